Background: an optimization exercise with open tools, aiming at a short achievable clock period and few clock cycles per item. Do not read the settings as production practice.
Where RTL was checked, it was by simulation tests only, not by an equivalence proof against the original.
The runs stand in the order in which they began. Some may have run side by side, so a run need not build on the results above it, and the first need not be the original design.
The series may have gaps, and a smaller design here may also do less where the tests do not look.
Only the layout flow was run in runs 2 and 3; the RTL was not checked for function there.
In runs 12 to 18 the design's own scripts or RTL, not TritonCTS, make the clock network.
No driver is modelled on the clock port, so clock power and skew are understated where the tree is cut down; a real chip needs a root buffer or a tree.

## design.v

```verilog
package cpu_pkg;
  typedef struct packed {
    logic [5:0]              opcode;
    logic [5-1:0] rs;
    logic [5-1:0] rt;
    logic [5-1:0] rd;
    logic [4:0]              shamt;
    logic [5:0]              funct;
  } r_fmt_t;
  typedef struct packed {
    logic [5:0]              opcode;
    logic [5-1:0] rs;
    logic [5-1:0] rt;
    logic [15:0]             imm;
  } i_fmt_t;
  typedef struct packed {
    logic [5:0]  opcode;
    logic [25:0] target;
  } j_fmt_t;
  typedef union packed {
    r_fmt_t r;
    i_fmt_t i;
    j_fmt_t j;
  } instr_u;
  typedef enum logic [3:0] {
    ALU_ADD, ALU_SUB, ALU_MUL, ALU_SLL, ALU_SRL, ALU_SLLV, ALU_SRLV,
    ALU_AND, ALU_OR, ALU_XOR, ALU_NOR, ALU_SLT, ALU_SLTU
  } alu_op_e;
  typedef struct packed {
    alu_op_e                 alu_op;
    logic                    src_imm;
    logic                    src_shamt;
    logic                    shift_var;    
    logic [32-1:0]    imm_value;
    logic                    reg_wr;
    logic [5-1:0] wr_addr;
    logic                    is_beq;
    logic                    is_bne;
    logic                    is_jump;
    logic                    illegal;
  } ctrl_t;
  typedef struct packed {
    logic [32-1:0]    pc;
    instr_u                  instr;
    logic [32-1:0]    result;
    logic                    reg_wr;
    logic [5-1:0] wr_addr;
    logic                    illegal;
  } retire_t;
endpackage
`timescale 1ns/100ps
module fetch_unit (
  input  logic                 clk,
  input  logic                 rst_n,
  input  logic                 accept,
  input  cpu_pkg::instr_u      instr,
  input  cpu_pkg::ctrl_t       ctrl,
  input  logic                 rs_eq_rt,
  output logic [32-1:0] fetch_pc
);
  logic [32-1:0] seq_pc;
  logic [32-1:0] br_off;
  logic [32-1:0] br_pc;
  logic [32-1:0] jmp_pc;
  logic [32-1:0] next_pc;
  logic                 taken;
  assign seq_pc = fetch_pc + 32'd4;
  assign br_off = {{(32-18){instr.i.imm[15]}}, instr.i.imm, 2'b00};
  assign br_pc  = seq_pc + br_off;
  assign jmp_pc = {seq_pc[32-1:28], instr.j.target, 2'b00};
  assign taken = (ctrl.is_beq & rs_eq_rt) | (ctrl.is_bne & ~rs_eq_rt);
  always_comb begin
    if (ctrl.is_jump) begin
      next_pc = jmp_pc;
    end else if (taken) begin
      next_pc = br_pc;
    end else begin
      next_pc = seq_pc;    
    end
  end
  always_ff @(posedge clk or negedge rst_n) begin
    if (!rst_n) begin
      fetch_pc <= '0;
    end else if (accept) begin
      fetch_pc <= next_pc;
    end
  end
endmodule
`timescale 1ns/100ps
module instr_decoder (
  input  cpu_pkg::instr_u instr,
  output cpu_pkg::ctrl_t  ctrl
);
  logic [32-1:0]    sext_imm;
  logic [32-1:0]    zext_imm;
  logic                    zero_ext;
  logic                    writes;
  logic [5-1:0] dest;
  assign sext_imm = {{(32-16){instr.i.imm[15]}}, instr.i.imm};
  assign zext_imm = {{(32-16){1'b0}}, instr.i.imm};
  assign zero_ext = (instr.i.opcode == 6'h0c) || (instr.i.opcode == 6'h0d) ||
                    (instr.i.opcode == 6'h0e);
  always_comb begin
    ctrl           = '0;
    ctrl.alu_op    = cpu_pkg::ALU_ADD;
    ctrl.imm_value = zero_ext ? zext_imm : sext_imm;
    writes         = 1'b0;
    dest           = instr.i.rt;
    case (instr.r.opcode)
      6'h00: begin
        writes = 1'b1;
        dest   = instr.r.rd;
        case (instr.r.funct)
          6'h20:  ctrl.alu_op = cpu_pkg::ALU_ADD;
          6'h22:  ctrl.alu_op = cpu_pkg::ALU_SUB;
          6'h18:  ctrl.alu_op = cpu_pkg::ALU_MUL;
          6'h24:  ctrl.alu_op = cpu_pkg::ALU_AND;
          6'h25:   ctrl.alu_op = cpu_pkg::ALU_OR;
          6'h26:  ctrl.alu_op = cpu_pkg::ALU_XOR;
          6'h27:  ctrl.alu_op = cpu_pkg::ALU_NOR;
          6'h2a:  ctrl.alu_op = cpu_pkg::ALU_SLT;
          6'h2b: ctrl.alu_op = cpu_pkg::ALU_SLTU;
          6'h00, 6'h02: begin
            ctrl.alu_op    = (instr.r.funct == 6'h00) ? cpu_pkg::ALU_SLL
                                                             : cpu_pkg::ALU_SRL;
            ctrl.src_shamt = 1'b1;
          end
          6'h04, 6'h06: begin
            ctrl.alu_op    = (instr.r.funct == 6'h04) ? cpu_pkg::ALU_SLLV
                                                              : cpu_pkg::ALU_SRLV;
            ctrl.shift_var = 1'b1;
          end
          default: begin
            writes       = 1'b0;
            ctrl.illegal = 1'b1;
          end
        endcase
      end
      6'h08, 6'h0a, 6'h0b,
      6'h0c, 6'h0d, 6'h0e: begin
        writes       = 1'b1;
        ctrl.src_imm = 1'b1;
        case (instr.i.opcode)
          6'h0a:  ctrl.alu_op = cpu_pkg::ALU_SLT;
          6'h0b: ctrl.alu_op = cpu_pkg::ALU_SLTU;
          6'h0c:  ctrl.alu_op = cpu_pkg::ALU_AND;
          6'h0d:   ctrl.alu_op = cpu_pkg::ALU_OR;
          6'h0e:  ctrl.alu_op = cpu_pkg::ALU_XOR;
          default:       ctrl.alu_op = cpu_pkg::ALU_ADD;    
        endcase
      end
      6'h04: ctrl.is_beq  = 1'b1;
      6'h05: ctrl.is_bne  = 1'b1;
      6'h02:   ctrl.is_jump = 1'b1;
      default:     ctrl.illegal = 1'b1;
    endcase
    ctrl.reg_wr  = writes && (dest != '0);
    ctrl.wr_addr = writes ? dest : '0;
  end
endmodule
`timescale 1ns/100ps
module reg_file (
  input  logic                    clk,
  input  logic                    rst_n,
  input  logic [5-1:0] rs_addr,
  input  logic [5-1:0] rt_addr,
  output logic [32-1:0]    rs_data,
  output logic [32-1:0]    rt_data,
  input  logic                    wr_en,
  input  logic [5-1:0] wr_addr,
  input  logic [32-1:0]    wr_data
);
  logic [32-1:0] regs [32];
  always_ff @(posedge clk or negedge rst_n) begin
    if (!rst_n) begin
      for (int i = 0; i < 32; i++) begin
        regs[i] <= '0;
      end
    end else if (wr_en) begin
      regs[wr_addr] <= wr_data;
    end
  end
  assign rs_data = (rs_addr == '0) ? '0 : regs[rs_addr];
  assign rt_data = (rt_addr == '0) ? '0 : regs[rt_addr];
endmodule
`timescale 1ns/100ps
module alu (
  input  cpu_pkg::alu_op_e     op,
  input  logic [32-1:0] a,
  input  logic [32-1:0] b,
  output logic [32-1:0] result
);
  logic [4:0]           shamt;
  logic [32-1:0] a_lo;
  logic [32-1:0] b_lo;
  assign shamt = b[4:0];
  assign a_lo  = {{(32-16){1'b0}}, a[15:0]};
  assign b_lo  = {{(32-16){1'b0}}, b[15:0]};
  always_comb begin
    case (op)
      cpu_pkg::ALU_ADD:  result = a + b;
      cpu_pkg::ALU_SUB:  result = a - b;
      cpu_pkg::ALU_MUL:  result = a_lo * b_lo;
      cpu_pkg::ALU_SLL,
      cpu_pkg::ALU_SLLV: result = a << shamt;
      cpu_pkg::ALU_SRL,
      cpu_pkg::ALU_SRLV: result = a >> shamt;     
      cpu_pkg::ALU_AND:  result = a & b;
      cpu_pkg::ALU_OR:   result = a | b;
      cpu_pkg::ALU_XOR:  result = a ^ b;
      cpu_pkg::ALU_NOR:  result = ~(a | b);
      cpu_pkg::ALU_SLT: begin
        result = {{(32-1){1'b0}}, $signed(a) < $signed(b)};
      end
      cpu_pkg::ALU_SLTU: begin
        result = {{(32-1){1'b0}}, a < b};
      end
      default:           result = '0;
    endcase
  end
endmodule
`timescale 1ns/100ps
module processor (
  input  logic                    clk,
  input  logic                    rst_n,
  input  logic [32-1:0]    instr_word,
  input  logic                    instr_valid,
  output logic                    instr_ready,
  output logic [32-1:0]    fetch_pc,
  output logic [32-1:0]    retire_pc,
  output logic [32-1:0]    retire_instr,
  output logic [32-1:0]    retire_result,
  output logic                    retire_reg_wr,
  output logic [5-1:0] retire_wr_addr,
  output logic                    retire_illegal,
  output logic                    retire_valid,
  input  logic                    retire_ready
);
  cpu_pkg::instr_u      instr;
  cpu_pkg::retire_t     retire;
  assign instr          = instr_word;
  assign retire_pc      = retire.pc;
  assign retire_instr   = retire.instr;
  assign retire_result  = retire.result;
  assign retire_reg_wr  = retire.reg_wr;
  assign retire_wr_addr = retire.wr_addr;
  assign retire_illegal = retire.illegal;
  cpu_pkg::ctrl_t       ctrl;
  logic                 accept;
  logic [32-1:0] rs_data;
  logic [32-1:0] rt_data;
  logic [32-1:0] alu_a;
  logic [32-1:0] alu_b;
  logic [32-1:0] alu_result;
  logic                 rs_eq_rt;
  assign instr_ready = ~retire_valid | retire_ready;
  assign accept      = instr_valid & instr_ready;
  assign rs_eq_rt    = (rs_data == rt_data);
  fetch_unit u_fetch (
    .clk      (clk),
    .rst_n    (rst_n),
    .accept   (accept),
    .instr    (instr),
    .ctrl     (ctrl),
    .rs_eq_rt (rs_eq_rt),
    .fetch_pc (fetch_pc)
  );
  instr_decoder u_dec (
    .instr (instr),
    .ctrl  (ctrl)
  );
  reg_file u_rf (
    .clk     (clk),
    .rst_n   (rst_n),
    .rs_addr (instr.r.rs),
    .rt_addr (instr.r.rt),
    .rs_data (rs_data),
    .rt_data (rt_data),
    .wr_en   (accept & ctrl.reg_wr),    
    .wr_addr (ctrl.wr_addr),
    .wr_data (alu_result)
  );
  always_comb begin
    if (ctrl.src_imm) begin
      alu_a = rs_data;
      alu_b = ctrl.imm_value;
    end else if (ctrl.src_shamt) begin
      alu_a = rt_data;
      alu_b = {{(32-5){1'b0}}, instr.r.shamt};
    end else if (ctrl.shift_var) begin
      alu_a = rt_data;
      alu_b = rs_data;
    end else begin
      alu_a = rs_data;
      alu_b = rt_data;
    end
  end
  alu u_alu (
    .op     (ctrl.alu_op),
    .a      (alu_a),
    .b      (alu_b),
    .result (alu_result)
  );
  always_ff @(posedge clk or negedge rst_n) begin
    if (!rst_n) begin
      retire_valid <= 1'b0;
    end else if (accept) begin
      retire_valid <= 1'b1;
    end else if (retire_ready) begin
      retire_valid <= 1'b0;
    end
  end
  always_ff @(posedge clk) begin
    if (accept) begin
      retire.pc      <= fetch_pc;
      retire.instr   <= instr;
      retire.result  <= alu_result;
      retire.reg_wr  <= ctrl.reg_wr;
      retire.wr_addr <= ctrl.wr_addr;
      retire.illegal <= ctrl.illegal;
    end
  end
endmodule
```

## run.sh

```bash
#!/bin/bash
# synth_recipe.tcl (not shown) runs the flow's synth.tcl, then flattens the netlist and writes it again
# the make line also repeats each setting of config.mk as NAME=value (left out here)
make -C /OpenROAD-flow-scripts/flow DESIGN_CONFIG=/design/flow/config.mk WORK_HOME=/design/flow/orfs CLKGATE_MAP_FILE= SYNTH_SCRIPT=/design/flow/synth_recipe.tcl finish
```

## config.mk

```make
export PLATFORM = sky130hd
export DESIGN_NAME = processor
export DESIGN_NICKNAME = processor
export VERILOG_FILES = /design/flow/design.v
export SDC_FILE = /design/flow/constraint.sdc
export NUM_CORES = 8
export LEC_CHECK = 0
export CAP_MARGIN = 20
export CORE_MARGIN = 2
export CORE_UTILIZATION = 40
export SLEW_MARGIN = 20
```

## constraint.sdc

```tcl
create_clock -name core_clock -period 13.0 [get_ports {clk}]
set_input_delay 2.6000 -clock core_clock [delete_from_list [all_inputs] [get_ports {clk}]]
set_output_delay 2.6000 -clock core_clock [all_outputs]
set_load 0.01 [all_outputs]
```

==> results of run 1 <==
==> final cells by class <==
type	count	area, µm²
multi-input combinational	6627	44090
clock buffer	181	3769
tap	2526	3161
sequential	1124	28630
fill	18650	102900
clock inverter	52	762.0
timing repair buffer	804	7382
inverter	383	1446
antenna	26	65.06
==> metal layers <==
layer	vias to the layer above	track usage	routed length, µm
li1	32610	-	-
met1	39810	0.5267	158600
met2	6979	0.6261	180900
met3	2229	0.1655	59480
met4	18	0.3568	45430
met5	-	0.01343	339
==> layout by cell type, fill, tap and decap left out, drive strengths merged, types with 41 or more instances in the layout <==
| cell type | count |
|---|---|
| nand4 | 236 |
| nor2 | 1151 |
| and3 | 539 |
| a31oi | 80 |
| xnor2 | 93 |
| and2 | 43 |
| a2111oi | 154 |
| a22o | 47 |
| clkbuf | 182 |
| dfrtp | 1023 |
| mux2i | 67 |
| nor4 | 75 |
| mux2 | 216 |
| edfxtp | 101 |
| or3 | 41 |
| clkdlybuf4s50 | 157 |
| nand3 | 706 |
| ha | 231 |
| a21o | 48 |
| nor3 | 144 |
| a21oi | 940 |
| o21ai | 263 |
| buf | 646 |
| nand2 | 443 |
| inv | 384 |
| a211oi | 43 |
| fa | 197 |
| a221oi | 53 |
| a22oi | 204 |
| o211ai | 42 |
==> worst register-to-register path: cells and delay by family (launching register included) <==
kind | cells | cell delay (ns)
compound gates | 12 | 3.09
simple gates | 6 | 1.72
xor+xnor | 1 | 0.20
flops | 1 | 0.35
fa+ha+maj | 7 | 3.21
buf+inv | 9 | 1.32
==> metrics by stage <==
stage / util / std cells / cell area, µm² / hold slack (ns)
CTS: 0.4637 / 11690 / 89120 / 0.5049
detailed placement: 0.4401 / 11460 / 84580 / 0.4917
global placement: 0.4393 / 11450 / 84430 / 0.4810
global route: 0.4644 / 11700 / 89250 / 0.5374
finish: 0.4647 / 11720 / 89310 / 0.5044
floorplan: - / 8942 / 77180 / 0.4553
==> final timing paths <==
kind | to | cells past startpoint | slack (ns) | from
max | retire[38] | 38 | 0.50 | instr_word[22]
min | u_rf.regs[1][6] | 2 | 0.50 | u_rf.regs[1][6]
max reg2reg | retire[38] | 35 | 2.88 | u_rf.regs[16][7]
min reg2reg | u_rf.regs[1][6] | 2 | 0.50 | u_rf.regs[1][6]
max in group asynchronous | u_fetch.fetch_pc[7] | 3 | 8.83 | rst_n
min in group asynchronous | u_rf.regs[21][26] | 1 | 1.77 | rst_n
==> cells by family after synthesis <==
logic type / share of synthesized area
flops: 0.3710
simple gates: 0.2290
fa+ha+maj: 0.08869
xor+xnor: 0.01385
other cells: 0.00004859
compound gates: 0.1893
mux: 0.04092
buf+inv: 0.06719
==> sequential cells by signal (all words and copies together), names as in the netlist <==
register	count
u_fetch.fetch_pc	30
retire_valid	1
u_rf.regs	992
retire	101
==> impl_metrics.toml, run 1 <==
[setup_path]
cp_top_family = "adder cells"
worst_ep_arrival_time_ns = 13.06
path_class = "input pin to flip-flop"
cp-end-kind = "flip-flop"
slowest_stage = "nor3b_4"
crit_fanout = 32
worst_path_most_repeated_cell = "fa_1"
cp.buffers_inverters = 11
crit_path_max_incr_delay_ns = 0.94
cp-start-kind = "input pin"
cp.required_ns = 13.56

[detailed_routing]
ant_nets = 0
first_pass_iters = 10
vias = 81650
drcViolationCount = 0
drt_iter0_drc = 13930
routed_wl_mm = 444.8
detail_route.wl_per_cell_um = 37.94
viasPerCell = 6.965

[sta]
finalCritPeriodShare = 0.9614
slew_headroom = 0.08558
rsz0062_at_grt = "false"
fin_setup_tns_ns = 0
fin_skew_ns = 0.06587
fmax_mhz = 80.01
worst_pin_slew_ns = 1.368
hold_viol_final = 0
finalSetupViolCount = 0
setup_ws_ns = 0.5015
min_period_ns = 12.50
slew_violations = 0

[die]
die-area_um2 = 196500
start_util = 0.4016
io_pins = 173
die_x_um = 443.2
core_um2 = 192200
rows = 161
chipHeight_um = 443.2

[synth]
syn-cell-area_um2 = 77170
synth-edff-count = 101
synthTopCellsByArea = "dfrtp_1 33%, a21oi_1 5.9%, nor2_1 5.6%"
synthFlopType = "dfrtp_1"
yosysUniqueCellTypes = 121
yosys.area.top_type = "dfrtp_1"
async_reset_ff_frac = 0.9101
synth_warnings = 6
synthDominantCellAreaShare = 0.3317
yosysMostFrequentCell = "nor2_1"
synth_seq_area_share = 0.3710
synth_common_cells = "1144 x nor2_1, 1023 x dfrtp_1, 909 x a21oi_1"
synth-seq-cells = 1124
avgSynthCellArea_um2 = 8.633
synthCells = 8939

[global_routing]
grt.total_usage = 0.4394
grt_max_degree = 166
globalRouteOverflowTotal = 0
antenna_found_initial = 34
grt_pass1_wl_mm = 612.4
grt_pass1_vias = 76750

[clock_tree]
cts_tree = "done"
htree_levels = 4
clk_pin_slew_worst_paths_ns = 0.06
postCtsHoldBufs = 0
insertion_delay_ns = 0.82
cts_resized = 0
cts-root-buf = "clkbuf_16"
post_cts_buffers = 0
clock_sinks = 1124
numCtsBuffers = 131
clockBufferDepth = 3

[layout]
nets = 9535
area_growth_pct = 15.73
drive_gt1_frac = 0.1449

[placement]
routabilityCongestion = 1.100
pre_cts_ws_ns = 0.1135
io_buffers = 168
dp_hpwl_mm = 312.9

[hold_path]
hold_path_class = "flip-flop to flip-flop"

[run]
maxCapViolCount = 0

[outcome]
status = "timing/DRC/antenna clean"
Testbench counts, summed over its fixed seeds: cycles 24,008, items 24,000.
Power of run 1 is not shown: the default activity estimate is doubtful for this run.
==> run 2, diff against run 1 <==
==> design.v (replaced) <==
package cpu_pkg;
  typedef struct packed {
    logic [5:0]              opcode;
    logic [5-1:0] rs;
    logic [5-1:0] rt;
    logic [5-1:0] rd;
    logic [4:0]              shamt;
    logic [5:0]              funct;
  } r_fmt_t;
  typedef struct packed {
    logic [5:0]              opcode;
    logic [5-1:0] rs;
    logic [5-1:0] rt;
    logic [15:0]             imm;
  } i_fmt_t;
  typedef struct packed {
    logic [5:0]  opcode;
    logic [25:0] target;
  } j_fmt_t;
  typedef union packed {
    r_fmt_t r;
    i_fmt_t i;
    j_fmt_t j;
  } instr_u;
  typedef enum logic [3:0] {
    ALU_ADD, ALU_SUB, ALU_MUL, ALU_SLL, ALU_SRL, ALU_SLLV, ALU_SRLV,
    ALU_AND, ALU_OR, ALU_XOR, ALU_NOR, ALU_SLT, ALU_SLTU
  } alu_op_e;
  typedef struct packed {
    alu_op_e                 alu_op;
    logic                    src_imm;
    logic                    src_shamt;
    logic                    shift_var;    
    logic [32-1:0]    imm_value;
    logic                    reg_wr;
    logic [5-1:0] wr_addr;
    logic                    is_beq;
    logic                    is_bne;
    logic                    is_jump;
    logic                    illegal;
  } ctrl_t;
  typedef struct packed {
    logic [32-1:0]    pc;
    instr_u                  instr;
    logic [32-1:0]    result;
    logic                    reg_wr;
    logic [5-1:0] wr_addr;
    logic                    illegal;
  } retire_t;
endpackage
`timescale 1ns/100ps
module fetch_unit #(
  parameter int N  = 64,
  parameter int IW = 6,
  parameter int TW = 12,
  parameter int GW = 14
) (
  input  logic          clk,
  input  logic          rst_n,
  input  logic [31:2]   rd_pc,
  output logic          hit,
  output logic [IW-1:0] hit_idx,
  output logic          taken,
  output logic [31:2]   target,
  input  logic          wr_en,
  input  logic          wr_hit,
  input  logic [IW-1:0] wr_hit_idx,
  input  logic [31:2]   wr_pc,
  input  logic          wr_valid,
  input  logic          wr_taken,
  input  logic [31:2]   wr_target
);
  logic          e_valid [N];
  logic          e_taken [N];
  logic [TW-1:0] e_tag   [N];
  logic [GW-1:0] e_tgt   [N];
  logic [N-1:0]  match;
  logic [IW-1:0] ptr;
  logic [IW-1:0] wr_idx;
  assign wr_idx = wr_hit ? wr_hit_idx : ptr;
  always_ff @(posedge clk or negedge rst_n) begin
    if (!rst_n) begin
      ptr <= '0;
    end else if (wr_en && !wr_hit && wr_valid) begin
      ptr <= ptr + 1'b1;
    end
  end
  for (genvar i = 0; i < N; i++) begin : g_ent
    always_ff @(posedge clk or negedge rst_n) begin
      if (!rst_n) begin
        e_valid[i] <= 1'b0;
      end else if (wr_en && (wr_idx == i)) begin
        e_valid[i] <= wr_valid;
      end
    end
    always_ff @(posedge clk) begin
      if (wr_en && (wr_idx == i)) begin
        e_taken[i] <= wr_taken;
        e_tag[i]   <= wr_pc[TW+1:2];
        e_tgt[i]   <= wr_target[GW+1:2];
      end
    end
    assign match[i] = e_valid[i] && (e_tag[i] == rd_pc[TW+1:2]);
  end
  always_comb begin
    logic          t;
    logic [GW-1:0] g;
    logic [IW-1:0] x;
    t = 1'b0;
    g = '0;
    x = '0;
    for (int i = 0; i < N; i++) begin
      t = t | (match[i] & e_taken[i]);
      g = g | ({GW{match[i]}} & e_tgt[i]);
      x = x | ({IW{match[i]}} & IW'(i));
    end
    hit     = |match;
    hit_idx = x;
    taken   = t;
    target  = {rd_pc[31:GW+2], g};
  end
endmodule
`timescale 1ns/100ps
module instr_decoder (
  input  logic [32-1:0]    ir,
  output logic                    c_add,
  output logic                    c_sub,
  output logic                    c_slt,
  output logic                    c_sltu,
  output logic                    c_and,
  output logic                    c_or,
  output logic                    c_xor,
  output logic                    c_nor,
  output logic                    c_sll,
  output logic                    c_srl,
  output logic                    c_mul,
  output logic                    sh_var,
  output logic                    src_imm,
  output logic [32-1:0]    imm_value,
  output logic                    uses_rs,
  output logic                    uses_rt,
  output logic                    reg_wr,
  output logic [5-1:0] wr_addr,
  output logic                    illegal,
  output logic                    is_beq,
  output logic                    is_bne,
  output logic                    is_jump
);
  logic [5:0] op;
  logic [5:0] fn;
  logic       rtype;
  logic       alu;
  logic [5-1:0] dest;
  assign op    = ir[31:26];
  assign fn    = ir[5:0];
  assign rtype = (op == 6'h00);
  always_comb begin
    c_add   = 1'b0;
    c_sub   = 1'b0;
    c_slt   = 1'b0;
    c_sltu  = 1'b0;
    c_and   = 1'b0;
    c_or    = 1'b0;
    c_xor   = 1'b0;
    c_nor   = 1'b0;
    c_sll   = 1'b0;
    c_srl   = 1'b0;
    c_mul   = 1'b0;
    sh_var  = 1'b0;
    src_imm = 1'b0;
    alu     = 1'b1;
    is_beq  = 1'b0;
    is_bne  = 1'b0;
    is_jump = 1'b0;
    uses_rs = 1'b1;
    uses_rt = 1'b1;
    case (op)
      6'h00: begin
        case (fn)
          6'h20:  c_add  = 1'b1;
          6'h22:  c_sub  = 1'b1;
          6'h18:  c_mul  = 1'b1;
          6'h24:  c_and  = 1'b1;
          6'h25:   c_or   = 1'b1;
          6'h26:  c_xor  = 1'b1;
          6'h27:  c_nor  = 1'b1;
          6'h2a:  c_slt  = 1'b1;
          6'h2b: c_sltu = 1'b1;
          6'h00: begin c_sll = 1'b1; uses_rs = 1'b0; end
          6'h02: begin c_srl = 1'b1; uses_rs = 1'b0; end
          6'h04: begin c_sll = 1'b1; sh_var = 1'b1; end
          6'h06: begin c_srl = 1'b1; sh_var = 1'b1; end
          default: begin alu = 1'b0; c_add = 1'b1; end
        endcase
      end
      6'h08:  begin c_add  = 1'b1; src_imm = 1'b1; uses_rt = 1'b0; end
      6'h0a:  begin c_slt  = 1'b1; src_imm = 1'b1; uses_rt = 1'b0; end
      6'h0b: begin c_sltu = 1'b1; src_imm = 1'b1; uses_rt = 1'b0; end
      6'h0c:  begin c_and  = 1'b1; src_imm = 1'b1; uses_rt = 1'b0; end
      6'h0d:   begin c_or   = 1'b1; src_imm = 1'b1; uses_rt = 1'b0; end
      6'h0e:  begin c_xor  = 1'b1; src_imm = 1'b1; uses_rt = 1'b0; end
      6'h04:   begin c_add  = 1'b1; alu = 1'b0; is_beq = 1'b1; end
      6'h05:   begin c_add  = 1'b1; alu = 1'b0; is_bne = 1'b1; end
      6'h02:     begin c_add  = 1'b1; alu = 1'b0; is_jump = 1'b1; end
      default:       begin c_add  = 1'b1; alu = 1'b0; end
    endcase
  end
  assign imm_value = ((op == 6'h0c) || (op == 6'h0d) || (op == 6'h0e))
                   ? {16'b0, ir[15:0]} : {{16{ir[15]}}, ir[15:0]};
  assign dest    = rtype ? ir[15:11] : ir[20:16];
  assign wr_addr = alu ? dest : '0;
  assign reg_wr  = alu && (dest != '0);
  assign illegal = !alu && !is_beq && !is_bne && !is_jump;
endmodule
`timescale 1ns/100ps
module reg_file (
  input  logic                    clk,
  input  logic                    rst_n,
  input  logic [5-1:0] rs_addr,
  input  logic [5-1:0] rt_addr,
  output logic [32-1:0]    rs_data,
  output logic [32-1:0]    rt_data,
  input  logic                    wr_en,
  input  logic [5-1:0] wr_addr,
  input  logic [32-1:0]    wr_data
);
  logic [32-1:0] regs [1:32-1];
  for (genvar i = 1; i < 32; i++) begin : g_reg
    always_ff @(posedge clk or negedge rst_n) begin
      if (!rst_n) begin
        regs[i] <= '0;
      end else if (wr_en && (wr_addr == i)) begin
        regs[i] <= wr_data;
      end
    end
  end
  always_comb begin
    rs_data = '0;
    rt_data = '0;
    for (int i = 1; i < 32; i++) begin
      rs_data = rs_data | ({32{rs_addr == i}} & regs[i]);
      rt_data = rt_data | ({32{rt_addr == i}} & regs[i]);
    end
  end
endmodule
`timescale 1ns/100ps
module alu (
  input  logic                 c_add,
  input  logic                 c_sub,
  input  logic                 c_slt,
  input  logic                 c_sltu,
  input  logic                 c_and,
  input  logic                 c_or,
  input  logic                 c_xor,
  input  logic                 c_nor,
  input  logic                 c_sll,
  input  logic                 c_srl,
  input  logic [4:0]           shamt,
  input  logic [32-1:0] a,
  input  logic [32-1:0] b,
  output logic [32-1:0] result
);
  logic [32-1:0] sum;
  logic [32-1:0] dif;
  logic                 lt_u;
  logic                 lt_s;
  logic [32-1:0] shl;
  logic [32-1:0] shr;
  assign sum  = a + b;
  assign dif  = a - b;
  assign lt_u = a < b;
  assign lt_s = $signed(a) < $signed(b);
  assign shl  = b << shamt;
  assign shr  = b >> shamt;
  assign result = ({32{c_add}} & sum)
                | ({32{c_sub}} & dif)
                | ({32{c_and}} & (a & b))
                | ({32{c_or}}  & (a | b))
                | ({32{c_xor}} & (a ^ b))
                | ({32{c_nor}} & ~(a | b))
                | ({32{c_sll}} & shl)
                | ({32{c_srl}} & shr)
                | {{(32-1){1'b0}}, (c_slt & lt_s) | (c_sltu & lt_u)};
endmodule
module mul_stage1 (
  input  logic [15:0] a,
  input  logic [15:0] b,
  output logic [19:0] p0,
  output logic [19:0] p1,
  output logic [19:0] p2,
  output logic [19:0] p3
);
  function automatic logic [19:0] mul16x4(input logic [15:0] x, input logic [3:0] y);
    logic [19:0] r0, r1, r2, r3, s1, c1, s2, c2;
    r0 = y[0] ? {4'b0, x}        : 20'b0;
    r1 = y[1] ? {3'b0, x, 1'b0}  : 20'b0;
    r2 = y[2] ? {2'b0, x, 2'b0}  : 20'b0;
    r3 = y[3] ? {1'b0, x, 3'b0}  : 20'b0;
    s1 = r0 ^ r1 ^ r2;
    c1 = ((r0 & r1) | (r0 & r2) | (r1 & r2)) << 1;
    s2 = s1 ^ c1 ^ r3;
    c2 = ((s1 & c1) | (s1 & r3) | (c1 & r3)) << 1;
    mul16x4 = s2 + c2;
  endfunction
  assign p0 = mul16x4(a, b[3:0]);
  assign p1 = mul16x4(a, b[7:4]);
  assign p2 = mul16x4(a, b[11:8]);
  assign p3 = mul16x4(a, b[15:12]);
endmodule
module mul_stage2 (
  input  logic [19:0]          p0,
  input  logic [19:0]          p1,
  input  logic [19:0]          p2,
  input  logic [19:0]          p3,
  output logic [32-1:0] prod
);
  logic [31:0] r0, r1, r2, r3, s1, c1, s2, c2;
  assign r0 = {12'b0, p0};
  assign r1 = {8'b0, p1, 4'b0};
  assign r2 = {4'b0, p2, 8'b0};
  assign r3 = {p3, 12'b0};
  assign s1 = r0 ^ r1 ^ r2;
  assign c1 = ((r0 & r1) | (r0 & r2) | (r1 & r2)) << 1;
  assign s2 = s1 ^ c1 ^ r3;
  assign c2 = ((s1 & c1) | (s1 & r3) | (c1 & r3)) << 1;
  assign prod = s2 + c2;
endmodule
`timescale 1ns/100ps
module processor (
  input  logic                    clk,
  input  logic                    rst_n,
  input  logic [32-1:0]    instr_word,
  input  logic                    instr_valid,
  output logic                    instr_ready,
  output logic [32-1:0]    fetch_pc,
  output logic [32-1:0]    retire_pc,
  output logic [32-1:0]    retire_instr,
  output logic [32-1:0]    retire_result,
  output logic                    retire_reg_wr,
  output logic [5-1:0] retire_wr_addr,
  output logic                    retire_illegal,
  output logic                    retire_valid,
  input  logic                    retire_ready
);
  localparam int BTB_N  = 64;
  localparam int BTB_IW = 6;
  logic [31:2] pc_f;
  logic [31:2] pc4_f;
  logic        ready_q;
  logic        accept;
  logic        hit_f;
  logic [BTB_IW-1:0] hidx_f;
  logic        taken_f;
  logic [31:2] btb_tgt_f;
  logic [31:2] next_f;
  logic        v_d;
  logic [31:0] ir_d;
  logic [31:2] pc_d;
  logic [31:2] pc4_d;
  logic        hit_d;
  logic [BTB_IW-1:0] hidx_d;
  logic        taken_d;
  logic        done_d;
  logic        v_e;
  logic [31:0] ir_e;
  logic [31:2] pc_e;
  logic [31:2] pc4_e;
  logic [31:2] btgt_e;
  logic        mt_e;
  logic        mn_e;
  logic        hit_e;
  logic [BTB_IW-1:0] hidx_e;
  logic        is_beq_e, is_bne_e, is_jump_e;
  logic [31:0] opa_e, opb_e;
  logic        fa_m_e, fa_w_e, fb_m_e, fb_w_e;
  logic        c_add_e, c_sub_e, c_slt_e, c_sltu_e, c_and_e, c_or_e, c_xor_e,
               c_nor_e, c_sll_e, c_srl_e, c_mul_e, sh_var_e;
  logic [4:0]  shamt_e;
  logic        reg_wr_e;
  logic [4:0]  wr_addr_e;
  logic        illegal_e;
  logic        v_m;
  logic [31:0] ir_m;
  logic [31:2] pc_m;
  logic [31:0] res_m;
  logic        mul_m;
  logic [19:0] p0_m, p1_m, p2_m, p3_m;
  logic        reg_wr_m;
  logic [4:0]  wr_addr_m;
  logic        illegal_m;
  logic        v_w;
  logic [31:0] ir_w;
  logic [31:2] pc_w;
  logic [31:0] res_w;
  logic        reg_wr_w;
  logic [4:0]  wr_addr_w;
  logic        illegal_w;
  logic        v_s;
  logic [31:0] ir_s;
  logic [31:2] pc_s;
  logic [31:0] res_s;
  logic        reg_wr_s;
  logic [4:0]  wr_addr_s;
  logic        illegal_s;
  logic        adv;
  logic        r_free;
  assign fetch_pc    = {pc_f, 2'b00};
  assign instr_ready = ready_q;
  assign accept      = instr_valid & ready_q;
  assign pc4_f       = pc_f + 30'd1;
  logic        btb_we;
  logic        btb_whit;
  logic [BTB_IW-1:0] btb_whidx;
  logic [31:2] btb_wpc;
  logic        btb_wvalid;
  logic        btb_wtaken;
  logic [31:2] btb_wtgt;
  fetch_unit #(.N(BTB_N), .IW(BTB_IW)) u_btb (
    .clk        (clk),
    .rst_n      (rst_n),
    .rd_pc      (pc_f),
    .hit        (hit_f),
    .hit_idx    (hidx_f),
    .taken      (taken_f),
    .target     (btb_tgt_f),
    .wr_en      (btb_we),
    .wr_hit     (btb_whit),
    .wr_hit_idx (btb_whidx),
    .wr_pc     (btb_wpc),
    .wr_valid  (btb_wvalid),
    .wr_taken  (btb_wtaken),
    .wr_target (btb_wtgt)
  );
  logic        word_j;
  logic [31:2] jtgt_f;
  logic [31:2] pred_f;
  assign word_j = (instr_word[31:26] == 6'h02);
  assign jtgt_f = {pc4_f[31:28], instr_word[25:0]};
  assign pred_f = taken_f ? btb_tgt_f : pc4_f;
  assign next_f = word_j ? jtgt_f : pred_f;
  logic        c_add_d, c_sub_d, c_slt_d, c_sltu_d, c_and_d, c_or_d, c_xor_d,
               c_nor_d, c_sll_d, c_srl_d, c_mul_d, sh_var_d, src_imm_d;
  logic [31:0] imm_d;
  logic        uses_rs_d, uses_rt_d;
  logic        reg_wr_d;
  logic [4:0]  wr_addr_d;
  logic        illegal_d;
  logic        is_beq_d, is_bne_d, is_jump_d, is_br_d;
  logic [4:0]  rs_d, rt_d;
  assign rs_d = ir_d[25:21];
  assign rt_d = ir_d[20:16];
  instr_decoder u_dec (
    .ir        (ir_d),
    .c_add     (c_add_d),
    .c_sub     (c_sub_d),
    .c_slt     (c_slt_d),
    .c_sltu    (c_sltu_d),
    .c_and     (c_and_d),
    .c_or      (c_or_d),
    .c_xor     (c_xor_d),
    .c_nor     (c_nor_d),
    .c_sll     (c_sll_d),
    .c_srl     (c_srl_d),
    .c_mul     (c_mul_d),
    .sh_var    (sh_var_d),
    .src_imm   (src_imm_d),
    .imm_value (imm_d),
    .uses_rs   (uses_rs_d),
    .uses_rt   (uses_rt_d),
    .reg_wr    (reg_wr_d),
    .wr_addr   (wr_addr_d),
    .illegal   (illegal_d),
    .is_beq    (is_beq_d),
    .is_bne    (is_bne_d),
    .is_jump   (is_jump_d)
  );
  assign is_br_d = is_beq_d | is_bne_d;
  logic [31:0] rf_rs, rf_rt;
  logic        rf_we;
  assign rf_we = adv & v_w & reg_wr_w;
  reg_file u_rf (
    .clk     (clk),
    .rst_n   (rst_n),
    .rs_addr (rs_d),
    .rt_addr (rt_d),
    .rs_data (rf_rs),
    .rt_data (rf_rt),
    .wr_en   (rf_we),
    .wr_addr (wr_addr_w),
    .wr_data (res_w)
  );
  logic [31:0] rs_val, rt_val;
  assign rs_val = (v_w && reg_wr_w && (wr_addr_w == rs_d)) ? res_w : rf_rs;
  assign rt_val = (v_w && reg_wr_w && (wr_addr_w == rt_d)) ? res_w : rf_rt;
  logic fa_m_d, fa_w_d, fb_m_d, fb_w_d;
  assign fa_m_d = v_e && reg_wr_e && (wr_addr_e == rs_d);
  assign fa_w_d = v_m && reg_wr_m && (wr_addr_m == rs_d);
  assign fb_m_d = !src_imm_d && v_e && reg_wr_e && (wr_addr_e == rt_d);
  assign fb_w_d = !src_imm_d && v_m && reg_wr_m && (wr_addr_m == rt_d);
  logic hz;
  assign hz = v_d && v_e && c_mul_e && reg_wr_e &&
              ((uses_rs_d && (wr_addr_e == rs_d)) || (uses_rt_d && (wr_addr_e == rt_d)));
  logic [31:2] btgt_d;
  logic        static_t_d;
  logic        d_cond;
  logic        d_redirect;
  logic [31:2] d_next;
  logic        e_redirect;
  logic [31:2] e_tgt;
  assign btgt_d     = pc4_d + {{14{ir_d[15]}}, ir_d[15:0]};
  assign static_t_d = is_beq_d ? (rs_d == rt_d) : (rs_d != rt_d);
  always_comb begin
    if (is_jump_d) begin
      d_cond = 1'b0;
    end else if (is_br_d) begin
      d_cond = !hit_d && static_t_d;
    end else begin
      d_cond = taken_d;
    end
  end
  assign d_redirect = v_d && d_cond && !done_d && !e_redirect;
  assign d_next     = is_br_d ? btgt_d : pc4_d;
  logic mt_d, mn_d;
  logic br_redir_d;
  assign br_redir_d = !hit_d && static_t_d && !done_d;
  assign mt_d = br_redir_d ? 1'b1 : (btgt_d == pc_f);
  assign mn_d = br_redir_d ? (ir_d[15:0] == 16'd0) : (pc4_d == pc_f);
  logic [31:0] a_e, b_e;
  logic [31:0] alu_res_e;
  logic [19:0] p0_e, p1_e, p2_e, p3_e;
  logic        eq_e;
  logic        taken_e;
  logic        mispred_e;
  assign a_e = fa_m_e ? res_m : (fa_w_e ? res_w : opa_e);
  assign b_e = fb_m_e ? res_m : (fb_w_e ? res_w : opb_e);
  alu u_alu (
    .c_add  (c_add_e),
    .c_sub  (c_sub_e),
    .c_slt  (c_slt_e),
    .c_sltu (c_sltu_e),
    .c_and  (c_and_e),
    .c_or   (c_or_e),
    .c_xor  (c_xor_e),
    .c_nor  (c_nor_e),
    .c_sll  (c_sll_e),
    .c_srl  (c_srl_e),
    .shamt  (sh_var_e ? a_e[4:0] : shamt_e),
    .a      (a_e),
    .b      (b_e),
    .result (alu_res_e)
  );
  mul_stage1 u_mul1 (
    .a  (a_e[15:0]),
    .b  (b_e[15:0]),
    .p0 (p0_e),
    .p1 (p1_e),
    .p2 (p2_e),
    .p3 (p3_e)
  );
  assign eq_e       = (a_e == b_e);
  assign taken_e    = (is_beq_e && eq_e) || (is_bne_e && !eq_e);
  assign mispred_e  = (is_beq_e || is_bne_e) && (taken_e ? !mt_e : !mn_e);
  assign e_redirect = v_e && adv && mispred_e;
  assign e_tgt      = taken_e ? btgt_e : pc4_e;
  assign btb_we     = v_e && adv && (is_beq_e || is_bne_e || hit_e);
  assign btb_whit   = hit_e;
  assign btb_whidx  = hidx_e;
  assign btb_wpc    = pc_e;
  assign btb_wvalid = is_beq_e || is_bne_e;
  assign btb_wtaken = taken_e;
  assign btb_wtgt   = btgt_e;
  logic [31:0] prod_m;
  logic [31:0] final_m;
  mul_stage2 u_mul2 (
    .p0   (p0_m),
    .p1   (p1_m),
    .p2   (p2_m),
    .p3   (p3_m),
    .prod (prod_m)
  );
  assign final_m = mul_m ? prod_m : res_m;
  logic d_hold;
  logic d_load;
  logic v_s_next;
  logic ready_next;
  logic hz_next;
  logic word_dep;
  assign adv    = !v_s;
  assign r_free = !retire_valid || retire_ready;
  assign d_hold = v_d && (hz || !adv);
  assign d_load = !d_hold;
  assign v_s_next = !r_free && (v_s || v_w);
  logic word_imm;
  assign word_imm = (instr_word[31:26] == 6'h08) ||
                    (instr_word[31:26] == 6'h0a) ||
                    (instr_word[31:26] == 6'h0b) ||
                    (instr_word[31:26] == 6'h0c) ||
                    (instr_word[31:26] == 6'h0d) ||
                    (instr_word[31:26] == 6'h0e);
  assign word_dep = (instr_word[25:21] == wr_addr_d) ||
                    ((instr_word[20:16] == wr_addr_d) && !word_imm);
  assign hz_next  = (v_d && c_mul_d && reg_wr_d && ready_q && !e_redirect && word_dep) ||
                    (hz && !adv);
  assign ready_next = !v_s_next && !hz_next;
  always_ff @(posedge clk or negedge rst_n) begin
    if (!rst_n) begin
      pc_f    <= '0;
      ready_q <= 1'b1;
      v_d     <= 1'b0;
      done_d  <= 1'b0;
      v_e     <= 1'b0;
      v_m     <= 1'b0;
      v_w     <= 1'b0;
      v_s     <= 1'b0;
      retire_valid <= 1'b0;
    end else begin
      ready_q <= ready_next;
      if (e_redirect) begin
        pc_f <= e_tgt;
      end else if (d_redirect) begin
        pc_f <= d_next;
      end else if (accept) begin
        pc_f <= next_f;
      end
      if (e_redirect) begin
        v_d    <= 1'b0;
        done_d <= 1'b0;
      end else if (d_hold) begin
        done_d <= done_d || d_redirect;
      end else begin
        v_d    <= accept && !d_redirect;
        done_d <= 1'b0;
      end
      if (adv) begin
        v_e <= v_d && !hz && !e_redirect;
        v_m <= v_e;
        v_w <= v_m;
      end
      if (r_free) begin
        retire_valid <= v_s || (adv && v_w);
        v_s          <= 1'b0;
      end else if (adv && v_w) begin
        v_s <= 1'b1;
      end
    end
  end
  always_ff @(posedge clk) begin
    if (d_load) begin
      ir_d    <= instr_word;
      pc_d    <= pc_f;
      pc4_d   <= pc4_f;
      hit_d   <= hit_f;
      hidx_d  <= hidx_f;
      taken_d <= taken_f;
    end
    if (adv) begin
      ir_e      <= ir_d;
      pc_e      <= pc_d;
      pc4_e     <= pc4_d;
      btgt_e    <= btgt_d;
      mt_e      <= mt_d;
      mn_e      <= mn_d;
      hit_e     <= hit_d;
      hidx_e    <= hidx_d;
      is_beq_e  <= is_beq_d;
      is_bne_e  <= is_bne_d;
      is_jump_e <= is_jump_d;
      opa_e     <= rs_val;
      opb_e     <= src_imm_d ? imm_d : rt_val;
      fa_m_e    <= fa_m_d;
      fa_w_e    <= fa_w_d;
      fb_m_e    <= fb_m_d;
      fb_w_e    <= fb_w_d;
      c_add_e   <= c_add_d;
      c_sub_e   <= c_sub_d;
      c_slt_e   <= c_slt_d;
      c_sltu_e  <= c_sltu_d;
      c_and_e   <= c_and_d;
      c_or_e    <= c_or_d;
      c_xor_e   <= c_xor_d;
      c_nor_e   <= c_nor_d;
      c_sll_e   <= c_sll_d;
      c_srl_e   <= c_srl_d;
      c_mul_e   <= c_mul_d;
      sh_var_e  <= sh_var_d;
      shamt_e   <= ir_d[10:6];
      reg_wr_e  <= reg_wr_d;
      wr_addr_e <= wr_addr_d;
      illegal_e <= illegal_d;
      ir_m      <= ir_e;
      pc_m      <= pc_e;
      res_m     <= alu_res_e;
      mul_m     <= c_mul_e;
      p0_m      <= p0_e;
      p1_m      <= p1_e;
      p2_m      <= p2_e;
      p3_m      <= p3_e;
      reg_wr_m  <= reg_wr_e;
      wr_addr_m <= wr_addr_e;
      illegal_m <= illegal_e;
      ir_w      <= ir_m;
      pc_w      <= pc_m;
      res_w     <= final_m;
      reg_wr_w  <= reg_wr_m;
      wr_addr_w <= wr_addr_m;
      illegal_w <= illegal_m;
    end
    if (r_free) begin
      if (v_s) begin
        retire_pc      <= {pc_s, 2'b00};
        retire_instr   <= ir_s;
        retire_result  <= res_s;
        retire_reg_wr  <= reg_wr_s;
        retire_wr_addr <= wr_addr_s;
        retire_illegal <= illegal_s;
      end else begin
        retire_pc      <= {pc_w, 2'b00};
        retire_instr   <= ir_w;
        retire_result  <= res_w;
        retire_reg_wr  <= reg_wr_w;
        retire_wr_addr <= wr_addr_w;
        retire_illegal <= illegal_w;
      end
    end else if (adv && v_w) begin
      pc_s      <= pc_w;
      ir_s      <= ir_w;
      res_s     <= res_w;
      reg_wr_s  <= reg_wr_w;
      wr_addr_s <= wr_addr_w;
      illegal_s <= illegal_w;
    end
  end
endmodule
--- a/config.mk
+++ b/config.mk
@@ -6,4 +6,5 @@
 export NUM_CORES = 8
 export LEC_CHECK = 0
+export ABC_CLOCK_PERIOD_IN_PS = 3000
 export CAP_MARGIN = 20
 export CORE_MARGIN = 2
==> run 2 against run 1 <==
Setup slack improved by 5.3 ns. Die area grew 120%. Critical path depth fell by 21. Non-clock buffer count down 177. Design area increased by 120%. Flip-flop and latch count rose by 2523. Critical endpoint is now pc_f[8]. Largest cell class is now registers. Via count up 48%. Routed wire length up 52%. Synthesized area rose by 120%. Critical path type is now flip-flop to flip-flop.
==> impl_metrics.toml, run 2 <==
[setup_path]
cp_top_family = "simple AND/OR/NAND/NOR gates"
crit_chain = "buf_4, mux2i_1, o21ai_1, inv_1, ha_1, nor4_1, nand4_1, nor3_1, mux2i_4, buf_4, mux2i_1, nand3_1, nand2_1, a21oi_1, nor2_1, nand3_1, o221ai_1"
path_class = "flip-flop to flip-flop"
cp-start-kind = "flip-flop"
slowest_stage = "a21oi_1"
cp-end-kind = "flip-flop"
cp.required_ns = 13.85
worst_ep_arrival_time_ns = 8.07
cp.buffers_inverters = 3
crit_fanout = 32
crit_path_max_incr_delay_ns = 0.94

[global_routing]
grt_pass1_vias = 114600
grt.total_usage = 0.3073
grtUsageMet1 = 0.3983
top_usage_layer = "met2"
grt_max_degree = 156
globalRouteOverflowTotal = 0
antenna_found_initial = 56
grt_pass1_wl_mm = 927.8
met3_usage = 0.09273
met2_usage = 0.4547

[die]
chipHeight_um = 654.8
rows = 238
core_um2 = 421100
die-area_um2 = 428700
die_x_um = 654.8
start_util = 0.4023
io_pins = 173

[detailed_routing]
detail_route.wl_per_cell_um = 36.26
routed_wl_mm = 678.1
vias = 121200
ant_nets = 0
drt_iter0_drc = 20780
viasPerCell = 6.482
drcViolationCount = 0
first_pass_iters = 13

[sta]
finalCritPeriodShare = 0.5551
fin_skew_ns = 0.08652
hold_viol_final = 0
slew_violations = 0
fmax_mhz = 138.6
slew_headroom = 0.1174
fin_setup_tns_ns = 0
min_period_ns = 7.216
finalSetupViolCount = 0
worst_pin_slew_ns = 1.324
rsz0062_at_grt = "false"

[synth]
syn-cell-area_um2 = 169400
synthFlopType = "edfxtp_1"
synth_warnings = 10
synth-edff-count = 2533
synthCells = 12540
yosys.area.top_type = "edfxtp_1"
synthDominantCellAreaShare = 0.4490
async_reset_ff_frac = 0.3016
yosysUniqueCellTypes = 99
avgSynthCellArea_um2 = 13.50
synth_seq_area_share = 0.6132
yosysMostFrequentCell = "edfxtp_1"
synth_common_cells = "2533 x edfxtp_1, 1144 x mux2_2, 1099 x dfrtp_1"
synth-seq-cells = 3647
synthTopCellsByArea = "edfxtp_1 45%, dfrtp_1 16%, mux2_2 7.6%"

[clock_tree]
htree_levels = 5
cts_tree = "done"
cts-root-buf = "clkbuf_16"
clockBufferDepth = 4
post_cts_buffers = 0
numCtsBuffers = 385
clk_pin_slew_worst_paths_ns = 0.06
postCtsHoldBufs = 0
insertion_delay_ns = 1.03
cts_resized = 0
clock_sinks = 3647

[layout]
area_growth_pct = 13.69
final_util = 0.4574
largest_reg_flops = 992
drive_gt1_frac = 0.1899
top_register = "u_rf.regs"
reg_top3 = "u_rf.regs (992), u_btb.e_tgt (896), u_btb.e_tag (768)"
final_common_cell = "edfxtp_1"
layout_common_cells = "2533 x edfxtp_1, 1144 x mux2_2, 1086 x dfrtp_1"
nets = 13130
fin_area_um2 = 192600
fillers = 37710

[placement]
dp_hpwl_mm = 405.7
io_buffers = 168
routabilityCongestion = 0.9646
place_area_um2 = 180000

[hold_path]
hold_path_class = "flip-flop to flip-flop"

[run]
maxCapViolCount = 0

[outcome]
status = "timing/DRC/antenna clean"
-- run 2: cell types whose count changed after synthesis, sizes merged, moves of 124 or more --
cell,change
buf,-124
a22o,+342
a221oi,+373
edfxtp,+2432
a2111oi,-146
a21oi,-614
mux2,+931
nand3,-439
and3,-504
xnor2,+816
a22oi,+429
clkbuf,+172
mux2i,+161
nor2,-435
-- run 2: worst register-to-register path, cell delays in order (launching register included) --
cell      delay, ns
edfxtp_1       0.33
buf_4          0.59
mux2i_1        0.20
o21ai_1        0.35
inv_1          0.11
ha_1           0.55
nor4_1         0.92
nand4_1        0.18
nor3_1         0.78
mux2i_4        0.33
buf_4          0.50
mux2i_1        0.28
nand3_1        0.13
nand2_1        0.39
a21oi_1        0.94
nor2_1         0.27
nand3_1        0.14
o221ai_1       0.11
-- run 2: kinds of logic (layout without fill, tap and decap cells) --
logic type,after synthesis,count (layout),synth area share
other,1,36,0.00002214
AO/OA/AOI/OAI,2505,2505,0.1114
adder cells (fa/ha/maj),393,393,0.03563
XOR/XNOR,1018,1018,0.05264
flip-flops,3647,3647,0.6132
buffers and inverters,1275,1756,0.03025
multiplexers,1376,1376,0.08986
AND/OR/NAND/NOR,2329,2329,0.06702
-- run 2: metrics by stage --
stage,hold slack (ns),std cells,worst slack (ns)
detailed placement,0.4045,17960,6.025
CTS,0.3741,18670,6.013
global placement,0.4001,17950,6.085
finish,0.3787,18700,5.784
floorplan,0.4003,12550,2.642
global route,0.3807,18680,5.516
-- run 2: final timing paths --
path	start	to	slack, ns	cells past startpoint
worst max-delay path	fb_w_e	pc_f[8]	5.78	17
worst min-delay path	ir_m[29]	ir_w[29]	0.38	0
worst max register to register	fb_w_e	pc_f[8]	5.78	17
worst min register to register	ir_m[29]	ir_w[29]	0.38	0
max in group asynchronous	rst_n	u_rf.regs[1][29]	8.89	3
min in group asynchronous	rst_n	pc_f[20]	1.54	1
-- run 2: cell type report --
cell class / instances / area [µm²] / area share
inverter: 419 / 1577 / 0.008186
clock inverter: 187 / 1834 / 0.009525
antenna: 32 / 80.08 / 0.0004158
tap: 5640 / 7057 / 0.03664
timing repair buffer: 627 / 5259 / 0.02731
sequential: 3647 / 103900 / 0.5396
multi-input combinational: 7625 / 62210 / 0.3230
clock buffer: 523 / 10640 / 0.05527
-- run 2: metal layers --
metal	wire length, µm	vias to the layer above
li1	-	48100
met2	289500	9143
met3	86500	2358
met5	236	-
met1	252400	61580
met4	49520	34
Power of run 2 is not shown: the default activity estimate is doubtful for this run.
==> run 3, diff against run 2 <==
--- a/design.v
+++ b/design.v
@@ -51,73 +51,34 @@
 `timescale 1ns/100ps
 module fetch_unit #(
-  parameter int N  = 64,
-  parameter int IW = 6,
-  parameter int TW = 12,
-  parameter int GW = 14
+  parameter int IW = 8
 ) (
-  input  logic          clk,
-  input  logic          rst_n,
-  input  logic [31:2]   rd_pc,
-  output logic          hit,
-  output logic [IW-1:0] hit_idx,
-  output logic          taken,
-  output logic [31:2]   target,
-  input  logic          wr_en,
-  input  logic          wr_hit,
-  input  logic [IW-1:0] wr_hit_idx,
-  input  logic [31:2]   wr_pc,
-  input  logic          wr_valid,
-  input  logic          wr_taken,
-  input  logic [31:2]   wr_target
+  input  logic         clk,
+  input  logic         rst_n,
+  input  logic [31:2]  rd_pc,
+  output logic         flip,
+  input  logic         wr_en,
+  input  logic [31:2]  wr_pc,
+  input  logic         wr_wrong
 );
-  logic          e_valid [N];
-  logic          e_taken [N];
-  logic [TW-1:0] e_tag   [N];
-  logic [GW-1:0] e_tgt   [N];
-  logic [N-1:0]  match;
-  logic [IW-1:0] ptr;
+  localparam int N = 1 << IW;
+  logic [1:0]    ctr [N];
+  logic [IW-1:0] rd_idx;
   logic [IW-1:0] wr_idx;
-  assign wr_idx = wr_hit ? wr_hit_idx : ptr;
-  always_ff @(posedge clk or negedge rst_n) begin
-    if (!rst_n) begin
-      ptr <= '0;
-    end else if (wr_en && !wr_hit && wr_valid) begin
-      ptr <= ptr + 1'b1;
-    end
-  end
+  assign rd_idx = rd_pc[IW+1:2];
+  assign wr_idx = wr_pc[IW+1:2];
   for (genvar i = 0; i < N; i++) begin : g_ent
     always_ff @(posedge clk or negedge rst_n) begin
       if (!rst_n) begin
-        e_valid[i] <= 1'b0;
+        ctr[i] <= 2'd0;
       end else if (wr_en && (wr_idx == i)) begin
-        e_valid[i] <= wr_valid;
+        if (wr_wrong) begin
+          if (ctr[i] != 2'd3) ctr[i] <= ctr[i] + 2'd1;
+        end else begin
+          if (ctr[i] != 2'd0) ctr[i] <= ctr[i] - 2'd1;
+        end
       end
     end
-    always_ff @(posedge clk) begin
-      if (wr_en && (wr_idx == i)) begin
-        e_taken[i] <= wr_taken;
-        e_tag[i]   <= wr_pc[TW+1:2];
-        e_tgt[i]   <= wr_target[GW+1:2];
-      end
-    end
-    assign match[i] = e_valid[i] && (e_tag[i] == rd_pc[TW+1:2]);
-  end
-  always_comb begin
-    logic          t;
-    logic [GW-1:0] g;
-    logic [IW-1:0] x;
-    t = 1'b0;
-    g = '0;
-    x = '0;
-    for (int i = 0; i < N; i++) begin
-      t = t | (match[i] & e_taken[i]);
-      g = g | ({GW{match[i]}} & e_tgt[i]);
-      x = x | ({IW{match[i]}} & IW'(i));
-    end
-    hit     = |match;
-    hit_idx = x;
-    taken   = t;
-    target  = {rd_pc[31:GW+2], g};
   end
+  assign flip = ctr[rd_idx][1];
 endmodule
 `timescale 1ns/100ps
@@ -343,14 +304,10 @@
   input  logic                    retire_ready
 );
-  localparam int BTB_N  = 64;
-  localparam int BTB_IW = 6;
+  localparam int DIR_IW = 8;
   logic [31:2] pc_f;
   logic [31:2] pc4_f;
   logic        ready_q;
   logic        accept;
-  logic        hit_f;
-  logic [BTB_IW-1:0] hidx_f;
-  logic        taken_f;
-  logic [31:2] btb_tgt_f;
+  logic        flip_f;
   logic [31:2] next_f;
   logic        v_d;
@@ -358,8 +315,7 @@
   logic [31:2] pc_d;
   logic [31:2] pc4_d;
-  logic        hit_d;
-  logic [BTB_IW-1:0] hidx_d;
-  logic        taken_d;
-  logic        done_d;
+  logic [31:2] btgt_d;
+  logic        pred_d;
+  logic        stat_d;
   logic        v_e;
   logic [31:0] ir_e;
@@ -367,8 +323,6 @@
   logic [31:2] pc4_e;
   logic [31:2] btgt_e;
-  logic        mt_e;
-  logic        mn_e;
-  logic        hit_e;
-  logic [BTB_IW-1:0] hidx_e;
+  logic        pred_e;
+  logic        stat_e;
   logic        is_beq_e, is_bne_e, is_jump_e;
   logic [31:0] opa_e, opb_e;
@@ -409,34 +363,41 @@
   assign accept      = instr_valid & ready_q;
   assign pc4_f       = pc_f + 30'd1;
-  logic        btb_we;
-  logic        btb_whit;
-  logic [BTB_IW-1:0] btb_whidx;
-  logic [31:2] btb_wpc;
-  logic        btb_wvalid;
-  logic        btb_wtaken;
-  logic [31:2] btb_wtgt;
-  fetch_unit #(.N(BTB_N), .IW(BTB_IW)) u_btb (
-    .clk        (clk),
-    .rst_n      (rst_n),
-    .rd_pc      (pc_f),
-    .hit        (hit_f),
-    .hit_idx    (hidx_f),
-    .taken      (taken_f),
-    .target     (btb_tgt_f),
-    .wr_en      (btb_we),
-    .wr_hit     (btb_whit),
-    .wr_hit_idx (btb_whidx),
-    .wr_pc     (btb_wpc),
-    .wr_valid  (btb_wvalid),
-    .wr_taken  (btb_wtaken),
-    .wr_target (btb_wtgt)
+  logic        dir_we;
+  logic        dir_wrong;
+  fetch_unit #(.IW(DIR_IW)) u_dir (
+    .clk      (clk),
+    .rst_n    (rst_n),
+    .rd_pc    (pc_f),
+    .flip     (flip_f),
+    .wr_en    (dir_we),
+    .wr_pc    (pc_e),
+    .wr_wrong (dir_wrong)
   );
+  logic [5:0]  op_f;
   logic        word_j;
+  logic        word_br;
+  logic        stat_f;
+  logic        pred_f;
   logic [31:2] jtgt_f;
-  logic [31:2] pred_f;
-  assign word_j = (instr_word[31:26] == 6'h02);
-  assign jtgt_f = {pc4_f[31:28], instr_word[25:0]};
-  assign pred_f = taken_f ? btb_tgt_f : pc4_f;
-  assign next_f = word_j ? jtgt_f : pred_f;
+  logic [31:2] btgt_f;
+  logic [16:0] blo_f;
+  logic [31:18] bhi_f;
+  assign op_f    = instr_word[31:26];
+  assign word_j  = (op_f == 6'h02);
+  assign word_br = (op_f == 6'h04) || (op_f == 6'h05);
+  assign stat_f  = (op_f[0] == 1'b0) ? (instr_word[25:21] == instr_word[20:16])
+                                     : (instr_word[25:21] != instr_word[20:16]);
+  assign pred_f  = word_br && (stat_f ^ flip_f);
+  assign jtgt_f  = {pc4_f[31:28], instr_word[25:0]};
+  assign blo_f   = {1'b0, pc4_f[17:2]} + {1'b0, instr_word[15:0]};
+  always_comb begin
+    case ({blo_f[16], instr_word[15]})
+      2'b10:   bhi_f = pc4_f[31:18] + 14'd1;
+      2'b01:   bhi_f = pc4_f[31:18] - 14'd1;
+      default: bhi_f = pc4_f[31:18];
+    endcase
+  end
+  assign btgt_f  = {bhi_f, blo_f[15:0]};
+  assign next_f  = word_j ? jtgt_f : (pred_f ? btgt_f : pc4_f);
   logic        c_add_d, c_sub_d, c_slt_d, c_sltu_d, c_and_d, c_or_d, c_xor_d,
                c_nor_d, c_sll_d, c_srl_d, c_mul_d, sh_var_d, src_imm_d;
@@ -501,29 +462,6 @@
   assign hz = v_d && v_e && c_mul_e && reg_wr_e &&
               ((uses_rs_d && (wr_addr_e == rs_d)) || (uses_rt_d && (wr_addr_e == rt_d)));
-  logic [31:2] btgt_d;
-  logic        static_t_d;
-  logic        d_cond;
-  logic        d_redirect;
-  logic [31:2] d_next;
   logic        e_redirect;
   logic [31:2] e_tgt;
-  assign btgt_d     = pc4_d + {{14{ir_d[15]}}, ir_d[15:0]};
-  assign static_t_d = is_beq_d ? (rs_d == rt_d) : (rs_d != rt_d);
-  always_comb begin
-    if (is_jump_d) begin
-      d_cond = 1'b0;
-    end else if (is_br_d) begin
-      d_cond = !hit_d && static_t_d;
-    end else begin
-      d_cond = taken_d;
-    end
-  end
-  assign d_redirect = v_d && d_cond && !done_d && !e_redirect;
-  assign d_next     = is_br_d ? btgt_d : pc4_d;
-  logic mt_d, mn_d;
-  logic br_redir_d;
-  assign br_redir_d = !hit_d && static_t_d && !done_d;
-  assign mt_d = br_redir_d ? 1'b1 : (btgt_d == pc_f);
-  assign mn_d = br_redir_d ? (ir_d[15:0] == 16'd0) : (pc4_d == pc_f);
   logic [31:0] a_e, b_e;
   logic [31:0] alu_res_e;
@@ -560,14 +498,9 @@
   assign eq_e       = (a_e == b_e);
   assign taken_e    = (is_beq_e && eq_e) || (is_bne_e && !eq_e);
-  assign mispred_e  = (is_beq_e || is_bne_e) && (taken_e ? !mt_e : !mn_e);
+  assign mispred_e  = (is_beq_e || is_bne_e) && (taken_e != pred_e);
   assign e_redirect = v_e && adv && mispred_e;
   assign e_tgt      = taken_e ? btgt_e : pc4_e;
-  assign btb_we     = v_e && adv && (is_beq_e || is_bne_e || hit_e);
-  assign btb_whit   = hit_e;
-  assign btb_whidx  = hidx_e;
-  assign btb_wpc    = pc_e;
-  assign btb_wvalid = is_beq_e || is_bne_e;
-  assign btb_wtaken = taken_e;
-  assign btb_wtgt   = btgt_e;
+  assign dir_we    = v_e && adv && (is_beq_e || is_bne_e);
+  assign dir_wrong = (taken_e != stat_e);
   logic [31:0] prod_m;
   logic [31:0] final_m;
@@ -608,5 +541,4 @@
       ready_q <= 1'b1;
       v_d     <= 1'b0;
-      done_d  <= 1'b0;
       v_e     <= 1'b0;
       v_m     <= 1'b0;
@@ -618,17 +550,11 @@
       if (e_redirect) begin
         pc_f <= e_tgt;
-      end else if (d_redirect) begin
-        pc_f <= d_next;
       end else if (accept) begin
         pc_f <= next_f;
       end
       if (e_redirect) begin
-        v_d    <= 1'b0;
-        done_d <= 1'b0;
-      end else if (d_hold) begin
-        done_d <= done_d || d_redirect;
-      end else begin
-        v_d    <= accept && !d_redirect;
-        done_d <= 1'b0;
+        v_d <= 1'b0;
+      end else if (!d_hold) begin
+        v_d <= accept;
       end
       if (adv) begin
@@ -650,7 +576,7 @@
       pc_d    <= pc_f;
       pc4_d   <= pc4_f;
-      hit_d   <= hit_f;
-      hidx_d  <= hidx_f;
-      taken_d <= taken_f;
+      btgt_d  <= btgt_f;
+      pred_d  <= pred_f;
+      stat_d  <= stat_f;
     end
     if (adv) begin
@@ -659,8 +585,6 @@
       pc4_e     <= pc4_d;
       btgt_e    <= btgt_d;
-      mt_e      <= mt_d;
-      mn_e      <= mn_d;
-      hit_e     <= hit_d;
-      hidx_e    <= hidx_d;
+      pred_e    <= pred_d;
+      stat_e    <= stat_d;
       is_beq_e  <= is_beq_d;
       is_bne_e  <= is_bne_d;
==> flow/run.sh (new file) <==
#!/bin/bash
# The standard layout, with timing repair aimed below the clock period:
# repair_timing treats every path with less than MARGIN ns of slack as failing.
set -euo pipefail
MARGIN=9.2
sed "s|\"\${@:-finish}\"|SETUP_SLACK_MARGIN=$MARGIN \"\${@:-finish}\"|" standard.sh > standard_margin.sh
grep -q "SETUP_SLACK_MARGIN=$MARGIN" standard_margin.sh
bash standard_margin.sh > layout.log 2>&1
==> standard.sh (new file) <==
#!/bin/bash
# synth_recipe.tcl (not shown) runs the flow's synth.tcl, then flattens the netlist and writes it again
# the make line also repeats each setting of config.mk as NAME=value (left out here)
make -C /OpenROAD-flow-scripts/flow DESIGN_CONFIG=/design/flow/config.mk WORK_HOME=/design/flow/orfs CLKGATE_MAP_FILE= SYNTH_SCRIPT=/design/flow/synth_recipe.tcl "${@:-finish}"
--- a/config.mk
+++ b/config.mk
@@ -6,5 +6,5 @@
 export NUM_CORES = 8
 export LEC_CHECK = 0
-export ABC_CLOCK_PERIOD_IN_PS = 3000
+export ABC_CLOCK_PERIOD_IN_PS = 3500
 export CAP_MARGIN = 20
 export CORE_MARGIN = 2
removed: run.sh
==> run 3 against run 2 <==
Still clean. Clock-buffer cell count down 172. Design area decreased by 13%. Cell count decreased by 7.6%. Global-route usage is 5.0 points higher. Non-clock buffer count is 765 higher. Die area decreased by 24%. Fmax rose by 4.3%. Synthesized area is 24% lower.
==> impl_metrics.toml, run 3 <==
[detailed_routing]
viasPerCell = 6.934
routed_wl_mm = 613.5
drcViolationCount = 0
ant_nets = 0
vias = 119700
first_pass_iters = 12
drt_iter0_drc = 21100
detail_route.wl_per_cell_um = 35.52

[setup_path]
cp-end-kind = "flip-flop"
worst_ep_arrival_time_ns = 7.74
slowest_stage = "fa_2"
crit_fanout = 2
path_class = "input pin to flip-flop"
cp_top_family = "buffers and inverters"
cp.buffers_inverters = 31
crit_path_max_incr_delay_ns = 0.35
cp.required_ns = 13.83
cp-start-kind = "input pin"
worst_path_most_repeated_cell = "buf_6"

[synth]
synth_seq_area_share = 0.4940
synth_common_cells = "1540 x dfrtp_1, 1159 x mux2_2, 933 x nand2_1"
yosysUniqueCellTypes = 95
syn-cell-area_um2 = 128600
yosysMostFrequentCell = "dfrtp_1"
synthDominantCellAreaShare = 0.2996
synthCells = 12170
synth-edff-count = 822
synth_warnings = 7
async_reset_ff_frac = 0.6483
yosys.area.top_type = "dfrtp_1"
synthTopCellsByArea = "dfrtp_1 30%, edfxtp_1 19%, mux2_2 10%"
synthFlopType = "dfrtp_1"
avgSynthCellArea_um2 = 10.57
synth-seq-cells = 2377

[die]
rows = 208
start_util = 0.4011
core_um2 = 320600
io_pins = 173
die_x_um = 571.0
chipHeight_um = 571.0
die-area_um2 = 326100

[global_routing]
grt.total_usage = 0.3568
grt_pass1_wl_mm = 845.8
globalRouteOverflowTotal = 0
grt_pass1_vias = 115400
antenna_found_initial = 40
grt_max_degree = 164

[layout]
layout_common_cells = "1510 x dfrtp_1, 1151 x mux2_2, 822 x edfxtp_1"
reg_top3 = "u_rf.regs (992), u_dir.ctr (512)"
largest_reg_flops = 992
top_register = "u_rf.regs"
area_growth_pct = 30.49
final_common_cell = "dfrtp_1"
nets = 13170
drive_gt1_frac = 0.3722

[sta]
slew_headroom = 0.09206
worst_pin_slew_ns = 1.362
hold_viol_final = 0
rsz0062_at_grt = "true"
fin_setup_tns_ns = 0
fmax_mhz = 144.6
finalSetupViolCount = 0
finalCritPeriodShare = 0.5320
slew_violations = 0
fin_skew_ns = 0.1428
min_period_ns = 6.916
holdWs_ns = 0.3882

[hold_path]
hold_path_class = "flip-flop to flip-flop"

[clock_tree]
htree_levels = 4
cts-root-buf = "clkbuf_16"
clockBufferDepth = 4
cts_tree = "done"
clock_sinks = 2377
postCtsHoldBufs = 0
clk_pin_slew_worst_paths_ns = 0.07
numCtsBuffers = 249
insertion_delay_ns = 1.02

[outcome]
status = "timing/DRC/antenna clean"

[placement]
dp_hpwl_mm = 318.0
io_buffers = 168
routabilityCongestion = 0.9552

[run]
maxCapViolCount = 0
==> run 3: final timing paths <==
| check | from | slack (ns) | depth (start not counted) | end |
|---|---|---|---|---|
| max in group asynchronous | rst_n | 9.40 | 3 | u_dir.ctr[126][0] |
| max | instr_word[0] | 6.08 | 41 | pc_f[8] |
| max reg2reg | pc_f[5] | 6.52 | 28 | pc_f[30] |
| min reg2reg | btgt_d[10] | 0.39 | 0 | btgt_e[10] |
| min in group asynchronous | rst_n | 1.65 | 1 | u_rf.regs[21][10] |
| min | btgt_d[10] | 0.39 | 0 | btgt_e[10] |
==> run 3: cells by family (layout without fill, tap and decap cells) <==
logic type                 after synthesis  in the layout  share of synthesized area
AOI/OAI and AO/OA                     3157           3157                     0.1699
DFF                                   2377           2377                     0.4940
xor gates and xnor gates               173            173                    0.01178
buffers and inverters                 1479           2253                    0.04439
and+or+nand+nor                       3203           3205                     0.1138
muxes                                 1379           1379                     0.1188
other                                    1             24                 0.00002916
adders and majority gates              397            397                    0.04736
==> run 3: layout make-up <==
| class | count | area (µm²) |
|---|---|---|
| Antenna cell | 20 | 50.05 |
| Clock buffer | 351 | 7253 |
| Clock inverter | 109 | 1205 |
| Fill cell | 26770 | 152800 |
| Inverter | 400 | 1592 |
| Multi-Input combinational cell | 8315 | 71340 |
| Sequential cell | 2377 | 63580 |
| Tap cell | 4305 | 5386 |
| Timing Repair Buffer | 1392 | 17400 |
| Timing Repair inverter | 1 | 16.27 |
==> run 3: what timing repair did <==
| item | in CTS | in global routing |
|---|---|---|
| cloned | 174 | 16 |
| pin swaps | 766 | 811 |
| endpoints found under the setup margin | 1794 | 1404 |
| setup buffers | 520 | 178 |
| resized for setup | 2217 | 1520 |
==> run 3: worst reg2reg max path: cells and delay by family (launching register included) <==
kind	cells	cell delay, ns
buffers and inverters	3	0.24
xor gates and xnor gates	2	0.28
adders and majority gates	3	0.92
and+or+nand+nor	7	2.27
DFF	1	0.42
muxes	2	0.44
AOI/OAI and AO/OA	11	1.78
==> run 3: per-stage QoR <==
stage	cell area [µm²]	util	setup WS [ns]	std cells
5_1_grt	167800	0.5233	6.041	17260
4_1_cts	159200	0.4964	6.331	17060
6_report	167800	0.5234	6.084	17270
3_5_place_dp	135900	0.4239	4.502	15900
2_1_floorplan	129800	-	4.426	12170
3_3_place_gp	135900	0.4238	4.382	15900
==> run 3: metal layers <==
layer | GRT usage | share of wire
met5 | 0.0008818 | 0.00056
met4 | 0.2743 | 0.099
met3 | 0.1311 | 0.14
met2 | 0.5240 | 0.42
met1 | 0.4241 | 0.34
Power of run 3 is not shown: the default activity estimate is doubtful for this run.
==> run 4, diff against run 3 <==
--- a/design.v
+++ b/design.v
@@ -82,4 +82,64 @@
   assign flip = ctr[rd_idx][1];
 endmodule
+module copy_reg #(
+  parameter int W = 1,
+  parameter logic [W-1:0] INIT = '0
+) (
+  input  logic         clk,
+  input  logic         rst_n,
+  input  logic         en,
+  input  logic [W-1:0] d,
+  output logic [W-1:0] q
+);
+  always_ff @(posedge clk or negedge rst_n) begin
+    if (!rst_n) begin
+      q <= INIT;
+    end else if (en) begin
+      q <= d;
+    end
+  end
+endmodule
+module addr_reg (
+  input  logic        clk,
+  input  logic        en,
+  input  logic [4:0]  addr,
+  output logic [31:1] sel
+);
+  always_ff @(posedge clk) begin
+    if (en) begin
+      for (int i = 1; i < 32; i++) sel[i] <= (addr == i);
+    end
+  end
+endmodule
+module out_reg #(
+  parameter int W = 1,
+  parameter logic [W-1:0] INIT = '0
+) (
+  input  logic         clk,
+  input  logic         rst_n,
+  input  logic [W-1:0] d,
+  output logic [W-1:0] q
+);
+  always_ff @(posedge clk or negedge rst_n) begin
+    if (!rst_n) begin
+      q <= INIT;
+    end else begin
+      q <= d;
+    end
+  end
+endmodule
+module aosel #(
+  parameter int W = 32,
+  parameter int N = 2
+) (
+  input  logic [N-1:0]   sel,
+  input  logic [N*W-1:0] d,
+  output logic [W-1:0]   y
+);
+  always_comb begin
+    y = '0;
+    for (int k = 0; k < N; k++) y = y | ({W{sel[k]}} & d[k*W +: W]);
+  end
+endmodule
 `timescale 1ns/100ps
 module instr_decoder (
@@ -178,6 +238,8 @@
   input  logic                    clk,
   input  logic                    rst_n,
-  input  logic [5-1:0] rs_addr,
-  input  logic [5-1:0] rt_addr,
+  input  logic [31:1]             rs_sel_lo,
+  input  logic [31:1]             rs_sel_hi,
+  input  logic [31:1]             rt_sel_lo,
+  input  logic [31:1]             rt_sel_hi,
   output logic [32-1:0]    rs_data,
   output logic [32-1:0]    rt_data,
@@ -200,6 +262,8 @@
     rt_data = '0;
     for (int i = 1; i < 32; i++) begin
-      rs_data = rs_data | ({32{rs_addr == i}} & regs[i]);
-      rt_data = rt_data | ({32{rt_addr == i}} & regs[i]);
+      rs_data[15:0]  = rs_data[15:0]  | ({16{rs_sel_lo[i]}} & regs[i][15:0]);
+      rs_data[31:16] = rs_data[31:16] | ({16{rs_sel_hi[i]}} & regs[i][31:16]);
+      rt_data[15:0]  = rt_data[15:0]  | ({16{rt_sel_lo[i]}} & regs[i][15:0]);
+      rt_data[31:16] = rt_data[31:16] | ({16{rt_sel_hi[i]}} & regs[i][31:16]);
     end
   end
@@ -228,19 +292,23 @@
   logic [32-1:0] shl;
   logic [32-1:0] shr;
-  assign sum  = a + b;
-  assign dif  = a - b;
-  assign lt_u = a < b;
-  assign lt_s = $signed(a) < $signed(b);
+  logic                 no_borrow;
+  ks_add #(.W(32)) u_add (.a(a), .b(b),  .cin(1'b0), .sum(sum), .cout());
+  ks_add #(.W(32)) u_sub (.a(a), .b(~b), .cin(1'b1), .sum(dif), .cout(no_borrow));
+  assign lt_u = !no_borrow;
+  assign lt_s = (a[32-1] != b[32-1]) ? a[32-1] : dif[32-1];
   assign shl  = b << shamt;
   assign shr  = b >> shamt;
-  assign result = ({32{c_add}} & sum)
-                | ({32{c_sub}} & dif)
-                | ({32{c_and}} & (a & b))
-                | ({32{c_or}}  & (a | b))
-                | ({32{c_xor}} & (a ^ b))
-                | ({32{c_nor}} & ~(a | b))
-                | ({32{c_sll}} & shl)
-                | ({32{c_srl}} & shr)
-                | {{(32-1){1'b0}}, (c_slt & lt_s) | (c_sltu & lt_u)};
+  logic [32-1:0] lg;
+  logic                 lt;
+  assign lg = ({32{c_and}} & (a & b))
+            | ({32{c_or}}  & (a | b))
+            | ({32{c_xor}} & (a ^ b))
+            | ({32{c_nor}} & ~(a | b));
+  assign lt = (c_slt & lt_s) | (c_sltu & lt_u);
+  aosel #(.W(32), .N(6)) u_rsel (
+    .sel ({c_add, c_sub, c_sll, c_srl, 1'b1, 1'b1}),
+    .d   ({sum, dif, shl, shr, lg, {{(32-1){1'b0}}, lt}}),
+    .y   (result)
+  );
 endmodule
 module mul_stage1 (
@@ -252,20 +320,21 @@
   output logic [19:0] p3
 );
-  function automatic logic [19:0] mul16x4(input logic [15:0] x, input logic [3:0] y);
+  logic [19:0] p [4];
+  for (genvar k = 0; k < 4; k++) begin : g_grp
     logic [19:0] r0, r1, r2, r3, s1, c1, s2, c2;
-    r0 = y[0] ? {4'b0, x}        : 20'b0;
-    r1 = y[1] ? {3'b0, x, 1'b0}  : 20'b0;
-    r2 = y[2] ? {2'b0, x, 2'b0}  : 20'b0;
-    r3 = y[3] ? {1'b0, x, 3'b0}  : 20'b0;
-    s1 = r0 ^ r1 ^ r2;
-    c1 = ((r0 & r1) | (r0 & r2) | (r1 & r2)) << 1;
-    s2 = s1 ^ c1 ^ r3;
-    c2 = ((s1 & c1) | (s1 & r3) | (c1 & r3)) << 1;
-    mul16x4 = s2 + c2;
-  endfunction
-  assign p0 = mul16x4(a, b[3:0]);
-  assign p1 = mul16x4(a, b[7:4]);
-  assign p2 = mul16x4(a, b[11:8]);
-  assign p3 = mul16x4(a, b[15:12]);
+    assign r0 = b[4*k]   ? {4'b0, a}       : 20'b0;
+    assign r1 = b[4*k+1] ? {3'b0, a, 1'b0} : 20'b0;
+    assign r2 = b[4*k+2] ? {2'b0, a, 2'b0} : 20'b0;
+    assign r3 = b[4*k+3] ? {1'b0, a, 3'b0} : 20'b0;
+    assign s1 = r0 ^ r1 ^ r2;
+    assign c1 = ((r0 & r1) | (r0 & r2) | (r1 & r2)) << 1;
+    assign s2 = s1 ^ c1 ^ r3;
+    assign c2 = ((s1 & c1) | (s1 & r3) | (c1 & r3)) << 1;
+    ks_add #(.W(20)) u_cpa (.a(s2), .b(c2), .cin(1'b0), .sum(p[k]), .cout());
+  end
+  assign p0 = p[0];
+  assign p1 = p[1];
+  assign p2 = p[2];
+  assign p3 = p[3];
 endmodule
 module mul_stage2 (
@@ -285,5 +354,38 @@
   assign s2 = s1 ^ c1 ^ r3;
   assign c2 = ((s1 & c1) | (s1 & r3) | (c1 & r3)) << 1;
-  assign prod = s2 + c2;
+  ks_add #(.W(32)) u_cpa (.a(s2), .b(c2), .cin(1'b0), .sum(prod), .cout());
+endmodule
+module ks_add #(
+  parameter int W = 32
+) (
+  input  logic [W-1:0] a,
+  input  logic [W-1:0] b,
+  input  logic         cin,
+  output logic [W-1:0] sum,
+  output logic         cout
+);
+  logic [W-1:0] p0;
+  logic [W:0]   c;
+  assign p0 = a ^ b;
+  always_comb begin
+    logic [W-1:0] g, p, gn, pn;
+    g = a & b;
+    p = p0;
+    g[0] = g[0] | (p[0] & cin);
+    for (int d = 1; d < W; d = d * 2) begin
+      gn = g;
+      pn = p;
+      for (int i = d; i < W; i++) begin
+        gn[i] = g[i] | (p[i] & g[i-d]);
+        pn[i] = p[i] & p[i-d];
+      end
+      g = gn;
+      p = pn;
+    end
+    c[0] = cin;
+    for (int i = 0; i < W; i++) c[i+1] = g[i];
+  end
+  assign sum  = p0 ^ c[W-1:0];
+  assign cout = c[W];
 endmodule
 `timescale 1ns/100ps
@@ -310,5 +412,4 @@
   logic        accept;
   logic        flip_f;
-  logic [31:2] next_f;
   logic        v_d;
   logic [31:0] ir_d;
@@ -327,5 +428,6 @@
   logic        is_beq_e, is_bne_e, is_jump_e;
   logic [31:0] opa_e, opb_e;
-  logic        fa_m_e, fa_w_e, fb_m_e, fb_w_e;
+  logic [15:0] mula_e, mulb_e;
+  logic [31:0] cmpa_e, cmpb_e;
   logic        c_add_e, c_sub_e, c_slt_e, c_sltu_e, c_and_e, c_or_e, c_xor_e,
                c_nor_e, c_sll_e, c_srl_e, c_mul_e, sh_var_e;
@@ -359,10 +461,35 @@
   logic        adv;
   logic        r_free;
-  assign fetch_pc    = {pc_f, 2'b00};
-  assign instr_ready = ready_q;
+  logic        d_load;
+  logic [31:0] alu_res_e;
+  logic [31:0] final_m;
+  logic [31:2] pc_f_next;
+  logic [31:2] fetch_pc_q;
+  logic        ready_next;
+  out_reg #(.W(30)) u_fetch_pc (
+    .clk (clk), .rst_n (rst_n), .d (pc_f_next), .q (fetch_pc_q)
+  );
+  out_reg #(.W(1), .INIT(1'b1)) u_ready (
+    .clk (clk), .rst_n (rst_n), .d (ready_next), .q (instr_ready)
+  );
+  assign fetch_pc    = {fetch_pc_q, 2'b00};
   assign accept      = instr_valid & ready_q;
-  assign pc4_f       = pc_f + 30'd1;
+  ks_add #(.W(30)) u_inc (.a(pc_f), .b(30'd0), .cin(1'b1), .sum(pc4_f), .cout());
   logic        dir_we;
   logic        dir_wrong;
+  logic        dir_we_q;
+  logic [31:2] dir_pc_q;
+  logic        dir_wrong_q;
+  always_ff @(posedge clk or negedge rst_n) begin
+    if (!rst_n) begin
+      dir_we_q <= 1'b0;
+    end else begin
+      dir_we_q <= dir_we;
+    end
+  end
+  always_ff @(posedge clk) begin
+    dir_pc_q    <= pc_e;
+    dir_wrong_q <= dir_wrong;
+  end
   fetch_unit #(.IW(DIR_IW)) u_dir (
     .clk      (clk),
@@ -370,7 +497,7 @@
     .rd_pc    (pc_f),
     .flip     (flip_f),
-    .wr_en    (dir_we),
-    .wr_pc    (pc_e),
-    .wr_wrong (dir_wrong)
+    .wr_en    (dir_we_q),
+    .wr_pc    (dir_pc_q),
+    .wr_wrong (dir_wrong_q)
   );
   logic [5:0]  op_f;
@@ -381,6 +508,4 @@
   logic [31:2] jtgt_f;
   logic [31:2] btgt_f;
-  logic [16:0] blo_f;
-  logic [31:18] bhi_f;
   assign op_f    = instr_word[31:26];
   assign word_j  = (op_f == 6'h02);
@@ -390,14 +515,6 @@
   assign pred_f  = word_br && (stat_f ^ flip_f);
   assign jtgt_f  = {pc4_f[31:28], instr_word[25:0]};
-  assign blo_f   = {1'b0, pc4_f[17:2]} + {1'b0, instr_word[15:0]};
-  always_comb begin
-    case ({blo_f[16], instr_word[15]})
-      2'b10:   bhi_f = pc4_f[31:18] + 14'd1;
-      2'b01:   bhi_f = pc4_f[31:18] - 14'd1;
-      default: bhi_f = pc4_f[31:18];
-    endcase
-  end
-  assign btgt_f  = {bhi_f, blo_f[15:0]};
-  assign next_f  = word_j ? jtgt_f : (pred_f ? btgt_f : pc4_f);
+  ks_add #(.W(30)) u_btgt (.a(pc_f), .b({{14{instr_word[15]}}, instr_word[15:0]}), .cin(1'b1),
+                           .sum(btgt_f), .cout());
   logic        c_add_d, c_sub_d, c_slt_d, c_sltu_d, c_and_d, c_or_d, c_xor_d,
                c_nor_d, c_sll_d, c_srl_d, c_mul_d, sh_var_d, src_imm_d;
@@ -440,9 +557,16 @@
   logic        rf_we;
   assign rf_we = adv & v_w & reg_wr_w;
+  logic [31:1] rs_sel_lo, rs_sel_hi, rt_sel_lo, rt_sel_hi;
+  addr_reg u_rs_lo (.clk(clk), .en(d_load), .addr(instr_word[25:21]), .sel(rs_sel_lo));
+  addr_reg u_rs_hi (.clk(clk), .en(d_load), .addr(instr_word[25:21]), .sel(rs_sel_hi));
+  addr_reg u_rt_lo (.clk(clk), .en(d_load), .addr(instr_word[20:16]), .sel(rt_sel_lo));
+  addr_reg u_rt_hi (.clk(clk), .en(d_load), .addr(instr_word[20:16]), .sel(rt_sel_hi));
   reg_file u_rf (
-    .clk     (clk),
-    .rst_n   (rst_n),
-    .rs_addr (rs_d),
-    .rt_addr (rt_d),
+    .clk       (clk),
+    .rst_n     (rst_n),
+    .rs_sel_lo (rs_sel_lo),
+    .rs_sel_hi (rs_sel_hi),
+    .rt_sel_lo (rt_sel_lo),
+    .rt_sel_hi (rt_sel_hi),
     .rs_data (rf_rs),
     .rt_data (rf_rt),
@@ -451,7 +575,7 @@
     .wr_data (res_w)
   );
-  logic [31:0] rs_val, rt_val;
-  assign rs_val = (v_w && reg_wr_w && (wr_addr_w == rs_d)) ? res_w : rf_rs;
-  assign rt_val = (v_w && reg_wr_w && (wr_addr_w == rt_d)) ? res_w : rf_rt;
+  logic bw_rs, bw_rt;
+  assign bw_rs = v_w && reg_wr_w && (wr_addr_w == rs_d);
+  assign bw_rt = v_w && reg_wr_w && (wr_addr_w == rt_d);
   logic fa_m_d, fa_w_d, fb_m_d, fb_w_d;
   assign fa_m_d = v_e && reg_wr_e && (wr_addr_e == rs_d);
@@ -459,4 +583,26 @@
   assign fb_m_d = !src_imm_d && v_e && reg_wr_e && (wr_addr_e == rt_d);
   assign fb_w_d = !src_imm_d && v_m && reg_wr_m && (wr_addr_m == rt_d);
+  logic        sa_e, sa_m, sa_w, sa_r;
+  logic        sb_e, sb_m, sb_w, sb_r, sb_i;
+  logic [31:0] opa_d, opb_d;
+  assign sa_e = fa_m_d;
+  assign sa_m = !fa_m_d && fa_w_d;
+  assign sa_w = !fa_m_d && !fa_w_d && bw_rs;
+  assign sa_r = !fa_m_d && !fa_w_d && !bw_rs;
+  assign sb_i = src_imm_d;
+  assign sb_e = fb_m_d;
+  assign sb_m = !src_imm_d && !fb_m_d && fb_w_d;
+  assign sb_w = !src_imm_d && !fb_m_d && !fb_w_d && bw_rt;
+  assign sb_r = !src_imm_d && !fb_m_d && !fb_w_d && !bw_rt;
+  aosel #(.W(32), .N(4)) u_asel (
+    .sel ({sa_e, sa_m, sa_w, sa_r}),
+    .d   ({alu_res_e, final_m, res_w, rf_rs}),
+    .y   (opa_d)
+  );
+  aosel #(.W(32), .N(5)) u_bsel (
+    .sel ({sb_e, sb_m, sb_w, sb_r, sb_i}),
+    .d   ({alu_res_e, final_m, res_w, rf_rt, imm_d}),
+    .y   (opb_d)
+  );
   logic hz;
   assign hz = v_d && v_e && c_mul_e && reg_wr_e &&
@@ -465,11 +611,10 @@
   logic [31:2] e_tgt;
   logic [31:0] a_e, b_e;
-  logic [31:0] alu_res_e;
   logic [19:0] p0_e, p1_e, p2_e, p3_e;
   logic        eq_e;
   logic        taken_e;
   logic        mispred_e;
-  assign a_e = fa_m_e ? res_m : (fa_w_e ? res_w : opa_e);
-  assign b_e = fb_m_e ? res_m : (fb_w_e ? res_w : opb_e);
+  assign a_e = opa_e;
+  assign b_e = opb_e;
   alu u_alu (
     .c_add  (c_add_e),
@@ -489,6 +634,6 @@
   );
   mul_stage1 u_mul1 (
-    .a  (a_e[15:0]),
-    .b  (b_e[15:0]),
+    .a  (mula_e),
+    .b  (mulb_e),
     .p0 (p0_e),
     .p1 (p1_e),
@@ -496,5 +641,5 @@
     .p3 (p3_e)
   );
-  assign eq_e       = (a_e == b_e);
+  assign eq_e       = (cmpa_e == cmpb_e);
   assign taken_e    = (is_beq_e && eq_e) || (is_bne_e && !eq_e);
   assign mispred_e  = (is_beq_e || is_bne_e) && (taken_e != pred_e);
@@ -504,5 +649,4 @@
   assign dir_wrong = (taken_e != stat_e);
   logic [31:0] prod_m;
-  logic [31:0] final_m;
   mul_stage2 u_mul2 (
     .p0   (p0_m),
@@ -514,7 +658,5 @@
   assign final_m = mul_m ? prod_m : res_m;
   logic d_hold;
-  logic d_load;
   logic v_s_next;
-  logic ready_next;
   logic hz_next;
   logic word_dep;
@@ -536,4 +678,15 @@
                     (hz && !adv);
   assign ready_next = !v_s_next && !hz_next;
+  logic s_e, s_h, s_b, s_j, s_4;
+  assign s_e = e_redirect;
+  assign s_h = !e_redirect && !accept;
+  assign s_b = !e_redirect && accept && pred_f;
+  assign s_j = !e_redirect && accept && word_j;
+  assign s_4 = !e_redirect && accept && !word_j && !pred_f;
+  aosel #(.W(30), .N(5)) u_pcsel (
+    .sel ({s_e, s_h, s_b, s_j, s_4}),
+    .d   ({e_tgt, pc_f, btgt_f, jtgt_f, pc4_f}),
+    .y   (pc_f_next)
+  );
   always_ff @(posedge clk or negedge rst_n) begin
     if (!rst_n) begin
@@ -548,9 +701,5 @@
     end else begin
       ready_q <= ready_next;
-      if (e_redirect) begin
-        pc_f <= e_tgt;
-      end else if (accept) begin
-        pc_f <= next_f;
-      end
+      pc_f <= pc_f_next;
       if (e_redirect) begin
         v_d <= 1'b0;
@@ -571,4 +720,10 @@
     end
   end
+  copy_reg #(.W(32)) u_opa  (.clk(clk), .rst_n(rst_n), .en(adv), .d(opa_d),        .q(opa_e));
+  copy_reg #(.W(32)) u_opb  (.clk(clk), .rst_n(rst_n), .en(adv), .d(opb_d),        .q(opb_e));
+  copy_reg #(.W(32)) u_cmpa (.clk(clk), .rst_n(rst_n), .en(adv), .d(opa_d),        .q(cmpa_e));
+  copy_reg #(.W(32)) u_cmpb (.clk(clk), .rst_n(rst_n), .en(adv), .d(opb_d),        .q(cmpb_e));
+  copy_reg #(.W(16)) u_mula (.clk(clk), .rst_n(rst_n), .en(adv), .d(opa_d[15:0]), .q(mula_e));
+  copy_reg #(.W(16)) u_mulb (.clk(clk), .rst_n(rst_n), .en(adv), .d(opb_d[15:0]), .q(mulb_e));
   always_ff @(posedge clk) begin
     if (d_load) begin
@@ -590,10 +745,4 @@
       is_bne_e  <= is_bne_d;
       is_jump_e <= is_jump_d;
-      opa_e     <= rs_val;
-      opb_e     <= src_imm_d ? imm_d : rt_val;
-      fa_m_e    <= fa_m_d;
-      fa_w_e    <= fa_w_d;
-      fb_m_e    <= fb_m_d;
-      fb_w_e    <= fb_w_d;
       c_add_e   <= c_add_d;
       c_sub_e   <= c_sub_d;
@@ -630,5 +779,14 @@
       illegal_w <= illegal_m;
     end
-    if (r_free) begin
+  end
+  always_ff @(posedge clk or negedge rst_n) begin
+    if (!rst_n) begin
+      retire_pc      <= '0;
+      retire_instr   <= '0;
+      retire_result  <= '0;
+      retire_reg_wr  <= 1'b0;
+      retire_wr_addr <= '0;
+      retire_illegal <= 1'b0;
+    end else if (r_free) begin
       if (v_s) begin
         retire_pc      <= {pc_s, 2'b00};
@@ -646,5 +804,8 @@
         retire_illegal <= illegal_w;
       end
-    end else if (adv && v_w) begin
+    end
+  end
+  always_ff @(posedge clk) begin
+    if (!r_free && adv && v_w) begin
       pc_s      <= pc_w;
       ir_s      <= ir_w;
==> flow/run.sh (replaced) <==
#!/bin/bash
# Standard synthesis, unchanged; then the standard layout steps with
# timing repair aimed well below the clock period (every path with less
# than SETUP_SLACK_MARGIN ns of slack is repaired), and plain buffers on
# the ports.
set -euo pipefail
bash standard.sh synth > synth.log 2>&1
bash standard.sh \
  SETUP_SLACK_MARGIN=8.8 \
  TNS_END_PERCENT=20 \
  "BUFFER_PORTS_ARGS=-buffer_cell sky130_fd_sc_hd__buf_4" \
  finish > layout.log 2>&1
--- a/config.mk
+++ b/config.mk
@@ -6,7 +6,8 @@
 export NUM_CORES = 8
 export LEC_CHECK = 0
-export ABC_CLOCK_PERIOD_IN_PS = 3500
+export ABC_CLOCK_PERIOD_IN_PS = 1000
 export CAP_MARGIN = 20
 export CORE_MARGIN = 2
 export CORE_UTILIZATION = 40
 export SLEW_MARGIN = 20
+export SYNTH_HIERARCHICAL = 1
==> run 4 against run 3 <==
Still clean. Synthesized area up 11%. Fmax rose by 50%. Register-to-register slack better by 1.9 ns. Design area fell by 4.7%. Flip-flop and latch count is 243 higher. Routed wire length fell by 20%. Cell count increased by 3.9%. Sequential share of layout area is 5.5 points higher. Clock skew decreased by 0.031 ns. Critical endpoint is now pc_f[3]. Largest cell class is now registers.
==> impl_metrics.toml, run 4 <==
[global_routing]
grt.total_usage = 0.2639
antenna_found_initial = 25
globalRouteOverflowTotal = 0
grt_max_degree = 155
grt_pass1_vias = 104900
grt_pass1_wl_mm = 720.0

[clock_tree]
cts-root-buf = "clkbuf_16"
clockBufferDepth = 4
clk_pin_slew_worst_paths_ns = 0.07
clock_sinks = 2620
htree_levels = 5
cts_tree = "done"
insertion_delay_ns = 0.98
numCtsBuffers = 299

[sta]
rsz0062_at_grt = "true"
slew_violations = 0
finalCritPeriodShare = 0.3551
hold_viol_final = 0
min_period_ns = 4.616
worst_pin_slew_ns = 1.144
fmax_mhz = 216.6
finalSetupViolCount = 0
fin_skew_ns = 0.1118
fin_setup_tns_ns = 0
slew_headroom = 0.2309

[die]
start_util = 0.4019
rows = 219
core_um2 = 355900
die-area_um2 = 362400
chipHeight_um = 602.0
io_pins = 173
die_x_um = 602.0

[layout]
nets = 13450
reg_top3 = "u_rf.regs (992), u_dir.ctr (512)"
area_growth_pct = 11.85
seq_area_um2 = 69450
layout_common_cells = "1813 x dfrtp_1, 1117 x nand2_1, 1094 x a22oi_1"
drive_gt1_frac = 0.1929
fillers = 32950
top_register = "u_rf.regs"
largest_reg_flops = 992
multiInputGateArea_um2 = 69330
final_cells = 17940
final_common_cell = "dfrtp_1"

[detailed_routing]
viasPerCell = 6.203
vias = 111300
ant_nets = 0
first_pass_iters = 10
routed_wl_mm = 492.9
drcViolationCount = 0
detail_route.wl_per_cell_um = 27.48
drt_iter0_drc = 13910

[hold_path]
whs_path_depth = 0
hold_path_class = "flip-flop to flip-flop"

[setup_path]
ff2ff_path_depth = 20
cp.required_ns = 13.87
path_class = "flip-flop to flip-flop"
cp-end-kind = "flip-flop"
crit_fanout = 30
cp-start-kind = "flip-flop"
worst_ep_arrival_time_ns = 5.49

[synth]
synth_warnings = 26
syn-cell-area_um2 = 143100
avgSynthCellArea_um2 = 10.99
synthCells = 13020

[run]
maxCapViolCount = 0

[placement]
io_buffers = 168
dp_hpwl_mm = 331.9
dp.cells = 17310
routabilityCongestion = 0.9662

[outcome]
status = "timing/DRC/antenna clean"
[run 4: cell count changes in the layout (fill, tap and decap cells not counted), moves of 200 or more]
cell,change
a21oi_1,+469
a21oi_2,-313
a221oi_1,-200
a22oi_1,+644
buf_4,-229
buf_6,-266
dfrtp_1,+303
nand2_1,+446
nand3_2,-320
o21ai_0,+655
o21ai_1,-241
[run 4: cell type report]
class                      count  area share
clock buffer                 428     0.05282
antenna                       11   0.0001720
tap                         4751     0.03715
clock inverter               117    0.008915
timing repair buffer         457     0.02566
inverter                     332    0.007898
sequential                  2620      0.4341
multi-input combinational   9223      0.4333
[run 4: path summary, 6_finish.rpt]
check | startpoint | to | slack [ns]
min reg2reg | pc_e[3] | dir_pc_q[3] | 0.37
min in group asynchronous | rst_n | u_dir.ctr[145][1] | 1.60
max reg2reg | pc_f[2] | pc_f[3] | 8.38
max in group asynchronous | rst_n | retire_result[26] | 9.08
max | pc_f[2] | pc_f[3] | 8.38
min | pc_e[3] | dir_pc_q[3] | 0.37
[run 4: repair_timing]
action	CTS	global route
setup endpoints to repair	724	788
hold buffers	0	0
resized for setup	178	60
cloned	6	2
setup buffers	49	19
pin swaps	57	25
[run 4: stage by stage]
step | area (µm²) | util | setup WS [ns] | hold WS (ns)
finish | 160000 | 0.4495 | 8.384 | 0.3725
floorplan | 143500 | - | 4.661 | 0.3435
global route | 160000 | 0.4495 | 8.266 | 0.3998
CTS | 159500 | 0.4480 | 8.386 | 0.3781
detailed placement | 148200 | 0.4163 | 7.381 | 0.3587
global placement | 148100 | 0.4161 | 7.366 | 0.3549
[run 4: per-layer routing]
layer / GRT usage / vias up / share of wire
met5: 0 / - / 0.00023
met4: 0.1415 / 16 / 0.061
met3: 0.05483 / 1209 / 0.086
met2: 0.4040 / 5094 / 0.45
met1: 0.3509 / 56230 / 0.41
li1: - / 48720 / -
[run 4: critical path, cell delays in order, from the launching register on]
cell and delay (ns):
dfrtp_2 0.51, buf_12 0.17, buf_16 0.13, nor4b_4 0.13, buf_6 0.15, buf_4 0.17, a22oi_2 0.14, o22ai_2 0.13
nand4b_1 0.22, nor4_2 0.33, nand4_1 0.19, or4_4 0.49, mux2_4 0.35, nand4bb_4 0.23, mux2i_4 0.24, buf_4 0.15
buf_4 0.11, and3b_1 0.21, buf_12 0.23, a22oi_1 0.09, nand2_1 0.14
Testbench counts for the RTL of run 4, summed over its fixed seeds: cycles 24,688, items 24,000.
Power of run 4 is not shown: the default activity estimate is doubtful for this run.
==> run 5, diff against run 4 <==
--- a/design.v
+++ b/design.v
@@ -142,4 +142,25 @@
   end
 endmodule
+module mux2w #(
+  parameter int W = 32
+) (
+  input  logic         s,
+  input  logic [W-1:0] d0,
+  input  logic [W-1:0] d1,
+  output logic [W-1:0] y
+);
+  assign y = s ? d1 : d0;
+endmodule
+module plain_reg #(
+  parameter int W = 1
+) (
+  input  logic         clk,
+  input  logic [W-1:0] d,
+  output logic [W-1:0] q
+);
+  always_ff @(posedge clk) begin
+    q <= d;
+  end
+endmodule
 `timescale 1ns/100ps
 module instr_decoder (
@@ -284,12 +305,14 @@
   input  logic [32-1:0] a,
   input  logic [32-1:0] b,
+  output logic [32-1:0] sum,
+  output logic [32-1:0] dif,
+  output logic [32-1:0] shl,
+  output logic [32-1:0] shr,
+  output logic [32-1:0] lg,
+  output logic                 lt,
   output logic [32-1:0] result
 );
-  logic [32-1:0] sum;
-  logic [32-1:0] dif;
   logic                 lt_u;
   logic                 lt_s;
-  logic [32-1:0] shl;
-  logic [32-1:0] shr;
   logic                 no_borrow;
   ks_add #(.W(32)) u_add (.a(a), .b(b),  .cin(1'b0), .sum(sum), .cout());
@@ -299,6 +322,4 @@
   assign shl  = b << shamt;
   assign shr  = b >> shamt;
-  logic [32-1:0] lg;
-  logic                 lt;
   assign lg = ({32{c_and}} & (a & b))
             | ({32{c_or}}  & (a | b))
@@ -389,4 +410,26 @@
   assign cout = c[W];
 endmodule
+module br_target (
+  input  logic [31:2] pc,
+  input  logic [15:0] imm,
+  output logic [31:2] tgt,
+  output logic        xhi
+);
+  logic [8:0] lo;
+  logic [8:0] m0, m1;
+  logic       c16;
+  ks_add #(.W(8)) u_lo (.a(pc[9:2]),   .b(imm[7:0]),  .cin(1'b1), .sum(lo[7:0]), .cout(lo[8]));
+  ks_add #(.W(8)) u_m0 (.a(pc[17:10]), .b(imm[15:8]), .cin(1'b0), .sum(m0[7:0]), .cout(m0[8]));
+  ks_add #(.W(8)) u_m1 (.a(pc[17:10]), .b(imm[15:8]), .cin(1'b1), .sum(m1[7:0]), .cout(m1[8]));
+  assign c16   = lo[8] ? m1[8] : m0[8];
+  assign xhi = c16 != imm[15];
+  assign tgt   = {pc[31:18], lo[8] ? m1[7:0] : m0[7:0], lo[7:0]};
+endmodule
+module pc_inc (
+  input  logic [31:2] a,
+  output logic [31:2] y
+);
+  assign y = a + 30'd1;
+endmodule
 `timescale 1ns/100ps
 module processor (
@@ -417,6 +460,9 @@
   logic [31:2] pc4_d;
   logic [31:2] btgt_d;
+  logic        cross_d;
   logic        pred_d;
   logic        stat_d;
+  logic [DIR_IW-1:0] lk_d;
+  logic        use_d;
   logic        v_e;
   logic [31:0] ir_e;
@@ -426,4 +472,6 @@
   logic        pred_e;
   logic        stat_e;
+  logic [DIR_IW-1:0] lk_e;
+  logic        use_e;
   logic        is_beq_e, is_bne_e, is_jump_e;
   logic [31:0] opa_e, opb_e;
@@ -461,23 +509,45 @@
   logic        adv;
   logic        r_free;
+  logic        e_redirect;
+  logic [31:2] e_tgt;
   logic        d_load;
   logic [31:0] alu_res_e;
+  logic [31:0] sum_e, dif_e, shl_e, shr_e, lg_e;
+  logic        lt_e;
   logic [31:0] final_m;
+  logic [31:0] prod_m;
   logic [31:2] pc_f_next;
   logic [31:2] fetch_pc_q;
   logic        ready_next;
-  out_reg #(.W(30)) u_fetch_pc (
-    .clk (clk), .rst_n (rst_n), .d (pc_f_next), .q (fetch_pc_q)
+  plain_reg #(.W(30)) u_fetch_pc (
+    .clk (clk), .d (pc_f_next), .q (fetch_pc_q)
   );
-  out_reg #(.W(1), .INIT(1'b1)) u_ready (
+  out_reg #(.W(1), .INIT(1'b0)) u_ready (
     .clk (clk), .rst_n (rst_n), .d (ready_next), .q (instr_ready)
   );
   assign fetch_pc    = {fetch_pc_q, 2'b00};
   assign accept      = instr_valid & ready_q;
-  ks_add #(.W(30)) u_inc (.a(pc_f), .b(30'd0), .cin(1'b1), .sum(pc4_f), .cout());
+  pc_inc u_inc (.a(pc_f), .y(pc4_f));
   logic        dir_we;
   logic        dir_wrong;
+  logic              flip_rd;
+  logic              use_f;
+  logic [DIR_IW-1:0] lk_f;
+  always_ff @(posedge clk or negedge rst_n) begin
+    if (!rst_n) begin
+      flip_f <= 1'b0;
+      use_f  <= 1'b0;
+      lk_f   <= '0;
+    end else if (e_redirect) begin
+      flip_f <= 1'b0;
+      use_f  <= 1'b0;
+    end else if (accept) begin
+      flip_f <= flip_rd;
+      use_f  <= 1'b1;
+      lk_f   <= pc_f[DIR_IW+1:2];
+    end
+  end
   logic        dir_we_q;
-  logic [31:2] dir_pc_q;
+  logic [DIR_IW-1:0] dir_idx_q;
   logic        dir_wrong_q;
   always_ff @(posedge clk or negedge rst_n) begin
@@ -489,5 +559,5 @@
   end
   always_ff @(posedge clk) begin
-    dir_pc_q    <= pc_e;
+    dir_idx_q   <= lk_e;
     dir_wrong_q <= dir_wrong;
   end
@@ -495,8 +565,8 @@
     .clk      (clk),
     .rst_n    (rst_n),
-    .rd_pc    (pc_f),
-    .flip     (flip_f),
+    .rd_pc    ({{(30-DIR_IW){1'b0}}, pc_f[DIR_IW+1:2]}),
+    .flip     (flip_rd),
     .wr_en    (dir_we_q),
-    .wr_pc    (dir_pc_q),
+    .wr_pc    ({{(30-DIR_IW){1'b0}}, dir_idx_q}),
     .wr_wrong (dir_wrong_q)
   );
@@ -515,6 +585,6 @@
   assign pred_f  = word_br && (stat_f ^ flip_f);
   assign jtgt_f  = {pc4_f[31:28], instr_word[25:0]};
-  ks_add #(.W(30)) u_btgt (.a(pc_f), .b({{14{instr_word[15]}}, instr_word[15:0]}), .cin(1'b1),
-                           .sum(btgt_f), .cout());
+  logic cross_f;
+  br_target u_btgt (.pc(pc_f), .imm(instr_word[15:0]), .tgt(btgt_f), .xhi(cross_f));
   logic        c_add_d, c_sub_d, c_slt_d, c_sltu_d, c_and_d, c_or_d, c_xor_d,
                c_nor_d, c_sll_d, c_srl_d, c_mul_d, sh_var_d, src_imm_d;
@@ -554,4 +624,8 @@
   );
   assign is_br_d = is_beq_d | is_bne_d;
+  logic d_red;
+  ks_add #(.W(30)) u_btgt_d (.a(pc4_d), .b({{14{ir_d[15]}}, ir_d[15:0]}), .cin(1'b0),
+                             .sum(btgt_d), .cout());
+  assign d_red = v_d && pred_d && cross_d && !e_redirect;
   logic [31:0] rf_rs, rf_rt;
   logic        rf_we;
@@ -585,5 +659,4 @@
   logic        sa_e, sa_m, sa_w, sa_r;
   logic        sb_e, sb_m, sb_w, sb_r, sb_i;
-  logic [31:0] opa_d, opb_d;
   assign sa_e = fa_m_d;
   assign sa_m = !fa_m_d && fa_w_d;
@@ -595,19 +668,49 @@
   assign sb_w = !src_imm_d && !fb_m_d && !fb_w_d && bw_rt;
   assign sb_r = !src_imm_d && !fb_m_d && !fb_w_d && !bw_rt;
-  aosel #(.W(32), .N(4)) u_asel (
-    .sel ({sa_e, sa_m, sa_w, sa_r}),
-    .d   ({alu_res_e, final_m, res_w, rf_rs}),
-    .y   (opa_d)
-  );
-  aosel #(.W(32), .N(5)) u_bsel (
-    .sel ({sb_e, sb_m, sb_w, sb_r, sb_i}),
-    .d   ({alu_res_e, final_m, res_w, rf_rt, imm_d}),
-    .y   (opb_d)
+  logic [31:0] lt32_e;
+  assign lt32_e = {31'b0, lt_e};
+  logic [9:0]  asel;
+  logic [10:0] bsel;
+  assign asel = {10{adv}} & {sa_e && c_add_e, sa_e && c_sub_e, sa_e && c_sll_e, sa_e && c_srl_e,
+                             sa_e, sa_e, sa_m && mul_m, sa_m && !mul_m, sa_w, sa_r};
+  assign bsel = {11{adv}} & {sb_e && c_add_e, sb_e && c_sub_e, sb_e && c_sll_e, sb_e && c_srl_e,
+                             sb_e, sb_e, sb_m && mul_m, sb_m && !mul_m, sb_w, sb_r, sb_i};
+  logic [31:0] opa_n, cmpa_n, opb_n, cmpb_n;
+  logic [15:0] mula_n, mulb_n;
+  aosel #(.W(32), .N(11)) u_asel (
+    .sel ({asel, !adv}),
+    .d   ({sum_e, dif_e, shl_e, shr_e, lg_e, lt32_e, prod_m, res_m, res_w, rf_rs, opa_e}),
+    .y   (opa_n)
+  );
+  aosel #(.W(32), .N(11)) u_casel (
+    .sel ({asel, !adv}),
+    .d   ({sum_e, dif_e, shl_e, shr_e, lg_e, lt32_e, prod_m, res_m, res_w, rf_rs, cmpa_e}),
+    .y   (cmpa_n)
+  );
+  aosel #(.W(16), .N(11)) u_masel (
+    .sel ({asel, !adv}),
+    .d   ({sum_e[15:0], dif_e[15:0], shl_e[15:0], shr_e[15:0], lg_e[15:0], lt32_e[15:0],
+           prod_m[15:0], res_m[15:0], res_w[15:0], rf_rs[15:0], mula_e}),
+    .y   (mula_n)
+  );
+  aosel #(.W(32), .N(12)) u_bsel (
+    .sel ({bsel, !adv}),
+    .d   ({sum_e, dif_e, shl_e, shr_e, lg_e, lt32_e, prod_m, res_m, res_w, rf_rt, imm_d, opb_e}),
+    .y   (opb_n)
+  );
+  aosel #(.W(32), .N(12)) u_cbsel (
+    .sel ({bsel, !adv}),
+    .d   ({sum_e, dif_e, shl_e, shr_e, lg_e, lt32_e, prod_m, res_m, res_w, rf_rt, imm_d, cmpb_e}),
+    .y   (cmpb_n)
+  );
+  aosel #(.W(16), .N(12)) u_mbsel (
+    .sel ({bsel, !adv}),
+    .d   ({sum_e[15:0], dif_e[15:0], shl_e[15:0], shr_e[15:0], lg_e[15:0], lt32_e[15:0],
+           prod_m[15:0], res_m[15:0], res_w[15:0], rf_rt[15:0], imm_d[15:0], mulb_e}),
+    .y   (mulb_n)
   );
   logic hz;
   assign hz = v_d && v_e && c_mul_e && reg_wr_e &&
               ((uses_rs_d && (wr_addr_e == rs_d)) || (uses_rt_d && (wr_addr_e == rt_d)));
-  logic        e_redirect;
-  logic [31:2] e_tgt;
   logic [31:0] a_e, b_e;
   logic [19:0] p0_e, p1_e, p2_e, p3_e;
@@ -631,4 +734,10 @@
     .a      (a_e),
     .b      (b_e),
+    .sum    (sum_e),
+    .dif    (dif_e),
+    .shl    (shl_e),
+    .shr    (shr_e),
+    .lg     (lg_e),
+    .lt     (lt_e),
     .result (alu_res_e)
   );
@@ -646,7 +755,6 @@
   assign e_redirect = v_e && adv && mispred_e;
   assign e_tgt      = taken_e ? btgt_e : pc4_e;
-  assign dir_we    = v_e && adv && (is_beq_e || is_bne_e);
+  assign dir_we    = v_e && adv && (is_beq_e || is_bne_e) && use_e;
   assign dir_wrong = (taken_e != stat_e);
-  logic [31:0] prod_m;
   mul_stage2 u_mul2 (
     .p0   (p0_m),
@@ -678,13 +786,15 @@
                     (hz && !adv);
   assign ready_next = !v_s_next && !hz_next;
-  logic s_e, s_h, s_b, s_j, s_4;
+  logic s_e, s_d, s_h, s_b, s_j, s_4, s_n;
   assign s_e = e_redirect;
-  assign s_h = !e_redirect && !accept;
-  assign s_b = !e_redirect && accept && pred_f;
-  assign s_j = !e_redirect && accept && word_j;
-  assign s_4 = !e_redirect && accept && !word_j && !pred_f;
-  aosel #(.W(30), .N(5)) u_pcsel (
-    .sel ({s_e, s_h, s_b, s_j, s_4}),
-    .d   ({e_tgt, pc_f, btgt_f, jtgt_f, pc4_f}),
+  assign s_d = d_red;
+  assign s_n = !e_redirect && !d_red;
+  assign s_h = s_n && !accept;
+  assign s_b = s_n && accept && pred_f;
+  assign s_j = s_n && accept && word_j;
+  assign s_4 = s_n && accept && !word_j && !pred_f;
+  aosel #(.W(30), .N(6)) u_pcsel (
+    .sel ({s_e, s_d, s_h, s_b, s_j, s_4}),
+    .d   ({e_tgt, btgt_d, pc_f, btgt_f, jtgt_f, pc4_f}),
     .y   (pc_f_next)
   );
@@ -692,5 +802,5 @@
     if (!rst_n) begin
       pc_f    <= '0;
-      ready_q <= 1'b1;
+      ready_q <= 1'b0;
       v_d     <= 1'b0;
       v_e     <= 1'b0;
@@ -705,5 +815,5 @@
         v_d <= 1'b0;
       end else if (!d_hold) begin
-        v_d <= accept;
+        v_d <= accept && !d_red;
       end
       if (adv) begin
@@ -720,10 +830,10 @@
     end
   end
-  copy_reg #(.W(32)) u_opa  (.clk(clk), .rst_n(rst_n), .en(adv), .d(opa_d),        .q(opa_e));
-  copy_reg #(.W(32)) u_opb  (.clk(clk), .rst_n(rst_n), .en(adv), .d(opb_d),        .q(opb_e));
-  copy_reg #(.W(32)) u_cmpa (.clk(clk), .rst_n(rst_n), .en(adv), .d(opa_d),        .q(cmpa_e));
-  copy_reg #(.W(32)) u_cmpb (.clk(clk), .rst_n(rst_n), .en(adv), .d(opb_d),        .q(cmpb_e));
-  copy_reg #(.W(16)) u_mula (.clk(clk), .rst_n(rst_n), .en(adv), .d(opa_d[15:0]), .q(mula_e));
-  copy_reg #(.W(16)) u_mulb (.clk(clk), .rst_n(rst_n), .en(adv), .d(opb_d[15:0]), .q(mulb_e));
+  out_reg #(.W(32)) u_opa  (.clk(clk), .rst_n(rst_n), .d(opa_n),  .q(opa_e));
+  out_reg #(.W(32)) u_opb  (.clk(clk), .rst_n(rst_n), .d(opb_n),  .q(opb_e));
+  out_reg #(.W(32)) u_cmpa (.clk(clk), .rst_n(rst_n), .d(cmpa_n), .q(cmpa_e));
+  out_reg #(.W(32)) u_cmpb (.clk(clk), .rst_n(rst_n), .d(cmpb_n), .q(cmpb_e));
+  out_reg #(.W(16)) u_mula (.clk(clk), .rst_n(rst_n), .d(mula_n), .q(mula_e));
+  out_reg #(.W(16)) u_mulb (.clk(clk), .rst_n(rst_n), .d(mulb_n), .q(mulb_e));
   always_ff @(posedge clk) begin
     if (d_load) begin
@@ -731,7 +841,11 @@
       pc_d    <= pc_f;
       pc4_d   <= pc4_f;
-      btgt_d  <= btgt_f;
+      cross_d <= cross_f;
       pred_d  <= pred_f;
       stat_d  <= stat_f;
+      lk_d    <= lk_f;
+      use_d   <= use_f;
+    end else if (d_red) begin
+      cross_d <= 1'b0;
     end
     if (adv) begin
@@ -742,4 +856,6 @@
       pred_e    <= pred_d;
       stat_e    <= stat_d;
+      lk_e      <= lk_d;
+      use_e     <= use_d;
       is_beq_e  <= is_beq_d;
       is_bne_e  <= is_bne_d;
@@ -780,32 +896,22 @@
     end
   end
-  always_ff @(posedge clk or negedge rst_n) begin
-    if (!rst_n) begin
-      retire_pc      <= '0;
-      retire_instr   <= '0;
-      retire_result  <= '0;
-      retire_reg_wr  <= 1'b0;
-      retire_wr_addr <= '0;
-      retire_illegal <= 1'b0;
-    end else if (r_free) begin
-      if (v_s) begin
-        retire_pc      <= {pc_s, 2'b00};
-        retire_instr   <= ir_s;
-        retire_result  <= res_s;
-        retire_reg_wr  <= reg_wr_s;
-        retire_wr_addr <= wr_addr_s;
-        retire_illegal <= illegal_s;
-      end else begin
-        retire_pc      <= {pc_w, 2'b00};
-        retire_instr   <= ir_w;
-        retire_result  <= res_w;
-        retire_reg_wr  <= reg_wr_w;
-        retire_wr_addr <= wr_addr_w;
-        retire_illegal <= illegal_w;
-      end
-    end
-  end
+  localparam int RW = 30 + 32 + 32 + 1 + 5 + 1;
+  logic [RW-1:0] rrec_n, rrec_q;
+  aosel #(.W(RW), .N(3)) u_rsel (
+    .sel ({r_free && v_s, r_free && !v_s, !r_free}),
+    .d   ({{pc_s, ir_s, res_s, reg_wr_s, wr_addr_s, illegal_s},
+           {pc_w, ir_w, res_w, reg_wr_w, wr_addr_w, illegal_w},
+           rrec_q}),
+    .y   (rrec_n)
+  );
+  plain_reg #(.W(RW)) u_retire (.clk(clk), .d(rrec_n), .q(rrec_q));
+  assign retire_pc      = {rrec_q[RW-1 -: 30], 2'b00};
+  assign retire_instr   = rrec_q[RW-31 -: 32];
+  assign retire_result  = rrec_q[RW-63 -: 32];
+  assign retire_reg_wr  = rrec_q[6];
+  assign retire_wr_addr = rrec_q[5:1];
+  assign retire_illegal = rrec_q[0];
   always_ff @(posedge clk) begin
-    if (!r_free && adv && v_w) begin
+    if (!v_s) begin
       pc_s      <= pc_w;
       ir_s      <= ir_w;
==> flow/run.sh (replaced) <==
#!/bin/bash
# Standard synthesis, unchanged; then the standard layout steps with
#  - timing repair aimed well below the clock period (every path with less
#    than SETUP_SLACK_MARGIN ns of slack is repaired),
#  - plain buffers on the ports,
#  - and, after placement, each flip-flop that drives an output port moved
#    next to that port's buffer (then legalized).
set -euo pipefail
KNOBS=(SETUP_SLACK_MARGIN=9.3 TNS_END_PERCENT=100
       "BUFFER_PORTS_ARGS=-buffer_cell sky130_fd_sc_hd__buf_4")
RES=orfs/results/${FLOW_PLATFORM:-sky130hd}/processor/base
bash standard.sh synth > synth.log 2>&1
bash standard.sh "${KNOBS[@]}" place > place.log 2>&1
IN_ODB=$RES/3_place.odb OUT_ODB=$RES/3_place_moved.odb \
  openroad -no_init -exit flow/move_out_flops.tcl > move.log 2>&1 \
  && mv $RES/3_place_moved.odb $RES/3_place.odb || true
bash standard.sh "${KNOBS[@]}" finish > layout.log 2>&1
==> flow/move_out_flops.tcl (new file) <==
# Move each flip-flop that drives an output port (through the port's
# buffer) next to that buffer, which sits at the port; then legalize.
# Usage: openroad with env IN_ODB and OUT_ODB.
read_db $::env(IN_ODB)
set block [ord::get_db_block]
proc driver_inst {net} {
  foreach it [$net getITerms] { if {[$it isOutputSignal]} { return [$it getInst] } }
  return ""
}
proc input_net {inst} {
  foreach it [$inst getITerms] { if {[$it isInputSignal]} { return [$it getNet] } }
  return ""
}
set moved 0
foreach bt [$block getBTerms] {
  if {[$bt getIoType] != "OUTPUT"} continue
  set net [$bt getNet]
  if {$net == "NULL"} continue
  set buf [driver_inst $net]
  if {$buf == ""} continue
  set inst $buf
  for {set hop 0} {$hop < 4} {incr hop} {
    set n [input_net $inst]
    if {$n == "" || $n == "NULL"} break
    set inst [driver_inst $n]
    if {$inst == ""} break
    set m [[$inst getMaster] getName]
    if {[string match "sky130_fd_sc_hd__*df*" $m]} {
      set loc [$buf getLocation]
      $inst setLocation [lindex $loc 0] [lindex $loc 1]
      $inst setPlacementStatus PLACED
      incr moved
      break
    }
    if {![string match "sky130_fd_sc_hd__buf*" $m] && ![string match "sky130_fd_sc_hd__clkbuf*" $m]} break
  }
}
puts "moved $moved output flops"
detailed_placement
check_placement
write_db $::env(OUT_ODB)
==> run 5 against run 4 <==
Die area increased by 4.2%. Critical path type is now flip-flop to output pin. Global-route usage is 2.2 points higher. First-iteration DRC count rose by 23%. Sequential share of layout area shrank 3.2 points. Largest cell class is now multi-input combinational cells.
==> impl_metrics.toml, run 5 <==
[global_routing]
top_usage_layer = "met2"
grt_pass1_wl_mm = 817.0
grt.total_usage = 0.2858
globalRouteOverflowTotal = 0
met3_usage = 0.07217
grt_pass1_vias = 118200
met2_usage = 0.4378
grt_max_degree = 181
grtUsageMet1 = 0.3659
antenna_found_initial = 39

[layout]
area_growth_pct = 15.04
largest_reg_flops = 992
fillers = 34130
final_util = 0.4616
final_common_cell = "dfrtp_1"
reg_top3 = "u_rf.regs (992), u_dir.ctr (512), u_retire.q (101)"
top_register = "u_rf.regs"
drive_gt1_frac = 0.2277
layout_common_cells = "1660 x dfrtp_1, 1054 x mux2_2, 1034 x a22oi_1"
nets = 14420

[clock_tree]
htree_levels = 5
clk_pin_slew_worst_paths_ns = 0.06
clock_sinks = 2619
numCtsBuffers = 306
insertion_delay_ns = 0.96
postCtsHoldBufs = 0
clockBufferDepth = 4
cts-root-buf = "clkbuf_16"
cts_tree = "done"

[synth]
synthCells = 13770
avgSynthCellArea_um2 = 10.83
syn-cell-area_um2 = 149100
synth_warnings = 31

[run]
maxCapViolCount = 0

[detailed_routing]
ant_nets = 0
routed_wl_mm = 566.5
vias = 124700
detail_route.wl_per_cell_um = 29.61
drt_iter0_drc = 17140
drcViolationCount = 0
viasPerCell = 6.515
first_pass_iters = 9

[die]
rows = 224
core_um2 = 371600
die_x_um = 614.6
die-area_um2 = 377700
io_pins = 173
chipHeight_um = 614.6
start_util = 0.4012

[setup_path]
cp-end-kind = "output pin"
slowest_stage = "dfrtp_1"
cp-start-kind = "flip-flop"
crit_path_max_incr_delay_ns = 0.40
cp.buffers_inverters = 1
crit_fanout = 2
path_class = "flip-flop to output pin"
crit_chain = "buf_6"
worst_ep_arrival_time_ns = 1.46
cp_top_family = "flip-flops"
cp.required_ns = 10.40

[sta]
fin_setup_tns_ns = 0
slew_violations = 0
min_period_ns = 4.060
hold_viol_final = 0
worst_pin_slew_ns = 1.199
finalCritPeriodShare = 0.3123
slew_headroom = 0.1946
finalSetupViolCount = 0
fmax_mhz = 246.3
fin_skew_ns = 0.06912
rsz0062_at_grt = "true"

[hold_path]
hold_path_class = "flip-flop to flip-flop"

[placement]
io_buffers = 168
routabilityCongestion = 0.9884
dp_hpwl_mm = 356.5

[outcome]
status = "timing/DRC/antenna clean"
run 5: path summary, 6_finish.rpt:
path | from | end | slack [ns] | cells after the start
setup / recovery | retire_valid | retire_valid | 8.94 | 1
hold / removal | lk_e[3] | dir_idx_q[3] | 0.34 | 0
setup reg to reg | u_opb.q[1] | u_cmpa.q[0] | 9.02 | 17
hold reg to reg | lk_e[3] | dir_idx_q[3] | 0.34 | 0
max in group asynchronous | rst_n | u_mula.q[13] | 9.55 | 3
min in group asynchronous | rst_n | u_rf.regs[24][4] | 1.63 | 1
run 5: what timing repair did:
item | CTS | global route
pin swaps | 93 | 157
gates resized for setup | 690 | 324
cloned | 17 | 7
endpoints found under the setup margin | 1458 | 1047
setup buffers | 147 | 120
run 5: metrics by stage:
step	hold slack, ns	setup WS, ns	cells	instance area (µm²)
2_1_floorplan	0.3233	3.409	14010	150200
3_5_place_dp	0.3286	6.947	18280	154100
6_report	0.3401	8.940	19140	171500
4_1_cts	0.3426	8.893	19000	168700
3_3_place_gp	0.3257	6.974	18280	154100
5_1_grt	0.3435	8.903	19130	171500
run 5: cell type report:
cell class	count	area [µm²]	area share
sequential	2619	69050	0.4025
timing repair buffer	704	7163	0.04176
inverter	422	1602	0.009336
tap	4972	6221	0.03626
clock buffer	409	8592	0.05009
multi-input combinational	9858	76990	0.4488
antenna	8	20.02	0.0001167
clock inverter	144	1906	0.01111
run 5: layer usage:
layer,up-vias,share of wire
met5,-,0.00014
met4,12,0.069
met3,1678,0.11
met2,7053,0.44
met1,62610,0.39
li1,53320,-
Testbench counts for the RTL of run 5, summed over its fixed seeds: cycles 24,710, items 24,000.
Power of run 5 is not shown: the default activity estimate is doubtful for this run.
==> run 6, diff against run 5 <==
--- a/design.v
+++ b/design.v
@@ -319,5 +319,5 @@
   ks_add #(.W(32)) u_sub (.a(a), .b(~b), .cin(1'b1), .sum(dif), .cout(no_borrow));
   assign lt_u = !no_borrow;
-  assign lt_s = (a[32-1] != b[32-1]) ? a[32-1] : dif[32-1];
+  assign lt_s = (a[32-1] != b[32-1]) ? a[32-1] : lt_u;
   assign shl  = b << shamt;
   assign shr  = b >> shamt;
@@ -413,16 +413,25 @@
   input  logic [31:2] pc,
   input  logic [15:0] imm,
-  output logic [31:2] tgt,
+  output logic [9:2]  tlo,
+  output logic        c8,
+  output logic [17:10] m0,
+  output logic [17:10] m1,
   output logic        xhi
 );
-  logic [8:0] lo;
-  logic [8:0] m0, m1;
+  logic [4:0] a0;
+  logic [4:0] b0, b1;
+  logic [8:0] s0, s1;
   logic       c16;
-  ks_add #(.W(8)) u_lo (.a(pc[9:2]),   .b(imm[7:0]),  .cin(1'b1), .sum(lo[7:0]), .cout(lo[8]));
-  ks_add #(.W(8)) u_m0 (.a(pc[17:10]), .b(imm[15:8]), .cin(1'b0), .sum(m0[7:0]), .cout(m0[8]));
-  ks_add #(.W(8)) u_m1 (.a(pc[17:10]), .b(imm[15:8]), .cin(1'b1), .sum(m1[7:0]), .cout(m1[8]));
-  assign c16   = lo[8] ? m1[8] : m0[8];
+  ks_add #(.W(4)) u_a  (.a(pc[5:2]),   .b(imm[3:0]),  .cin(1'b1), .sum(a0[3:0]), .cout(a0[4]));
+  ks_add #(.W(4)) u_b0 (.a(pc[9:6]),   .b(imm[7:4]),  .cin(1'b0), .sum(b0[3:0]), .cout(b0[4]));
+  ks_add #(.W(4)) u_b1 (.a(pc[9:6]),   .b(imm[7:4]),  .cin(1'b1), .sum(b1[3:0]), .cout(b1[4]));
+  ks_add #(.W(8)) u_m0 (.a(pc[17:10]), .b(imm[15:8]), .cin(1'b0), .sum(s0[7:0]), .cout(s0[8]));
+  ks_add #(.W(8)) u_m1 (.a(pc[17:10]), .b(imm[15:8]), .cin(1'b1), .sum(s1[7:0]), .cout(s1[8]));
+  assign tlo = {a0[4] ? b1[3:0] : b0[3:0], a0[3:0]};
+  assign c8  = a0[4] ? b1[4] : b0[4];
+  assign m0  = s0[7:0];
+  assign m1  = s1[7:0];
+  assign c16 = c8 ? s1[8] : s0[8];
   assign xhi = c16 != imm[15];
-  assign tgt   = {pc[31:18], lo[8] ? m1[7:0] : m0[7:0], lo[7:0]};
 endmodule
 module pc_inc (
@@ -509,4 +518,6 @@
   logic        adv;
   logic        r_free;
+  logic        rv_q;
+  logic        rv_next;
   logic        e_redirect;
   logic [31:2] e_tgt;
@@ -577,5 +588,4 @@
   logic        pred_f;
   logic [31:2] jtgt_f;
-  logic [31:2] btgt_f;
   assign op_f    = instr_word[31:26];
   assign word_j  = (op_f == 6'h02);
@@ -586,5 +596,9 @@
   assign jtgt_f  = {pc4_f[31:28], instr_word[25:0]};
   logic cross_f;
-  br_target u_btgt (.pc(pc_f), .imm(instr_word[15:0]), .tgt(btgt_f), .xhi(cross_f));
+  logic [9:2]   btlo_f;
+  logic [17:10] bm0_f, bm1_f;
+  logic         bc8_f;
+  br_target u_btgt (.pc(pc_f), .imm(instr_word[15:0]), .tlo(btlo_f), .c8(bc8_f),
+                    .m0(bm0_f), .m1(bm1_f), .xhi(cross_f));
   logic        c_add_d, c_sub_d, c_slt_d, c_sltu_d, c_and_d, c_or_d, c_xor_d,
                c_nor_d, c_sll_d, c_srl_d, c_mul_d, sh_var_d, src_imm_d;
@@ -770,5 +784,5 @@
   logic word_dep;
   assign adv    = !v_s;
-  assign r_free = !retire_valid || retire_ready;
+  assign r_free = !rv_q || retire_ready;
   assign d_hold = v_d && (hz || !adv);
   assign d_load = !d_hold;
@@ -794,8 +808,18 @@
   assign s_j = s_n && accept && word_j;
   assign s_4 = s_n && accept && !word_j && !pred_f;
-  aosel #(.W(30), .N(6)) u_pcsel (
+  aosel #(.W(14), .N(6)) u_pcsel_hi (
     .sel ({s_e, s_d, s_h, s_b, s_j, s_4}),
-    .d   ({e_tgt, btgt_d, pc_f, btgt_f, jtgt_f, pc4_f}),
-    .y   (pc_f_next)
+    .d   ({e_tgt[31:18], btgt_d[31:18], pc_f[31:18], pc_f[31:18], jtgt_f[31:18], pc4_f[31:18]}),
+    .y   (pc_f_next[31:18])
+  );
+  aosel #(.W(8), .N(7)) u_pcsel_mid (
+    .sel ({s_e, s_d, s_h, s_b && bc8_f, s_b && !bc8_f, s_j, s_4}),
+    .d   ({e_tgt[17:10], btgt_d[17:10], pc_f[17:10], bm1_f, bm0_f, jtgt_f[17:10], pc4_f[17:10]}),
+    .y   (pc_f_next[17:10])
+  );
+  aosel #(.W(8), .N(6)) u_pcsel_lo (
+    .sel ({s_e, s_d, s_h, s_b, s_j, s_4}),
+    .d   ({e_tgt[9:2], btgt_d[9:2], pc_f[9:2], btlo_f, jtgt_f[9:2], pc4_f[9:2]}),
+    .y   (pc_f_next[9:2])
   );
   always_ff @(posedge clk or negedge rst_n) begin
@@ -808,5 +832,5 @@
       v_w     <= 1'b0;
       v_s     <= 1'b0;
-      retire_valid <= 1'b0;
+      rv_q    <= 1'b0;
     end else begin
       ready_q <= ready_next;
@@ -823,5 +847,5 @@
       end
       if (r_free) begin
-        retire_valid <= v_s || (adv && v_w);
+        rv_q         <= v_s || (adv && v_w);
         v_s          <= 1'b0;
       end else if (adv && v_w) begin
@@ -830,10 +854,10 @@
     end
   end
-  out_reg #(.W(32)) u_opa  (.clk(clk), .rst_n(rst_n), .d(opa_n),  .q(opa_e));
-  out_reg #(.W(32)) u_opb  (.clk(clk), .rst_n(rst_n), .d(opb_n),  .q(opb_e));
-  out_reg #(.W(32)) u_cmpa (.clk(clk), .rst_n(rst_n), .d(cmpa_n), .q(cmpa_e));
-  out_reg #(.W(32)) u_cmpb (.clk(clk), .rst_n(rst_n), .d(cmpb_n), .q(cmpb_e));
-  out_reg #(.W(16)) u_mula (.clk(clk), .rst_n(rst_n), .d(mula_n), .q(mula_e));
-  out_reg #(.W(16)) u_mulb (.clk(clk), .rst_n(rst_n), .d(mulb_n), .q(mulb_e));
+  plain_reg #(.W(32)) u_opa  (.clk(clk), .d(opa_n),  .q(opa_e));
+  plain_reg #(.W(32)) u_opb  (.clk(clk), .d(opb_n),  .q(opb_e));
+  plain_reg #(.W(32)) u_cmpa (.clk(clk), .d(cmpa_n), .q(cmpa_e));
+  plain_reg #(.W(32)) u_cmpb (.clk(clk), .d(cmpb_n), .q(cmpb_e));
+  plain_reg #(.W(16)) u_mula (.clk(clk), .d(mula_n), .q(mula_e));
+  plain_reg #(.W(16)) u_mulb (.clk(clk), .d(mulb_n), .q(mulb_e));
   always_ff @(posedge clk) begin
     if (d_load) begin
@@ -896,4 +920,6 @@
     end
   end
+  assign rv_next = r_free ? (v_s || (adv && v_w)) : rv_q;
+  out_reg #(.W(1)) u_rvalid (.clk(clk), .rst_n(rst_n), .d(rv_next), .q(retire_valid));
   localparam int RW = 30 + 32 + 32 + 1 + 5 + 1;
   logic [RW-1:0] rrec_n, rrec_q;
==> run 6 against run 5 <==
Clock skew increased by 0.025 ns. Die area decreased by 1.0%. Critical path depth increased by 10. Cell count decreased by 1.5%. Flip-flop and latch count increased by 1. Critical endpoint is now u_fetch_pc.q[8]. Critical path type is now input pin to flip-flop. First-iteration DRC count decreased by 2.5%. Hold slack about the same. Setup slack improved by 0.010 ns. Via count decreased by 1.3%. Core utilization decreased by 0.47 points. Sequential share of layout area increased by 0.35 points. Register-to-register slack about the same.
==> impl_metrics.toml, run 6 <==
[outcome]
status = "timing/DRC/antenna clean"

[detailed_routing]
first_pass_iters = 10
routed_wl_mm = 553.4
drcViolationCount = 0
viasPerCell = 6.523
drt_iter0_drc = 16720
ant_nets = 0
vias = 123000
detail_route.wl_per_cell_um = 29.35

[layout]
seq_area_um2 = 68280
largest_reg_flops = 992
reg_top3 = "u_rf.regs (992), u_dir.ctr (512), u_retire.q (101)"
fillers = 33730
area_growth_pct = 13.93
nets = 14280
top_register = "u_rf.regs"
drive_gt1_frac = 0.2162
layout_common_cells = "1545 x dfrtp_1, 1050 x mux2_2, 1016 x a22oi_1"
final_common_cell = "dfrtp_1"
multiInputGateArea_um2 = 75970

[die]
die-area_um2 = 373900
chipHeight_um = 611.4
rows = 223
die_x_um = 611.4
start_util = 0.4010
io_pins = 173
core_um2 = 368000

[synth]
synth_warnings = 35
synthCells = 13690
syn-cell-area_um2 = 147600
avgSynthCellArea_um2 = 10.78

[setup_path]
slowest_stage = "fa_2"
cp.required_ns = 13.75
cp.buffers_inverters = 3
crit_chain = "buf_8, fa_2, fa_2, a21o_1, a21o_4, mux2_4, inv_2, nor4_2, buf_4, a22oi_2, nand3_2"
worst_ep_arrival_time_ns = 4.80
cp-start-kind = "input pin"
cp-end-kind = "flip-flop"
cp_top_family = "adder cells"
crit_fanout = 8
path_class = "input pin to flip-flop"
crit_path_max_incr_delay_ns = 0.35
worst_path_most_repeated_cell = "fa_2"

[sta]
fin_setup_tns_ns = 0
finalSetupViolCount = 0
fin_skew_ns = 0.09393
fmax_mhz = 246.9
rsz0062_at_grt = "true"
slew_headroom = 0.1894
hold_viol_final = 0
min_period_ns = 4.050
slew_violations = 0
finalCritPeriodShare = 0.3115
worst_pin_slew_ns = 1.207

[clock_tree]
cts-root-buf = "clkbuf_16"
htree_levels = 5
numCtsBuffers = 300
insertion_delay_ns = 0.95
clk_pin_slew_worst_paths_ns = 0.06
cts_tree = "done"
clockBufferDepth = 4
postCtsHoldBufs = 0
clock_sinks = 2620

[hold_path]
hold_path_class = "flip-flop to flip-flop"

[global_routing]
grt_pass1_vias = 114500
grt.total_usage = 0.2842
grt_pass1_wl_mm = 798.5
grt_max_degree = 175
antenna_found_initial = 31
globalRouteOverflowTotal = 0

[placement]
io_buffers = 168
routabilityCongestion = 1.016
dp_hpwl_mm = 349.1

[run]
maxCapViolCount = 0
==> run 6: cell count changes in the layout (fill, tap and decap cells not counted), moves of 34 or more <==
cell / previous run / this run
dfxtp_1: 9 / 129
a31oi_1: 220 / 256
nor2_1: 609 / 566
dfrtp_1: 1660 / 1545
nor3b_1: 96 / 62
buf_4: 431 / 379
==> run 6: worst reg2reg max path, cell delays in order (launching register included) <==
cell	delay [ns]
dfxtp_1	0.32
xnor2_1	0.67
nand4_1	0.41
nor4_2	0.29
nand2_2	0.24
mux2_8	0.57
nor2_2	0.90
a222oi_1	0.29
nand3_2	0.18
==> run 6: routing by layer <==
layer / global-route usage / up-vias / routed length [µm]
met5: 0 / - / 105
met4: 0.1547 / 16 / 34350
met3: 0.06668 / 1508 / 58540
met2: 0.4295 / 6863 / 242400
met1: 0.3759 / 61690 / 218000
li1: - / 52930 / -
==> run 6: area by class of cell <==
class	instances	share of cell area
sequential	2620	0.4061
clock inverter	106	0.006764
timing repair buffer	627	0.03779
inverter	423	0.009599
multi-input combinational	9786	0.4518
antenna	13	0.0001935
clock buffer	443	0.05175
timing repair inverter	1	0.00002976
tap	4837	0.03599
==> run 6: per-stage QoR <==
step | utilization | hold slack [ns] | instance area, µm² | setup WS (ns) | cells
floorplan | - | 0.3233 | 148600 | 3.272 | 13930
global placement | 0.4144 | 0.3275 | 152500 | 6.974 | 18070
detailed placement | 0.4145 | 0.3269 | 152500 | 6.934 | 18070
CTS | 0.4522 | 0.3409 | 166400 | 8.919 | 18780
global route | 0.4568 | 0.3564 | 168100 | 8.924 | 18850
finish | 0.4569 | 0.3401 | 168100 | 8.950 | 18860
==> run 6: what timing repair did <==
action,4_1_cts,5_1_grt
setup buffers,146,53
resized for setup,693,217
cloned,19,8
pin swaps,97,97
endpoints found under the setup margin,1332,1324
==> run 6: path summary, 6_finish.rpt <==
check                           cells past startpoint               end  slack, ns           from
worst max-delay path                               11   u_fetch_pc.q[8]       8.95  instr_word[0]
worst min-delay path                                0      dir_idx_q[3]       0.34        lk_e[3]
worst max register to register                      8   u_fetch_pc.q[8]       9.03   u_cmpb.q[17]
worst min register to register                      0      dir_idx_q[3]       0.34        lk_e[3]
max in group asynchronous                           3  u_rf.regs[4][29]       9.49          rst_n
min in group asynchronous                           1  u_dir.ctr[74][0]       1.52          rst_n
Testbench counts for the RTL of run 6, summed over its fixed seeds: cycles 24,710, items 24,000.
Power of run 6 is not shown: the default activity estimate is doubtful for this run.
==> run 7, diff against run 6 <==
--- a/config.mk
+++ b/config.mk
@@ -9,5 +9,5 @@
 export CAP_MARGIN = 20
 export CORE_MARGIN = 2
-export CORE_UTILIZATION = 40
+export CORE_UTILIZATION = 55
 export SLEW_MARGIN = 20
 export SYNTH_HIERARCHICAL = 1
==> run 7 against run 6 <==
Still clean on timing, DRC and antenna. Fmax is 1.7% lower. Via count is 3.7% higher. Highest routed layer unchanged. Largest cell class unchanged. Routed wire length is 5.4% higher. Synthesized area stayed put. Non-clock buffer count is 70 higher. Critical path depth is 1 lower.
==> impl_metrics.toml, run 7 <==
[outcome]
status = "timing/DRC/antenna clean"

[setup_path]
cp-end-kind = "flip-flop"
crit_path_max_incr_delay_ns = 0.38
cp.required_ns = 13.82
cp.buffers_inverters = 2
cp_top_family = "adder cells"
path_class = "input pin to flip-flop"
cp-start-kind = "input pin"
slowest_stage = "fa_2"
crit_chain = "buf_8, fa_2, fa_2, a21o_1, a21o_4, mux2_4, nor4_4, buf_6, a22oi_1, nand3_2"
worst_ep_arrival_time_ns = 4.94
worst_path_most_repeated_cell = "fa_2"
worstSetupPathDepth = 10
ff2ff_path_depth = 8
r2r_setup_slack_ns = 8.95
crit_fanout = 8

[clock_tree]
cts_tree = "done"
numCtsBuffers = 294
clk_pin_slew_worst_paths_ns = 0.06
insertion_delay_ns = 0.95
cts-root-buf = "clkbuf_16"
htree_levels = 5
clock_sinks = 2620
clockBufferDepth = 4

[die]
io_pins = 173
die-area_um2 = 272500
die_x_um = 522.0
chipHeight_um = 522.0
core_um2 = 267400
start_util = 0.5519
rows = 190

[hold_path]
hold_path_class = "flip-flop to flip-flop"
whs_path_depth = 0

[global_routing]
antenna_found_initial = 40
grt_pass1_vias = 123000
grt.total_usage = 0.4111
grt_max_degree = 220
globalRouteOverflowTotal = 0
grt_pass1_wl_mm = 834.7

[detailed_routing]
ant_nets = 0
detail_route.wl_per_cell_um = 33.08
routed_wl_mm = 583.1
viasPerCell = 7.239
drt_iter0_drc = 18290
vias = 127600
first_pass_iters = 13
drcViolationCount = 0

[synth]
synth_warnings = 35
avgSynthCellArea_um2 = 10.78
synthCells = 13690
syn-cell-area_um2 = 147600

[run]
maxCapViolCount = 0

[sta]
min_period_ns = 4.121
finalSetupViolCount = 0
hold_viol_final = 0
rsz0062_at_grt = "true"
fin_skew_ns = 0.07566
slew_headroom = 0.09807
worst_pin_slew_ns = 1.343
holdWs_ns = 0.3388
fin_setup_tns_ns = 0
slew_violations = 0
fmax_mhz = 242.6
finalCritPeriodShare = 0.3170

[layout]
top_register = "u_rf.regs"
final_cells = 17630
nets = 14340
fin_area_um2 = 167300
layout_common_cells = "1546 x dfrtp_1, 1043 x mux2_2, 1013 x a22oi_1"
fillers = 21290
largest_reg_flops = 992
reg_top3 = "u_rf.regs (992), u_dir.ctr (512), u_retire.q (101)"
drive_gt1_frac = 0.2205
final_common_cell = "dfrtp_1"
area_growth_pct = 13.33

[placement]
routabilityCongestion = 1.045
dp_hpwl_mm = 372.9
dp.cells = 16810
io_buffers = 168
place_area_um2 = 151100
run 7: final timing paths:
kind | from | end
max | instr_word[0] | u_fetch_pc.q[10]
min | lk_e[2] | dir_idx_q[2]
max reg2reg | u_cmpb.q[1] | pc_f[17]
min reg2reg | lk_e[2] | dir_idx_q[2]
max in group asynchronous | rst_n | pc_f[7]
min in group asynchronous | rst_n | u_dir.ctr[52][0]
run 7: timing repair:
item	CTS	global route
setup buffers	156	89
pin swaps	113	117
hold endpoints to repair	0	0
cloned	16	12
resized for setup	764	219
setup endpoints to repair	1865	1697
hold buffers	0	0
run 7: metrics by stage:
step           setup WS, ns  utilization
6_report              8.879       0.6254
5_1_grt               8.891       0.6253
4_1_cts               8.940       0.6176
3_5_place_dp          6.996       0.5649
3_3_place_gp          7.015       0.5646
2_1_floorplan         3.272            -
run 7: worst register-to-register path: stages (launching register included):
cell      delay, ns
dfxtp_1        0.35
xnor2_2        0.60
nand4_1        0.39
nor4_2         0.26
nand2_2        0.28
mux2_4         0.86
nor2_4         0.38
a222oi_1       0.59
nand3_2        0.18
run 7: routing by layer:
| metal | track usage | wire, µm |
|---|---|---|
| met1 | 0.5265 | 215400 |
| met2 | 0.6105 | 252300 |
| met3 | 0.1132 | 70860 |
| met4 | 0.2719 | 44440 |
| met5 | 0 | 159 |
run 7: layout make-up:
type / instances / area [µm²] / share of cell area
clock buffer: 416 / 8408 / 0.05027
tap: 3552 / 4444 / 0.02657
timing repair buffer: 697 / 7181 / 0.04293
inverter: 423 / 1618 / 0.009672
sequential: 2620 / 68210 / 0.4078
clock inverter: 119 / 1102 / 0.006590
multi-input combinational: 9786 / 76270 / 0.4560
antenna: 15 / 37.54 / 0.0002244
Power of run 7 is not shown: the default activity estimate is doubtful for this run.
==> run 8, diff against run 7 <==
--- a/design.v
+++ b/design.v
@@ -316,6 +316,6 @@
   logic                 lt_s;
   logic                 no_borrow;
-  ks_add #(.W(32)) u_add (.a(a), .b(b),  .cin(1'b0), .sum(sum), .cout());
-  ks_add #(.W(32)) u_sub (.a(a), .b(~b), .cin(1'b1), .sum(dif), .cout(no_borrow));
+  ks_add #(.W(32), .CIN(1'b0)) u_add (.a(a), .b(b),  .sum(sum), .cout());
+  ks_add #(.W(32), .CIN(1'b1)) u_sub (.a(a), .b(~b), .sum(dif), .cout(no_borrow));
   assign lt_u = !no_borrow;
   assign lt_s = (a[32-1] != b[32-1]) ? a[32-1] : lt_u;
@@ -352,5 +352,5 @@
     assign s2 = s1 ^ c1 ^ r3;
     assign c2 = ((s1 & c1) | (s1 & r3) | (c1 & r3)) << 1;
-    ks_add #(.W(20)) u_cpa (.a(s2), .b(c2), .cin(1'b0), .sum(p[k]), .cout());
+    ks_add #(.W(20), .CIN(1'b0)) u_cpa (.a(s2), .b(c2), .sum(p[k]), .cout());
   end
   assign p0 = p[0];
@@ -375,37 +375,62 @@
   assign s2 = s1 ^ c1 ^ r3;
   assign c2 = ((s1 & c1) | (s1 & r3) | (c1 & r3)) << 1;
-  ks_add #(.W(32)) u_cpa (.a(s2), .b(c2), .cin(1'b0), .sum(prod), .cout());
+  ks_add #(.W(32), .CIN(1'b0)) u_cpa (.a(s2), .b(c2), .sum(prod), .cout());
 endmodule
 module ks_add #(
-  parameter int W = 32
+  parameter int W   = 32,
+  parameter bit CIN = 1'b0
 ) (
   input  logic [W-1:0] a,
   input  logic [W-1:0] b,
-  input  logic         cin,
   output logic [W-1:0] sum,
   output logic         cout
 );
-  logic [W-1:0] p0;
-  logic [W:0]   c;
-  assign p0 = a ^ b;
+  logic [W-1:0] g, p;
+  ks_pg   #(.W(W), .CIN(CIN)) u_pg   (.a(a), .b(b), .g(g), .p(p));
+  ks_tree #(.W(W), .CIN(CIN)) u_tree (.g(g), .p(p), .sum(sum), .cout(cout));
+endmodule
+module ks_pg #(
+  parameter int W   = 32,
+  parameter bit CIN = 1'b0
+) (
+  input  logic [W-1:0] a,
+  input  logic [W-1:0] b,
+  output logic [W-1:0] g,
+  output logic [W-1:0] p
+);
+  assign p = a ^ b;
   always_comb begin
-    logic [W-1:0] g, p, gn, pn;
     g = a & b;
-    p = p0;
-    g[0] = g[0] | (p[0] & cin);
+    if (CIN) g[0] = a[0] | b[0];
+  end
+endmodule
+module ks_tree #(
+  parameter int W   = 32,
+  parameter bit CIN = 1'b0
+) (
+  input  logic [W-1:0] g,
+  input  logic [W-1:0] p,
+  output logic [W-1:0] sum,
+  output logic         cout
+);
+  logic [W:0] c;
+  always_comb begin
+    logic [W-1:0] gg, pp, gn, pn;
+    gg = g;
+    pp = p;
     for (int d = 1; d < W; d = d * 2) begin
-      gn = g;
-      pn = p;
+      gn = gg;
+      pn = pp;
       for (int i = d; i < W; i++) begin
-        gn[i] = g[i] | (p[i] & g[i-d]);
-        pn[i] = p[i] & p[i-d];
+        gn[i] = gg[i] | (pp[i] & gg[i-d]);
+        pn[i] = pp[i] & pp[i-d];
       end
-      g = gn;
-      p = pn;
+      gg = gn;
+      pp = pn;
     end
-    c[0] = cin;
-    for (int i = 0; i < W; i++) c[i+1] = g[i];
+    c[0] = CIN;
+    for (int i = 0; i < W; i++) c[i+1] = gg[i];
   end
-  assign sum  = p0 ^ c[W-1:0];
+  assign sum  = p ^ c[W-1:0];
   assign cout = c[W];
 endmodule
@@ -423,9 +448,9 @@
   logic [8:0] s0, s1;
   logic       c16;
-  ks_add #(.W(4)) u_a  (.a(pc[5:2]),   .b(imm[3:0]),  .cin(1'b1), .sum(a0[3:0]), .cout(a0[4]));
-  ks_add #(.W(4)) u_b0 (.a(pc[9:6]),   .b(imm[7:4]),  .cin(1'b0), .sum(b0[3:0]), .cout(b0[4]));
-  ks_add #(.W(4)) u_b1 (.a(pc[9:6]),   .b(imm[7:4]),  .cin(1'b1), .sum(b1[3:0]), .cout(b1[4]));
-  ks_add #(.W(8)) u_m0 (.a(pc[17:10]), .b(imm[15:8]), .cin(1'b0), .sum(s0[7:0]), .cout(s0[8]));
-  ks_add #(.W(8)) u_m1 (.a(pc[17:10]), .b(imm[15:8]), .cin(1'b1), .sum(s1[7:0]), .cout(s1[8]));
+  ks_add #(.W(4), .CIN(1'b1)) u_a (.a(pc[5:2]),   .b(imm[3:0]),  .sum(a0[3:0]), .cout(a0[4]));
+  ks_add #(.W(4), .CIN(1'b0)) u_b0 (.a(pc[9:6]),   .b(imm[7:4]),  .sum(b0[3:0]), .cout(b0[4]));
+  ks_add #(.W(4), .CIN(1'b1)) u_b1 (.a(pc[9:6]),   .b(imm[7:4]),  .sum(b1[3:0]), .cout(b1[4]));
+  ks_add #(.W(8), .CIN(1'b0)) u_m0 (.a(pc[17:10]), .b(imm[15:8]), .sum(s0[7:0]), .cout(s0[8]));
+  ks_add #(.W(8), .CIN(1'b1)) u_m1 (.a(pc[17:10]), .b(imm[15:8]), .sum(s1[7:0]), .cout(s1[8]));
   assign tlo = {a0[4] ? b1[3:0] : b0[3:0], a0[3:0]};
   assign c8  = a0[4] ? b1[4] : b0[4];
@@ -639,5 +664,5 @@
   assign is_br_d = is_beq_d | is_bne_d;
   logic d_red;
-  ks_add #(.W(30)) u_btgt_d (.a(pc4_d), .b({{14{ir_d[15]}}, ir_d[15:0]}), .cin(1'b0),
+  ks_add #(.W(30), .CIN(1'b0)) u_btgt_d (.a(pc4_d), .b({{14{ir_d[15]}}, ir_d[15:0]}),
                              .sum(btgt_d), .cout());
   assign d_red = v_d && pred_d && cross_d && !e_redirect;
--- a/config.mk
+++ b/config.mk
@@ -9,5 +9,5 @@
 export CAP_MARGIN = 20
 export CORE_MARGIN = 2
-export CORE_UTILIZATION = 55
+export CORE_UTILIZATION = 40
 export SLEW_MARGIN = 20
 export SYNTH_HIERARCHICAL = 1
==> run 8 against run 7 <==
Synthesized cell count rose by 0.55%. Setup slack improved by 0.073 ns. Design area rose by 1.3%. Via count fell by 2.8%. Register-to-register slack improved by 0.12 ns. Critical path depth fell by 9. Routed wire length fell by 1.7%. Flip-flop and latch count did not move.
==> impl_metrics.toml, run 8 <==
[synth]
avgSynthCellArea_um2 = 10.75
syn-cell-area_um2 = 147900
synthCells = 13760
synth_warnings = 46

[die]
rows = 223
start_util = 0.4014
die-area_um2 = 374700
io_pins = 173
chipHeight_um = 612.1
die_x_um = 612.1
core_um2 = 368600

[detailed_routing]
detail_route.wl_per_cell_um = 30.02
routed_wl_mm = 573.0
drcViolationCount = 0
vias = 124000
drt_iter0_drc = 18120
viasPerCell = 6.499
ant_nets = 0
first_pass_iters = 11

[clock_tree]
numCtsBuffers = 302
cts_tree = "done"
cts-root-buf = "clkbuf_16"
htree_levels = 5
postCtsHoldBufs = 0
clock_sinks = 2620
clk_pin_slew_worst_paths_ns = 0.07
clockBufferDepth = 4
insertion_delay_ns = 0.94

[sta]
finalCritPeriodShare = 0.3114
fmax_mhz = 247.0
min_period_ns = 4.049
rsz0062_at_grt = "true"
fin_setup_tns_ns = 0
worst_pin_slew_ns = 1.420
holdWs_ns = 0.3415
slew_headroom = 0.04649
slew_violations = 0
hold_viol_final = 0
finalSetupViolCount = 0
fin_skew_ns = 0.07213

[setup_path]
crit_fanout = 1
worst_ep_arrival_time_ns = 1.45
cp_top_family = "flip-flops"
cp.buffers_inverters = 1
crit_path_max_incr_delay_ns = 0.39
startpoint = "u_rvalid.q"
slowest_stage = "dfrtp_1"
crit_chain = "buf_6"
cp.required_ns = 10.40
crit-reg2reg-launch = "p2_m[11]"
path_class = "flip-flop to output pin"
cp-end-kind = "output pin"
cp-start-kind = "flip-flop"

[placement]
dp_hpwl_mm = 365.1
routabilityCongestion = 1.044
io_buffers = 168
dp.cells = 18270

[layout]
final_common_cell = "dfrtp_1"
layout_common_cells = "1547 x dfrtp_1, 1046 x mux2_2, 1030 x a22oi_1"
drive_gt1_frac = 0.2205
nets = 14400
reg_top3 = "u_rf.regs (992), u_dir.ctr (512), u_retire.q (101)"
top_register = "u_rf.regs"
area_growth_pct = 14.51
final_cells = 19080
largest_reg_flops = 992

[hold_path]
hold_path_class = "flip-flop to flip-flop"
hp-start = "lk_e[7]"

[global_routing]
grt.total_usage = 0.2929
globalRouteOverflowTotal = 0
grt_max_degree = 168
grt_pass1_wl_mm = 820.5
grt_pass1_vias = 116600
antenna_found_initial = 45

[run]
maxCapViolCount = 0

[outcome]
status = "timing/DRC/antenna clean"
## run 8: worst paths after layout
path | slack, ns | cells after the start | to
min in group asynchronous | 1.53 | 1 | u_dir.ctr[241][0]
min | 0.34 | 0 | dir_idx_q[7]
max in group asynchronous | 9.39 | 4 | u_rf.regs[10][23]
min reg2reg | 0.34 | 0 | dir_idx_q[7]
max | 8.95 | 1 | retire_valid
max reg2reg | 9.07 | 14 | u_opa.q[29]
## run 8: final cells by class
class                           instances  area, µm²
Timing Repair inverter                  1      5.005
Fill cell                           33780     199200
Antenna cell                           14      35.03
Timing Repair Buffer                  681       6939
Inverter                              399       1531
Clock buffer                          442       8874
Clock inverter                         97      942.2
Sequential cell                      2620      68250
Tap cell                             4950       6193
Multi-Input combinational cell       9880      76630
## run 8: what timing repair did
action	4_1_cts	5_1_grt
setup buffers	155	79
pin swaps	127	146
setup endpoints to repair	1425	917
resized for setup	753	238
gates cloned	20	8
## run 8: routing by layer
layer / routed length [µm] / track usage
met5: 116 / 0
met1: 226000 / 0.3858
met3: 60120 / 0.07196
met2: 250500 / 0.4430
met4: 36280 / 0.1578
## run 8: through the flow
| step | instance area (µm²) | util | worst slack (ns) |
|---|---|---|---|
| floorplan | 148900 | - | 3.272 |
| global placement | 152900 | 0.4148 | 6.725 |
| finish | 169400 | 0.4596 | 8.951 |
| detailed placement | 153000 | 0.4150 | 6.737 |
| global route | 169400 | 0.4595 | 8.929 |
| CTS | 167400 | 0.4541 | 8.904 |
## run 8: worst reg2reg max path, stage by stage (launching register included)
cell       delay [ns]
edfxtp_1         0.43
fa_2             0.62
fa_1             0.46
ha_4             0.36
buf_6            0.13
nand4_1          0.18
a2111oi_4        0.28
o21ai_2          0.16
nand4_1          0.17
buf_4            0.14
a31oi_4          0.11
xnor2_4          0.22
a22o_1           0.25
a221oi_2         0.17
nand3_1          0.10
Testbench counts for the RTL of run 8, summed over its fixed seeds: cycles 24,710, items 24,000.
Power of run 8 is not shown: the default activity estimate is doubtful for this run.
==> run 9, diff against run 8 <==
--- a/design.v
+++ b/design.v
@@ -163,4 +163,28 @@
   end
 endmodule
+module fetch_sel #(
+  parameter bit MID = 1'b0
+) (
+  input  logic         e_red,
+  input  logic         d_red,
+  input  logic         accept,
+  input  logic         flip,
+  input  logic [31:16] w,
+  input  logic         c8,
+  output logic [6:0]   sel
+);
+  logic j, br, pred, n;
+  assign j    = (w[31:26] == 6'h02);
+  assign br   = (w[31:26] == 6'h04) || (w[31:26] == 6'h05);
+  assign pred = br && ((w[25:21] == w[20:16]) ^ w[26] ^ flip);
+  assign n    = !e_red && !d_red && accept;
+  assign sel  = {e_red,
+                 !e_red && d_red,
+                 !e_red && !d_red && !accept,
+                 n && pred && (MID ? c8 : 1'b1),
+                 n && pred && (MID ? !c8 : 1'b0),
+                 n && j,
+                 n && !j && !pred};
+endmodule
 `timescale 1ns/100ps
 module instr_decoder (
@@ -825,26 +849,39 @@
                     (hz && !adv);
   assign ready_next = !v_s_next && !hz_next;
-  logic s_e, s_d, s_h, s_b, s_j, s_4, s_n;
-  assign s_e = e_redirect;
-  assign s_d = d_red;
-  assign s_n = !e_redirect && !d_red;
-  assign s_h = s_n && !accept;
-  assign s_b = s_n && accept && pred_f;
-  assign s_j = s_n && accept && word_j;
-  assign s_4 = s_n && accept && !word_j && !pred_f;
-  aosel #(.W(14), .N(6)) u_pcsel_hi (
-    .sel ({s_e, s_d, s_h, s_b, s_j, s_4}),
-    .d   ({e_tgt[31:18], btgt_d[31:18], pc_f[31:18], pc_f[31:18], jtgt_f[31:18], pc4_f[31:18]}),
-    .y   (pc_f_next[31:18])
+  logic [6:0] sel_h1, sel_h2, sel_m, sel_la, sel_lb;
+  fetch_sel #(.MID(1'b0)) u_fsel_h1 (.e_red(e_redirect), .d_red(d_red), .accept(accept),
+    .flip(flip_f), .w(instr_word[31:16]), .c8(1'b0), .sel(sel_h1));
+  fetch_sel #(.MID(1'b0)) u_fsel_h2 (.e_red(e_redirect), .d_red(d_red), .accept(accept),
+    .flip(flip_f), .w(instr_word[31:16]), .c8(1'b0), .sel(sel_h2));
+  fetch_sel #(.MID(1'b1)) u_fsel_m  (.e_red(e_redirect), .d_red(d_red), .accept(accept),
+    .flip(flip_f), .w(instr_word[31:16]), .c8(bc8_f), .sel(sel_m));
+  fetch_sel #(.MID(1'b0)) u_fsel_la (.e_red(e_redirect), .d_red(d_red), .accept(accept),
+    .flip(flip_f), .w(instr_word[31:16]), .c8(1'b0), .sel(sel_la));
+  fetch_sel #(.MID(1'b0)) u_fsel_lb (.e_red(e_redirect), .d_red(d_red), .accept(accept),
+    .flip(flip_f), .w(instr_word[31:16]), .c8(1'b0), .sel(sel_lb));
+  aosel #(.W(7), .N(7)) u_pcsel_h1 (
+    .sel (sel_h1),
+    .d   ({e_tgt[31:25], btgt_d[31:25], pc_f[31:25], pc_f[31:25], 7'b0, jtgt_f[31:25], pc4_f[31:25]}),
+    .y   (pc_f_next[31:25])
+  );
+  aosel #(.W(7), .N(7)) u_pcsel_h2 (
+    .sel (sel_h2),
+    .d   ({e_tgt[24:18], btgt_d[24:18], pc_f[24:18], pc_f[24:18], 7'b0, jtgt_f[24:18], pc4_f[24:18]}),
+    .y   (pc_f_next[24:18])
   );
   aosel #(.W(8), .N(7)) u_pcsel_mid (
-    .sel ({s_e, s_d, s_h, s_b && bc8_f, s_b && !bc8_f, s_j, s_4}),
+    .sel (sel_m),
     .d   ({e_tgt[17:10], btgt_d[17:10], pc_f[17:10], bm1_f, bm0_f, jtgt_f[17:10], pc4_f[17:10]}),
     .y   (pc_f_next[17:10])
   );
-  aosel #(.W(8), .N(6)) u_pcsel_lo (
-    .sel ({s_e, s_d, s_h, s_b, s_j, s_4}),
-    .d   ({e_tgt[9:2], btgt_d[9:2], pc_f[9:2], btlo_f, jtgt_f[9:2], pc4_f[9:2]}),
-    .y   (pc_f_next[9:2])
+  aosel #(.W(4), .N(7)) u_pcsel_la (
+    .sel (sel_la),
+    .d   ({e_tgt[9:6], btgt_d[9:6], pc_f[9:6], btlo_f[9:6], 4'b0, jtgt_f[9:6], pc4_f[9:6]}),
+    .y   (pc_f_next[9:6])
+  );
+  aosel #(.W(4), .N(7)) u_pcsel_lb (
+    .sel (sel_lb),
+    .d   ({e_tgt[5:2], btgt_d[5:2], pc_f[5:2], btlo_f[5:2], 4'b0, jtgt_f[5:2], pc4_f[5:2]}),
+    .y   (pc_f_next[5:2])
   );
   always_ff @(posedge clk or negedge rst_n) begin
==> run 9 against run 8 <==
Global-route usage up 0.20 points. Critical path depth did not move. Flip-flop and latch count did not move. Cell count increased by 0.94%. Clock skew increased by 0.013 ns. Hold slack lost 0.0022 ns. First-iteration DRC count decreased by 0.69%.
==> impl_metrics.toml, run 9 <==
[layout]
seq_area_um2 = 68270
fillers = 33970
reg_top3 = "u_rf.regs (992), u_dir.ctr (512), u_retire.q (101)"
layout_common_cells = "1544 x dfrtp_1, 1046 x mux2_2, 1038 x a22oi_1"
nets = 14570
area_growth_pct = 14.79
drive_gt1_frac = 0.2207
final_common_cell = "dfrtp_1"
top_register = "u_rf.regs"
largest_reg_flops = 992
multiInputGateArea_um2 = 77530

[global_routing]
antenna_found_initial = 45
grt.total_usage = 0.2950
grt_max_degree = 230
grt_pass1_wl_mm = 829.3
grt_pass1_vias = 117500
globalRouteOverflowTotal = 0

[detailed_routing]
vias = 125700
first_pass_iters = 12
drcViolationCount = 0
viasPerCell = 6.525
routed_wl_mm = 580.0
ant_nets = 0
detail_route.wl_per_cell_um = 30.11
drt_iter0_drc = 18000

[setup_path]
cp.required_ns = 10.40
cp-end-kind = "output pin"
slowest_stage = "dfrtp_1"
worst_ep_arrival_time_ns = 1.45
cp-start-kind = "flip-flop"
path_class = "flip-flop to output pin"
ff2ff_path_depth = 14
cp.buffers_inverters = 1
r2r_setup_slack_ns = 9.11
r2r-end = "u_opa.q[31]"
crit_path_max_incr_delay_ns = 0.38
crit_chain = "buf_6"
cp_top_family = "flip-flops"
crit-reg2reg-launch = "p0_m[13]"
crit_fanout = 1

[die]
io_pins = 173
chipHeight_um = 613.7
core_um2 = 369400
die_x_um = 613.7
die-area_um2 = 376700
rows = 223
start_util = 0.4026

[sta]
fin_setup_tns_ns = 0
finalSetupViolCount = 0
slew_headroom = 0.1399
slew_violations = 0
fmax_mhz = 247.0
holdWs_ns = 0.3393
min_period_ns = 4.049
setup_ws_ns = 8.951
rsz0062_at_grt = "true"
fin_skew_ns = 0.08550
finalCritPeriodShare = 0.3115
worst_pin_slew_ns = 1.282
hold_viol_final = 0

[hold_path]
whs_path_depth = 0
hold_path_class = "flip-flop to flip-flop"
hold_end = "dir_idx_q[1]"
hp-start = "lk_e[1]"

[synth]
synthCells = 13890
syn-cell-area_um2 = 148700
synth_warnings = 46
avgSynthCellArea_um2 = 10.71

[clock_tree]
clk_pin_slew_worst_paths_ns = 0.06
postCtsHoldBufs = 0
clock_sinks = 2620
htree_levels = 5
cts-root-buf = "clkbuf_16"
cts_tree = "done"
clockBufferDepth = 4
insertion_delay_ns = 0.96
numCtsBuffers = 303

[run]
maxCapViolCount = 0

[placement]
io_buffers = 168
pre_cts_ws_ns = 7.529
dp_hpwl_mm = 370.4
routabilityCongestion = 1.019

[outcome]
status = "timing/DRC/antenna clean"
[run 9: timing repair]
item	in CTS	in global routing
gates cloned	14	11
endpoints found under the setup margin	1338	1214
setup buffers	153	88
gates resized for setup	682	247
pin swaps	119	118
[run 9: worst max path at each step]
stage | startpoint | endpoint | depth (start not counted)
after floorplan | v_s | u_mulb.q[8] | 9
after global placement | instr_word[1] | pc_f[16] | 11
after detailed placement | instr_word[1] | pc_f[16] | 11
after CTS | u_ready.q | instr_ready | 1
after global routing | u_rvalid.q | retire_valid | 1
final | u_rvalid.q | retire_valid | 1
[run 9: through the flow]
stage	util	cells	cell area, µm²
2_1_floorplan	-	14130	149700
3_3_place_gp	0.4168	18430	154000
3_5_place_dp	0.4169	18430	154000
4_1_cts	0.4558	19150	168400
5_1_grt	0.4620	19260	170700
6_report	0.4621	19260	170700
[run 9: final cells by class]
type | count | area share
diodes | 11 | 0.0001613
clock buffers | 453 | 0.05267
clock inverters | 104 | 0.007865
inverters | 389 | 0.008678
multi-input cells | 10040 | 0.4542
flip-flops and latches | 2620 | 0.4000
well taps | 4950 | 0.03628
repair buffers | 701 | 0.04015
repair inverters | 1 | 0.00002932
[run 9: per-layer routing]
metal  wire [µm]  GRT usage
met5         286          0
met4       33930     0.1515
met3       62110    0.07251
met2      255300     0.4493
met1      228400     0.3882
Testbench counts for the RTL of run 9, summed over its fixed seeds: cycles 24,710, items 24,000.
Power of run 9 is not shown: the default activity estimate is doubtful for this run.
==> run 10, diff against run 9 <==
--- a/config.mk
+++ b/config.mk
@@ -9,5 +9,5 @@
 export CAP_MARGIN = 20
 export CORE_MARGIN = 2
-export CORE_UTILIZATION = 40
+export CORE_UTILIZATION = 55
 export SLEW_MARGIN = 20
 export SYNTH_HIERARCHICAL = 1
==> run 10 against run 9 <==
Still clean on timing, DRC and antenna. Non-clock buffer count shrank 29. Die area shrank 27%. Clock skew shrank 0.037 ns. Via count grew 3.1%. Largest cell class unchanged. Highest routed layer unchanged.
==> impl_metrics.toml, run 10 <==
[layout]
largest_reg_flops = 992
layout_common_cells = "1544 x dfrtp_1, 1045 x mux2_2, 1036 x a22oi_1"
nets = 14530
reg_top3 = "u_rf.regs (992), u_dir.ctr (512), u_retire.q (101)"
top_register = "u_rf.regs"
area_growth_pct = 13.03
drive_gt1_frac = 0.2162
final_common_cell = "dfrtp_1"

[global_routing]
globalRouteOverflowTotal = 0
grt_pass1_wl_mm = 844.0
grt_max_degree = 224
grt_pass1_vias = 124700
antenna_found_initial = 49
grt.total_usage = 0.4132

[detailed_routing]
first_pass_iters = 13
ant_nets = 0
drcViolationCount = 0
viasPerCell = 7.272
routed_wl_mm = 590.0
drt_iter0_drc = 19950
detail_route.wl_per_cell_um = 33.12
vias = 129600

[clock_tree]
insertion_delay_ns = 0.95
numCtsBuffers = 293
cts-root-buf = "clkbuf_16"
htree_levels = 5
clock_sinks = 2620
clockBufferDepth = 4
clk_pin_slew_worst_paths_ns = 0.06
postCtsHoldBufs = 0
cts_tree = "done"

[sta]
hold_viol_final = 0
rsz0062_at_grt = "true"
fin_setup_tns_ns = 0
fin_skew_ns = 0.04810
finalCritPeriodShare = 0.3113
fmax_mhz = 247.1
finalSetupViolCount = 0
slew_violations = 0
worst_pin_slew_ns = 1.299
min_period_ns = 4.047
slew_headroom = 0.1302

[die]
start_util = 0.5541
die-area_um2 = 274600
chipHeight_um = 524.0
core_um2 = 268400
rows = 190
die_x_um = 524.0
io_pins = 173

[setup_path]
cp-start-kind = "flip-flop"
worst_ep_arrival_time_ns = 4.84
crit_fanout = 5
cp-end-kind = "flip-flop"
path_class = "flip-flop to flip-flop"
cp.required_ns = 13.80

[placement]
dp_hpwl_mm = 377.0
routabilityCongestion = 1.030
io_buffers = 168

[synth]
avgSynthCellArea_um2 = 10.71
synthCells = 13890
syn-cell-area_um2 = 148700
synth_warnings = 46

[run]
maxCapViolCount = 0

[outcome]
status = "timing/DRC/antenna clean"

[hold_path]
hold_path_class = "flip-flop to flip-flop"
-- run 10: cell types whose count changed in the layout (fill, tap and decap cells not counted), sizes merged --
cell | before | now
clkinv | 65 | 68
mux2 | 1114 | 1115
clkbuf | 464 | 436
clkinvlp | 8 | 6
bufinv | 22 | 19
buf | 687 | 663
diode | 11 | 22
inv | 399 | 397
and4 | 20 | 19
and2 | 134 | 129
-- run 10: worst max-delay path, stage by stage (launching register included) --
cell,delay (ns)
edfxtp_1,0.41
fa_1,0.61
fa_2,0.48
ha_4,0.33
buf_6,0.10
nand4_1,0.20
a2111oi_4,0.46
o21ai_4,0.15
nand4_1,0.18
buf_4,0.15
nand2_4,0.05
xnor2_4,0.21
a22o_1,0.25
a221oi_2,0.20
nand3_1,0.10
-- run 10: final cells by class --
cell class | count | area, µm²
diodes | 22 | 55.05
clock buffers | 430 | 8677
clock inverters | 101 | 1151
multi-input cells | 10030 | 77300
repair buffers | 672 | 6775
inverters | 389 | 1489
well taps | 3552 | 4444
flip-flops and latches | 2620 | 68210
fillers | 21450 | 100300
-- run 10: final timing paths --
kind,cells after the start,startpoint,slack (ns),endpoint
max in group asynchronous,3,rst_n,9.54,u_dir.ctr[196][0]
worst max-delay path,14,p0_m[13],8.95,u_opa.q[25]
min in group asynchronous,1,rst_n,1.57,u_dir.ctr[19][1]
worst min-delay path,0,lk_e[7],0.34,dir_idx_q[7]
worst max register to register,14,p0_m[13],8.95,u_opa.q[25]
worst min register to register,0,lk_e[7],0.34,dir_idx_q[7]
-- run 10: repair_timing --
action                                   CTS  global route
endpoints found under the setup margin  1458          1411
pin swaps                                 81           115
setup buffers                            147            79
gates resized for setup                  598           316
gates cloned                              12             3
-- run 10: metrics by stage --
stage	util	setup WS, ns	instance area (µm²)	hold slack, ns	cells
floorplan	-	2.634	149700	0.3233	14130
global placement	0.5668	7.447	152100	0.3252	17020
detailed placement	0.5670	7.361	152200	0.3269	17020
CTS	0.6171	8.919	165600	0.3403	17710
global route	0.6261	8.897	168000	0.3477	17800
finish	0.6263	8.953	168100	0.3395	17820
-- run 10: metal layers --
layer | global-route usage | routed length [µm] | up-vias
met5 | 0 | 298 | -
met4 | 0.2656 | 44070 | 40
met3 | 0.1187 | 68810 | 2209
met2 | 0.6199 | 258000 | 8473
met1 | 0.5234 | 218800 | 65150
li1 | - | - | 53690
Power of run 10 is not shown: the default activity estimate is doubtful for this run.
==> run 11, diff against run 10 <==
--- a/flow/run.sh
+++ b/flow/run.sh
@@ -4,9 +4,12 @@
 #    than SETUP_SLACK_MARGIN ns of slack is repaired),
 #  - plain buffers on the ports,
-#  - and, after placement, each flip-flop that drives an output port moved
-#    next to that port's buffer (then legalized).
+#  - after placement, each flip-flop that drives an output port moved next
+#    to that port's buffer (then legalized),
+#  - and clock tree buffers spaced further apart, with one static H-tree
+#    layer.
 set -euo pipefail
 KNOBS=(SETUP_SLACK_MARGIN=9.3 TNS_END_PERCENT=100
-       "BUFFER_PORTS_ARGS=-buffer_cell sky130_fd_sc_hd__buf_4")
+       "BUFFER_PORTS_ARGS=-buffer_cell sky130_fd_sc_hd__buf_4"
+       "CTS_ARGS=-sink_clustering_enable -repair_clock_nets -distance_between_buffers 300 -num_static_layers 1")
 RES=orfs/results/${FLOW_PLATFORM:-sky130hd}/processor/base
 bash standard.sh synth > synth.log 2>&1
--- a/config.mk
+++ b/config.mk
@@ -9,5 +9,5 @@
 export CAP_MARGIN = 20
 export CORE_MARGIN = 2
-export CORE_UTILIZATION = 55
+export CORE_UTILIZATION = 40
 export SLEW_MARGIN = 20
 export SYNTH_HIERARCHICAL = 1
==> run 11 against run 10 <==
Still clean on timing, DRC and antenna. Synthesized area unchanged. Critical path depth down 13. Sequential share of layout area down 0.58 points. Die area up 37%. Flip-flop and latch count unchanged. Clock-buffer cell count up 12. Via count down 3.0%. Register-to-register slack better by 0.13 ns. Core utilization down 16 points. Design area up 1.5%. Critical path type is now flip-flop to output pin.
==> impl_metrics.toml, run 11 <==
[layout]
final_common_cell = "dfrtp_1"
top_register = "u_rf.regs"
fillers = 33930
reg_top3 = "u_rf.regs (992), u_dir.ctr (512), u_retire.q (101)"
nets = 14570
multiInputGateArea_um2 = 77520
drive_gt1_frac = 0.2204
area_growth_pct = 14.77
final_cells = 19280
largest_reg_flops = 992
layout_common_cells = "1544 x dfrtp_1, 1042 x mux2_2, 1032 x a22oi_1"
seq_area_um2 = 68270

[sta]
fmax_mhz = 248.1
finalCritPeriodShare = 0.3100
finalSetupViolCount = 0
fin_setup_tns_ns = 0
slew_violations = 0
hold_viol_final = 0
fin_skew_ns = 0.09596
rsz0062_at_grt = "true"
worst_pin_slew_ns = 1.299
slew_headroom = 0.1309
min_period_ns = 4.030

[setup_path]
cp_top_family = "flip-flops"
crit_chain = "buf_6"
crit_path_max_incr_delay_ns = 0.35
crit_fanout = 2
cp.required_ns = 10.40
slowest_stage = "dfxtp_4"
path_class = "flip-flop to output pin"
worst_ep_arrival_time_ns = 1.43
cp-end-kind = "output pin"
cp-start-kind = "flip-flop"
cp.buffers_inverters = 1

[run]
maxCapViolCount = 0

[global_routing]
grt.total_usage = 0.2950
met3_usage = 0.07531
antenna_found_initial = 49
met2_usage = 0.4501
grt_pass1_wl_mm = 828.9
grtUsageMet1 = 0.3876
top_usage_layer = "met2"
globalRouteOverflowTotal = 0
grt_pass1_vias = 117500
grt_max_degree = 230

[die]
start_util = 0.4026
rows = 223
io_pins = 173
die_x_um = 613.7
die-area_um2 = 376700
chipHeight_um = 613.7
core_um2 = 369400

[detailed_routing]
viasPerCell = 6.518
drt_iter0_drc = 17800
first_pass_iters = 12
detail_route.wl_per_cell_um = 30.13
vias = 125600
routed_wl_mm = 580.7
ant_nets = 0
drcViolationCount = 0

[placement]
dp_hpwl_mm = 370.4
io_buffers = 168
routabilityCongestion = 1.019
dp.cells = 18430

[clock_tree]
htree_levels = 5
insertion_delay_ns = 0.96
clk_pin_slew_worst_paths_ns = 0.06
cts-root-buf = "clkbuf_16"
clockBufferDepth = 4
postCtsHoldBufs = 0
cts_tree = "done"
numCtsBuffers = 307
clock_sinks = 2620

[synth]
synth_warnings = 46
syn-cell-area_um2 = 148700
synthCells = 13890
avgSynthCellArea_um2 = 10.71

[hold_path]
hold_path_class = "flip-flop to flip-flop"

[outcome]
status = "timing/DRC/antenna clean"
-- run 11: final timing paths --
check / from / to / slack [ns] / cells past startpoint
hold reg to reg: lk_e[1] / dir_idx_q[1] / 0.34 / 0
setup reg to reg: p2_m[5] / u_cmpb.q[27] / 9.08 / 14
min in group asynchronous: rst_n / u_dir.ctr[22][0] / 1.59 / 1
setup / recovery: u_retire.q[70] / retire_instr[31] / 8.97 / 1
max in group asynchronous: rst_n / u_rf.regs[15][17] / 9.54 / 3
hold / removal: lk_e[1] / dir_idx_q[1] / 0.34 / 0
-- run 11: what timing repair did --
item	4_1_cts	5_1_grt
gates resized for setup	683	263
setup endpoints to repair	1384	1045
pin swaps	112	110
gates cloned	14	12
setup buffers	147	93
-- run 11: stage by stage --
stage / hold WS, ns / area, µm² / util / worst slack, ns
after floorplan: 0.3233 / 149700 / - / 2.634
after CTS: 0.3399 / 168300 / 0.4555 / 8.932
final: 0.3394 / 170700 / 0.4620 / 8.970
after global placement: 0.3261 / 154000 / 0.4168 / 7.586
after global routing: 0.3425 / 170600 / 0.4619 / 8.905
after detailed placement: 0.3269 / 154000 / 0.4169 / 7.529
-- run 11: cell type report --
cell class	count	area share
Multi-Input combinational cell	10040	0.4542
Sequential cell	2620	0.4000
Clock buffer	442	0.05209
Timing Repair Buffer	700	0.04056
Tap cell	4950	0.03629
Inverter	389	0.008716
Clock inverter	112	0.007719
Antenna cell	25	0.0003665
Timing Repair inverter	1	0.00002932
-- run 11: routing by layer --
layer  up-vias  routed length (µm)  part of all wire
li1      53850                   -                 -
met1     63170              230200              0.40
met2      7031              255400              0.44
met3      1564               61470              0.11
met4        20               33150             0.057
met5         -                 402           0.00069
-- run 11: worst register-to-register path, cell delays in order (launching register included) --
cell and delay [ns]:
edfxtp_1 0.42, fa_2 0.63, fa_1 0.46, ha_4 0.25, or3_4 0.37, o21ai_2 0.08, a31oi_2 0.06, o21a_2 0.18
a31oi_4 0.23, buf_4 0.15, nor2_2 0.03, o311a_4 0.37, a22o_1 0.27, a221oi_2 0.16, nand3_1 0.09
Power of run 11 is not shown: the default activity estimate is doubtful for this run.
==> run 12, diff against run 11 <==
--- a/design.v
+++ b/design.v
@@ -468,15 +468,9 @@
   output logic        xhi
 );
-  logic [4:0] a0;
-  logic [4:0] b0, b1;
   logic [8:0] s0, s1;
   logic       c16;
-  ks_add #(.W(4), .CIN(1'b1)) u_a (.a(pc[5:2]),   .b(imm[3:0]),  .sum(a0[3:0]), .cout(a0[4]));
-  ks_add #(.W(4), .CIN(1'b0)) u_b0 (.a(pc[9:6]),   .b(imm[7:4]),  .sum(b0[3:0]), .cout(b0[4]));
-  ks_add #(.W(4), .CIN(1'b1)) u_b1 (.a(pc[9:6]),   .b(imm[7:4]),  .sum(b1[3:0]), .cout(b1[4]));
+  ks_add #(.W(8), .CIN(1'b1)) u_lo (.a(pc[9:2]),   .b(imm[7:0]),  .sum(tlo),      .cout(c8));
   ks_add #(.W(8), .CIN(1'b0)) u_m0 (.a(pc[17:10]), .b(imm[15:8]), .sum(s0[7:0]), .cout(s0[8]));
   ks_add #(.W(8), .CIN(1'b1)) u_m1 (.a(pc[17:10]), .b(imm[15:8]), .sum(s1[7:0]), .cout(s1[8]));
-  assign tlo = {a0[4] ? b1[3:0] : b0[3:0], a0[3:0]};
-  assign c8  = a0[4] ? b1[4] : b0[4];
   assign m0  = s0[7:0];
   assign m1  = s1[7:0];
==> flow/run.sh (replaced) <==
#!/bin/bash
# Standard synthesis, unchanged; then the standard layout steps with
#  - timing repair aimed well below the clock period (every path with less
#    than SETUP_SLACK_MARGIN ns of slack is repaired),
#  - plain buffers on the ports,
#  - after placement, each flip-flop that drives an output port moved next
#    to that port's buffer (then legalized),
#  - and, in place of the CTS step, a three-level clock tree built by
#    bisection (own_cts.tcl, clock_tree.tcl), followed by the same repair.
set -euo pipefail
MARGIN=9.3
KNOBS=(SETUP_SLACK_MARGIN=$MARGIN TNS_END_PERCENT=100
       "BUFFER_PORTS_ARGS=-buffer_cell sky130_fd_sc_hd__buf_4")
PLAT=${FLOW_PLATFORM:-sky130hd}
RES=orfs/results/$PLAT/processor/base
bash standard.sh synth > synth.log 2>&1
bash standard.sh "${KNOBS[@]}" place > place.log 2>&1
IN_ODB=$RES/3_place.odb OUT_ODB=$RES/3_place_moved.odb \
  openroad -no_init -exit flow/move_out_flops.tcl > move.log 2>&1 \
  && mv $RES/3_place_moved.odb $RES/3_place.odb || true
RES=$RES PLATFORM_DIR=$FLOW_HOME/platforms/$PLAT \
  LIB=$FLOW_HOME/platforms/$PLAT/lib/sky130_fd_sc_hd__tt_025C_1v80.lib \
  FLOWDIR=flow MARGIN=$MARGIN \
  openroad -no_init -threads ${NUM_CORES:-8} -exit flow/own_cts.tcl > cts.log 2>&1
cp $RES/4_1_cts.odb $RES/4_cts.odb
touch $RES/4_cts.sdc
bash standard.sh "${KNOBS[@]}" finish > layout.log 2>&1
==> flow/clock_tree.tcl (new file) <==
# A three-level clock tree built by recursive bisection of the flip-flops'
# positions: the clock port drives NROOT buffers, each driving a group of
# middle buffers, each driving a group of leaf buffers, each driving up to
# LEAF_MAX clock pins. Every buffer sits at the centroid of what it drives.
# Procedures only; the caller has the design loaded.

proc ct_centroid {pts} {
  set sx 0.0; set sy 0.0
  foreach p $pts { set sx [expr {$sx + [lindex $p 1]}]; set sy [expr {$sy + [lindex $p 2]}] }
  set n [llength $pts]
  list [expr {int($sx / $n)}] [expr {int($sy / $n)}]
}

# Split a list of {obj x y} into n groups (n a power of two) by halving the
# longer side at the median.
proc ct_bisect {pts n} {
  if {$n <= 1 || [llength $pts] <= 1} { return [list $pts] }
  set xs [lmap p $pts { lindex $p 1 }]; set ys [lmap p $pts { lindex $p 2 }]
  set dx [expr {[tcl::mathfunc::max {*}$xs] - [tcl::mathfunc::min {*}$xs]}]
  set dy [expr {[tcl::mathfunc::max {*}$ys] - [tcl::mathfunc::min {*}$ys]}]
  set idx [expr {$dx >= $dy ? 1 : 2}]
  set s [lsort -integer -index $idx $pts]
  set h [expr {[llength $s] / 2}]
  concat [ct_bisect [lrange $s 0 [expr {$h - 1}]] [expr {$n / 2}]] [ct_bisect [lrange $s $h end] [expr {$n / 2}]]
}

# Split into groups of at most maxsz by bisection (group count a power of two).
proc ct_groups {pts maxsz} {
  set n 1
  while {[expr {double([llength $pts]) / $n}] > $maxsz} { set n [expr {$n * 2}] }
  ct_bisect $pts $n
}

proc ct_build {clk_port_name master_name leaf_max nmid nroot} {
  set block [ord::get_db_block]
  set master [[ord::get_db] findMaster $master_name]
  set bt [$block findBTerm $clk_port_name]
  set clknet [$bt getNet]
  # sinks: every instance pin on the clock net
  set sinks {}
  foreach it [$clknet getITerms] {
    set inst [$it getInst]
    lassign [$inst getLocation] x y
    set m [$inst getMaster]
    lappend sinks [list $it [expr {$x + [$m getWidth] / 2}] [expr {$y + [$m getHeight] / 2}]]
  }
  set k 0
  # leaves
  set leaves {}
  foreach grp [ct_groups $sinks $leaf_max] {
    lassign [ct_centroid $grp] cx cy
    set b [odb::dbInst_create $block $master "ctleaf_$k"]
    set n [odb::dbNet_create $block "ctleafnet_$k"]
    $n setSigType CLOCK
    foreach p $grp { set it [lindex $p 0]; $it disconnect; $it connect $n }
    [$b findITerm X] connect $n
    $b setLocation [expr {$cx - [$master getWidth] / 2}] [expr {$cy - [$master getHeight] / 2}]
    $b setPlacementStatus PLACED
    lappend leaves [list [$b findITerm A] $cx $cy]
    incr k
  }
  # middle
  set mids {}
  set k 0
  foreach grp [ct_bisect $leaves $nmid] {
    lassign [ct_centroid $grp] cx cy
    set b [odb::dbInst_create $block $master "ctmid_$k"]
    set n [odb::dbNet_create $block "ctmidnet_$k"]
    $n setSigType CLOCK
    foreach p $grp { [lindex $p 0] connect $n }
    [$b findITerm X] connect $n
    $b setLocation [expr {$cx - [$master getWidth] / 2}] [expr {$cy - [$master getHeight] / 2}]
    $b setPlacementStatus PLACED
    lappend mids [list [$b findITerm A] $cx $cy]
    incr k
  }
  # roots, driven by the port
  set k 0
  foreach grp [ct_bisect $mids $nroot] {
    lassign [ct_centroid $grp] cx cy
    set b [odb::dbInst_create $block $master "ctroot_$k"]
    set n [odb::dbNet_create $block "ctrootnet_$k"]
    $n setSigType CLOCK
    foreach p $grp { [lindex $p 0] connect $n }
    [$b findITerm X] connect $n
    [$b findITerm A] connect $clknet
    $b setLocation [expr {$cx - [$master getWidth] / 2}] [expr {$cy - [$master getHeight] / 2}]
    $b setPlacementStatus PLACED
    incr k
  }
  $clknet setSigType CLOCK
  puts "clock tree: [llength $sinks] sinks, [llength $leaves] leaves, [llength $mids] middle, $nroot root buffers"
}
==> flow/own_cts.tcl (new file) <==
# Clock tree and post-tree repair, in place of the flow's CTS step.
# env: RES (results folder), PLATFORM_DIR, LIB, FLOWDIR (this folder),
#      MARGIN (setup margin for repair_timing)
read_db $::env(RES)/3_place.odb
read_liberty $::env(LIB)
read_sdc $::env(RES)/3_place.sdc
source $::env(PLATFORM_DIR)/setRC.tcl
set_dont_use [list sky130_fd_sc_hd__probe_p_8 sky130_fd_sc_hd__probec_p_8 sky130_fd_sc_hd__lpflow_*]
source $::env(FLOWDIR)/clock_tree.tcl
# clock port -> 4 root buffers -> 32 middle buffers -> leaf buffers -> up to 12 flip-flops each
ct_build clk sky130_fd_sc_hd__clkbuf_16 12 32 4
detailed_placement
set_propagated_clock [all_clocks]
estimate_parasitics -placement
repair_clock_nets
estimate_parasitics -placement
repair_timing -setup_margin $::env(MARGIN) -hold_margin 0 -repair_tns 100 -verbose
detailed_placement
check_placement -verbose
estimate_parasitics -placement
report_worst_slack -max
report_worst_slack -min
write_db $::env(RES)/4_1_cts.odb
write_sdc $::env(RES)/4_cts.sdc
==> run 12 against run 11 <==
Still clean on timing, DRC and antenna. Flip-flop and latch count unchanged. Global-route usage up 0.44 points. Core utilization down 0.73 points. Clock skew up 0.078 ns. Register-to-register slack better by 0.05 ns. Design area down 1.6%. Synthesized area about the same. Sequential share of layout area up 0.63 points. Synthesized cell count down 0.18%.
==> impl_metrics.toml, run 12 <==
[setup_path]
path_class = "input pin to flip-flop"
r2r-end = "pc_f[12]"
crit_path_max_incr_delay_ns = 0.28
ff2ff_path_depth = 16
cp.buffers_inverters = 2
crit_chain = "buf_8, ha_4, ha_4, nor2_4, o21ai_4, a31oi_4, o21ai_4, nor2_1, nor4b_4, buf_6, a22oi_2, nand3_2"
worst_ep_arrival_time_ns = 4.39
slowest_stage = "ha_4"
cp-end-kind = "flip-flop"
crit_fanout = 8
cp-start-kind = "input pin"
cp_top_family = "compound AO/OA/AOI/OAI gates"
crit-reg2reg-launch = "u_cmpb.q[11]"
r2r_setup_slack_ns = 9.13
cp.required_ns = 13.47

[sta]
worst_pin_slew_ns = 1.212
fin_skew_ns = 0.1744
rsz0062_at_grt = "true"
hold_viol_final = 0
finalCritPeriodShare = 0.3013
fin_setup_tns_ns = 0
fmax_mhz = 255.3
slew_headroom = 0.1913
min_period_ns = 3.917
finalSetupViolCount = 0
slew_violations = 0

[outcome]
status = "timing/DRC/antenna clean"

[detailed_routing]
drcViolationCount = 0
routed_wl_mm = 590.7
viasPerCell = 6.623
first_pass_iters = 12
ant_nets = 0
detail_route.wl_per_cell_um = 31.10
vias = 125800
drt_iter0_drc = 18310

[global_routing]
globalRouteOverflowTotal = 0
grt.total_usage = 0.2994
grt_max_degree = 164
antenna_found_initial = 44
grt_pass1_vias = 117600
grt_pass1_wl_mm = 839.8

[synth]
synth_warnings = 42
avgSynthCellArea_um2 = 10.72
syn-cell-area_um2 = 148600
synthCells = 13860

[die]
start_util = 0.4022
core_um2 = 369400
chipHeight_um = 613.5
die-area_um2 = 376400
rows = 223
io_pins = 173
die_x_um = 613.5

[layout]
drive_gt1_frac = 0.2121
layout_common_cells = "1549 x dfrtp_1, 1047 x mux2_2, 989 x a22oi_1"
nets = 14540
reg_top3 = "u_rf.regs (992), u_dir.ctr (512), u_retire.q (101)"
area_growth_pct = 13.05
largest_reg_flops = 992
top_register = "u_rf.regs"
final_common_cell = "dfrtp_1"

[placement]
dp_hpwl_mm = 374.3
io_buffers = 168
routabilityCongestion = 1.040

[clock_tree]
insertion_delay_ns = 0.79
clk_pin_slew_worst_paths_ns = 0.05

[hold_path]
hold_path_class = "flip-flop to flip-flop"
hp-start = "lk_e[1]"
whs_path_depth = 0
hold_end = "dir_idx_q[1]"

[run]
maxCapViolCount = 0
-- run 12: layout make-up --
cell class | count | area, µm²
fill | 34070 | 201500
multi-input combinational | 9986 | 77390
sequential | 2620 | 68260
buffer | 292 | 7307
timing repair buffer | 713 | 7187
tap | 4950 | 6193
inverter | 414 | 1580
antenna | 21 | 52.55
-- run 12: stage by stage --
stage	area (µm²)	instances	util	hold WS (ns)	setup WS [ns]
2_1_floorplan	149500	14110	-	0.3233	2.634
3_3_place_gp	153700	18390	0.4160	0.3245	7.664
3_5_place_dp	153700	18390	0.4161	0.3286	7.661
5_1_grt	167900	18980	0.4546	0.3361	8.956
6_report	168000	19000	0.4547	0.2950	9.083
-- run 12: how the worst max path moves through the flow --
stage                        startpoint  cells past startpoint                to  slack [ns]
after floorplan                     v_s                      9       u_mulb.q[8]        2.63
after global placement     retire_ready                      7    u_retire.q[50]        7.66
after detailed placement   retire_ready                      7    u_retire.q[50]        7.66
after global routing           p0_m[13]                     15       u_opa.q[31]        8.96
final                     instr_word[1]                     12  u_fetch_pc.q[11]        9.08
-- run 12: metal layers --
layer	wire length, µm	vias up	GRT usage
met1	230900	62930	0.3945
met2	255900	7689	0.4528
met3	63650	1746	0.06957
li1	-	53440	-
met4	40200	8	0.1672
met5	49	-	0
Testbench counts for the RTL of run 12, summed over its fixed seeds: cycles 24,710, items 24,000.
Power of run 12 is not shown: the default activity estimate is doubtful for this run.
==> run 13, diff against run 12 <==
--- a/design.v
+++ b/design.v
@@ -843,5 +843,5 @@
                     (hz && !adv);
   assign ready_next = !v_s_next && !hz_next;
-  logic [6:0] sel_h1, sel_h2, sel_m, sel_la, sel_lb;
+  logic [6:0] sel_h1, sel_h2, sel_m, sel_m2, sel_la, sel_lb;
   fetch_sel #(.MID(1'b0)) u_fsel_h1 (.e_red(e_redirect), .d_red(d_red), .accept(accept),
     .flip(flip_f), .w(instr_word[31:16]), .c8(1'b0), .sel(sel_h1));
@@ -850,4 +850,6 @@
   fetch_sel #(.MID(1'b1)) u_fsel_m  (.e_red(e_redirect), .d_red(d_red), .accept(accept),
     .flip(flip_f), .w(instr_word[31:16]), .c8(bc8_f), .sel(sel_m));
+  fetch_sel #(.MID(1'b1)) u_fsel_m2 (.e_red(e_redirect), .d_red(d_red), .accept(accept),
+    .flip(flip_f), .w(instr_word[31:16]), .c8(bc8_f), .sel(sel_m2));
   fetch_sel #(.MID(1'b0)) u_fsel_la (.e_red(e_redirect), .d_red(d_red), .accept(accept),
     .flip(flip_f), .w(instr_word[31:16]), .c8(1'b0), .sel(sel_la));
@@ -864,8 +866,13 @@
     .y   (pc_f_next[24:18])
   );
-  aosel #(.W(8), .N(7)) u_pcsel_mid (
+  aosel #(.W(4), .N(7)) u_pcsel_mid (
     .sel (sel_m),
-    .d   ({e_tgt[17:10], btgt_d[17:10], pc_f[17:10], bm1_f, bm0_f, jtgt_f[17:10], pc4_f[17:10]}),
-    .y   (pc_f_next[17:10])
+    .d   ({e_tgt[17:14], btgt_d[17:14], pc_f[17:14], bm1_f[17:14], bm0_f[17:14], jtgt_f[17:14], pc4_f[17:14]}),
+    .y   (pc_f_next[17:14])
+  );
+  aosel #(.W(4), .N(7)) u_pcsel_mid2 (
+    .sel (sel_m2),
+    .d   ({e_tgt[13:10], btgt_d[13:10], pc_f[13:10], bm1_f[13:10], bm0_f[13:10], jtgt_f[13:10], pc4_f[13:10]}),
+    .y   (pc_f_next[13:10])
   );
   aosel #(.W(4), .N(7)) u_pcsel_la (
==> run 13 against run 12 <==
Still clean. Via count fell by 0.36%. Routed wire length fell by 1.8%. Core utilization rose by 0.35 points. Global-route usage fell by 0.64 points. Synthesized cell count barely moved. Setup slack improved by 0.029 ns. Design area rose by 0.70%. Flip-flop and latch count did not move. First-iteration DRC count fell by 3.4%. Sequential share of layout area fell by 0.28 points. Die area fell by 0.11%. Clock skew fell by 0.0081 ns. Critical path type unchanged. Highest routed layer unchanged.
==> impl_metrics.toml, run 13 <==
[outcome]
status = "timing/DRC/antenna clean"

[placement]
io_buffers = 168
dp_hpwl_mm = 370.0
routabilityCongestion = 1.047

[layout]
fillers = 33730
nets = 14560
multiInputGateArea_um2 = 78540
seq_area_um2 = 68270
largest_reg_flops = 992
area_growth_pct = 13.97
final_common_cell = "dfrtp_1"
top_register = "u_rf.regs"
reg_top3 = "u_rf.regs (992), u_dir.ctr (512), u_retire.q (101)"
layout_common_cells = "1547 x dfrtp_1, 1046 x mux2_2, 990 x a22oi_1"
drive_gt1_frac = 0.2238

[synth]
syn-cell-area_um2 = 148400
synth_warnings = 41
avgSynthCellArea_um2 = 10.70
synthCells = 13870

[sta]
hold_viol_final = 0
rsz0062_at_grt = "true"
finalSetupViolCount = 0
finalCritPeriodShare = 0.2991
slew_headroom = 0.1551
worst_pin_slew_ns = 1.258
fin_skew_ns = 0.1664
fin_setup_tns_ns = 0
fmax_mhz = 257.2
min_period_ns = 3.888
slew_violations = 0

[setup_path]
ff2ff_path_depth = 13
path_class = "input pin to flip-flop"
crit_fanout = 5
cp.required_ns = 13.38
cp-end-kind = "flip-flop"
worst_ep_arrival_time_ns = 4.27
cp-start-kind = "input pin"

[detailed_routing]
drt_iter0_drc = 17690
first_pass_iters = 12
drcViolationCount = 0
routed_wl_mm = 579.9
detail_route.wl_per_cell_um = 30.49
viasPerCell = 6.591
vias = 125400
ant_nets = 0

[global_routing]
antenna_found_initial = 34
grt_max_degree = 216
globalRouteOverflowTotal = 0
grt.total_usage = 0.2930
grt_pass1_vias = 116800
grt_pass1_wl_mm = 825.1

[hold_path]
hold_path_class = "flip-flop to flip-flop"
whs_path_depth = 0

[clock_tree]
insertion_delay_ns = 0.78
clk_pin_slew_worst_paths_ns = 0.06

[die]
chipHeight_um = 613.1
die-area_um2 = 375900
start_util = 0.4021
io_pins = 173
rows = 223
core_um2 = 369100
die_x_um = 613.1

[run]
maxCapViolCount = 0
[run 13: metrics by stage]
step	hold WS, ns	worst slack [ns]	cells	instance area, µm²	util
floorplan	0.3233	2.524	14110	150700	-
global placement	0.3237	7.568	18410	154700	0.4192
detailed placement	0.3286	7.607	18410	154800	0.4192
global route	0.3227	9.077	19000	169100	0.4581
finish	0.2842	9.112	19020	169200	0.4582
[run 13: routing by layer]
layer / vias to the layer above / GRT usage / routed length, µm / part of all wire
met5: - / 0 / 122 / 0.00021
met4: 18 / 0.1532 / 34940 / 0.060
met3: 1526 / 0.06520 / 61480 / 0.11
met2: 7298 / 0.4469 / 255600 / 0.44
met1: 62980 / 0.3886 / 227700 / 0.39
li1: 53540 / - / - / -
[run 13: critical path, stage by stage]
cell     delay [ns]
buf_8          0.10
ha_4           0.26
ha_4           0.13
nor2_4         0.04
o21ai_4        0.15
a31oi_4        0.12
o21ai_4        0.26
buf_4          0.17
mux2i_1        0.21
xnor2_1        0.09
and2_1         0.13
[run 13: worst paths after layout]
path                                     end  slack, ns          start
setup / recovery                     cross_d       9.11  instr_word[1]
hold / removal                  dir_idx_q[1]       0.28        lk_e[1]
setup reg to reg                u_cmpb.q[31]       9.17       p0_m[13]
hold reg to reg                 dir_idx_q[1]       0.28        lk_e[1]
max in group asynchronous  u_rf.regs[20][27]       9.44          rst_n
min in group asynchronous  u_dir.ctr[148][1]       1.80          rst_n
[run 13: cell type report]
| type | instances | area share |
|---|---|---|
| antenna | 23 | 0.0003403 |
| buffer | 292 | 0.04320 |
| inverter | 407 | 0.009172 |
| multi-input combinational | 10010 | 0.4643 |
| sequential | 2620 | 0.4036 |
| tap | 4950 | 0.03661 |
| timing repair buffer | 713 | 0.04277 |
Testbench counts for the RTL of run 13, summed over its fixed seeds: cycles 24,710, items 24,000.
Power of run 13 is not shown: the default activity estimate is doubtful for this run.
==> run 14, diff against run 13 <==
--- a/design.v
+++ b/design.v
@@ -326,5 +326,6 @@
   input  logic                 c_sll,
   input  logic                 c_srl,
-  input  logic [4:0]           shamt,
+  input  logic [4:0]           shamt_lo,
+  input  logic [4:0]           shamt_hi,
   input  logic [32-1:0] a,
   input  logic [32-1:0] b,
@@ -344,6 +345,11 @@
   assign lt_u = !no_borrow;
   assign lt_s = (a[32-1] != b[32-1]) ? a[32-1] : lt_u;
-  assign shl  = b << shamt;
-  assign shr  = b >> shamt;
+  logic [32-1:0] shl_a, shr_a, shl_b, shr_b;
+  assign shl_a = b << shamt_lo;
+  assign shr_a = b >> shamt_lo;
+  assign shl_b = b << shamt_hi;
+  assign shr_b = b >> shamt_hi;
+  assign shl   = {shl_b[31:16], shl_a[15:0]};
+  assign shr   = {shr_b[31:16], shr_a[15:0]};
   assign lg = ({32{c_and}} & (a & b))
             | ({32{c_or}}  & (a | b))
@@ -360,44 +366,54 @@
   input  logic [15:0] a,
   input  logic [15:0] b,
-  output logic [19:0] p0,
-  output logic [19:0] p1,
-  output logic [19:0] p2,
-  output logic [19:0] p3
+  output logic [31:0] p0,
+  output logic [31:0] p1,
+  output logic [31:0] p2
 );
-  logic [19:0] p [4];
-  for (genvar k = 0; k < 4; k++) begin : g_grp
-    logic [19:0] r0, r1, r2, r3, s1, c1, s2, c2;
-    assign r0 = b[4*k]   ? {4'b0, a}       : 20'b0;
-    assign r1 = b[4*k+1] ? {3'b0, a, 1'b0} : 20'b0;
-    assign r2 = b[4*k+2] ? {2'b0, a, 2'b0} : 20'b0;
-    assign r3 = b[4*k+3] ? {1'b0, a, 3'b0} : 20'b0;
-    assign s1 = r0 ^ r1 ^ r2;
-    assign c1 = ((r0 & r1) | (r0 & r2) | (r1 & r2)) << 1;
-    assign s2 = s1 ^ c1 ^ r3;
-    assign c2 = ((s1 & c1) | (s1 & r3) | (c1 & r3)) << 1;
-    ks_add #(.W(20), .CIN(1'b0)) u_cpa (.a(s2), .b(c2), .sum(p[k]), .cout());
-  end
-  assign p0 = p[0];
-  assign p1 = p[1];
-  assign p2 = p[2];
-  assign p3 = p[3];
+  function automatic logic [63:0] csa(input logic [31:0] x, input logic [31:0] y,
+                                      input logic [31:0] z);
+    csa = {x ^ y ^ z, ((x & y) | (x & z) | (y & z)) << 1};
+  endfunction
+  logic [31:0] r [16];
+  logic [31:0] l1 [11];
+  logic [31:0] l2 [8];
+  logic [31:0] l3 [6];
+  logic [31:0] l4 [4];
+  logic [31:0] l5 [3];
+  for (genvar i = 0; i < 16; i++) begin : g_pp
+    assign r[i] = b[i] ? ({16'b0, a} << i) : 32'b0;
+  end
+  for (genvar k = 0; k < 5; k++) begin : g_l1
+    assign {l1[2*k], l1[2*k+1]} = csa(r[3*k], r[3*k+1], r[3*k+2]);
+  end
+  assign l1[10] = r[15];
+  for (genvar k = 0; k < 3; k++) begin : g_l2
+    assign {l2[2*k], l2[2*k+1]} = csa(l1[3*k], l1[3*k+1], l1[3*k+2]);
+  end
+  assign l2[6] = l1[9];
+  assign l2[7] = l1[10];
+  for (genvar k = 0; k < 2; k++) begin : g_l3
+    assign {l3[2*k], l3[2*k+1]} = csa(l2[3*k], l2[3*k+1], l2[3*k+2]);
+  end
+  assign l3[4] = l2[6];
+  assign l3[5] = l2[7];
+  for (genvar k = 0; k < 2; k++) begin : g_l4
+    assign {l4[2*k], l4[2*k+1]} = csa(l3[3*k], l3[3*k+1], l3[3*k+2]);
+  end
+  assign {l5[0], l5[1]} = csa(l4[0], l4[1], l4[2]);
+  assign l5[2] = l4[3];
+  assign p0 = l5[0];
+  assign p1 = l5[1];
+  assign p2 = l5[2];
 endmodule
 module mul_stage2 (
-  input  logic [19:0]          p0,
-  input  logic [19:0]          p1,
-  input  logic [19:0]          p2,
-  input  logic [19:0]          p3,
+  input  logic [31:0]          p0,
+  input  logic [31:0]          p1,
+  input  logic [31:0]          p2,
   output logic [32-1:0] prod
 );
-  logic [31:0] r0, r1, r2, r3, s1, c1, s2, c2;
-  assign r0 = {12'b0, p0};
-  assign r1 = {8'b0, p1, 4'b0};
-  assign r2 = {4'b0, p2, 8'b0};
-  assign r3 = {p3, 12'b0};
-  assign s1 = r0 ^ r1 ^ r2;
-  assign c1 = ((r0 & r1) | (r0 & r2) | (r1 & r2)) << 1;
-  assign s2 = s1 ^ c1 ^ r3;
-  assign c2 = ((s1 & c1) | (s1 & r3) | (c1 & r3)) << 1;
-  ks_add #(.W(32), .CIN(1'b0)) u_cpa (.a(s2), .b(c2), .sum(prod), .cout());
+  logic [31:0] ps, pc;
+  assign ps = p0 ^ p1 ^ p2;
+  assign pc = ((p0 & p1) | (p0 & p2) | (p1 & p2)) << 1;
+  ks_add #(.W(32), .CIN(1'b0)) u_cpa (.a(ps), .b(pc), .sum(prod), .cout());
 endmodule
 module ks_add #(
@@ -464,17 +480,19 @@
   output logic [9:2]  tlo,
   output logic        c8,
+  output logic        c8b,
   output logic [17:10] m0,
   output logic [17:10] m1,
-  output logic        xhi
+  output logic        c16a,
+  output logic        c16b
 );
   logic [8:0] s0, s1;
-  logic       c16;
   ks_add #(.W(8), .CIN(1'b1)) u_lo (.a(pc[9:2]),   .b(imm[7:0]),  .sum(tlo),      .cout(c8));
+  ks_add #(.W(8), .CIN(1'b1)) u_lo2 (.a(pc[9:2]),  .b(imm[7:0]),  .sum(),         .cout(c8b));
   ks_add #(.W(8), .CIN(1'b0)) u_m0 (.a(pc[17:10]), .b(imm[15:8]), .sum(s0[7:0]), .cout(s0[8]));
   ks_add #(.W(8), .CIN(1'b1)) u_m1 (.a(pc[17:10]), .b(imm[15:8]), .sum(s1[7:0]), .cout(s1[8]));
   assign m0  = s0[7:0];
   assign m1  = s1[7:0];
-  assign c16 = c8 ? s1[8] : s0[8];
-  assign xhi = c16 != imm[15];
+  assign c16a = s0[8];
+  assign c16b = s1[8];
 endmodule
 module pc_inc (
@@ -512,5 +530,5 @@
   logic [31:2] pc4_d;
   logic [31:2] btgt_d;
-  logic        cross_d;
+  logic        c8_d, c16a_d, c16b_d, xdone_d;
   logic        pred_d;
   logic        stat_d;
@@ -532,5 +550,5 @@
   logic        c_add_e, c_sub_e, c_slt_e, c_sltu_e, c_and_e, c_or_e, c_xor_e,
                c_nor_e, c_sll_e, c_srl_e, c_mul_e, sh_var_e;
-  logic [4:0]  shamt_e;
+  logic [4:0]  sha_lo_e, sha_hi_e;
   logic        reg_wr_e;
   logic [4:0]  wr_addr_e;
@@ -541,5 +559,5 @@
   logic [31:0] res_m;
   logic        mul_m;
-  logic [19:0] p0_m, p1_m, p2_m, p3_m;
+  logic [31:0] mp0_m, mp1_m, mp2_m;
   logic        reg_wr_m;
   logic [4:0]  wr_addr_m;
@@ -638,10 +656,10 @@
   assign pred_f  = word_br && (stat_f ^ flip_f);
   assign jtgt_f  = {pc4_f[31:28], instr_word[25:0]};
-  logic cross_f;
+  logic bc16a_f, bc16b_f;
   logic [9:2]   btlo_f;
   logic [17:10] bm0_f, bm1_f;
-  logic         bc8_f;
-  br_target u_btgt (.pc(pc_f), .imm(instr_word[15:0]), .tlo(btlo_f), .c8(bc8_f),
-                    .m0(bm0_f), .m1(bm1_f), .xhi(cross_f));
+  logic         bc8_f, bc8b_f;
+  br_target u_btgt (.pc(pc_f), .imm(instr_word[15:0]), .tlo(btlo_f), .c8(bc8_f), .c8b(bc8b_f),
+                    .m0(bm0_f), .m1(bm1_f), .c16a(bc16a_f), .c16b(bc16b_f));
   logic        c_add_d, c_sub_d, c_slt_d, c_sltu_d, c_and_d, c_or_d, c_xor_d,
                c_nor_d, c_sll_d, c_srl_d, c_mul_d, sh_var_d, src_imm_d;
@@ -684,5 +702,7 @@
   ks_add #(.W(30), .CIN(1'b0)) u_btgt_d (.a(pc4_d), .b({{14{ir_d[15]}}, ir_d[15:0]}),
                              .sum(btgt_d), .cout());
-  assign d_red = v_d && pred_d && cross_d && !e_redirect;
+  logic xhi_d;
+  assign xhi_d = (c8_d ? c16b_d : c16a_d) != ir_d[15];
+  assign d_red = v_d && pred_d && xhi_d && !xdone_d && !e_redirect;
   logic [31:0] rf_rs, rf_rt;
   logic        rf_we;
@@ -751,4 +771,21 @@
     .y   (mula_n)
   );
+  logic [4:0] sha_lo_n, sha_hi_n;
+  logic [11:0] shsel;
+  assign shsel = {asel & {10{sh_var_d}}, adv && !sh_var_d, !adv};
+  aosel #(.W(5), .N(12)) u_shsel_lo (
+    .sel (shsel),
+    .d   ({sum_e[4:0], dif_e[4:0], shl_e[4:0], shr_e[4:0], lg_e[4:0], lt32_e[4:0],
+           prod_m[4:0], res_m[4:0], res_w[4:0], rf_rs[4:0], ir_d[10:6], sha_lo_e}),
+    .y   (sha_lo_n)
+  );
+  aosel #(.W(5), .N(12)) u_shsel_hi (
+    .sel (shsel),
+    .d   ({sum_e[4:0], dif_e[4:0], shl_e[4:0], shr_e[4:0], lg_e[4:0], lt32_e[4:0],
+           prod_m[4:0], res_m[4:0], res_w[4:0], rf_rs[4:0], ir_d[10:6], sha_hi_e}),
+    .y   (sha_hi_n)
+  );
+  plain_reg #(.W(5)) u_sha_lo (.clk(clk), .d(sha_lo_n), .q(sha_lo_e));
+  plain_reg #(.W(5)) u_sha_hi (.clk(clk), .d(sha_hi_n), .q(sha_hi_e));
   aosel #(.W(32), .N(12)) u_bsel (
     .sel ({bsel, !adv}),
@@ -771,5 +808,5 @@
               ((uses_rs_d && (wr_addr_e == rs_d)) || (uses_rt_d && (wr_addr_e == rt_d)));
   logic [31:0] a_e, b_e;
-  logic [19:0] p0_e, p1_e, p2_e, p3_e;
+  logic [31:0] mp0_e, mp1_e, mp2_e;
   logic        eq_e;
   logic        taken_e;
@@ -788,5 +825,6 @@
     .c_sll  (c_sll_e),
     .c_srl  (c_srl_e),
-    .shamt  (sh_var_e ? a_e[4:0] : shamt_e),
+    .shamt_lo (sha_lo_e),
+    .shamt_hi (sha_hi_e),
     .a      (a_e),
     .b      (b_e),
@@ -802,8 +840,7 @@
     .a  (mula_e),
     .b  (mulb_e),
-    .p0 (p0_e),
-    .p1 (p1_e),
-    .p2 (p2_e),
-    .p3 (p3_e)
+    .p0 (mp0_e),
+    .p1 (mp1_e),
+    .p2 (mp2_e)
   );
   assign eq_e       = (cmpa_e == cmpb_e);
@@ -815,8 +852,7 @@
   assign dir_wrong = (taken_e != stat_e);
   mul_stage2 u_mul2 (
-    .p0   (p0_m),
-    .p1   (p1_m),
-    .p2   (p2_m),
-    .p3   (p3_m),
+    .p0   (mp0_m),
+    .p1   (mp1_m),
+    .p2   (mp2_m),
     .prod (prod_m)
   );
@@ -848,8 +884,8 @@
   fetch_sel #(.MID(1'b0)) u_fsel_h2 (.e_red(e_redirect), .d_red(d_red), .accept(accept),
     .flip(flip_f), .w(instr_word[31:16]), .c8(1'b0), .sel(sel_h2));
-  fetch_sel #(.MID(1'b1)) u_fsel_m  (.e_red(e_redirect), .d_red(d_red), .accept(accept),
-    .flip(flip_f), .w(instr_word[31:16]), .c8(bc8_f), .sel(sel_m));
-  fetch_sel #(.MID(1'b1)) u_fsel_m2 (.e_red(e_redirect), .d_red(d_red), .accept(accept),
-    .flip(flip_f), .w(instr_word[31:16]), .c8(bc8_f), .sel(sel_m2));
+  fetch_sel #(.MID(1'b0)) u_fsel_m  (.e_red(e_redirect), .d_red(d_red), .accept(accept),
+    .flip(flip_f), .w(instr_word[31:16]), .c8(1'b0), .sel(sel_m));
+  fetch_sel #(.MID(1'b0)) u_fsel_m2 (.e_red(e_redirect), .d_red(d_red), .accept(accept),
+    .flip(flip_f), .w(instr_word[31:16]), .c8(1'b0), .sel(sel_m2));
   fetch_sel #(.MID(1'b0)) u_fsel_la (.e_red(e_redirect), .d_red(d_red), .accept(accept),
     .flip(flip_f), .w(instr_word[31:16]), .c8(1'b0), .sel(sel_la));
@@ -866,14 +902,27 @@
     .y   (pc_f_next[24:18])
   );
-  aosel #(.W(4), .N(7)) u_pcsel_mid (
+  logic [17:10] pcm0, pcm1;
+  aosel #(.W(4), .N(7)) u_pcsel_m0a (
+    .sel (sel_m),
+    .d   ({e_tgt[17:14], btgt_d[17:14], pc_f[17:14], bm0_f[17:14], 4'b0, jtgt_f[17:14], pc4_f[17:14]}),
+    .y   (pcm0[17:14])
+  );
+  aosel #(.W(4), .N(7)) u_pcsel_m1a (
     .sel (sel_m),
-    .d   ({e_tgt[17:14], btgt_d[17:14], pc_f[17:14], bm1_f[17:14], bm0_f[17:14], jtgt_f[17:14], pc4_f[17:14]}),
-    .y   (pc_f_next[17:14])
+    .d   ({e_tgt[17:14], btgt_d[17:14], pc_f[17:14], bm1_f[17:14], 4'b0, jtgt_f[17:14], pc4_f[17:14]}),
+    .y   (pcm1[17:14])
+  );
+  aosel #(.W(4), .N(7)) u_pcsel_m0b (
+    .sel (sel_m2),
+    .d   ({e_tgt[13:10], btgt_d[13:10], pc_f[13:10], bm0_f[13:10], 4'b0, jtgt_f[13:10], pc4_f[13:10]}),
+    .y   (pcm0[13:10])
   );
-  aosel #(.W(4), .N(7)) u_pcsel_mid2 (
+  aosel #(.W(4), .N(7)) u_pcsel_m1b (
     .sel (sel_m2),
-    .d   ({e_tgt[13:10], btgt_d[13:10], pc_f[13:10], bm1_f[13:10], bm0_f[13:10], jtgt_f[13:10], pc4_f[13:10]}),
-    .y   (pc_f_next[13:10])
+    .d   ({e_tgt[13:10], btgt_d[13:10], pc_f[13:10], bm1_f[13:10], 4'b0, jtgt_f[13:10], pc4_f[13:10]}),
+    .y   (pcm1[13:10])
   );
+  mux2w #(.W(4)) u_pcm_a (.s(bc8_f),  .d0(pcm0[17:14]), .d1(pcm1[17:14]), .y(pc_f_next[17:14]));
+  mux2w #(.W(4)) u_pcm_b (.s(bc8b_f), .d0(pcm0[13:10]), .d1(pcm1[13:10]), .y(pc_f_next[13:10]));
   aosel #(.W(4), .N(7)) u_pcsel_la (
     .sel (sel_la),
@@ -928,5 +977,8 @@
       pc_d    <= pc_f;
       pc4_d   <= pc4_f;
-      cross_d <= cross_f;
+      c8_d    <= bc8_f;
+      c16a_d  <= bc16a_f;
+      c16b_d  <= bc16b_f;
+      xdone_d <= 1'b0;
       pred_d  <= pred_f;
       stat_d  <= stat_f;
@@ -934,5 +986,5 @@
       use_d   <= use_f;
     end else if (d_red) begin
-      cross_d <= 1'b0;
+      xdone_d <= 1'b1;
     end
     if (adv) begin
@@ -960,5 +1012,4 @@
       c_mul_e   <= c_mul_d;
       sh_var_e  <= sh_var_d;
-      shamt_e   <= ir_d[10:6];
       reg_wr_e  <= reg_wr_d;
       wr_addr_e <= wr_addr_d;
@@ -968,8 +1019,7 @@
       res_m     <= alu_res_e;
       mul_m     <= c_mul_e;
-      p0_m      <= p0_e;
-      p1_m      <= p1_e;
-      p2_m      <= p2_e;
-      p3_m      <= p3_e;
+      mp0_m     <= mp0_e;
+      mp1_m     <= mp1_e;
+      mp2_m     <= mp2_e;
       reg_wr_m  <= reg_wr_e;
       wr_addr_m <= wr_addr_e;
==> run 14 against run 13 <==
Design area fell by 0.54%. Hold slack improved by 0.053 ns. First-iteration DRC count rose by 3.9%. Largest cell class unchanged. Via count fell by 0.52%. Setup slack improved by 0.0020 ns. Die area rose by 1.3%. Critical path depth fell by 2. Flip-flop and latch count rose by 28. Synthesized area rose by 1.3%. Global-route usage fell by 0.27 points. Still clean on timing, DRC and antenna.
==> impl_metrics.toml, run 14 <==
[sta]
hold_viol_final = 0
holdWs_ns = 0.3375
worst_pin_slew_ns = 1.308
fmax_mhz = 257.3
finalSetupViolCount = 0
fin_setup_tns_ns = 0
finalCritPeriodShare = 0.2989
fin_skew_ns = 0.1218
rsz0062_at_grt = "true"
slew_violations = 0
slew_headroom = 0.1205
min_period_ns = 3.886

[synth]
synth_warnings = 46
synthCells = 13810
avgSynthCellArea_um2 = 10.88
syn-cell-area_um2 = 150300

[setup_path]
worst_ep_arrival_time_ns = 4.41
cp.required_ns = 13.52
cp-start-kind = "input pin"
path_class = "input pin to flip-flop"
cp-end-kind = "flip-flop"
crit_fanout = 13

[die]
rows = 225
core_um2 = 375000
die-area_um2 = 380800
chipHeight_um = 617.1
io_pins = 173
die_x_um = 617.1
start_util = 0.4009

[detailed_routing]
viasPerCell = 6.598
ant_nets = 0
detail_route.wl_per_cell_um = 30.64
vias = 124700
routed_wl_mm = 579.1
drt_iter0_drc = 18370
first_pass_iters = 9
drcViolationCount = 0

[clock_tree]
insertion_delay_ns = 0.76
clk_pin_slew_worst_paths_ns = 0.05

[hold_path]
hold_path_class = "flip-flop to flip-flop"

[global_routing]
antenna_found_initial = 39
globalRouteOverflowTotal = 0
grt_max_degree = 167
grt_pass1_vias = 116700
grt.total_usage = 0.2902
grt_pass1_wl_mm = 830.5

[layout]
largest_reg_flops = 992
fillers = 34500
drive_gt1_frac = 0.2096
multiInputGateArea_um2 = 77450
seq_area_um2 = 69010
area_growth_pct = 11.90
nets = 14420
final_common_cell = "dfrtp_1"
layout_common_cells = "1544 x dfrtp_1, 1057 x mux2_2, 1028 x a22oi_1"
reg_top3 = "u_rf.regs (992), u_dir.ctr (512), u_retire.q (101)"
final_util = 0.4486
top_register = "u_rf.regs"

[outcome]
status = "timing/DRC/antenna clean"

[placement]
io_buffers = 168
dp_hpwl_mm = 369.9
routabilityCongestion = 1.000

[run]
maxCapViolCount = 0
## run 14: worst max-delay path, stage by stage
cell	delay (ns)
buf_16	0.14
xor2_4	0.18
nor4_4	0.30
buf_6	0.17
and4b_2	0.28
nor3_4	0.10
a22oi_1	0.19
nand3_1	0.09
mux2_4	0.32
## run 14: final cells by class
type | instances | area share
inverter | 441 | 0.009959
sequential | 2648 | 0.4102
timing repair inverter | 1 | 0.00002975
antenna | 17 | 0.0002529
timing repair buffer | 666 | 0.03864
buffer | 292 | 0.04343
multi-input combinational | 9842 | 0.4603
tap | 4994 | 0.03714
## run 14: path summary, 6_finish.rpt
| path | start | to | slack (ns) | cells after the start |
|---|---|---|---|---|
| max | instr_word[20] | u_fetch_pc.q[10] | 9.11 | 9 |
| min | lk_e[0] | dir_idx_q[0] | 0.34 | 0 |
| max reg2reg | pc_f[8] | flip_f | 9.29 | 11 |
| min reg2reg | lk_e[0] | dir_idx_q[0] | 0.34 | 0 |
| max in group asynchronous | rst_n | u_rf.regs[3][7] | 9.47 | 2 |
| min in group asynchronous | rst_n | u_dir.ctr[112][0] | 1.81 | 1 |
## run 14: stage by stage
stage               cells  cell area (µm²)  setup WS, ns
floorplan           14080           151500         2.425
global placement    18360           155400         7.716
detailed placement  18360           155500         7.656
global route        18890           168200         9.061
finish              18900           168200         9.114
## run 14: routing by layer
metal  global-route usage  vias to the layer above  share of wire
met5                    0                        -        0.00026
met4               0.1743                       24          0.070
met3              0.06644                     1660           0.10
met2               0.4411                     7193           0.44
met1               0.3772                    62760           0.39
li1                     -                    53080              -
Testbench counts for the RTL of run 14, summed over its fixed seeds: cycles 24,710, items 24,000.
Power of run 14 is not shown: the default activity estimate is doubtful for this run.
==> run 15, diff against run 14 <==
--- a/design.v
+++ b/design.v
@@ -479,20 +479,7 @@
   input  logic [15:0] imm,
   output logic [9:2]  tlo,
-  output logic        c8,
-  output logic        c8b,
-  output logic [17:10] m0,
-  output logic [17:10] m1,
-  output logic        c16a,
-  output logic        c16b
+  output logic        c8
 );
-  logic [8:0] s0, s1;
-  ks_add #(.W(8), .CIN(1'b1)) u_lo (.a(pc[9:2]),   .b(imm[7:0]),  .sum(tlo),      .cout(c8));
-  ks_add #(.W(8), .CIN(1'b1)) u_lo2 (.a(pc[9:2]),  .b(imm[7:0]),  .sum(),         .cout(c8b));
-  ks_add #(.W(8), .CIN(1'b0)) u_m0 (.a(pc[17:10]), .b(imm[15:8]), .sum(s0[7:0]), .cout(s0[8]));
-  ks_add #(.W(8), .CIN(1'b1)) u_m1 (.a(pc[17:10]), .b(imm[15:8]), .sum(s1[7:0]), .cout(s1[8]));
-  assign m0  = s0[7:0];
-  assign m1  = s1[7:0];
-  assign c16a = s0[8];
-  assign c16b = s1[8];
+  ks_add #(.W(8), .CIN(1'b1)) u_lo (.a(pc[9:2]), .b(imm[7:0]), .sum(tlo), .cout(c8));
 endmodule
 module pc_inc (
@@ -530,5 +517,5 @@
   logic [31:2] pc4_d;
   logic [31:2] btgt_d;
-  logic        c8_d, c16a_d, c16b_d, xdone_d;
+  logic        c8_d, xdone_d;
   logic        pred_d;
   logic        stat_d;
@@ -656,10 +643,7 @@
   assign pred_f  = word_br && (stat_f ^ flip_f);
   assign jtgt_f  = {pc4_f[31:28], instr_word[25:0]};
-  logic bc16a_f, bc16b_f;
   logic [9:2]   btlo_f;
-  logic [17:10] bm0_f, bm1_f;
-  logic         bc8_f, bc8b_f;
-  br_target u_btgt (.pc(pc_f), .imm(instr_word[15:0]), .tlo(btlo_f), .c8(bc8_f), .c8b(bc8b_f),
-                    .m0(bm0_f), .m1(bm1_f), .c16a(bc16a_f), .c16b(bc16b_f));
+  logic         bc8_f;
+  br_target u_btgt (.pc(pc_f), .imm(instr_word[15:0]), .tlo(btlo_f), .c8(bc8_f));
   logic        c_add_d, c_sub_d, c_slt_d, c_sltu_d, c_and_d, c_or_d, c_xor_d,
                c_nor_d, c_sll_d, c_srl_d, c_mul_d, sh_var_d, src_imm_d;
@@ -703,5 +687,5 @@
                              .sum(btgt_d), .cout());
   logic xhi_d;
-  assign xhi_d = (c8_d ? c16b_d : c16a_d) != ir_d[15];
+  assign xhi_d = !(((ir_d[15:8] == 8'h00) && !c8_d) || ((ir_d[15:8] == 8'hff) && c8_d));
   assign d_red = v_d && pred_d && xhi_d && !xdone_d && !e_redirect;
   logic [31:0] rf_rs, rf_rt;
@@ -902,27 +886,14 @@
     .y   (pc_f_next[24:18])
   );
-  logic [17:10] pcm0, pcm1;
-  aosel #(.W(4), .N(7)) u_pcsel_m0a (
+  aosel #(.W(4), .N(7)) u_pcsel_ma (
     .sel (sel_m),
-    .d   ({e_tgt[17:14], btgt_d[17:14], pc_f[17:14], bm0_f[17:14], 4'b0, jtgt_f[17:14], pc4_f[17:14]}),
-    .y   (pcm0[17:14])
+    .d   ({e_tgt[17:14], btgt_d[17:14], pc_f[17:14], pc_f[17:14], 4'b0, jtgt_f[17:14], pc4_f[17:14]}),
+    .y   (pc_f_next[17:14])
   );
-  aosel #(.W(4), .N(7)) u_pcsel_m1a (
-    .sel (sel_m),
-    .d   ({e_tgt[17:14], btgt_d[17:14], pc_f[17:14], bm1_f[17:14], 4'b0, jtgt_f[17:14], pc4_f[17:14]}),
-    .y   (pcm1[17:14])
-  );
-  aosel #(.W(4), .N(7)) u_pcsel_m0b (
-    .sel (sel_m2),
-    .d   ({e_tgt[13:10], btgt_d[13:10], pc_f[13:10], bm0_f[13:10], 4'b0, jtgt_f[13:10], pc4_f[13:10]}),
-    .y   (pcm0[13:10])
-  );
-  aosel #(.W(4), .N(7)) u_pcsel_m1b (
+  aosel #(.W(4), .N(7)) u_pcsel_mb (
     .sel (sel_m2),
-    .d   ({e_tgt[13:10], btgt_d[13:10], pc_f[13:10], bm1_f[13:10], 4'b0, jtgt_f[13:10], pc4_f[13:10]}),
-    .y   (pcm1[13:10])
+    .d   ({e_tgt[13:10], btgt_d[13:10], pc_f[13:10], pc_f[13:10], 4'b0, jtgt_f[13:10], pc4_f[13:10]}),
+    .y   (pc_f_next[13:10])
   );
-  mux2w #(.W(4)) u_pcm_a (.s(bc8_f),  .d0(pcm0[17:14]), .d1(pcm1[17:14]), .y(pc_f_next[17:14]));
-  mux2w #(.W(4)) u_pcm_b (.s(bc8b_f), .d0(pcm0[13:10]), .d1(pcm1[13:10]), .y(pc_f_next[13:10]));
   aosel #(.W(4), .N(7)) u_pcsel_la (
     .sel (sel_la),
@@ -978,6 +949,4 @@
       pc4_d   <= pc4_f;
       c8_d    <= bc8_f;
-      c16a_d  <= bc16a_f;
-      c16b_d  <= bc16b_f;
       xdone_d <= 1'b0;
       pred_d  <= pred_f;
==> run 15 against run 14 <==
Still clean. Critical path depth shrank 1. Fmax grew 0.22%. Sequential share of layout area grew 0.64 points. Hold slack lost 0.0046 ns. Flip-flop and latch count shrank 2. Critical path type unchanged. Critical endpoint is now u_retire.q[51].
==> impl_metrics.toml, run 15 <==
[sta]
hold_viol_final = 0
fin_skew_ns = 0.1858
worst_pin_slew_ns = 1.287
slew_violations = 0
finalCritPeriodShare = 0.2983
min_period_ns = 3.877
rsz0062_at_grt = "true"
fin_setup_tns_ns = 0
setup_ws_ns = 9.123
fmax_mhz = 257.9
finalSetupViolCount = 0
slew_headroom = 0.1330

[die]
io_pins = 173
rows = 223
start_util = 0.4017
die_x_um = 612.9
core_um2 = 369100
die-area_um2 = 375600
chipHeight_um = 612.9

[setup_path]
crit-reg2reg-launch = "ir_d[22]"
cp-end-kind = "flip-flop"
crit_path_max_incr_delay_ns = 0.37
slowest_stage = "clkbuf_16"
worst_ep_arrival_time_ns = 4.38
cp.buffers_inverters = 5
cp_top_family = "buffers and inverters"
startpoint = "retire_ready"
path_class = "input pin to flip-flop"
crit_fanout = 64
cp.required_ns = 13.50
crit_chain = "buf_4, nor2b_4, clkbuf_16, nor2_4, buf_12, clkbuf_16, a222oi_1, inv_1"
cp-start-kind = "input pin"
worst_path_most_repeated_cell = "clkbuf_16"

[detailed_routing]
vias = 122200
drt_iter0_drc = 17050
routed_wl_mm = 561.9
ant_nets = 0
detail_route.wl_per_cell_um = 30.16
drcViolationCount = 0
first_pass_iters = 10
viasPerCell = 6.558

[global_routing]
antenna_found_initial = 35
grt_pass1_wl_mm = 805.1
globalRouteOverflowTotal = 0
grt_max_degree = 159
grt_pass1_vias = 114900
grt.total_usage = 0.2850

[hold_path]
hp-start = "ir_e[25]"
hold_path_class = "flip-flop to flip-flop"

[synth]
avgSynthCellArea_um2 = 10.93
synthCells = 13570
synth_warnings = 44
syn-cell-area_um2 = 148300

[layout]
reg_top3 = "u_rf.regs (992), u_dir.ctr (512), u_retire.q (101)"
final_util = 0.4483
top_register = "u_rf.regs"
nets = 14170
area_growth_pct = 11.59
largest_reg_flops = 992
drive_gt1_frac = 0.2044
final_common_cell = "dfrtp_1"
layout_common_cells = "1545 x dfrtp_1, 1039 x mux2_2, 1032 x a22oi_1"

[placement]
dp_hpwl_mm = 359.2
routabilityCongestion = 1.001
pre_cts_ws_ns = 7.771
io_buffers = 168

[clock_tree]
insertion_delay_ns = 0.81
clk_pin_slew_worst_paths_ns = 0.05

[run]
maxCapViolCount = 0

[outcome]
status = "timing/DRC/antenna clean"
-- run 15: final timing paths --
path	end	slack (ns)	depth (start not counted)
setup reg to reg	u_opa.q[0]	9.31	10
hold reg to reg	ir_m[25]	0.33	0
setup / recovery	u_retire.q[51]	9.12	8
min in group asynchronous	u_dir.ctr[197][1]	1.82	1
hold / removal	ir_m[25]	0.33	0
max in group asynchronous	u_rf.regs[30][2]	9.53	3
-- run 15: per-stage QoR --
stage / instances / hold slack [ns] / area (µm²)
6_report: 18640 / 0.3330 / 165500
5_1_grt: 18620 / 0.3462 / 165500
3_5_place_dp: 18100 / 0.3269 / 153400
3_3_place_gp: 18100 / 0.3254 / 153400
2_1_floorplan: 13830 / 0.3233 / 149300
-- run 15: final cells by class --
class | count | area [µm²]
inverters | 429 | 1625
fillers | 34140 | 203600
plain buffers | 292 | 7307
flip-flops and latches | 2646 | 68950
repair inverters | 2 | 12.51
diodes | 16 | 40.04
well taps | 4950 | 6193
repair buffers | 663 | 6369
multi-input cells | 9637 | 75000
-- run 15: layer usage --
layer,vias up,share of wire,GRT usage
li1,52130,-,-
met1,61420,0.39,0.3698
met2,7043,0.44,0.4371
met3,1600,0.099,0.06260
met4,20,0.070,0.1673
met5,-,0.00023,0
-- run 15: worst register-to-register path, cell delays in order, from the launching register on --
cell      delay [ns]
edfxtp_1        0.53
xnor2_1         0.31
nand3_1         0.21
nor3_2          0.15
buf_4           0.35
and2_2          0.69
buf_4           0.37
buf_6           0.50
a22o_1          0.27
a221oi_1        0.05
nand3_1         0.14
Testbench counts for the RTL of run 15, summed over its fixed seeds: cycles 24,779, items 24,000.
Power of run 15 is not shown: the default activity estimate is doubtful for this run.
==> run 16, diff against run 15 <==
--- a/design.v
+++ b/design.v
@@ -187,4 +187,25 @@
                  n && !j && !pred};
 endmodule
+module retire_slice #(
+  parameter int W = 8
+) (
+  input  logic         clk,
+  input  logic         retire_ready,
+  input  logic         rv,
+  input  logic         v_s,
+  input  logic [W-1:0] ds,
+  input  logic [W-1:0] dw,
+  output logic [W-1:0] q
+);
+  logic         r_free;
+  logic [W-1:0] d;
+  assign r_free = !rv || retire_ready;
+  aosel #(.W(W), .N(3)) u_sel (
+    .sel ({r_free && v_s, r_free && !v_s, !r_free}),
+    .d   ({ds, dw, q}),
+    .y   (d)
+  );
+  plain_reg #(.W(W)) u_q (.clk(clk), .d(d), .q(q));
+endmodule
 `timescale 1ns/100ps
 module instr_decoder (
@@ -1005,13 +1026,18 @@
   out_reg #(.W(1)) u_rvalid (.clk(clk), .rst_n(rst_n), .d(rv_next), .q(retire_valid));
   localparam int RW = 30 + 32 + 32 + 1 + 5 + 1;
-  logic [RW-1:0] rrec_n, rrec_q;
-  aosel #(.W(RW), .N(3)) u_rsel (
-    .sel ({r_free && v_s, r_free && !v_s, !r_free}),
-    .d   ({{pc_s, ir_s, res_s, reg_wr_s, wr_addr_s, illegal_s},
-           {pc_w, ir_w, res_w, reg_wr_w, wr_addr_w, illegal_w},
-           rrec_q}),
-    .y   (rrec_n)
+  logic [RW-1:0] rrec_q;
+  logic [RW-1:0] rrec_s, rrec_w;
+  assign rrec_s = {pc_s, ir_s, res_s, reg_wr_s, wr_addr_s, illegal_s};
+  assign rrec_w = {pc_w, ir_w, res_w, reg_wr_w, wr_addr_w, illegal_w};
+  for (genvar k = 0; k < 7; k++) begin : g_rs
+    retire_slice #(.W(13)) u_rs (
+      .clk (clk), .retire_ready (retire_ready), .rv (rv_q), .v_s (v_s),
+      .ds (rrec_s[13*k +: 13]), .dw (rrec_w[13*k +: 13]), .q (rrec_q[13*k +: 13])
+    );
+  end
+  retire_slice #(.W(RW - 91)) u_rs7 (
+    .clk (clk), .retire_ready (retire_ready), .rv (rv_q), .v_s (v_s),
+    .ds (rrec_s[RW-1:91]), .dw (rrec_w[RW-1:91]), .q (rrec_q[RW-1:91])
   );
-  plain_reg #(.W(RW)) u_retire (.clk(clk), .d(rrec_n), .q(rrec_q));
   assign retire_pc      = {rrec_q[RW-1 -: 30], 2'b00};
   assign retire_instr   = rrec_q[RW-31 -: 32];
==> run 16 against run 15 <==
Critical endpoint is now flip_f. Flip-flop and latch count unchanged. Still clean on timing, DRC and antenna. Synthesized area increased by 0.29%. Critical path depth increased by 3. Die area increased by 0.29%. Global-route usage decreased by 0.67 points. Via count about the same. Clock skew decreased by 0.066 ns. Synthesized cell count about the same.
==> impl_metrics.toml, run 16 <==
[placement]
routabilityCongestion = 1.025
dp_hpwl_mm = 353.7
io_buffers = 168
place_area_um2 = 153900

[setup_path]
path_class = "flip-flop to flip-flop"
r2r_setup_slack_ns = 9.11
ff2ff_path_depth = 11
cp-end-kind = "flip-flop"
worst_ep_arrival_time_ns = 4.40
crit-reg2reg-launch = "pc_f[3]"
crit_fanout = 31
cp-start-kind = "flip-flop"
critPathCapture = "flip_f"
r2r-end = "flip_f"
cp.required_ns = 13.51
startpoint = "pc_f[3]"

[layout]
top_register = "u_rf.regs"
fin_area_um2 = 165600
layout_common_cells = "1545 x dfrtp_1, 1043 x a22oi_1, 1040 x mux2_2"
final_util = 0.4483
final_common_cell = "dfrtp_1"
area_growth_pct = 11.36
fillers = 34200
reg_top3 = "u_rf.regs (992), u_dir.ctr (512), g_rs.u_rs.u_q.q (91)"
seq_area_um2 = 68900
multiInputGateArea_um2 = 75420
nets = 14130
largest_reg_flops = 992
drive_gt1_frac = 0.2058

[detailed_routing]
drt_iter0_drc = 18200
drcViolationCount = 0
viasPerCell = 6.570
vias = 122200
first_pass_iters = 11
routed_wl_mm = 548.9
ant_nets = 0
detail_route.wl_per_cell_um = 29.52

[sta]
fmax_mhz = 257.0
fin_skew_ns = 0.1193
slew_violations = 0
min_period_ns = 3.890
slew_headroom = 0.1621
finalSetupViolCount = 0
rsz0062_at_grt = "true"
hold_viol_final = 0
worst_pin_slew_ns = 1.247
fin_setup_tns_ns = 0
finalCritPeriodShare = 0.2993
holdWs_ns = 0.2978

[global_routing]
grt.total_usage = 0.2782
grt_pass1_vias = 113800
globalRouteOverflowTotal = 0
grt_max_degree = 180
antenna_found_initial = 28
grt_pass1_wl_mm = 790.0

[synth]
synth_warnings = 46
syn-cell-area_um2 = 148700
avgSynthCellArea_um2 = 10.95
synthCells = 13590

[die]
core_um2 = 369400
chipHeight_um = 613.8
start_util = 0.4026
rows = 223
die-area_um2 = 376700
io_pins = 173
die_x_um = 613.8

[run]
maxCapViolCount = 0

[hold_path]
hold_path_class = "flip-flop to flip-flop"

[clock_tree]
clk_pin_slew_worst_paths_ns = 0.05
insertion_delay_ns = 0.75

[outcome]
status = "timing/DRC/antenna clean"
[run 16: area by class of cell]
class / instances / area share
Multi-Input combinational cell: 9634 / 0.4554
Timing Repair inverter: 1 / 0.00003022
Sequential cell: 2646 / 0.4160
Buffer: 292 / 0.04412
Antenna cell: 10 / 0.0001511
Inverter: 430 / 0.009836
Timing Repair Buffer: 630 / 0.03701
Tap cell: 4950 / 0.03740
[run 16: routing by layer]
| layer | track usage | vias to the layer above | part of all wire |
|---|---|---|---|
| met1 | 0.3763 | 61480 | 0.40 |
| met2 | 0.4211 | 7085 | 0.44 |
| li1 | - | 52090 | - |
| met5 | 0 | - | 0.000024 |
| met4 | 0.1441 | 2 | 0.062 |
| met3 | 0.05620 | 1508 | 0.10 |
[run 16: critical path, stage by stage (launching register included)]
cell and delay [ns]:
dfrtp_4 0.60, buf_8 0.30, and4b_2 0.39, buf_4 0.24, a222oi_1 0.56, o22ai_1 0.29
nor3_1 0.23, nand4_1 0.17, nor4_1 0.42, a41oi_4 0.28, nand2_1 0.14, a21oi_1 0.07
[run 16: worst min path at each step]
stage,from,endpoint,cells past startpoint
floorplan,lk_e[0],dir_idx_q[0],0
detailed placement,lk_e[5],dir_idx_q[5],0
global route,lk_e[1],dir_idx_q[1],0
global placement,lk_e[6],dir_idx_q[6],0
finish,lk_e[3],dir_idx_q[3],0
[run 16: through the flow]
stage,setup slack [ns],std cells
6_report,9.110,18590
3_5_place_dp,7.706,18110
5_1_grt,9.155,18590
2_1_floorplan,2.740,13840
3_3_place_gp,7.767,18110
Testbench counts for the RTL of run 16, summed over its fixed seeds: cycles 24,779, items 24,000.
Power of run 16 is not shown: the default activity estimate is doubtful for this run.
==> run 17, diff against run 16 <==
--- a/design.v
+++ b/design.v
@@ -642,8 +642,12 @@
     dir_wrong_q <= dir_wrong;
   end
+  logic [DIR_IW-1:0] dir_idx_f;
+  out_reg #(.W(DIR_IW)) u_dir_idx (
+    .clk (clk), .rst_n (rst_n), .d (pc_f_next[DIR_IW+1:2]), .q (dir_idx_f)
+  );
   fetch_unit #(.IW(DIR_IW)) u_dir (
     .clk      (clk),
     .rst_n    (rst_n),
-    .rd_pc    ({{(30-DIR_IW){1'b0}}, pc_f[DIR_IW+1:2]}),
+    .rd_pc    ({{(30-DIR_IW){1'b0}}, dir_idx_f}),
     .flip     (flip_rd),
     .wr_en    (dir_we_q),
==> run 17 against run 16 <==
Hold slack improved by 0.030 ns. Register-to-register slack better by 0.17 ns. Setup slack improved by 0.012 ns. Core utilization decreased by 0.096 points. Critical endpoint is now retire_result[18]. Largest cell class unchanged.
==> impl_metrics.toml, run 17 <==
[detailed_routing]
ant_nets = 0
drcViolationCount = 0
first_pass_iters = 10
detail_route.wl_per_cell_um = 30.04
viasPerCell = 6.620
vias = 123600
routed_wl_mm = 560.7
drt_iter0_drc = 18120

[setup_path]
cp.buffers_inverters = 1
cp-end-kind = "output pin"
crit_path_max_incr_delay_ns = 0.36
cp-start-kind = "flip-flop"
r2r-end = "u_fetch_pc.q[16]"
path_class = "flip-flop to output pin"
worst_ep_arrival_time_ns = 1.28
slowest_stage = "dfxtp_2"
ff2ff_path_depth = 10
crit-reg2reg-launch = "u_cmpa.q[6]"
r2r_setup_slack_ns = 9.28
cp.required_ns = 10.40
crit_fanout = 2
cp_top_family = "flip-flops"
crit_chain = "buf_12"

[sta]
slew_violations = 0
fin_setup_tns_ns = 0
worst_pin_slew_ns = 1.214
finalSetupViolCount = 0
rsz0062_at_grt = "true"
min_period_ns = 3.878
fmax_mhz = 257.9
finalCritPeriodShare = 0.2983
hold_viol_final = 0
slew_headroom = 0.1843
fin_skew_ns = 0.1363

[global_routing]
grt_pass1_wl_mm = 803.6
grt_pass1_vias = 115100
grt.total_usage = 0.2808
globalRouteOverflowTotal = 0
grt_max_degree = 161
antenna_found_initial = 46

[synth]
avgSynthCellArea_um2 = 10.95
synthCells = 13630
synth_warnings = 47
syn-cell-area_um2 = 149200

[placement]
io_buffers = 168
dp_hpwl_mm = 355.2
routabilityCongestion = 1.017

[hold_path]
hold_end = "dir_idx_q[3]"
hold_path_class = "flip-flop to flip-flop"
whs_path_depth = 0
hp-start = "lk_e[3]"

[layout]
final_common_cell = "dfrtp_1"
area_growth_pct = 11.48
nets = 14180
layout_common_cells = "1561 x dfrtp_1, 1040 x a22oi_1, 1036 x mux2_2"
reg_top3 = "u_rf.regs (992), u_dir.ctr (512), g_rs.u_rs.u_q.q (91)"
fillers = 34350
drive_gt1_frac = 0.2067
largest_reg_flops = 992
top_register = "u_rf.regs"

[die]
die_x_um = 614.8
start_util = 0.4013
io_pins = 173
chipHeight_um = 614.8
die-area_um2 = 378000
rows = 224
core_um2 = 371900

[clock_tree]
clk_pin_slew_worst_paths_ns = 0.06
insertion_delay_ns = 0.76

[run]
maxCapViolCount = 0

[outcome]
status = "timing/DRC/antenna clean"
## run 17: per-stage QoR
step	setup slack, ns	area, µm²	hold WS, ns	instances	util
after floorplan	2.740	150200	0.3233	13890	-
after global placement	7.931	154200	0.3249	18140	0.4145
after detailed placement	7.924	154200	0.3285	18140	0.4146
after global routing	9.115	166400	0.3460	18650	0.4473
final	9.122	166400	0.3277	18660	0.4474
## run 17: how the worst max path moves through the flow
stage                                 startpoint                end  slack [ns]  cells past startpoint
after floorplan                              v_s           pc_f[23]        2.74                      8
after global placement                     rst_n  u_dir.ctr[108][0]        7.93                      3
after detailed placement                   rst_n  u_dir.ctr[220][0]        7.92                      3
after global routing      g_rs[1].u_rs.u_q.q[12]  retire_result[18]        9.11                      1
final                     g_rs[1].u_rs.u_q.q[12]  retire_result[18]        9.12                      1
## run 17: routing by layer
layer  vias to the layer above  wire (µm)  GRT usage
met4                        26      33550     0.1366
li1                      52380          -          -
met5                         -        167          0
met3                      1495      65250    0.07057
met2                      7566     239600     0.4170
met1                     62100     222100     0.3815
## run 17: final cells by class
cell class	instances	area (µm²)	area share
repair buffers	653	6382	0.03836
diodes	15	37.54	0.0002256
flip-flops and latches	2654	69120	0.4154
well taps	4972	6221	0.03739
inverters	467	1773	0.01066
multi-input cells	9611	75540	0.4540
plain buffers	292	7307	0.04392
Testbench counts for the RTL of run 17, summed over its fixed seeds: cycles 24,779, items 24,000.
Power of run 17 is not shown: the default activity estimate is doubtful for this run.
==> run 18, diff against run 17 <==
--- a/flow/move_out_flops.tcl
+++ b/flow/move_out_flops.tcl
@@ -1,7 +1,8 @@
-# Move each flip-flop that drives an output port (through the port's
-# buffer) next to that buffer, which sits at the port; then legalize.
+# Move each output port's buffer next to its pin, and the flip-flop that
+# drives it next to the buffer; then legalize.
 # Usage: openroad with env IN_ODB and OUT_ODB.
 read_db $::env(IN_ODB)
 set block [ord::get_db_block]
+set core [$block getCoreArea]
 proc driver_inst {net} {
   foreach it [$net getITerms] { if {[$it isOutputSignal]} { return [$it getInst] } }
@@ -12,4 +13,5 @@
   return ""
 }
+proc clamp {v lo hi} { expr {$v < $lo ? $lo : ($v > $hi ? $hi : $v)} }
 set moved 0
 foreach bt [$block getBTerms] {
@@ -19,4 +21,15 @@
   set buf [driver_inst $net]
   if {$buf == ""} continue
+  # pin centre, pulled inside the core
+  set px 0; set py 0
+  foreach p [$bt getBPins] { foreach b [$p getBoxes] {
+    set px [expr {([$b xMin] + [$b xMax]) / 2}]; set py [expr {([$b yMin] + [$b yMax]) / 2}]
+  } }
+  set px [clamp $px [$core xMin] [expr {[$core xMax] - 5000}]]
+  set py [clamp $py [$core yMin] [expr {[$core yMax] - 3000}]]
+  if {[string match "sky130_fd_sc_hd__buf*" [[$buf getMaster] getName]]} {
+    $buf setLocation $px $py
+    $buf setPlacementStatus PLACED
+  }
   set inst $buf
   for {set hop 0} {$hop < 4} {incr hop} {
@@ -27,6 +40,5 @@
     set m [[$inst getMaster] getName]
     if {[string match "sky130_fd_sc_hd__*df*" $m]} {
-      set loc [$buf getLocation]
-      $inst setLocation [lindex $loc 0] [lindex $loc 1]
+      $inst setLocation $px $py
       $inst setPlacementStatus PLACED
       incr moved
==> run 18 against run 17 <==
Critical endpoint is now pc_f[9]. Critical path type is now input pin to flip-flop. Clock skew is essentially flat. First-iteration DRC count grew 2.0%. Synthesized area is the same. Routed wire length grew 0.71%. Critical path depth grew 9.
==> impl_metrics.toml, run 18 <==
[setup_path]
worst_path_most_repeated_cell = "inv_4"
r2r-end = "u_fetch_pc.q[16]"
crit-reg2reg-launch = "u_cmpb.q[5]"
cp_top_family = "simple AND/OR/NAND/NOR gates"
cp-end-kind = "flip-flop"
crit_path_max_incr_delay_ns = 0.41
cp-start-kind = "input pin"
path_class = "input pin to flip-flop"
slowest_stage = "or3_1"
worst_ep_arrival_time_ns = 4.27
cp.required_ns = 13.45
ff2ff_path_depth = 10
r2r_setup_slack_ns = 9.26
crit_chain = "buf_6, inv_4, ha_4, inv_4, a211oi_4, nor3_4, mux2i_1, or3_1, a22oi_2, nand3_4"
cp.buffers_inverters = 3
crit_fanout = 3

[sta]
rsz0062_at_grt = "true"
fin_setup_tns_ns = 0
min_period_ns = 3.818
finalSetupViolCount = 0
fmax_mhz = 261.9
worst_pin_slew_ns = 1.227
slew_violations = 0
fin_skew_ns = 0.1359
hold_viol_final = 0
slew_headroom = 0.1755
finalCritPeriodShare = 0.2937

[layout]
top_register = "u_rf.regs"
area_growth_pct = 11.59
nets = 14180
final_common_cell = "dfrtp_1"
largest_reg_flops = 992
reg_top3 = "u_rf.regs (992), u_dir.ctr (512), g_rs.u_rs.u_q.q (91)"
drive_gt1_frac = 0.2085
layout_common_cells = "1561 x dfrtp_1, 1035 x mux2_2, 1031 x a22oi_1"

[placement]
io_buffers = 168
routabilityCongestion = 1.017
dp_hpwl_mm = 355.2

[detailed_routing]
drt_iter0_drc = 18490
viasPerCell = 6.634
vias = 124000
first_pass_iters = 12
drcViolationCount = 0
routed_wl_mm = 564.7
detail_route.wl_per_cell_um = 30.21
ant_nets = 0

[run]
maxCapViolCount = 0

[die]
die_x_um = 614.8
chipHeight_um = 614.8
start_util = 0.4013
core_um2 = 371900
io_pins = 173
rows = 224
die-area_um2 = 378000

[global_routing]
grt.total_usage = 0.2825
antenna_found_initial = 49
grt_max_degree = 161
globalRouteOverflowTotal = 0
grt_pass1_wl_mm = 808.0
grt_pass1_vias = 115500

[synth]
syn-cell-area_um2 = 149200
avgSynthCellArea_um2 = 10.95
synth_warnings = 47
synthCells = 13630

[hold_path]
hold_path_class = "flip-flop to flip-flop"
whs_path_depth = 0
hp-start = "lk_e[3]"
hold_end = "dir_idx_q[3]"

[clock_tree]
insertion_delay_ns = 0.76
clk_pin_slew_worst_paths_ns = 0.06

[outcome]
status = "timing/DRC/antenna clean"
[run 18: cell count changes in the layout (fill, tap and decap cells not counted), sizes merged]
cell,delta
buf,+2
nor2,-1
diode,+31
clkbuf,-2
[run 18: worst max path at each step]
stage / from / to / slack, ns / depth (start not counted)
floorplan: v_s / pc_f[23] / 2.74 / 8
global placement: rst_n / u_dir.ctr[108][0] / 7.93 / 3
detailed placement: rst_n / u_dir.ctr[220][0] / 7.92 / 3
finish: instr_word[0] / pc_f[9] / 9.18 / 10
global route: mp0_m[9] / u_opa.q[24] / 9.14 / 12
[run 18: layer usage]
metal,GRT usage,routed length (µm)
met5,0,158
met4,0.1449,33410
met3,0.07231,66300
met2,0.4170,241600
met1,0.3823,223200
[run 18: area by class of cell]
| cell class | instances | area (µm²) |
|---|---|---|
| flip-flops and latches | 2654 | 69130 |
| well taps | 4972 | 6221 |
| multi-input cells | 9610 | 75720 |
| fillers | 34310 | 205400 |
| diodes | 46 | 115.1 |
| plain buffers | 292 | 7307 |
| inverters | 467 | 1773 |
| repair buffers | 653 | 6286 |
[run 18: through the flow]
stage / setup slack, ns / area [µm²] / utilization / hold slack [ns] / std cells
floorplan: 2.740 / 150200 / - / 0.3233 / 13890
global placement: 7.931 / 154200 / 0.4145 / 0.3249 / 18140
detailed placement: 7.924 / 154200 / 0.4146 / 0.3285 / 18140
global route: 9.139 / 166500 / 0.4476 / 0.3460 / 18670
finish: 9.182 / 166600 / 0.4478 / 0.3284 / 18690
Power of run 18 is not shown: the default activity estimate is doubtful for this run.

## afterwards: timing with drivers on the ports
No port has a modelled driver above. Below, the same layouts with a new extraction and two added sets of constraints. Step 1, drivers: a clkbuf_16 drives clk and a buf_2 each remaining input, both assumed. Step 2 adds t to the input delays and takes it off the output delays; t is the mean of the earliest and latest rising clock arrival at the registers after step 1. Input paths then give back, and output paths get back, about the clock's delay inside the block. Slacks: no drivers / after step 1 / after step 2; pairs: no drivers / after step 1.
run	shift t [ns]	setup WS [ns]	hold slack, ns
run 1	0.876	0.502 / 0.565 / -0.311	0.504 / 0.504 / 0.504
run 2	1.094	5.784 / 5.784 / 5.784	0.379 / 0.379 / 0.379
run 3	1.067	6.084 / 6.130 / 5.062	0.388 / 0.388 / 0.388
run 4	1.023	8.384 / 8.384 / 7.577	0.372 / 0.372 / 0.372
run 5	1.039	8.940 / 8.830 / 7.976	0.340 / 0.340 / 0.340
run 6	1.018	8.950 / 8.846 / 7.876	0.340 / 0.340 / 0.340
run 7	1.009	8.879 / 8.885 / 7.913	0.339 / 0.339 / 0.339
run 8	1.019	8.951 / 8.842 / 7.860	0.341 / 0.341 / 0.341
run 9	1.029	8.951 / 8.842 / 8.250	0.339 / 0.339 / 0.339
run 10	1.032	8.953 / 8.845 / 8.119	0.339 / 0.339 / 0.339
run 11	1.014	8.970 / 8.868 / 8.220	0.339 / 0.339 / 0.339
run 12	0.929	9.083 / 8.946 / 8.262	0.295 / 0.294 / 0.294
run 13	0.918	9.112 / 9.004 / 8.247	0.284 / 0.284 / 0.284
run 14	0.918	9.114 / 8.969 / 8.192	0.338 / 0.338 / 0.338
run 15	0.966	9.123 / 8.905 / 8.213	0.333 / 0.332 / 0.332
run 16	0.939	9.110 / 8.978 / 8.407	0.298 / 0.298 / 0.298
run 17	0.904	9.122 / 8.909 / 8.339	0.328 / 0.328 / 0.328
run 18	0.910	9.182 / 8.974 / 8.291	0.328 / 0.328 / 0.328
With both steps, setup timing fails in run 1, where it was met with ideal ports. For run 8, which loses most, drivers alone change the setup slack by -0.109 ns; drivers and shift together by -1.091 ns.
